Source: an optimization exercise on an open RTL-to-GDS flow (aim: small area). Production flows keep margins and buffers that such runs may drop.
The RTL was checked by simulation tests, not by an equivalence proof against the original design.
The runs stand in the order in which they began. Some may have run side by side, so a run need not build on the results above it, and the first need not be the original design.
Some runs may be left out. An edit can pass the tests and still lose a function that they never use.
No driver is modelled on the clock port, so clocking that relies on it looks cheaper here than on a real chip.
No activity file was given, so power comes from the tool's default toggle rates.

`design.v`:
```
module reg_file #(
  parameter int DATA_WIDTH = 64,
  parameter int ADDR_WIDTH = 5,
  parameter int ZERO_REG   = 31
) (
  input  logic                  clk,
  input  logic                  rst_n,
  input  logic [ADDR_WIDTH-1:0] read_reg1,
  input  logic [ADDR_WIDTH-1:0] read_reg2,
  input  logic [ADDR_WIDTH-1:0] write_reg,
  input  logic [DATA_WIDTH-1:0] write_data,
  input  logic                  reg_write,
  output logic [DATA_WIDTH-1:0] read_data1,
  output logic [DATA_WIDTH-1:0] read_data2
);
  localparam int                    NUM_REGS = 1 << ADDR_WIDTH;
  localparam logic [ADDR_WIDTH-1:0] ZERO_IDX = ADDR_WIDTH'(ZERO_REG);
  logic [DATA_WIDTH-1:0] regs [NUM_REGS];
  logic write_live;
  assign write_live = reg_write && rst_n;
  always_ff @(posedge clk or negedge rst_n) begin
    if (!rst_n) begin
      for (int i = 0; i < NUM_REGS; i++) begin
        regs[i] <= '0;
      end
    end else if (reg_write && (write_reg != ZERO_IDX)) begin
      regs[write_reg] <= write_data;
    end
  end
  always_comb begin
    read_data1 = regs[read_reg1];
    if (read_reg1 == ZERO_IDX) begin
      read_data1 = '0;
    end else if (write_live && (write_reg == read_reg1)) begin
      read_data1 = write_data;
    end
  end
  always_comb begin
    read_data2 = regs[read_reg2];
    if (read_reg2 == ZERO_IDX) begin
      read_data2 = '0;
    end else if (write_live && (write_reg == read_reg2)) begin
      read_data2 = write_data;
    end
  end
endmodule
```
`run.sh`:
```
#!/bin/bash
# synth_recipe.tcl (not shown) runs the flow's synth.tcl, then flattens the netlist and writes it again
# the make line also repeats each setting of config.mk as NAME=value (left out here)
make -C /OpenROAD-flow-scripts/flow DESIGN_CONFIG=/design/flow/config.mk WORK_HOME=/design/flow/orfs CLKGATE_MAP_FILE= SYNTH_SCRIPT=/design/flow/synth_recipe.tcl finish
```
`config.mk`:
```
export PLATFORM = sky130hd
export DESIGN_NAME = reg_file
export DESIGN_NICKNAME = reg_file
export VERILOG_FILES = /design/flow/design.v
export SDC_FILE = /design/flow/constraint.sdc
export NUM_CORES = 8
export LEC_CHECK = 0
export CAP_MARGIN = 20
export CORE_MARGIN = 2
export CORE_UTILIZATION = 40
export SLEW_MARGIN = 20
```
`constraint.sdc`:
```
create_clock -name core_clock -period 10.0 [get_ports {clk}]
set_input_delay 2.0000 -clock core_clock [delete_from_list [all_inputs] [get_ports {clk}]]
set_output_delay 2.0000 -clock core_clock [all_outputs]
set_load 0.01 [all_outputs]
```
==> results.json, run 1 <==
{
  "peakVddDrop_mv": 0.2099,
  "cts_sinks": 1984,
  "switching_share_pct": 30.85,
  "critPathRequiredTime_ns": 8.00,
  "cp-end-kind": "output pin",
  "path_buf_inv": 4,
  "clockPowerShare_pct": 35.3,
  "ys_seq_elements": 1984,
  "power_density_nw_per_um2": 203.2,
  "largest-register": "regs",
  "leakagePower_nw": 48.86,
  "core_sq_um": 250500,
  "fp.dieW_um": 505.2,
  "critPathMaxFanout": 18,
  "ys_types": 86,
  "cts_root_buf": "clkbuf_16",
  "comb_power_share_pct": 16.2,
  "post_drt_wl_per_cell_um": 47.84,
  "synth_area_per_cell_sq_um": 12.11,
  "cts_setup_buffers": 0,
  "initial_utilization_pct": 40.12,
  "syn_inst": 8296,
  "seq_area_frac_synth_pct": 49.41,
  "holdPathStages": 1,
  "ys_async_sr_fraction_pct": 100.0,
  "clkTransAtPathRegs_ns": 0.07,
  "netlist_area_sq_um": 100500,
  "hold_viol_final": 0,
  "ant_nets": 0,
  "min_period_ns": 8.922,
  "rsz0062_at_grt": "false",
  "final_cell_area_sq_um": 113900,
  "finalMaxSlewViolations": 0,
  "vias_per_cell": 7.881,
  "cpMostUsedCell": "buf_4",
  "crit_path_top_delay_cell": "nor2_4",
  "cap_violations": 0,
  "start_kind": "primary input",
  "cts-hold-fix-buffers": 0,
  "cts_tree": "done",
  "crit_family": "simple AND/OR/NAND/NOR gates",
  "hold_class": "reg2reg",
  "worstPathCellList": "buf_2 -> buf_4 -> or3b_1 -> nor2_4 -> buf_4 -> a22oi_1 -> nand4_1 -> nor2_1 -> a21oi_1 -> clkdlybuf4s50_1",
  "tightest_slew_ns": 1.369,
  "syn_nets": 8378,
  "top_regs": "regs (1984)",
  "fmax_mhz": 112.1,
  "yosysWarnings": 2,
  "first_global_vias": 87227,
  "cts_max_path_buffers": 3,
  "cpPeakStageDelay_ns": 1.08,
  "largest_reg_flops": 1984,
  "synth_ff_type": "dfrtp_1",
  "finalSetupViolations": 0,
  "synth_edf_count": 0,
  "r2r_cells": 1,
  "gp_congestion": 1.011,
  "status": "finished clean",
  "clock_skew_ns": 0,
  "drive_gt1_share_pct": 34.64,
  "antenna_found_initial": 65,
  "cts.repair.resized": 0,
  "min_period_over_period_pct": 89.22,
  "internal-power_mw": 16.01,
  "pwr-share-seq_pct": 48.5,
  "numCtsBuffers": 210,
  "dpl.hpwl_mm": 321.7,
  "worstPathArrival_ns": 6.92,
  "area_growth_pct": 13.35,
  "drc_errors": 0,
  "p_sw_mw": 7.141,
  "max_slew_margin_pct": 8.709,
  "dieArea_sq_um": 255200,
  "grt_max_degree": 169,
  "wl_mm": 566.5,
  "dr.pass1.iters": 13,
  "path_depth": 10,
  "io_buffers": 209,
  "crit_type": "in2out",
  "cts_htree_levels": 4,
  "vias": 93329,
  "track_usage_pct": 42.88,
  "ios": 210,
  "fp.dieH_um": 505.2,
  "postPlaceCellArea_sq_um": 106500,
  "drt_first_iter_violations": 21092,
  "final.setup.tns_ns": 0,
  "grt_pass1_wl_mm": 758.9,
  "final_nets": 8325,
  "clk_latency_ns": 0.92,
  "row_count": 184,
  "grt-ovfl-total": 0
}
==> through the flow <==
stage	setup slack (ns)	hold WS, ns	cells	util, %	power [mW]
finish	1.078	0.5341	11843	45.47	23.15
global route	1.339	0.5452	11774	45.40	23.66
CTS	1.423	0.5310	11759	45.35	22.80
detailed placement	1.413	0.5177	11371	42.53	14.81
global placement	1.476	0.5079	11368	42.51	14.66
floorplan	4.340	0.4912	8296	-	12.85
==> cells by family after synthesis <==
logic type / share of synthesized area [%]
simple gates: 6.053
compound gates: 15.86
mux: 24.25
flops: 49.41
buf+inv: 4.331
xor+xnor: 0.1021
==> final timing paths <==
kind,start,endpoint,slack [ns]
max,read_reg2[2],read_data2[62],1.08
min,regs[28][63],regs[28][63],0.53
max reg2reg,regs[4][49],regs[4][49],8.90
min reg2reg,regs[28][63],regs[28][63],0.53
max in group asynchronous,rst_n,regs[9][55],4.38
min in group asynchronous,rst_n,regs[15][6],1.00
==> power groups by stage <==
stage	Combinational, mW	Clock, mW	Sequential [mW]
6_report	3.76	8.17	11.2
5_1_grt	3.91	8.47	11.3
4_1_cts	3.63	8.11	11.1
3_5_place_dp	3.61	0	11.2
3_3_place_gp	3.52	0	11.1
2_1_floorplan	2.27	0	10.6
==> metal layers <==
| metal | vias to the layer above | GRT usage (%) | routed length [um] | part of all wire, % |
|---|---|---|---|---|
| li1 | 32064 | - | - | - |
| met1 | 46675 | 51.65 | 194700 | 34 |
| met2 | 10745 | 55.85 | 215400 | 38 |
| met3 | 3772 | 23.76 | 98520 | 17 |
| met4 | 73 | 33.20 | 57190 | 10 |
| met5 | - | 0.7695 | 699 | 0.12 |
==> cells in the final DEF, fill, tap and decap left out, drive strengths merged, types with 7 or more instances in the layout <==
cell type and instances:
a32oi 23, nand3 129, nand2 272, a211oi 11
or3b 7, and2 12, nor3 109, clkinv 43
a21oi 184, a22oi 1146, nand2b 13, nor2b 18
a221oi 217, nand4 223, nand3b 10, clkbuf 329
nor2 246, o32ai 22, o22ai 35, a221o 19
mux2i 156, o21ai 138, a22o 208, a2111oi 22
buf 414, and3 7, and4 10, dfrtp 1984
clkdlybuf4s50 179, mux2 2013, nor4 56, diode 76
or3 8, bufinv 8, a222oi 44, o2bb2ai 10
clkinvlp 7
==> cells in the mapped netlist, types with 127 or more instances <==
cell / number / area [sq um]
a21oi_1: 184 / 920.9
o21ai_0: 134 / 670.6
nand4_1: 223 / 1395
a221oi_1: 213 / 1866
dfrtp_1: 1984 / 49650
nor2_1: 195 / 732.0
a22oi_1: 1146 / 8603
mux2_2: 2013 / 22670
a22o_1: 208 / 1822
buf_2: 410 / 2052
mux2i_1: 156 / 1562
clkbuf_1: 299 / 1122
nand3_1: 127 / 635.6
nand2_1: 267 / 1002
==> final cells by class <==
cell class | instances | area [sq um]
fillers | 22950 | 136600
flip-flops and latches | 1984 | 49650
multi-input cells | 5450 | 47070
clock buffers | 328 | 6352
repair buffers | 594 | 5731
well taps | 3348 | 4189
clock inverters | 60 | 708.2
diodes | 76 | 190.2
inverters | 3 | 11.26
==> run 2, diff against run 1 <==
==> design.v (replaced) <==
module rf_aoi222 (
  input  logic a0, b0, a1, b1, a2, b2,
  output logic y
);
  assign y = ~((a0 & b0) | (a1 & b1) | (a2 & b2));
endmodule
module rf_aoi22 (
  input  logic a0, b0, a1, b1,
  output logic y
);
  assign y = ~((a0 & b0) | (a1 & b1));
endmodule
module rf_nand11 (
  input  logic [10:0] a,
  output logic        y
);
  assign y = ~&a;
endmodule
module rf_rdbit (
  input  logic [31:0] sel,
  input  logic [31:0] d,
  output logic        y
);
  logic [10:0] t;
  for (genvar g = 0; g < 10; g++) begin : g_aoi
    rf_aoi222 u_aoi (
      .a0(sel[3*g]),   .b0(d[3*g]),
      .a1(sel[3*g+1]), .b1(d[3*g+1]),
      .a2(sel[3*g+2]), .b2(d[3*g+2]),
      .y(t[g])
    );
  end
  rf_aoi22 u_aoi_last (
    .a0(sel[30]), .b0(d[30]),
    .a1(sel[31]), .b1(d[31]),
    .y(t[10])
  );
  rf_nand11 u_or (.a(t), .y(y));
endmodule
module reg_file #(
  parameter int DATA_WIDTH = 64,
  parameter int ADDR_WIDTH = 5,
  parameter int ZERO_REG   = 31
) (
  input  logic                  clk,
  input  logic                  rst_n,
  input  logic [ADDR_WIDTH-1:0] read_reg1,
  input  logic [ADDR_WIDTH-1:0] read_reg2,
  input  logic [ADDR_WIDTH-1:0] write_reg,
  input  logic [DATA_WIDTH-1:0] write_data,
  input  logic                  reg_write,
  output logic [DATA_WIDTH-1:0] read_data1,
  output logic [DATA_WIDTH-1:0] read_data2
);
  localparam int NUM_REGS = 32;
  logic [DATA_WIDTH-1:0] regs [NUM_REGS-1];
  logic [NUM_REGS-2:0]   written;
  logic write_live;
  assign write_live = reg_write && rst_n;
  logic [NUM_REGS-2:0] wen;
  logic [NUM_REGS-1:0] sel1, sel2;
  logic                byp1, byp2;
  for (genvar k = 0; k < NUM_REGS - 1; k++) begin : g_dec
    localparam logic [ADDR_WIDTH-1:0] NUM = ADDR_WIDTH'((k < ZERO_REG) ? k : k + 1);
    assign wen[k]  = write_live && (write_reg == NUM);
    assign sel1[k] = (read_reg1 == NUM) && written[k] && !byp1;
    assign sel2[k] = (read_reg2 == NUM) && written[k] && !byp2;
  end
  assign byp1 = write_live && (write_reg == read_reg1) && (read_reg1 != ADDR_WIDTH'(ZERO_REG));
  assign byp2 = write_live && (write_reg == read_reg2) && (read_reg2 != ADDR_WIDTH'(ZERO_REG));
  assign sel1[NUM_REGS-1] = byp1;
  assign sel2[NUM_REGS-1] = byp2;
  always_ff @(posedge clk or negedge rst_n) begin
    if (!rst_n) begin
      written <= '0;
    end else begin
      written <= written | wen;
    end
  end
  always_ff @(posedge clk) begin
    for (int k = 0; k < NUM_REGS - 1; k++) begin
      if (wen[k]) begin
        regs[k] <= write_data;
      end
    end
  end
  for (genvar b = 0; b < DATA_WIDTH; b++) begin : g_bit
    logic [NUM_REGS-1:0] d;
    for (genvar k = 0; k < NUM_REGS - 1; k++) begin : g_k
      assign d[k] = regs[k][b];
    end
    assign d[NUM_REGS-1] = write_data[b];
    rf_rdbit u_rd1 (.sel(sel1), .d(d), .y(read_data1[b]));
    rf_rdbit u_rd2 (.sel(sel2), .d(d), .y(read_data2[b]));
  end
endmodule
--- a/config.mk
+++ b/config.mk
@@ -9,3 +9,4 @@
 export CORE_MARGIN = 2
 export CORE_UTILIZATION = 40
 export SLEW_MARGIN = 20
+export SYNTH_HIERARCHICAL = 1
==> run 2 against run 1 <==
Still clean. Sequential share of layout area increased by 21 points. Via count decreased by 37%. Core utilization increased by 1.7 points. Cell count decreased by 36%. Critical path type unchanged. Critical endpoint is now read_data1[43]. Highest routed layer unchanged.
==> results.json, run 2 <==
{
  "layout_common_cells": "1984 x edfxtp_1, 1280 x a222oi_1, 268 x nand4_1",
  "cts_sinks": 2015,
  "ant_nets": 0,
  "drt_first_iter_violations": 15461,
  "drive_gt1_share_pct": 14.65,
  "critPathRequiredTime_ns": 8.00,
  "netlist_area_sq_um": 79240,
  "cap_violations": 0,
  "syn_nets": 4268,
  "numCtsBuffers": 202,
  "hold_viol_final": 0,
  "layout_commonest_cell": "edfxtp_1",
  "final_nets": 4849,
  "grt-ovfl-total": 0,
  "status": "finished clean",
  "syn_inst": 4186,
  "cts_root_buf": "clkbuf_16",
  "clock_skew_ns": 0,
  "io_buffers": 209,
  "cts_tree": "done",
  "wl_mm": 319.6,
  "synth_ff_type": "edfxtp_1",
  "cpMostUsedCell": "clkdlybuf4s50_1",
  "yosysWarnings": 8,
  "crit_type": "in2out",
  "clkTransAtPathRegs_ns": 0.06,
  "first_global_vias": 57387,
  "synth_edf_count": 1984,
  "worstPathCellList": "clkdlybuf4s50_1 -> nand2_1 -> o21ai_0 -> nor3_2 -> buf_4 -> nor2_4 -> buf_12 -> a222oi_1 -> nand4_1 -> or3_1 -> clkdlybuf4s50_1",
  "largest_reg_flops": 1984,
  "hold_end": "written[26]",
  "holdPathStages": 1,
  "antenna_found_initial": 13,
  "finalMaxSlewViolations": 0,
  "dr.pass1.iters": 13,
  "clk_latency_ns": 0.85,
  "vias_per_cell": 7.782,
  "row_count": 163,
  "power_density_nw_per_um2": 188.2,
  "fp.dieW_um": 449.1,
  "gp_congestion": 0.8489,
  "start_kind": "primary input",
  "rsz0062_at_grt": "false",
  "finalSetupViolations": 0,
  "fmax_mhz": 112.9,
  "final_cell_area_sq_um": 93020,
  "largest-register": "regs",
  "r2r_end": "written[19]",
  "initial_utilization_pct": 40.22,
  "crit_path_top_delay_cell": "nor3_2",
  "fp.dieH_um": 449.1,
  "cts.repair.resized": 0,
  "ys_async_sr_fraction_pct": 1.538,
  "ys_seq_elements": 2015,
  "reg2reg_from": "written[19]",
  "r2r_cells": 1,
  "tightest_slew_ns": 1.271,
  "drc_errors": 0,
  "grt_max_degree": 65,
  "cpPeakStageDelay_ns": 0.82,
  "cts-hold-fix-buffers": 0,
  "min_period_ns": 8.856,
  "cts_setup_buffers": 0,
  "ys_types": 39,
  "leakagePower_nw": 28.31,
  "synth_area_per_cell_sq_um": 18.93,
  "hold_class": "reg2reg",
  "cts_htree_levels": 4,
  "post_drt_wl_per_cell_um": 42.20,
  "r2r_setup_slack_ns": 9.12,
  "hold_slack_ns": 0.5015,
  "max_slew_margin_pct": 15.10,
  "postPlaceCellArea_sq_um": 86940,
  "cp-end-kind": "output pin",
  "hold_path_startpoint": "written[26]",
  "top_regs": "regs (1984), written (31)",
  "cts_max_path_buffers": 3,
  "critPathMaxFanout": 49,
  "core_sq_um": 197000,
  "synth_most_common_cell": "edfxtp_1",
  "min_period_over_period_pct": 88.56,
  "dieArea_sq_um": 201700,
  "final.setup.tns_ns": 0,
  "grt_pass1_wl_mm": 434.7,
  "synth_top_area_share_pct": 75.18,
  "worstPathArrival_ns": 6.86,
  "synth_common_cells": "1984 x edfxtp_1, 1280 x a222oi_1, 268 x nand4_1",
  "dpl.hpwl_mm": 169.5,
  "seq_area_frac_synth_pct": 76.16,
  "synthTopCellsByArea": "edfxtp_1 75%, a222oi_1 16%, nand4_1 2.1%",
  "synth_top_area_cell": "edfxtp_1",
  "vias": 58945,
  "ios": 210,
  "track_usage_pct": 30.33,
  "area_growth_pct": 17.38,
  "peakVddDrop_mv": 0.1872
}
run 2: changes by cell type in the layout (fill, tap and decap cells not counted), moves of 160 or more:
cell | previous run | this run
mux2_2 | 2013 | 0
edfxtp_1 | 0 | 1984
dfrtp_1 | 1984 | 31
a222oi_1 | 44 | 1280
a22oi_1 | 1146 | 0
nand2_1 | 257 | 26
a221oi_1 | 213 | 0
a22o_1 | 208 | 0
a21oi_1 | 184 | 0
nor2_1 | 167 | 7
run 2: where the power goes:
part	total, mW	switching [mW]	internal (mW)
sequential	9.41	0.0492	9.36
clock	7.18	3.20	3.98
combinational	0.914	0.589	0.325
run 2: routing by layer:
layer	up-vias	routed length, um	global-route usage [%]
li1	22260	-	-
met1	29716	108400	39.21
met2	5837	139500	45.23
met3	1120	51970	9.753
met4	12	19510	16.62
met5	-	222	0.5919
run 2: layout make-up:
class                   instances  area (sq um)
clock buffers                 264          5309
inverters                       3         11.26
well taps                    2640          3303
multi-input cells            2146         19530
repair buffers                399          3720
flip-flops and latches       2015         60350
fillers                     16621        104000
clock inverters               102         778.2
diodes                          6         15.01
run 2: cells by family (layout without fill, tap and decap cells):
logic type	Yosys count	count (layout)	synth area share [%]
compound gates	1443	1443	18.52
xor+xnor	8	8	0.1074
buf+inv	25	768	0.1453
flops	2015	2015	76.16
other cells	0	6	0
simple gates	695	695	5.064
run 2: critical path, delay by kind of cell:
| kind | cells | cell delay [ns] |
|---|---|---|
| buffers and inverters | 4 | 1.75 |
| AOI/OAI and AO/OA | 2 | 0.74 |
| and+or+nand+nor | 5 | 2.30 |
run 2: how the worst max path moves through the flow:
stage	from	depth (start not counted)	slack, ns	to
floorplan	write_reg[3]	9	0.02	read_data1[0]
global placement	write_reg[4]	11	1.39	read_data2[24]
detailed placement	write_reg[4]	11	1.38	read_data2[24]
CTS	read_reg1[2]	11	1.35	read_data1[43]
global route	read_reg1[2]	11	1.09	read_data1[43]
finish	read_reg1[2]	11	1.14	read_data1[43]
run 2: through the flow:
| stage | util [%] | worst slack, ns | power (mW) | std cells |
|---|---|---|---|---|
| after floorplan | - | 0.02107 | 9.893 | 4186 |
| after global placement | 44.12 | 1.392 | 10.48 | 7195 |
| final | 47.21 | 1.144 | 17.50 | 7575 |
| after detailed placement | 44.13 | 1.376 | 10.49 | 7197 |
| after global routing | 47.21 | 1.085 | 17.90 | 7571 |
| after CTS | 47.22 | 1.346 | 17.52 | 7563 |
run 2: modules after synthesis (local to each module, per instance), a selection:
module     area, sq um  flops+latches  cells
reg_file         61790           2015   2266
rf_aoi222        10.01              0      1
rf_nand11        23.77              0      4
rf_aoi22         12.51              0      1
==> run 3, diff against run 2 <==
--- a/design.v
+++ b/design.v
@@ -63,8 +63,8 @@
   for (genvar k = 0; k < NUM_REGS - 1; k++) begin : g_dec
     localparam logic [ADDR_WIDTH-1:0] NUM = ADDR_WIDTH'((k < ZERO_REG) ? k : k + 1);
     assign wen[k]  = write_live && (write_reg == NUM);
-    assign sel1[k] = (read_reg1 == NUM) && written[k] && !byp1;
-    assign sel2[k] = (read_reg2 == NUM) && written[k] && !byp2;
+    assign sel1[k] = rst_n && (read_reg1 == NUM) && written[k] && !byp1;
+    assign sel2[k] = rst_n && (read_reg2 == NUM) && written[k] && !byp2;
   end
   assign byp1 = write_live && (write_reg == read_reg1) && (read_reg1 != ADDR_WIDTH'(ZERO_REG));
   assign byp2 = write_live && (write_reg == read_reg2) && (read_reg2 != ADDR_WIDTH'(ZERO_REG));
--- a/config.mk
+++ b/config.mk
@@ -7,6 +7,8 @@
 export LEC_CHECK = 0
 export CAP_MARGIN = 20
 export CORE_MARGIN = 2
-export CORE_UTILIZATION = 40
+export CORE_UTILIZATION = 60
+export CTS_BUF_LIST = sky130_fd_sc_hd__clkbuf_8
+export CTS_CLUSTER_SIZE = 20
 export SLEW_MARGIN = 20
 export SYNTH_HIERARCHICAL = 1
==> run 3 against run 2 <==
Area after synthesis about the same. Setup slack got worse by 0.085 ns. Flip-flop and latch count unchanged. Non-clock buffer count increased by 40. Worst hold slack improved by 0.0064 ns. Register-to-register slack about the same. Sequential share of layout area increased by 0.79 points. Core utilization increased by 23 points. Clock power decreased by 7.8%. Critical path type unchanged. Largest power group unchanged. Highest routed layer unchanged.
==> results.json, run 3 <==
{
  "drt_first_iter_violations": 18548,
  "r2r_end": "written[30]",
  "synth_area_per_cell_sq_um": 18.88,
  "track_usage_pct": 47.61,
  "cap_violations": 0,
  "post_drt_wl_per_cell_um": 47.48,
  "drive_gt1_share_pct": 17.34,
  "top_regs": "regs (1984), written (31)",
  "layout_commonest_cell": "edfxtp_1",
  "holdPathStages": 1,
  "cts-hold-fix-buffers": 0,
  "ys_types": 36,
  "layout.cells.non_filler": 6943,
  "grt_pass1_wl_mm": 446.3,
  "syn_nets": 4281,
  "ios": 210,
  "min_period_ns": 8.941,
  "critPathMaxFanout": 27,
  "pre_cts_ws_ns": 1.369,
  "finalSetupViolations": 0,
  "first_global_vias": 59789,
  "dp_cells": 6371,
  "clk_latency_ns": 0.99,
  "start_kind": "primary input",
  "largest_reg_flops": 1984,
  "grt-ovfl-total": 0,
  "dpl.hpwl_mm": 176.5,
  "dr.pass1.iters": 15,
  "finalMaxSlewViolations": 0,
  "final_nets": 5038,
  "layout_setup_ws_ns": 1.059,
  "antenna_found_initial": 25,
  "area_growth_pct": 15.91,
  "hold_class": "reg2reg",
  "cts_sinks": 2015,
  "critPathRequiredTime_ns": 8.00,
  "worstPathArrival_ns": 6.94,
  "cts_max_path_buffers": 4,
  "synth_top_area_cell": "edfxtp_1",
  "hold_viol_final": 0,
  "vias_per_cell": 9.009,
  "layout_common_cells": "1984 x edfxtp_1, 1280 x a222oi_1, 342 x clkbuf_8",
  "final.setup.tns_ns": 0,
  "hold_path_startpoint": "written[1]",
  "synth_most_common_cell": "edfxtp_1",
  "global_route.usage.met3_pct": 20.84,
  "crit_type": "in2out",
  "synthTopCellsByArea": "edfxtp_1 75%, a222oi_1 16%, nand4_1 2.2%",
  "r2r_setup_slack_ns": 9.13,
  "numCtsBuffers": 332,
  "synth_top_area_share_pct": 75.14,
  "largest-register": "regs",
  "row_count": 133,
  "core_sq_um": 131300,
  "syn_inst": 4199,
  "ys_async_sr_fraction_pct": 1.538,
  "min_period_over_period_pct": 89.41,
  "cts.repair.resized": 0,
  "io_buffers": 209,
  "ant_nets": 0,
  "hold_end": "written[1]",
  "clock_skew_ns": 0,
  "fp.dieH_um": 367.5,
  "synth_ff_type": "edfxtp_1",
  "cts_htree_levels": 5,
  "busiest_layer": "met2",
  "cts_tree": "done",
  "initial_utilization_pct": 60.39,
  "dieArea_sq_um": 135100,
  "power_density_nw_per_um2": 181.6,
  "leakagePower_nw": 29.02,
  "wl_mm": 329.7,
  "fp.dieW_um": 367.5,
  "synth_common_cells": "1984 x edfxtp_1, 1280 x a222oi_1, 273 x nand4_1",
  "r2r_cells": 1,
  "vias": 62549,
  "max_slew_margin_pct": 11.19,
  "status": "finished clean",
  "use_met2_pct": 67.88,
  "gp_congestion": 0.9240,
  "peakVddDrop_mv": 0.1401,
  "clkTransAtPathRegs_ns": 0.05,
  "grt_max_degree": 65,
  "tightest_slew_ns": 1.329,
  "rsz0062_at_grt": "false",
  "ys_seq_elements": 2015,
  "cts_root_buf": "clkbuf_8",
  "yosysWarnings": 8,
  "fmax_mhz": 111.8,
  "hold_slack_ns": 0.5079,
  "cts_setup_buffers": 0,
  "cp-end-kind": "output pin",
  "reg2reg_from": "written[30]",
  "synth_edf_count": 1984,
  "drc_errors": 0,
  "grt_use_met1_pct": 60.75,
  "seq_area_frac_synth_pct": 76.12,
  "netlist_area_sq_um": 79290
}
run 3: power breakdown:
| group | internal [mW] | switching (mW) | total, mW | leakage (nW) |
|---|---|---|---|---|
| combinational | 0.220 | 0.442 | 0.662 | 7.43 |
| sequential | 9.36 | 0.0492 | 9.41 | 18.2 |
| clock | 3.36 | 3.26 | 6.62 | 3.35 |
run 3: worst max path at each step:
stage / slack (ns) / start / endpoint / cells after the start
6_report: 1.06 / read_reg2[0] / read_data2[25] / 9
5_1_grt: 1.18 / read_reg2[0] / read_data2[25] / 9
4_1_cts: 1.33 / read_reg2[2] / read_data2[15] / 11
3_5_place_dp: 1.37 / read_reg1[4] / read_data1[33] / 9
3_3_place_gp: 1.17 / write_reg[0] / read_data1[24] / 11
2_1_floorplan: 0.04 / read_reg2[2] / read_data2[0] / 8
run 3: layer usage:
layer / vias to the layer above / wire, um / share of wire (%)
met4: 28 / 22670 / 6.9
li1: 22662 / - / -
met1: 30587 / 101900 / 31
met3: 1624 / 65370 / 20
met5: - / 285 / 0.086
met2: 7648 / 139400 / 42
run 3: layout make-up:
class,count,area (sq um)
Fill cell,8502,39400
Antenna cell,10,25.02
Multi-Input combinational cell,2166,19460
Inverter,2,7.507
Tap cell,1755,2196
Clock inverter,214,1106
Sequential cell,2015,60350
Clock buffer,342,4707
Timing Repair Buffer,439,4041
run 3: critical path, stage by stage:
cell and delay [ns]:
clkdlybuf4s50_1 0.60, nor2b_1 0.78, nand3_1 0.42, nor2_4 1.02, buf_4 0.66, a222oi_1 0.21, nand4_1 0.16, or3_1 0.39
clkdlybuf4s50_1 0.66
run 3: modules after synthesis, one instance, submodules excluded, a selection:
module,copies in the design,flip-flops and latches
rf_nand11,128,0
rf_aoi222,1280,0
reg_file,1,2015
rf_aoi22,128,0
run 3: kinds of logic (layout without fill, tap and decap cells):
family | count (synthesis) | in the layout | share of synthesized area, %
flops | 2015 | 2015 | 76.12
other cells | 0 | 10 | 0
compound gates | 1431 | 1431 | 18.42
xor+xnor | 8 | 8 | 0.1073
simple gates | 727 | 727 | 5.228
buf+inv | 18 | 997 | 0.1278
run 3: through the flow:
step / area (sq um) / utilization, % / power [mW]
6_report: 91900 / 69.99 / 16.69
3_3_place_gp: 86010 / 65.50 / 10.21
4_1_cts: 91860 / 69.96 / 16.63
5_1_grt: 91890 / 69.98 / 17.04
3_5_place_dp: 86050 / 65.54 / 10.22
2_1_floorplan: 79290 / - / 9.779
==> run 4, diff against run 3 <==
--- a/config.mk
+++ b/config.mk
@@ -8,7 +8,6 @@
 export CAP_MARGIN = 20
 export CORE_MARGIN = 2
 export CORE_UTILIZATION = 60
-export CTS_BUF_LIST = sky130_fd_sc_hd__clkbuf_8
-export CTS_CLUSTER_SIZE = 20
+export CTS_BUF_LIST = sky130_fd_sc_hd__clkbuf_4 sky130_fd_sc_hd__clkbuf_8
 export SLEW_MARGIN = 20
 export SYNTH_HIERARCHICAL = 1
==> run 4 against run 3 <==
Clock power is 5.3% higher. Combinational power hardly changed. Sequential power hardly changed. Sequential share of layout area is 0.26 points lower. Worst hold slack hardly changed. Die area stayed put. Design area is 0.40% higher. Largest cell class unchanged. Global-route usage hardly changed. Non-clock buffer count is 1 lower. Critical endpoint unchanged. Maximum frequency is 0.40% higher.
==> results.json, run 4 <==
{
  "status": "finished clean",
  "cp-end-kind": "output pin",
  "numCtsBuffers": 331,
  "cts.repair.resized": 0,
  "postPlaceCellArea_sq_um": 86050,
  "core_sq_um": 131300,
  "leakagePower_nw": 28.92,
  "yosysWarnings": 8,
  "syn_inst": 4199,
  "hold_viol_final": 0,
  "post_drt_wl_per_cell_um": 47.39,
  "worstPathCellList": "clkdlybuf4s50_1 -> nor2b_1 -> nand3_1 -> nor2_4 -> buf_4 -> a222oi_1 -> nand4_1 -> or3_1 -> clkdlybuf4s50_1",
  "cts_sinks": 2015,
  "final.setup.tns_ns": 0,
  "cap_violations": 0,
  "peakVddDrop_mv": 0.1397,
  "ys_async_sr_fraction_pct": 1.538,
  "cpPeakStageDelay_ns": 1.04,
  "clk_latency_ns": 1.00,
  "tightest_slew_ns": 1.264,
  "synth_most_common_cell": "edfxtp_1",
  "cpMostUsedCell": "clkdlybuf4s50_1",
  "top_regs": "regs (1984), written (31)",
  "min_period_ns": 8.905,
  "layout.cells.non_filler": 6952,
  "seq_area_frac_synth_pct": 76.12,
  "clkTransAtPathRegs_ns": 0.06,
  "vias": 62420,
  "min_period_over_period_pct": 89.05,
  "dieArea_sq_um": 135100,
  "crit_type": "in2out",
  "dr.pass1.iters": 15,
  "wl_mm": 329.5,
  "cts_root_buf": "clkbuf_8",
  "cts_tree": "done",
  "finalSetupViolations": 0,
  "finalMaxSlewViolations": 0,
  "critPathMaxFanout": 27,
  "cts_htree_levels": 5,
  "gp_congestion": 0.9240,
  "ys_types": 36,
  "synth_top_area_share_pct": 75.14,
  "ys_seq_elements": 2015,
  "start_kind": "primary input",
  "synthTopCellsByArea": "edfxtp_1 75%, a222oi_1 16%, nand4_1 2.2%",
  "power_density_nw_per_um2": 184.7,
  "critPathRequiredTime_ns": 8.00,
  "synth_top_area_cell": "edfxtp_1",
  "ant_nets": 0,
  "path_buf_inv": 3,
  "row_count": 133,
  "synth_edf_count": 1984,
  "synth_common_cells": "1984 x edfxtp_1, 1280 x a222oi_1, 273 x nand4_1",
  "final_cell_area_sq_um": 92270,
  "drc_errors": 0,
  "max_slew_margin_pct": 15.54,
  "worstPathArrival_ns": 6.91,
  "initial_utilization_pct": 60.39,
  "crit_path_top_delay_cell": "nor2_4",
  "grt-ovfl-total": 0,
  "largest_reg_flops": 1984,
  "dp_cells": 6371,
  "grt_pass1_wl_mm": 446.5,
  "clock_skew_ns": 0,
  "cts_setup_buffers": 0,
  "hold_class": "reg2reg",
  "cts_max_path_buffers": 4,
  "layout_commonest_cell": "edfxtp_1",
  "vias_per_cell": 8.979,
  "fp.dieW_um": 367.5,
  "antenna_found_initial": 22,
  "first_global_vias": 59664,
  "synth_ff_type": "edfxtp_1",
  "layout_common_cells": "1984 x edfxtp_1, 1280 x a222oi_1, 342 x clkbuf_8",
  "fmax_mhz": 112.3,
  "track_usage_pct": 47.63,
  "area_growth_pct": 16.37,
  "drive_gt1_share_pct": 19.25,
  "largest-register": "regs",
  "drt_first_iter_violations": 18369,
  "netlist_area_sq_um": 79290,
  "dpl.hpwl_mm": 176.5,
  "syn_nets": 4281,
  "io_buffers": 209,
  "final_nets": 5036,
  "synth_area_per_cell_sq_um": 18.88,
  "grt_max_degree": 65,
  "rsz0062_at_grt": "false",
  "cts-hold-fix-buffers": 0,
  "fp.dieH_um": 367.5,
  "ios": 210,
  "crit_family": "simple AND/OR/NAND/NOR gates"
}
## run 4: cell counts after synthesis
No cell type changed its count.
## run 4: Yosys stat by module, one instance, submodules excluded, excerpt
module | flops+latches | copies in the design | cells | area [sq um]
rf_aoi222 | 0 | 1280 | 1 | 10.01
rf_aoi22 | 0 | 128 | 1 | 12.51
rf_nand11 | 0 | 128 | 4 | 23.77
reg_file | 2015 | 1 | 2279 | 61830
## run 4: path summary, 6_finish.rpt
check / cells past startpoint / to / start / slack [ns]
worst max-delay path: 9 / read_data2[25] / read_reg2[0] / 1.09
worst min-delay path: 1 / written[1] / written[1] / 0.51
worst max register to register: 1 / written[30] / written[30] / 9.13
worst min register to register: 1 / written[1] / written[1] / 0.51
max in group asynchronous: 2 / written[6] / rst_n / 8.42
min in group asynchronous: 2 / written[2] / rst_n / 1.12
## run 4: area by class of cell
| cell class | count | area (sq um) |
|---|---|---|
| antenna | 22 | 55.05 |
| clock buffer | 444 | 5473 |
| clock inverter | 110 | 686.9 |
| fill | 8438 | 39030 |
| inverter | 2 | 7.507 |
| multi-input combinational | 2166 | 19460 |
| sequential | 2015 | 60350 |
| tap | 1755 | 2196 |
| timing repair buffer | 438 | 4033 |
## run 4: through the flow
stage	power (mW)	util [%]	setup slack, ns	hold WS (ns)
finish	17.04	70.27	1.095	0.5080
floorplan	9.779	-	0.04367	0.4575
global placement	10.21	65.50	1.175	0.4819
CTS	16.98	70.23	1.333	0.5063
global route	17.38	70.24	1.144	0.5205
detailed placement	10.22	65.54	1.369	0.4906
## run 4: metal layers
layer	global-route usage [%]	part of all wire, %	vias to the layer above	routed length [um]
met5	0.4630	0.074	-	243
met4	27.60	7.0	24	23140
met3	20.65	19	1668	64120
met2	68.09	42	7566	139500
met1	60.79	31	30480	102500
li1	-	-	22682	-
## run 4: report_power, final
part	switching, mW	total [mW]	internal [mW]
clock network	3.26	6.97	3.71
registers	0.0489	9.41	9.36
logic	0.441	0.661	0.220
total	3.75	17.0	13.3
## run 4: logic make-up after synthesis
family | count (synthesis) | share of synthesized area, %
DFF | 2015 | 76.12
and+or+nand+nor | 727 | 5.228
xor gates and xnor gates | 8 | 0.1073
buffers and inverters | 18 | 0.1278
AOI/OAI and AO/OA | 1431 | 18.42
==> run 5, diff against run 4 <==
==> flow/run.sh (new file) <==
#!/bin/bash
# Layout flow: the standard ORFS flow, with smaller port buffers, a clock
# tree with larger sink clusters, and power recovery (downsizing) after
# global routing. Each tool's output goes to a log file in this folder.
cp standard.sh standard.sh.log
export BUFFER_PORTS_ARGS="-buffer_cell sky130_fd_sc_hd__buf_1"
export CTS_ARGS="-sink_clustering_enable -repair_clock_nets -sink_clustering_size 25 -sink_clustering_max_diameter 100 -buf_list sky130_fd_sc_hd__clkbuf_16"
export RECOVER_POWER=100
bash standard.sh > flow_standard.log 2>&1
==> standard.sh (new file) <==
#!/bin/bash
# synth_recipe.tcl (not shown) runs the flow's synth.tcl, then flattens the netlist and writes it again
# the make line also repeats each setting of config.mk as NAME=value (left out here)
make -C /OpenROAD-flow-scripts/flow DESIGN_CONFIG=/design/flow/config.mk WORK_HOME=/design/flow/orfs CLKGATE_MAP_FILE= SYNTH_SCRIPT=/design/flow/synth_recipe.tcl "${@:-finish}"
--- a/config.mk
+++ b/config.mk
@@ -7,7 +7,6 @@
 export LEC_CHECK = 0
 export CAP_MARGIN = 20
 export CORE_MARGIN = 2
-export CORE_UTILIZATION = 60
-export CTS_BUF_LIST = sky130_fd_sc_hd__clkbuf_4 sky130_fd_sc_hd__clkbuf_8
+export CORE_UTILIZATION = 40
 export SLEW_MARGIN = 20
 export SYNTH_HIERARCHICAL = 1
removed: run.sh
==> run 5 against run 4 <==
The layout now fails its checks (max-capacitance violations, max-slew violations). Setup slack got worse by 0.20 ns. Highest routed layer unchanged. Total power decreased by 16%. Die area increased by 49%. Area after synthesis unchanged. Maximum frequency decreased by 2.2%. Via count decreased by 7.3%.
==> results.json, run 5 <==
{
  "dpl.hpwl_mm": 171.2,
  "drt_first_iter_violations": 14921,
  "area_growth_pct": 10.50,
  "synthAdderAreaFrac_pct": 0,
  "hold_viol_final": 0,
  "synth_top_area_share_pct": 75.14,
  "hold_class": "reg2reg",
  "finalSetupViolations": 0,
  "core_sq_um": 197200,
  "io_buffers": 209,
  "path_buf_inv": 3,
  "top_regs": "regs (1984), written (31)",
  "startpoint": "rst_n",
  "max_slew_margin_pct": -251.7,
  "syn_nets": 4281,
  "post_drt_wl_per_cell_um": 42.71,
  "ys_seq_elements": 2015,
  "first_global_vias": 56218,
  "worstPathCellList": "clkbuf_2 -> o2111ai_1 -> nor2_4 -> nor2_4 -> clkbuf_2 -> a222oi_1 -> nand4_1 -> or3_1 -> buf_1",
  "tightest_slew_ns": 5.276,
  "synth_area_per_cell_sq_um": 18.88,
  "hold_end": "written[19]",
  "holdPathStages": 1,
  "power_density_nw_per_um2": 163.3,
  "crit_path_top_delay_cell": "clkbuf_2",
  "yosysWarnings": 8,
  "synth_mux_area_share_pct": 0,
  "rsz0062_at_grt": "false",
  "numCtsBuffers": 92,
  "r2r_end": "written[29]",
  "clock_skew_ns": 0,
  "grt_max_degree": 60,
  "cpPeakStageDelay_ns": 1.05,
  "synthTopCellsByArea": "edfxtp_1 75%, a222oi_1 16%, nand4_1 2.2%",
  "final.setup.tns_ns": 0,
  "synth_comb_area_leader": "compound AO/OA/AOI/OAI gates",
  "crit_type": "in2out",
  "synth_compound_area_share_pct": 18.42,
  "hold_path_startpoint": "written[19]",
  "final_nets": 4774,
  "min_period_over_period_pct": 91.06,
  "peakVddDrop_mv": 0.1242,
  "so_faults": "max-capacitance violations, max-slew violations",
  "cts_setup_buffers": 0,
  "grt-ovfl-total": 0,
  "gp_congestion": 0.8976,
  "cts.repair.resized": 0,
  "synth_common_cells": "1984 x edfxtp_1, 1280 x a222oi_1, 273 x nand4_1",
  "layout_common_cells": "1984 x edfxtp_1, 1280 x a222oi_1, 273 x nand4_1",
  "row_count": 163,
  "ios": 210,
  "clk_latency_ns": 0.80,
  "ys_async_sr_fraction_pct": 1.538,
  "cts_tree": "done",
  "clkTransAtPathRegs_ns": 0.10,
  "nFillCells": 17093,
  "worstPathArrival_ns": 7.11,
  "syn_inst": 4199,
  "critPathMaxFanout": 41,
  "leakagePower_nw": 25.86,
  "vias": 57837,
  "reg2reg_from": "written[29]",
  "critPathRequiredTime_ns": 8.00,
  "cap_violations": 80,
  "cts_max_path_buffers": 3,
  "synth_top_area_cell": "edfxtp_1",
  "cp-end-kind": "output pin",
  "synth_ff_type": "edfxtp_1",
  "fp.dieW_um": 449.2,
  "r2r_setup_slack_ns": 9.15,
  "dieArea_sq_um": 201800,
  "vias_per_cell": 7.852,
  "status": "failed layout checks",
  "wl_mm": 314.6,
  "synth_xor_area_share_pct": 0.1073,
  "cts_htree_levels": 3,
  "ant_nets": 0,
  "layout_commonest_cell": "edfxtp_1",
  "crit_family": "simple AND/OR/NAND/NOR gates",
  "totalPowerFinal_mw": 14.30,
  "min_period_ns": 9.106,
  "drc_errors": 0,
  "track_usage_pct": 29.90,
  "fmax_mhz": 109.8,
  "start_kind": "primary input",
  "largest-register": "regs",
  "drive_gt1_share_pct": 9.114,
  "largest_reg_flops": 1984,
  "synth_edf_count": 1984,
  "r2r_cells": 1,
  "finalMaxSlewViolations": 2536,
  "netlist_area_sq_um": 79290,
  "antenna_found_initial": 18,
  "fp.dieH_um": 449.2,
  "seq_area_frac_synth_pct": 76.12,
  "ys_types": 36,
  "grt_pass1_wl_mm": 429.8,
  "cts-hold-fix-buffers": 0,
  "synth_most_common_cell": "edfxtp_1",
  "synth-simple-area-share_pct": 5.228,
  "cts_sinks": 2015,
  "cts_root_buf": "clkbuf_16",
  "dr.pass1.iters": 11,
  "initial_utilization_pct": 40.20
}
run 5: cell types whose count changed in the layout (fill, tap and decap cells not counted), moves of 56 or more:
cell	change
clkbuf_8	-342
buf_4	-115
clkinv_1	-56
clkbuf_16	+92
clkbuf_1	+128
clkbuf_4	-102
buf_1	+182
clkdlybuf4s50_1	-185
run 5: worst max path at each step:
stage | to | slack, ns | cells after the start
floorplan | read_data2[0] | 0.04 | 8
detailed placement | read_data1[52] | 1.64 | 9
CTS | read_data1[52] | 1.65 | 9
finish | read_data1[39] | 0.89 | 9
global placement | read_data1[52] | 1.71 | 9
run 5: per-layer routing:
layer	vias to the layer above	share of wire, %	global-route usage (%)
met5	-	0.027	0
met4	10	7.4	18.59
met3	1233	14	7.313
met2	5523	45	46.88
met1	29120	33	37.34
li1	21951	-	-
run 5: through the flow:
step	setup slack [ns]	hold WS, ns	instance area, sq um	instances	util, %
finish	0.8941	0.5113	87610	7366	44.43
global route	0.8569	0.5225	87600	7361	44.42
CTS	1.648	0.5080	88120	7352	44.68
detailed placement	1.639	0.4815	85590	7232	43.40
global placement	1.706	0.4745	85530	7229	43.37
floorplan	0.04367	0.4575	79290	4199	-
run 5: cells by family after synthesis:
group,count (synthesis)
flip-flops,2015
AO/OA/AOI/OAI,1431
AND/OR/NAND/NOR,727
buffers and inverters,18
XOR/XNOR,8
run 5: area by class of cell:
class | instances | area [sq um] | share of cell area [%]
multi-input cells | 2166 | 19280 | 22.01
clock buffers | 92 | 2302 | 2.628
repair buffers | 415 | 2125 | 2.425
inverters | 2 | 7.507 | 0.008568
diodes | 8 | 20.02 | 0.02285
flip-flops and latches | 2015 | 60350 | 68.88
clock inverters | 28 | 221.5 | 0.2528
well taps | 2640 | 3303 | 3.770
run 5: modules after synthesis, one instance, submodules excluded, a selection:
module	flip-flops and latches	copies in the design	cells	area (sq um)
rf_aoi22	0	128	1	12.51
rf_aoi222	0	1280	1	10.01
reg_file	2015	1	2279	61830
rf_nand11	0	128	4	23.77
run 5: power by group:
part	internal, mW	switching (mW)	leakage [nW]	total (mW)
combinational	0.136	0.422	6.33	0.558
clock	1.71	2.63	1.29	4.35
sequential	9.35	0.0451	18.2	9.40
total	11.2	3.10	25.9	14.3
==> run 6, diff against run 5 <==
==> flow/run.sh (replaced) <==
#!/bin/bash
# Layout flow: the standard ORFS flow, with smaller port buffers, a clock
# tree with larger sink clusters, and gate downsizing after CTS. Each tool's
# output goes to a log file in this folder.
here=$(pwd)
export BUFFER_PORTS_ARGS="-buffer_cell sky130_fd_sc_hd__buf_1"
export CTS_ARGS="-sink_clustering_enable -repair_clock_nets -sink_clustering_size 25 -sink_clustering_max_diameter 100 -buf_list sky130_fd_sc_hd__clkbuf_16"
export POST_CTS_TCL=$here/flow/post_cts.tcl
bash standard.sh > flow_standard.log 2>&1
==> flow/post_cts.tcl (new file) <==
# After CTS: downsize gates with timing slack, then fix any slew or
# capacitance violation this leaves and legalize the placement again.
log_cmd repair_timing -recover_power 100 -verbose
log_cmd estimate_parasitics -placement
repair_design_helper
log_cmd detailed_placement
log_cmd estimate_parasitics -placement
==> run 6 against run 5 <==
Sequential share of layout area fell by 1.3 points. Combinational power rose by 3%. Clock skew did not move. Highest routed layer unchanged. Worst hold slack improved by 0.0022 ns. The run now finishes clean. Critical path depth did not move. Core utilization rose by 0.87 points. Wire length rose by 0.28%.
==> results.json, run 6 <==
{
  "status": "finished clean",
  "comb_power_share_pct": 4.0,
  "dieArea_sq_um": 201800,
  "ant_nets": 0,
  "synth_top_area_share_pct": 75.14,
  "vias": 58538,
  "synth_most_common_cell": "edfxtp_1",
  "core_sq_um": 197200,
  "antenna_found_initial": 18,
  "final_nets": 4827,
  "netlist_area_sq_um": 79290,
  "yosysWarnings": 8,
  "finalMaxSlewViolations": 0,
  "post_drt_wl_per_cell_um": 42.50,
  "seq_area_frac_synth_pct": 76.12,
  "clkTransAtPathRegs_ns": 0.11,
  "vias_per_cell": 7.886,
  "critPathMaxFanout": 47,
  "drc_errors": 0,
  "clock_skew_ns": 0,
  "internal-power_mw": 11.20,
  "dr.pass1.iters": 11,
  "cap_violations": 0,
  "top_regs": "regs (1984), written (31)",
  "gp_congestion": 0.8976,
  "p_sw_mw": 3.099,
  "worstPathArrival_ns": 6.41,
  "largest_reg_flops": 1984,
  "synth_ff_type": "edfxtp_1",
  "ys_seq_elements": 2015,
  "cpMostUsedCell": "nor2_4",
  "clk_latency_ns": 0.81,
  "switching_share_pct": 21.67,
  "power_density_nw_per_um2": 160.1,
  "grt-ovfl-total": 0,
  "fp.dieH_um": 449.2,
  "crit_type": "in2out",
  "grt_max_degree": 60,
  "ys_async_sr_fraction_pct": 1.538,
  "peakVddDrop_mv": 0.1246,
  "ios": 210,
  "rsz0062_at_grt": "false",
  "pwr-share-seq_pct": 65.7,
  "synth_top_area_cell": "edfxtp_1",
  "fp.dieW_um": 449.2,
  "leakagePower_nw": 26.75,
  "ys_types": 36,
  "cts_tree": "done",
  "track_usage_pct": 29.99,
  "worstPathCellList": "clkbuf_1 -> o2111ai_1 -> nor2_4 -> nor2_4 -> buf_4 -> a222oi_1 -> nand4_1 -> or3_1 -> buf_1",
  "synthTopCellsByArea": "edfxtp_1 75%, a222oi_1 16%, nand4_1 2.2%",
  "final.setup.tns_ns": 0,
  "synth_common_cells": "1984 x edfxtp_1, 1280 x a222oi_1, 273 x nand4_1",
  "syn_inst": 4199,
  "min_period_ns": 8.408,
  "start_kind": "primary input",
  "fmax_mhz": 118.9,
  "drt_first_iter_violations": 15244,
  "synth_area_per_cell_sq_um": 18.88,
  "min_period_over_period_pct": 84.08,
  "drive_gt1_share_pct": 12.87,
  "dpl.hpwl_mm": 171.2,
  "first_global_vias": 56782,
  "max_slew_margin_pct": 16.41,
  "tightest_slew_ns": 1.254,
  "synth_edf_count": 1984,
  "layout_commonest_cell": "edfxtp_1",
  "area_growth_pct": 12.67,
  "critPathRequiredTime_ns": 8.00,
  "syn_nets": 4281,
  "io_buffers": 209,
  "finalSetupViolations": 0,
  "layout_common_cells": "1984 x edfxtp_1, 1280 x a222oi_1, 273 x nand4_1",
  "hold_viol_final": 0,
  "crit_path_top_delay_cell": "nor2_4",
  "initial_utilization_pct": 40.20,
  "largest-register": "regs",
  "cpPeakStageDelay_ns": 1.00,
  "totalPowerFinal_mw": 14.30,
  "row_count": 163,
  "cts_sinks": 2015,
  "hold_class": "reg2reg",
  "grt_pass1_wl_mm": 431.3,
  "cp-end-kind": "output pin",
  "wl_mm": 315.5,
  "clockPowerShare_pct": 30.3
}
run 6: cell counts after synthesis:
No cell type changed its count.
run 6: critical path: cells and delay by family:
kind / cells / cell delay (ns)
buffers and inverters: 3 / 1.07
AOI/OAI and AO/OA: 2 / 0.97
and+or+nand+nor: 4 / 2.24
run 6: metrics by stage:
stage / std cells / area, sq um / util [%] / hold WS [ns] / setup WS (ns)
floorplan: 4199 / 79290 / - / 0.4575 / 0.04367
global placement: 7229 / 85530 / 43.37 / 0.4745 / 1.706
detailed placement: 7232 / 85590 / 43.40 / 0.4815 / 1.639
global route: 7416 / 89310 / 45.29 / 0.5226 / 1.476
finish: 7423 / 89330 / 45.30 / 0.5135 / 1.592
run 6: logic make-up (layout without fill, tap and decap cells):
logic type                after synthesis  in the layout  synth area share [%]
xor gates and xnor gates                8              8                0.1073
AOI/OAI and AO/OA                    1431           1431                 18.42
buffers and inverters                  18            590                0.1278
other                                   0             12                     0
and+or+nand+nor                       727            727                 5.228
DFF                                  2015           2015                 76.12
run 6: final cells by class:
class                   count  area, sq um
clock inverters            28        221.5
flip-flops and latches   2015        60350
repair buffers            468         3667
clock buffers              92         2302
inverters                   2        7.507
well taps                2640         3303
diodes                     12        30.03
fillers                 16868       107900
multi-input cells        2166        19450
run 6: Yosys stat by module, one instance, submodules excluded, a selection:
module     cells inside  times used  cell area (sq um)  flops+latches
rf_nand11             4         128              23.77              0
rf_aoi22              1         128              12.51              0
reg_file           2279           1              61830           2015
rf_aoi222             1        1280              10.01              0
run 6: final timing paths:
check                           cells past startpoint  slack, ns             end        start
worst max-delay path                                9       1.59  read_data1[15]        rst_n
worst min-delay path                                1       0.51     written[23]  written[23]
worst max register to register                      1       9.16     written[17]  written[17]
worst min register to register                      1       0.51     written[23]  written[23]
max in group asynchronous                           2       8.08      written[1]        rst_n
min in group asynchronous                           1       1.11     written[16]        rst_n
run 6: routing by layer:
layer | vias up | global-route usage (%) | routed length, um
li1 | 22071 | - | -
met1 | 29650 | 37.37 | 104700
met2 | 5542 | 46.79 | 142000
met3 | 1269 | 7.471 | 44870
met4 | 6 | 19.14 | 23870
met5 | - | 0 | 46
run 6: power by group through the flow:
| stage | combinational, mW | clock, mW | sequential (mW) |
|---|---|---|---|
| global placement | 0.556 | 0 | 9.58 |
| global route | 0.597 | 4.63 | 9.40 |
| detailed placement | 0.565 | 0 | 9.58 |
| finish | 0.573 | 4.34 | 9.39 |
| floorplan | 0.208 | 0 | 9.57 |
==> run 7, diff against run 6 <==
==> flow/run.sh (replaced) <==
#!/bin/bash
# Layout flow: the standard ORFS flow, with smaller port buffers and a
# clock tree with larger sink clusters. Each tool's output goes to a log file
# in this folder.
export BUFFER_PORTS_ARGS="-buffer_cell sky130_fd_sc_hd__buf_1"
export CTS_ARGS="-sink_clustering_enable -repair_clock_nets -sink_clustering_size 25 -sink_clustering_max_diameter 100 -buf_list sky130_fd_sc_hd__clkbuf_16"
bash standard.sh > flow_standard.log 2>&1
removed: flow/post_cts.tcl
==> run 7 against run 6 <==
Cell count shrank 0.74%. Largest power group unchanged. Area after synthesis did not move. First-iteration DRC count is 0.93% lower. Global-route usage fell by 0.091 points. Clock skew is the same. Critical path depth is the same. Register-to-register slack about the same. Via count down 0.64%. Still clean. Total power hardly changed. Maximum frequency fell by 0.52%. Design area down 1.2%.
==> results.json, run 7 <==
{
  "area_growth_pct": 11.35,
  "status": "finished clean",
  "synthTopCellsByArea": "edfxtp_1 75%, a222oi_1 16%, nand4_1 2.2%",
  "power_density_nw_per_um2": 162.1,
  "dieArea_sq_um": 201800,
  "tightest_slew_ns": 1.255,
  "critPathMaxFanout": 49,
  "cts_setup_buffers": 0,
  "synth_most_common_cell": "edfxtp_1",
  "fmax_mhz": 118.3,
  "hold_class": "reg2reg",
  "numCtsBuffers": 92,
  "final.setup.tns_ns": 0,
  "vias_per_cell": 7.894,
  "fp.dieW_um": 449.2,
  "clock_skew_ns": 0,
  "layout_commonest_cell": "edfxtp_1",
  "grt_pass1_wl_mm": 429.8,
  "crit_type": "in2out",
  "internal-power_mw": 11.20,
  "ys_seq_elements": 2015,
  "fp.dieH_um": 449.2,
  "cts.repair.resized": 0,
  "syn_nets": 4281,
  "layout_common_cells": "1984 x edfxtp_1, 1280 x a222oi_1, 273 x nand4_1",
  "worstPathCellList": "clkbuf_2 -> o2111ai_1 -> nor2_4 -> nor2_4 -> buf_4 -> a222oi_1 -> nand4_1 -> or3_1 -> buf_1",
  "r2r_setup_slack_ns": 9.16,
  "synth_edf_count": 1984,
  "drt_first_iter_violations": 15102,
  "start_kind": "primary input",
  "max_slew_margin_pct": 16.32,
  "cts_tree": "done",
  "postPlaceCellArea_sq_um": 85590,
  "worstPathArrival_ns": 6.45,
  "nFillCells": 16983,
  "ys_types": 36,
  "seqCellArea_sq_um": 60350,
  "final_nets": 4774,
  "min_period_over_period_pct": 84.52,
  "synth_top_area_cell": "edfxtp_1",
  "ys_async_sr_fraction_pct": 1.538,
  "wl_mm": 314.8,
  "cp-end-kind": "output pin",
  "netlist_area_sq_um": 79290,
  "comb_power_share_pct": 4.0,
  "dr.pass1.iters": 11,
  "critPathRequiredTime_ns": 8.00,
  "first_global_vias": 56218,
  "clockPowerShare_pct": 30.4,
  "largest_reg_flops": 1984,
  "finalMaxSlewViolations": 0,
  "rsz0062_at_grt": "false",
  "multi_input_area_sq_um": 19460,
  "antenna_found_initial": 18,
  "top_regs": "regs (1984), written (31)",
  "cts_max_path_buffers": 3,
  "vias": 58164,
  "cpPeakStageDelay_ns": 1.00,
  "ant_nets": 0,
  "initial_utilization_pct": 40.20,
  "cpMostUsedCell": "nor2_4",
  "finalSetupViolations": 0,
  "synth_top_area_share_pct": 75.14,
  "final_cell_area_sq_um": 88290,
  "seq_area_frac_synth_pct": 76.12,
  "synth_area_per_cell_sq_um": 18.88,
  "gp_congestion": 0.8976,
  "hold_viol_final": 0,
  "drc_errors": 0,
  "grt-ovfl-total": 0,
  "syn_inst": 4199,
  "cts-hold-fix-buffers": 0,
  "clk_latency_ns": 0.80,
  "ios": 210,
  "largest-register": "regs",
  "yosysWarnings": 8,
  "switching_share_pct": 21.69,
  "peakVddDrop_mv": 0.1243,
  "leakagePower_nw": 26.33,
  "clkTransAtPathRegs_ns": 0.11,
  "cts_htree_levels": 3,
  "drive_gt1_share_pct": 12.04,
  "post_drt_wl_per_cell_um": 42.72,
  "grt_max_degree": 60,
  "cts_root_buf": "clkbuf_16",
  "core_sq_um": 197200,
  "p_sw_mw": 3.103,
  "synth_common_cells": "1984 x edfxtp_1, 1280 x a222oi_1, 273 x nand4_1",
  "io_buffers": 209,
  "pwr-share-seq_pct": 65.6,
  "dpl.hpwl_mm": 171.2,
  "crit_path_top_delay_cell": "nor2_4",
  "cts_sinks": 2015,
  "track_usage_pct": 29.90,
  "cap_violations": 0,
  "row_count": 163,
  "synth_ff_type": "edfxtp_1",
  "min_period_ns": 8.452
}
## run 7: cell counts after synthesis
No cell type changed its count.
## run 7: layout make-up
cell class	count	area share (%)
diodes	10	0.02834
clock buffers	92	2.608
clock inverters	28	0.2508
inverters	2	0.008503
multi-input cells	2166	22.05
flip-flops and latches	2015	68.36
well taps	2640	3.741
repair buffers	415	2.956
## run 7: per-module statistics from Yosys (local to each module, per instance), excerpt
module	cells	area (sq um)
rf_nand11	4	23.77
rf_aoi22	1	12.51
rf_aoi222	1	10.01
reg_file	2279	61830
## run 7: critical path: cells and delay by family
kind,cells,cell delay [ns]
AOI/OAI and AO/OA,2,1.02
buffers and inverters,3,1.18
and+or+nand+nor,4,2.18
## run 7: worst paths after layout
check,startpoint,end,cells after the start
max,rst_n,read_data1[50],9
min,written[16],written[16],1
max reg2reg,written[29],written[29],1
min reg2reg,written[16],written[16],1
max in group asynchronous,rst_n,written[8],2
min in group asynchronous,rst_n,written[30],1
## run 7: power groups by stage
stage / Clock (mW) / Combinational (mW) / Sequential, mW
2_1_floorplan: 0 / 0.208 / 9.57
3_3_place_gp: 0 / 0.556 / 9.58
3_5_place_dp: 0 / 0.565 / 9.58
4_1_cts: 4.36 / 0.566 / 9.39
5_1_grt: 4.62 / 0.598 / 9.40
6_report: 4.34 / 0.574 / 9.39
## run 7: routing by layer
layer	global-route usage, %	share of wire, %	wire length, um
met5	0	0.022	70
met3	7.313	15	46100
met1	37.34	33	103400
met4	18.59	7.3	22930
met2	46.88	45	142200
## run 7: cell families after synthesis
kind of cell | count (synthesis) | synth area share [%]
flip-flops | 2015 | 76.12
XOR/XNOR | 8 | 0.1073
AO/OA/AOI/OAI | 1431 | 18.42
buffers and inverters | 18 | 0.1278
AND/OR/NAND/NOR | 727 | 5.228
## run 7: stage by stage
| stage | hold WS [ns] | util (%) | total power [mW] | cells | worst slack [ns] |
|---|---|---|---|---|---|
| floorplan | 0.4575 | - | 9.779 | 4199 | 0.04367 |
| global placement | 0.4745 | 43.37 | 10.13 | 7229 | 1.706 |
| detailed placement | 0.4815 | 43.40 | 10.14 | 7232 | 1.639 |
| CTS | 0.5080 | 44.68 | 14.31 | 7352 | 1.648 |
| global route | 0.5225 | 44.76 | 14.62 | 7361 | 1.370 |
| finish | 0.5140 | 44.77 | 14.31 | 7368 | 1.548 |
==> run 8, diff against run 7 <==
==> flow/run.sh (replaced) <==
#!/bin/bash
# Layout flow: the standard ORFS flow, with smaller port buffers, a clock
# tree with larger sink clusters and the read selector's gates downsized
# after floorplan. Each tool's output goes to a log file in this folder.
here=$(pwd)
export BUFFER_PORTS_ARGS="-buffer_cell sky130_fd_sc_hd__buf_1"
export CTS_ARGS="-sink_clustering_enable -repair_clock_nets -sink_clustering_size 25 -sink_clustering_max_diameter 100 -buf_list sky130_fd_sc_hd__clkbuf_16"
export POST_FLOORPLAN_TCL=$here/flow/post_floorplan.tcl
bash standard.sh > flow_standard.log 2>&1
==> flow/post_floorplan.tcl (new file) <==
# After floorplan: return the read selector's AND-OR-invert gates that
# synthesis upsized to the smallest drive strength; each drives one gate input.
set n 0
foreach inst [get_cells *] {
  if { [get_property $inst ref_name] == "sky130_fd_sc_hd__a22oi_2" } {
    replace_cell $inst sky130_fd_sc_hd__a22oi_1
    incr n
  }
}
puts "Downsized $n a22oi_2 cells to a22oi_1"
--- a/config.mk
+++ b/config.mk
@@ -8,5 +8,6 @@
 export CAP_MARGIN = 20
 export CORE_MARGIN = 2
 export CORE_UTILIZATION = 40
+export PLACE_DENSITY = 0.75
 export SLEW_MARGIN = 20
 export SYNTH_HIERARCHICAL = 1
==> run 8 against run 7 <==
Maximum frequency shrank 1.2%. Worst hold slack hardly changed. Design area down 0.78%. Total power fell by 0.58%. Non-clock buffer count down 21. Synthesized cell count unchanged. Global-route usage is 0.56 points lower. Via count up 3.0%. First-iteration DRC count rose by 16%. Largest cell class unchanged. Highest routed layer unchanged.
==> results.json, run 8 <==
{
  "status": "finished clean",
  "r2r_setup_slack_ns": 9.16,
  "leakagePower_nw": 26.27,
  "gp_congestion": 0.9399,
  "tightest_slew_ns": 1.330,
  "cp-end-kind": "output pin",
  "internal-power_mw": 11.18,
  "crit_family": "simple AND/OR/NAND/NOR gates",
  "finalMaxSlewViolations": 0,
  "clockPowerShare_pct": 29.9,
  "clk_latency_ns": 0.76,
  "dpl.hpwl_mm": 164.3,
  "synth_area_per_cell_sq_um": 18.88,
  "final_cell_area_sq_um": 87600,
  "comb_power_share_pct": 4.0,
  "ys_types": 36,
  "cpPeakStageDelay_ns": 0.95,
  "fp.dieW_um": 449.2,
  "cap_violations": 0,
  "grt_max_degree": 65,
  "synth_edf_count": 1984,
  "switching_share_pct": 21.39,
  "syn_nets": 4281,
  "fmax_mhz": 116.9,
  "post_drt_wl_per_cell_um": 42.19,
  "synth_most_common_cell": "edfxtp_1",
  "crit_end": "read_data2[27]",
  "critPathMaxFanout": 45,
  "cts_setup_buffers": 0,
  "grt_pass1_wl_mm": 425.6,
  "syn_inst": 4199,
  "final.setup.tns_ns": 0,
  "cts_max_path_buffers": 3,
  "cts_root_buf": "clkbuf_16",
  "row_count": 163,
  "ys_seq_elements": 2015,
  "finalSetupViolations": 0,
  "numCtsBuffers": 91,
  "clock_skew_ns": 0,
  "pwr-share-seq_pct": 66.0,
  "core_sq_um": 197200,
  "min_period_ns": 8.554,
  "synth_ff_type": "edfxtp_1",
  "reg2reg_from": "written[23]",
  "cts-hold-fix-buffers": 0,
  "io_buffers": 209,
  "path_depth": 11,
  "track_usage_pct": 29.34,
  "r2r_end": "written[23]",
  "ant_nets": 0,
  "synth_top_area_share_pct": 75.14,
  "dr.pass1.iters": 13,
  "cts.repair.resized": 0,
  "layout_common_cells": "1984 x edfxtp_1, 1280 x a222oi_1, 273 x nand4_1",
  "start_kind": "primary input",
  "vias_per_cell": 8.148,
  "fp.dieH_um": 449.2,
  "area_growth_pct": 10.48,
  "hold_class": "reg2reg",
  "rsz0062_at_grt": "false",
  "largest_reg_flops": 1984,
  "crit_path_top_delay_cell": "nor2_4",
  "top_regs": "regs (1984), written (31)",
  "hold_viol_final": 0,
  "r2r_cells": 1,
  "initial_utilization_pct": 40.20,
  "vias": 59889,
  "final_nets": 4752,
  "cts_htree_levels": 3,
  "largest-register": "regs",
  "layout_commonest_cell": "edfxtp_1",
  "cpMostUsedCell": "buf_4",
  "clkTransAtPathRegs_ns": 0.11,
  "totalPowerFinal_mw": 14.22,
  "peakVddDrop_mv": 0.1366,
  "synthTopCellsByArea": "edfxtp_1 75%, a222oi_1 16%, nand4_1 2.2%",
  "ios": 210,
  "dieArea_sq_um": 201800,
  "cts_tree": "done",
  "startpoint": "rst_n",
  "ys_async_sr_fraction_pct": 1.538,
  "max_slew_margin_pct": 11.35,
  "min_period_over_period_pct": 85.54,
  "critPathRequiredTime_ns": 8.00,
  "cts_sinks": 2015,
  "p_sw_mw": 3.043,
  "power_density_nw_per_um2": 162.4,
  "drc_errors": 0,
  "first_global_vias": 58608,
  "synth_common_cells": "1984 x edfxtp_1, 1280 x a222oi_1, 273 x nand4_1",
  "seq_area_frac_synth_pct": 76.12,
  "antenna_found_initial": 35,
  "crit_type": "in2out",
  "worstPathCellList": "clkbuf_2 -> buf_4 -> nand2_1 -> nor2_1 -> nand3_1 -> nor2_4 -> buf_4 -> a222oi_1 -> nand4_1 -> or3_1 -> buf_1",
  "yosysWarnings": 8,
  "postLayoutCoreUtil_pct": 44.42,
  "wl_mm": 310.1,
  "netlist_area_sq_um": 79290,
  "synth_top_area_cell": "edfxtp_1",
  "postPlaceCellArea_sq_um": 84790,
  "grt-ovfl-total": 0,
  "worstPathArrival_ns": 6.55,
  "drive_gt1_share_pct": 9.436,
  "path_buf_inv": 4,
  "drt_first_iter_violations": 17529
}
-- run 8: cell counts after synthesis --
No cell type changed its count.
-- run 8: kinds of logic after synthesis --
family                    synth area share, %
AOI/OAI and AO/OA                       18.42
xor gates and xnor gates               0.1073
buffers and inverters                  0.1278
DFF                                     76.12
and+or+nand+nor                         5.228
-- run 8: layer usage --
metal | global-route usage, % | share of wire (%)
met5 | 0.5445 | 0.13
met4 | 22.34 | 9.2
met3 | 10.89 | 19
met2 | 44.29 | 43
met1 | 33.94 | 29
-- run 8: per-stage QoR --
step / hold slack (ns) / setup WS [ns] / instances
after floorplan: 0.4575 / 0.04367 / 4199
after global placement: 0.4777 / 1.913 / 7201
after detailed placement: 0.4860 / 1.877 / 7207
after CTS: 0.5102 / 1.827 / 7325
after global routing: 0.5287 / 1.364 / 7344
final: 0.5142 / 1.446 / 7350
-- run 8: modules after synthesis, one instance, submodules excluded, excerpt --
module	cell area, sq um	flip-flops and latches	cells	times used
reg_file	61830	2015	2279	1
rf_nand11	23.77	0	4	128
rf_aoi22	12.51	0	1	128
rf_aoi222	10.01	0	1	1280
-- run 8: power by group through the flow --
| stage | Combinational [mW] | Sequential, mW | Clock, mW |
|---|---|---|---|
| CTS | 0.545 | 9.39 | 4.20 |
| global placement | 0.527 | 9.58 | 0 |
| global route | 0.590 | 9.40 | 4.48 |
| detailed placement | 0.544 | 9.58 | 0 |
| floorplan | 0.208 | 9.57 | 0 |
| finish | 0.571 | 9.39 | 4.26 |
-- run 8: worst min path at each step --
stage | start | endpoint | depth (start not counted)
floorplan | written[0] | written[0] | 1
global placement | written[25] | written[25] | 1
detailed placement | written[21] | written[21] | 1
CTS | written[28] | written[28] | 1
global route | written[18] | written[18] | 1
finish | written[18] | written[18] | 1
-- run 8: layout make-up --
| class | count | area [sq um] |
|---|---|---|
| Antenna cell | 15 | 37.54 |
| Multi-Input combinational cell | 2166 | 18820 |
| Sequential cell | 2015 | 60350 |
| Inverter | 2 | 7.507 |
| Timing Repair Buffer | 394 | 2580 |
| Clock buffer | 93 | 2327 |
| Tap cell | 2640 | 3303 |
| Fill cell | 16627 | 109600 |
| Clock inverter | 25 | 162.7 |
==> run 9, diff against run 8 <==
--- a/config.mk
+++ b/config.mk
@@ -8,6 +8,5 @@
 export CAP_MARGIN = 20
 export CORE_MARGIN = 2
 export CORE_UTILIZATION = 40
-export PLACE_DENSITY = 0.75
 export SLEW_MARGIN = 20
 export SYNTH_HIERARCHICAL = 1
==> run 9 against run 8 <==
Still clean on timing, DRC and antenna. Cell count up 0.24%. Sequential share of layout area about the same. Die area did not move. Critical path depth stayed put. Combinational power barely moved. Critical path type unchanged. Largest cell class unchanged. Largest power group unchanged. Highest routed layer unchanged.
==> results.json, run 9 <==
{
  "tightest_slew_ns": 1.280,
  "final_nets": 4772,
  "r2r_end": "written[30]",
  "hold_class": "reg2reg",
  "peakVddDrop_mv": 0.1227,
  "layout_commonest_cell": "edfxtp_1",
  "min_period_over_period_pct": 84.96,
  "reg2reg_from": "written[30]",
  "min_period_ns": 8.496,
  "cts.repair.resized": 0,
  "grt_pass1_wl_mm": 440.4,
  "synth_top_area_cell": "edfxtp_1",
  "grt_max_degree": 65,
  "drc_errors": 0,
  "cts_max_path_buffers": 3,
  "core_sq_um": 197200,
  "synth_area_per_cell_sq_um": 18.88,
  "clk_latency_ns": 0.78,
  "switching_share_pct": 21.54,
  "synth_common_cells": "1984 x edfxtp_1, 1280 x a222oi_1, 273 x nand4_1",
  "initial_utilization_pct": 40.20,
  "vias_per_cell": 7.995,
  "numCtsBuffers": 92,
  "hold_viol_final": 0,
  "leakagePower_nw": 26.28,
  "post_drt_wl_per_cell_um": 43.80,
  "row_count": 163,
  "clkTransAtPathRegs_ns": 0.10,
  "status": "finished clean",
  "cts-hold-fix-buffers": 0,
  "cts_sinks": 2015,
  "r2r_cells": 1,
  "crit_path_top_delay_cell": "buf_4",
  "ys_seq_elements": 2015,
  "synth_edf_count": 1984,
  "vias": 58910,
  "drt_first_iter_violations": 16587,
  "syn_inst": 4199,
  "cts_htree_levels": 3,
  "dp_cells": 7236,
  "rsz0062_at_grt": "false",
  "totalPowerFinal_mw": 14.33,
  "largest-register": "regs",
  "critPathMaxFanout": 49,
  "io_buffers": 209,
  "synth_top_area_share_pct": 75.14,
  "final.setup.tns_ns": 0,
  "finalMaxSlewViolations": 0,
  "start_kind": "primary input",
  "clock_skew_ns": 0,
  "worstPathArrival_ns": 6.50,
  "fp.dieW_um": 449.2,
  "max_slew_margin_pct": 14.69,
  "power_density_nw_per_um2": 163.6,
  "cpMostUsedCell": "buf_4",
  "largest_reg_flops": 1984,
  "track_usage_pct": 30.62,
  "synth_most_common_cell": "edfxtp_1",
  "crit_type": "in2out",
  "wl_mm": 322.7,
  "ant_nets": 0,
  "netlist_area_sq_um": 79290,
  "internal-power_mw": 11.24,
  "cp-end-kind": "output pin",
  "dr.pass1.iters": 14,
  "pwr-share-seq_pct": 65.5,
  "area_growth_pct": 10.52,
  "final_cell_area_sq_um": 87630,
  "dieArea_sq_um": 201800,
  "clockPowerShare_pct": 30.5,
  "worstPathCellList": "clkbuf_2 -> buf_4 -> nand2_1 -> nor3_1 -> nand3_1 -> nor2_4 -> buf_4 -> a222oi_1 -> nand4_1 -> or3_1 -> buf_1",
  "r2r_setup_slack_ns": 9.16,
  "path_depth": 11,
  "p_sw_mw": 3.088,
  "yosysWarnings": 8,
  "first_global_vias": 57126,
  "cpPeakStageDelay_ns": 0.91,
  "crit_end": "read_data1[35]",
  "drive_gt1_share_pct": 9.284,
  "cts_tree": "done",
  "finalSetupViolations": 0,
  "crit_family": "simple AND/OR/NAND/NOR gates",
  "fmax_mhz": 117.7,
  "syn_nets": 4281,
  "critPathRequiredTime_ns": 8.00,
  "ys_types": 36,
  "synth_ff_type": "edfxtp_1",
  "cap_violations": 0,
  "synthTopCellsByArea": "edfxtp_1 75%, a222oi_1 16%, nand4_1 2.2%",
  "fp.dieH_um": 449.2,
  "layout_common_cells": "1984 x edfxtp_1, 1280 x a222oi_1, 273 x nand4_1",
  "layout.cells.non_filler": 7368,
  "startpoint": "rst_n",
  "antenna_found_initial": 17,
  "ios": 210,
  "postPlaceCellArea_sq_um": 85030,
  "top_regs": "regs (1984), written (31)",
  "cts_setup_buffers": 0,
  "grt-ovfl-total": 0,
  "seq_area_frac_synth_pct": 76.12,
  "cts_root_buf": "clkbuf_16",
  "dpl.hpwl_mm": 171.8,
  "comb_power_share_pct": 4.0,
  "gp_congestion": 0.8837,
  "holdPathStages": 1,
  "ys_async_sr_fraction_pct": 1.538,
  "path_buf_inv": 4
}
==> run 9: cell families (layout without fill, tap and decap cells) <==
kind of cell	count (synthesis)	in the layout	synth area share, %
compound gates	1431	1431	18.42
other cells	0	10	0
xor+xnor	8	8	0.1073
simple gates	727	727	5.228
flops	2015	2015	76.12
buf+inv	18	537	0.1278
==> run 9: area by class of cell <==
class / count / area (sq um)
Clock inverter: 25 / 140.1
Timing Repair Buffer: 413 / 2550
Tap cell: 2640 / 3303
Multi-Input combinational cell: 2166 / 18820
Antenna cell: 10 / 25.02
Sequential cell: 2015 / 60350
Clock buffer: 97 / 2427
Inverter: 2 / 7.507
Fill cell: 17137 / 109600
==> run 9: routing by layer <==
| metal | GRT usage (%) | wire (um) | vias to the layer above |
|---|---|---|---|
| met4 | 19.07 | 23820 | 14 |
| met5 | 0 | 89 | - |
| met3 | 7.516 | 47370 | 1236 |
| li1 | - | - | 21974 |
| met1 | 38.47 | 107000 | 29725 |
| met2 | 47.72 | 144500 | 5961 |
==> run 9: worst min-delay path by stage <==
stage | startpoint | to | slack (ns)
CTS | written[1] | written[1] | 0.52
finish | written[27] | written[27] | 0.52
floorplan | written[0] | written[0] | 0.46
detailed placement | written[1] | written[1] | 0.49
global route | written[23] | written[23] | 0.54
global placement | written[19] | written[19] | 0.49
==> run 9: power by group through the flow <==
stage	Clock, mW	Combinational (mW)	Sequential, mW
finish	4.37	0.569	9.39
global route	4.65	0.592	9.40
CTS	4.37	0.559	9.39
detailed placement	0	0.558	9.58
global placement	0	0.548	9.58
floorplan	0	0.208	9.57
==> run 9: modules after synthesis, one instance, submodules excluded, excerpt <==
module / cell area [sq um] / cells inside
rf_nand11: 23.77 / 4
rf_aoi22: 12.51 / 1
reg_file: 61830 / 2279
rf_aoi222: 10.01 / 1
==> run 9: stage by stage <==
step | utilization [%] | setup WS, ns | hold WS (ns)
5_1_grt | 44.42 | 1.420 | 0.5363
2_1_floorplan | - | 0.04367 | 0.4575
6_report | 44.43 | 1.504 | 0.5204
4_1_cts | 44.42 | 1.653 | 0.5171
3_5_place_dp | 43.11 | 1.658 | 0.4899
3_3_place_gp | 43.06 | 1.676 | 0.4852
==> run 10, diff against run 9 <==
==> flow/run.sh (replaced) <==
#!/bin/bash
# Layout flow: the standard ORFS flow, with smaller port buffers, a clock
# tree with larger sink clusters and the read selector's gates downsized
# after floorplan. Each tool's output goes to a log file in this folder.
here=$(pwd)
export BUFFER_PORTS_ARGS="-buffer_cell sky130_fd_sc_hd__buf_1"
export CTS_ARGS="-sink_clustering_enable -repair_clock_nets -sink_clustering_size 27 -sink_clustering_max_diameter 100 -buf_list sky130_fd_sc_hd__clkbuf_16 -dont_use_dummy_load"
export POST_FLOORPLAN_TCL=$here/flow/post_floorplan.tcl
bash standard.sh > flow_standard.log 2>&1
--- a/config.mk
+++ b/config.mk
@@ -5,8 +5,8 @@
 export SDC_FILE = /design/flow/constraint.sdc
 export NUM_CORES = 8
 export LEC_CHECK = 0
-export CAP_MARGIN = 20
+export CAP_MARGIN = 5
 export CORE_MARGIN = 2
 export CORE_UTILIZATION = 40
-export SLEW_MARGIN = 20
+export SLEW_MARGIN = 5
 export SYNTH_HIERARCHICAL = 1
==> run 10 against run 9 <==
Still clean. Critical path depth did not move. Worst hold slack improved by 0.0010 ns. Non-clock buffer count fell by 1. Sequential share of layout area rose by 0.35 points. Clock power fell by 5.9%. Flip-flop and latch count did not move. Synthesized cell count did not move. Largest cell class unchanged. Largest power group unchanged.
==> results.json, run 10 <==
{
  "status": "finished clean",
  "cp-end-kind": "output pin",
  "grt_max_degree": 65,
  "cts-hold-fix-buffers": 0,
  "crit_type": "in2out",
  "largest-register": "regs",
  "postLayoutCoreUtil_pct": 44.21,
  "critPathMaxFanout": 49,
  "clk_latency_ns": 0.73,
  "area_growth_pct": 9.962,
  "r2r_end": "written[20]",
  "final.setup.tns_ns": 0,
  "dpl.hpwl_mm": 171.2,
  "row_count": 163,
  "synth_top_area_share_pct": 75.14,
  "synth_xor_area_share_pct": 0.1073,
  "hold_class": "reg2reg",
  "numCtsBuffers": 87,
  "io_buffers": 209,
  "cts_tree": "done",
  "gp_congestion": 0.8837,
  "first_global_vias": 57306,
  "cts_htree_levels": 3,
  "min_period_over_period_pct": 85.49,
  "synth_edf_count": 1984,
  "tightest_slew_ns": 1.423,
  "dr.pass1.iters": 14,
  "cts.repair.resized": 0,
  "grt-ovfl-total": 0,
  "hold_path_startpoint": "written[18]",
  "cts_setup_buffers": 0,
  "final_nets": 4766,
  "synth_mux_area_share_pct": 0,
  "fp.dieH_um": 449.2,
  "hold_end": "written[18]",
  "finalSetupViolations": 0,
  "power_density_nw_per_um2": 161.4,
  "fp.dieW_um": 449.2,
  "peakVddDrop_mv": 0.1384,
  "top_regs": "regs (1984), written (31)",
  "layout_commonest_cell": "edfxtp_1",
  "synth-simple-area-share_pct": 5.228,
  "synth_comb_area_leader": "compound AO/OA/AOI/OAI gates",
  "cts_sinks": 2015,
  "finalMaxSlewViolations": 0,
  "cap_violations": 0,
  "drive_gt1_share_pct": 8.885,
  "ys_types": 36,
  "worstPathArrival_ns": 6.55,
  "rsz0062_at_grt": "false",
  "reg2reg_from": "written[20]",
  "synth_common_cells": "1984 x edfxtp_1, 1280 x a222oi_1, 273 x nand4_1",
  "track_usage_pct": 30.69,
  "synth_most_common_cell": "edfxtp_1",
  "grt_pass1_wl_mm": 440.8,
  "ys_async_sr_fraction_pct": 1.538,
  "clock_skew_ns": 0,
  "pre_cts_ws_ns": 1.668,
  "synth_ff_type": "edfxtp_1",
  "drt_first_iter_violations": 16575,
  "wl_mm": 323.5,
  "core_sq_um": 197200,
  "yosysWarnings": 8,
  "critPathRequiredTime_ns": 8.00,
  "netlist_area_sq_um": 79290,
  "syn_inst": 4199,
  "initial_utilization_pct": 40.20,
  "largest_reg_flops": 1984,
  "layout_common_cells": "1984 x edfxtp_1, 1280 x a222oi_1, 273 x nand4_1",
  "ios": 210,
  "synth_area_per_cell_sq_um": 18.88,
  "holdPathStages": 1,
  "vias": 58754,
  "antenna_found_initial": 14,
  "seq_area_frac_synth_pct": 76.12,
  "synth_compound_area_share_pct": 18.42,
  "synthAdderAreaFrac_pct": 0,
  "hold_viol_final": 0,
  "syn_nets": 4281,
  "leakagePower_nw": 26.01,
  "layout_setup_ws_ns": 1.451,
  "dieArea_sq_um": 201800,
  "vias_per_cell": 8.019,
  "cts_root_buf": "clkbuf_16",
  "fmax_mhz": 117.0,
  "r2r_setup_slack_ns": 9.15,
  "min_period_ns": 8.549,
  "ant_nets": 0,
  "synthTopCellsByArea": "edfxtp_1 75%, a222oi_1 16%, nand4_1 2.2%",
  "max_slew_margin_pct": 5.162,
  "drc_errors": 0,
  "r2r_cells": 1,
  "post_drt_wl_per_cell_um": 44.16,
  "synth_top_area_cell": "edfxtp_1",
  "ys_seq_elements": 2015,
  "cts_max_path_buffers": 3,
  "clkTransAtPathRegs_ns": 0.11,
  "start_kind": "primary input"
}
-- run 10: stage by stage --
stage	area, sq um	hold slack (ns)	instances	total power [mW]
after floorplan	79290	0.4575	4199	9.779
after global placement	84930	0.4852	7231	10.13
after detailed placement	84930	0.4927	7231	10.14
after CTS	87110	0.5166	7318	14.04
after global routing	87180	0.5442	7323	14.36
final	87190	0.5214	7327	14.07
-- run 10: how the worst max path moves through the flow --
stage | end | depth (start not counted) | slack, ns | from
4_1_cts | read_data1[35] | 9 | 1.66 | rst_n
2_1_floorplan | read_data2[0] | 8 | 0.04 | read_reg2[2]
5_1_grt | read_data1[35] | 11 | 1.48 | rst_n
3_3_place_gp | read_data1[35] | 9 | 1.68 | rst_n
3_5_place_dp | read_data1[35] | 9 | 1.67 | rst_n
6_report | read_data2[12] | 11 | 1.45 | read_reg2[3]
-- run 10: metal layers --
metal / vias to the layer above / GRT usage (%) / wire (um)
met5: - / 0 / 59
met4: 8 / 18.31 / 23200
met3: 1243 / 8.068 / 48480
met2: 5910 / 48.04 / 145000
met1: 29692 / 38.33 / 106800
li1: 21901 / - / -
-- run 10: layout make-up --
type / count / area (sq um)
diodes: 5 / 12.51
clock buffers: 87 / 2177
fillers: 17143 / 110000
inverters: 2 / 7.507
multi-input cells: 2166 / 18820
flip-flops and latches: 2015 / 60350
well taps: 2640 / 3303
repair buffers: 412 / 2509
-- run 10: critical path, cell delays in order --
cell and delay, ns:
buf_1 0.37, xnor2_2 0.17, nand3_2 0.13, a211oi_4 0.56, buf_4 0.76, nor2_4 0.34, buf_4 0.55, a222oi_1 0.74
nand4_1 0.26, or3_1 0.45, buf_1 0.15
-- run 10: cell families (layout without fill, tap and decap cells) --
kind of cell    after synthesis  count (layout)
compound gates             1431            1431
buf+inv                      18             501
other cells                   0               5
simple gates                727             727
xor+xnor                      8               8
flops                      2015            2015
-- run 10: report_power, final --
group,internal (mW),leakage (nW),switching [mW],total (mW)
combinational,0.145,6.70,0.426,0.571
clock,1.56,1.07,2.55,4.11
sequential,9.34,18.2,0.0491,9.39
-- run 10: modules after synthesis (local to each module, per instance), excerpt --
module     area, sq um  copies in the design  flip-flops and latches
rf_aoi222        10.01                  1280                       0
rf_aoi22         12.51                   128                       0
reg_file         61830                     1                    2015
rf_nand11        23.77                   128                       0
==> run 11, diff against run 10 <==
--- a/config.mk
+++ b/config.mk
@@ -5,8 +5,9 @@
 export SDC_FILE = /design/flow/constraint.sdc
 export NUM_CORES = 8
 export LEC_CHECK = 0
-export CAP_MARGIN = 5
+export CAP_MARGIN = 20
 export CORE_MARGIN = 2
 export CORE_UTILIZATION = 40
-export SLEW_MARGIN = 5
+export PLACE_DENSITY = 0.75
+export SLEW_MARGIN = 20
 export SYNTH_HIERARCHICAL = 1
==> run 11 against run 10 <==
Setup slack gained 0.0059 ns. Clock power shrank 4%. Flip-flop and latch count is the same. Non-clock buffer count shrank 19. Area after synthesis is the same. Sequential share of layout area is essentially flat. Wire length shrank 4.5%. Total power shrank 1.1%. Register-to-register slack is essentially flat. Cell count shrank 0.15%. Critical path depth is the same. Maximum frequency is essentially flat.
==> results.json, run 11 <==
{
  "hold_end": "written[18]",
  "synthTopCellsByArea": "edfxtp_1 75%, a222oi_1 16%, nand4_1 2.2%",
  "yosysWarnings": 8,
  "synth_most_common_cell": "edfxtp_1",
  "cts_sinks": 2015,
  "synth_top_area_cell": "edfxtp_1",
  "min_period_over_period_pct": 85.43,
  "synth_edf_count": 1984,
  "max_slew_margin_pct": 12.01,
  "switching_share_pct": 21.02,
  "r2r_cells": 1,
  "ys_types": 36,
  "cpPeakStageDelay_ns": 1.01,
  "syn_inst": 4199,
  "grt_max_degree": 65,
  "cts.repair.resized": 0,
  "finalSetupViolations": 0,
  "numCtsBuffers": 84,
  "layout_common_cells": "1984 x edfxtp_1, 1280 x a222oi_1, 273 x nand4_1",
  "dr.pass1.iters": 14,
  "synth_top_area_share_pct": 75.14,
  "layout.cells.non_filler": 7316,
  "grt_pass1_wl_mm": 424.8,
  "dp_cells": 7207,
  "cpMostUsedCell": "buf_4",
  "crit_path_top_delay_cell": "buf_4",
  "p_sw_mw": 2.927,
  "gp_congestion": 0.9399,
  "finalMaxSlewViolations": 0,
  "ant_nets": 0,
  "track_usage_pct": 29.25,
  "status": "finished clean",
  "synth_area_per_cell_sq_um": 18.88,
  "clock_skew_ns": 0,
  "totalPowerFinal_mw": 13.93,
  "fp.dieW_um": 449.2,
  "wl_mm": 309.1,
  "worstPathArrival_ns": 6.54,
  "syn_nets": 4281,
  "postLayoutCoreUtil_pct": 44.20,
  "cp-end-kind": "output pin",
  "initial_utilization_pct": 40.20,
  "cts_max_path_buffers": 3,
  "cts-hold-fix-buffers": 0,
  "largest_reg_flops": 1984,
  "clk_latency_ns": 0.75,
  "pre_cts_ws_ns": 1.877,
  "core_sq_um": 197200,
  "reg2reg_from": "written[23]",
  "antenna_found_initial": 35,
  "cts_root_buf": "clkbuf_16",
  "drt_first_iter_violations": 18195,
  "cts_htree_levels": 3,
  "largest-register": "regs",
  "cap_violations": 0,
  "ys_async_sr_fraction_pct": 1.538,
  "row_count": 163,
  "hold_path_startpoint": "written[18]",
  "min_period_ns": 8.543,
  "io_buffers": 209,
  "crit_type": "in2out",
  "tightest_slew_ns": 1.320,
  "area_growth_pct": 9.953,
  "clockPowerShare_pct": 28.5,
  "comb_power_share_pct": 4.1,
  "path_buf_inv": 4,
  "ys_seq_elements": 2015,
  "start_kind": "primary input",
  "crit_family": "simple AND/OR/NAND/NOR gates",
  "internal-power_mw": 11.00,
  "leakagePower_nw": 26.01,
  "drive_gt1_share_pct": 9.120,
  "clkTransAtPathRegs_ns": 0.11,
  "cts_tree": "done",
  "synth_ff_type": "edfxtp_1",
  "post_drt_wl_per_cell_um": 42.24,
  "power_density_nw_per_um2": 159.7,
  "grt-ovfl-total": 0,
  "pwr-share-seq_pct": 67.5,
  "peakVddDrop_mv": 0.1384,
  "hold_class": "reg2reg",
  "worstPathCellList": "clkbuf_2 -> buf_4 -> nand2_1 -> nor3_1 -> nand3_1 -> nor2_4 -> buf_4 -> a222oi_1 -> nand4_1 -> or3_1 -> buf_1",
  "hold_viol_final": 0,
  "holdPathStages": 1,
  "fp.dieH_um": 449.2,
  "top_regs": "regs (1984), written (31)",
  "drc_errors": 0,
  "layout_setup_ws_ns": 1.457,
  "final_nets": 4744,
  "dpl.hpwl_mm": 164.3,
  "fmax_mhz": 117.1,
  "vias": 59826,
  "final.setup.tns_ns": 0,
  "critPathMaxFanout": 53,
  "first_global_vias": 58520,
  "ios": 210,
  "netlist_area_sq_um": 79290,
  "r2r_end": "written[23]",
  "seq_area_frac_synth_pct": 76.12,
  "dieArea_sq_um": 201800,
  "layout_commonest_cell": "edfxtp_1",
  "synth_common_cells": "1984 x edfxtp_1, 1280 x a222oi_1, 273 x nand4_1",
  "r2r_setup_slack_ns": 9.16,
  "cts_setup_buffers": 0,
  "vias_per_cell": 8.177,
  "rsz0062_at_grt": "false",
  "critPathRequiredTime_ns": 8.00
}
==> run 11: cell types whose count changed in the layout (fill, tap and decap cells not counted) <==
cell	previous run	this run
buf_1	200	169
buf_4	186	157
clkbuf_2	9	35
diode_2	5	16
buf_12	13	19
buf_2	0	5
buf_16	0	4
buf_6	1	4
buf_8	3	0
clkbuf_16	87	84
==> run 11: how the worst max path moves through the flow <==
stage | start | endpoint | slack (ns) | cells past startpoint
floorplan | read_reg2[2] | read_data2[0] | 0.04 | 8
global placement | read_reg2[0] | read_data2[19] | 1.91 | 12
detailed placement | rst_n | read_data1[23] | 1.88 | 11
CTS | rst_n | read_data1[23] | 1.85 | 11
global route | rst_n | read_data1[23] | 1.40 | 12
finish | rst_n | read_data1[27] | 1.46 | 11
==> run 11: layout make-up <==
type                       instances  area [sq um]
fill                           16651        110000
sequential                      2015         60350
multi-input combinational       2166         18820
tap                             2640          3303
timing repair buffer             393          2549
clock buffer                      84          2102
antenna                           16         40.04
inverter                           2         7.507
==> run 11: cell families (layout without fill, tap and decap cells) <==
group                  Yosys count  count (layout)  synth area share (%)
AND/OR/NAND/NOR                727             727                 5.228
buffers and inverters           18             479                0.1278
flip-flops                    2015            2015                 76.12
other                            0              16                     0
XOR/XNOR                         8               8                0.1073
AO/OA/AOI/OAI                 1431            1431                 18.42
==> run 11: metrics by stage <==
| step | hold WS [ns] | cell area (sq um) |
|---|---|---|
| after global routing | 0.5285 | 87170 |
| after global placement | 0.4777 | 84670 |
| after detailed placement | 0.4860 | 84790 |
| after floorplan | 0.4575 | 79290 |
| final | 0.5147 | 87180 |
| after CTS | 0.5112 | 86890 |
==> run 11: modules after synthesis, one instance, submodules excluded, a selection <==
module / flip-flops and latches / cell area, sq um / times used
reg_file: 2015 / 61830 / 1
rf_nand11: 0 / 23.77 / 128
rf_aoi22: 0 / 12.51 / 128
rf_aoi222: 0 / 10.01 / 1280
==> run 11: metal layers <==
| metal | vias up | track usage (%) | part of all wire (%) |
|---|---|---|---|
| met4 | 43 | 22.14 | 9.2 |
| met2 | 7398 | 44.23 | 43 |
| li1 | 21876 | - | - |
| met1 | 28542 | 33.58 | 29 |
| met3 | 1967 | 11.28 | 19 |
| met5 | - | 0.1657 | 0.098 |
==> run 11: power groups by stage <==
stage                     Sequential [mW]  Clock, mW  Combinational [mW]
after floorplan                      9.57          0               0.208
after global placement               9.58          0               0.527
after detailed placement             9.58          0               0.544
after CTS                            9.39       3.92               0.545
after global routing                 9.40       4.18               0.590
final                                9.39       3.96               0.570
==> run 12, diff against run 11 <==
--- a/config.mk
+++ b/config.mk
@@ -5,9 +5,10 @@
 export SDC_FILE = /design/flow/constraint.sdc
 export NUM_CORES = 8
 export LEC_CHECK = 0
-export CAP_MARGIN = 20
+export CAP_MARGIN = 5
 export CORE_MARGIN = 2
 export CORE_UTILIZATION = 40
+export GPL_TIMING_DRIVEN = 0
 export PLACE_DENSITY = 0.75
-export SLEW_MARGIN = 20
+export SLEW_MARGIN = 5
 export SYNTH_HIERARCHICAL = 1
==> run 12 against run 11 <==
Clock skew unchanged. Highest routed layer unchanged. Wire length rose by 2.4%. Register-to-register slack worse by 0.03 ns. Area after synthesis stayed put. Still clean. Critical path depth stayed put. Clock power about the same. Sequential share of layout area shrank 3.1 points. Worst hold slack improved by 0.0040 ns.
==> results.json, run 12 <==
{
  "status": "finished clean",
  "crit_path_top_delay_cell": "buf_6",
  "ys_async_sr_fraction_pct": 1.538,
  "io_buffers": 205,
  "peakVddDrop_mv": 0.1374,
  "max_slew_margin_pct": 5.199,
  "layout_commonest_cell": "edfxtp_1",
  "numCtsBuffers": 84,
  "first_global_vias": 60552,
  "hold_viol_final": 0,
  "row_count": 163,
  "syn_inst": 4199,
  "cp-end-kind": "output pin",
  "cts_setup_buffers": 0,
  "netlist_area_sq_um": 79290,
  "start_kind": "primary input",
  "drc_errors": 0,
  "ys_types": 36,
  "postLayoutCoreUtil_pct": 46.27,
  "grt-ovfl-total": 0,
  "finalSetupViolations": 0,
  "crit_type": "in2out",
  "final_nets": 4870,
  "initial_utilization_pct": 40.20,
  "clkTransAtPathRegs_ns": 0.11,
  "syn_nets": 4281,
  "drt_first_iter_violations": 18078,
  "cts-hold-fix-buffers": 0,
  "area_growth_pct": 15.08,
  "dr.pass1.iters": 23,
  "dpl.hpwl_mm": 207.2,
  "largest-register": "regs",
  "min_period_ns": 9.267,
  "synth_top_area_cell": "edfxtp_1",
  "rsz0062_at_grt": "false",
  "min_period_over_period_pct": 92.67,
  "clock_skew_ns": 0,
  "synth_area_per_cell_sq_um": 18.88,
  "hold_class": "reg2reg",
  "yosysWarnings": 8,
  "leakagePower_nw": 27.36,
  "top_regs": "regs (1984), written (31)",
  "tightest_slew_ns": 1.417,
  "core_sq_um": 197200,
  "critPathRequiredTime_ns": 8.00,
  "post_drt_wl_per_cell_um": 42.52,
  "fp.dieH_um": 449.2,
  "vias_per_cell": 8.210,
  "synth_common_cells": "1984 x edfxtp_1, 1280 x a222oi_1, 273 x nand4_1",
  "r2r_setup_slack_ns": 9.13,
  "cpPeakStageDelay_ns": 1.02,
  "vias": 61126,
  "synth_most_common_cell": "edfxtp_1",
  "synth_top_area_share_pct": 75.14,
  "worstPathArrival_ns": 7.27,
  "track_usage_pct": 30.09,
  "grt_pass1_wl_mm": 437.7,
  "layout_common_cells": "1984 x edfxtp_1, 1280 x a222oi_1, 273 x nand4_1",
  "synth_edf_count": 1984,
  "cts_htree_levels": 3,
  "cts_max_path_buffers": 3,
  "wl_mm": 316.6,
  "gp_congestion": 0.8785,
  "synth_ff_type": "edfxtp_1",
  "cts_sinks": 2015,
  "ant_nets": 0,
  "ys_seq_elements": 2015,
  "cts_root_buf": "clkbuf_16",
  "final.setup.tns_ns": 0,
  "fp.dieW_um": 449.2,
  "largest_reg_flops": 1984,
  "critPathMaxFanout": 73,
  "worstPathCellList": "buf_2 -> o2111ai_2 -> a211oi_4 -> buf_6 -> nor2_4 -> buf_16 -> buf_12 -> a222oi_1 -> nand4_1 -> or3_1 -> buf_1",
  "ios": 210,
  "antenna_found_initial": 36,
  "drive_gt1_share_pct": 10.82,
  "dieArea_sq_um": 201800,
  "seq_area_frac_synth_pct": 76.12,
  "grt_max_degree": 74,
  "fmax_mhz": 107.9,
  "cts_tree": "done",
  "cts.repair.resized": 0,
  "power_density_nw_per_um2": 152.7,
  "synthTopCellsByArea": "edfxtp_1 75%, a222oi_1 16%, nand4_1 2.2%",
  "cap_violations": 0,
  "clk_latency_ns": 0.74,
  "finalMaxSlewViolations": 0
}
-- run 12: cell counts after synthesis --
No cell type changed its count.
-- run 12: final cells by class --
| type | count | area, sq um |
|---|---|---|
| buffer | 16 | 93.84 |
| fill | 15977 | 106000 |
| timing repair buffer | 503 | 6529 |
| antenna | 19 | 47.55 |
| inverter | 2 | 7.507 |
| clock buffer | 84 | 2102 |
| sequential | 2015 | 60350 |
| multi-input combinational | 2166 | 18810 |
| tap | 2640 | 3303 |
-- run 12: logic make-up after synthesis --
group                     Yosys count  share of synthesized area (%)
DFF                              2015                          76.12
AOI/OAI and AO/OA                1431                          18.42
and+or+nand+nor                   727                          5.228
buffers and inverters              18                         0.1278
xor gates and xnor gates            8                         0.1073
-- run 12: worst paths after layout --
path,startpoint,end,depth (start not counted)
max in group asynchronous,rst_n,written[16],1
hold / removal,written[29],written[29],1
hold reg to reg,written[29],written[29],1
setup / recovery,rst_n,read_data2[40],11
min in group asynchronous,rst_n,written[15],1
setup reg to reg,written[23],written[23],1
-- run 12: worst max-delay path, delay by kind of cell --
| kind | cells | cell delay [ns] |
|---|---|---|
| AO/OA/AOI/OAI | 3 | 1.59 |
| buffers and inverters | 5 | 2.45 |
| AND/OR/NAND/NOR | 3 | 1.13 |
-- run 12: metal layers --
metal	track usage (%)	vias up	routed length, um
met5	0.8286	-	288
met4	26.07	40	35760
met3	12.71	2555	56490
met2	45.54	7649	136100
met1	32.36	28733	87900
li1	-	22149	-
-- run 12: report_power, final --
part           internal [mW]  total, mW  switching [mW]
registers               9.35       9.40          0.0561
clock network           1.51       3.94            2.43
logic                  0.154      0.589           0.435
-- run 12: per-module statistics from Yosys (local to each module, per instance), excerpt --
module / copies in the design / cells / flip-flops and latches / area, sq um
reg_file: 1 / 2279 / 2015 / 61830
rf_aoi222: 1280 / 1 / 0 / 10.01
rf_nand11: 128 / 4 / 0 / 23.77
rf_aoi22: 128 / 1 / 0 / 12.51
-- run 12: stage by stage --
| stage | hold slack, ns | power [mW] | instance area, sq um | instances | setup slack, ns |
|---|---|---|---|---|---|
| 2_1_floorplan | 0.4575 | 9.779 | 79290 | 4199 | 0.04367 |
| 3_3_place_gp | 0.4755 | 10.08 | 82720 | 7044 | -12.08 |
| 3_5_place_dp | 0.4868 | 10.14 | 89020 | 7337 | 1.051 |
| 4_1_cts | 0.5113 | 13.84 | 91120 | 7421 | 1.020 |
| 5_1_grt | 0.5389 | 14.17 | 91220 | 7433 | 0.6827 |
| 6_report | 0.5188 | 13.94 | 91250 | 7445 | 0.7334 |
==> run 13, diff against run 12 <==
--- a/design.v
+++ b/design.v
@@ -10,11 +10,23 @@
 );
   assign y = ~((a0 & b0) | (a1 & b1));
 endmodule
-module rf_nand11 (
-  input  logic [10:0] a,
-  output logic        y
+module rf_nand4 (
+  input  logic [3:0] a,
+  output logic       y
 );
   assign y = ~&a;
+endmodule
+module rf_nand3 (
+  input  logic [2:0] a,
+  output logic       y
+);
+  assign y = ~&a;
+endmodule
+module rf_or3 (
+  input  logic [2:0] a,
+  output logic       y
+);
+  assign y = |a;
 endmodule
 module rf_rdbit (
   input  logic [31:0] sel,
@@ -35,7 +47,11 @@
     .a1(sel[31]), .b1(d[31]),
     .y(t[10])
   );
-  rf_nand11 u_or (.a(t), .y(y));
+  logic [2:0] p;
+  rf_nand4 u_n0 (.a(t[3:0]),  .y(p[0]));
+  rf_nand4 u_n1 (.a(t[7:4]),  .y(p[1]));
+  rf_nand3 u_n2 (.a(t[10:8]), .y(p[2]));
+  rf_or3   u_or (.a(p),       .y(y));
 endmodule
 module reg_file #(
   parameter int DATA_WIDTH = 64,
==> flow/run.sh (replaced) <==
#!/bin/bash
# Layout flow: the standard ORFS flow (standard.sh) with these changes:
#  - the register array is pre-placed as a regular grid (grid_place.tcl)
#    before global placement and released before detailed placement
#    (grid_release.tcl);
#  - the read selector's gates that synthesis upsized are downsized after
#    floorplan (post_floorplan.tcl);
#  - port buffers are the smallest buffer;
#  - the clock tree uses larger sink clusters and no dummy loads.
# Each tool's output goes to a log file in this folder.
here=$(pwd)
export BUFFER_PORTS_ARGS="-buffer_cell sky130_fd_sc_hd__buf_1"
export CTS_ARGS="-sink_clustering_enable -repair_clock_nets -sink_clustering_size 27 -sink_clustering_max_diameter 100 -buf_list sky130_fd_sc_hd__clkbuf_16 -dont_use_dummy_load"
export POST_FLOORPLAN_TCL=$here/flow/post_floorplan.tcl
export PRE_GLOBAL_PLACE_SKIP_IO_TCL=$here/flow/grid_place.tcl
export POST_GLOBAL_PLACE_TCL=$here/flow/grid_release.tcl
bash standard.sh > flow_standard.log 2>&1
==> flow/grid_place.tcl (new file) <==
# Pre-places the register array as a regular grid before global placement:
# one row per data bit; along the row, groups of three registers' flip-flops
# followed by the two read ports' AND-OR-invert gates that select among them,
# with the gates that combine those outputs next to their inputs. The select
# and write-enable nets then run straight across the rows. The grid cells are
# held (FIRM) while the global placer places everything else around them;
# grid_release.tcl lets detailed placement legalize them later.
set block [ord::get_db_block]
set rows [$block getRows]
set nrows [llength $rows]
set nbits 64
set first_row [expr {($nrows - $nbits) / 2}]

proc plain {name} { return [string map {"\\" ""} $name] }
proc driver {net} {
  foreach it [$net getITerms] {
    if {[$it isOutputSignal]} { return [$it getInst] }
  }
  return ""
}
proc input_drivers {inst} {
  set d {}
  foreach it [$inst getITerms] {
    if {[$it isInputSignal] && [$it getNet] != "NULL"} {
      set x [driver [$it getNet]]
      if {$x != ""} { lappend d $x }
    }
  }
  return $d
}
proc width {inst} { return [[$inst getMaster] getWidth] }

# Flip-flops by register and bit.
array set ff {}
foreach inst [$block getInsts] {
  if {[regexp {^regs\[(\d+)\]\[(\d+)\]} [plain [$inst getName]] -> k b]} {
    set ff($k,$b) $inst
  }
}
# Read-port gates by bit, port and group, found by their output nets, and the
# final OR of each read port bit.
array set aoi {}
array set group {}
array set orgate {}
foreach net [$block getNets] {
  set n [plain [$net getName]]
  if {[regexp {^g_bit\[(\d+)\]\.u_rd(\d)\.g_aoi\[(\d+)\]\.u_aoi\.y$} $n -> b p g]} {
  } elseif {[regexp {^g_bit\[(\d+)\]\.u_rd(\d)\.t\[10\]$} $n -> b p]} {
    set g 10
  } elseif {[regexp {^g_bit\[(\d+)\]\.u_rd(\d)\.u_or\.y$} $n -> b p]} {
    set orgate($b,$p) [driver $net]
    continue
  } else {
    continue
  }
  set aoi($b,$p,$g) [driver $net]
  set group([$aoi($b,$p,$g) getName]) $g
}
puts "grid: [array size ff] flip-flops, [array size aoi] read gates, [array size orgate] output gates"

set placed 0
for {set b 0} {$b < $nbits} {incr b} {
  # Blocks along the row: groups 0-9 hold registers 3g..3g+2, group 10 holds
  # register 30 and the bypass.
  for {set g 0} {$g <= 10} {incr g} {
    set blk($g) {}
    for {set k [expr {3 * $g}]} {$k < [expr {min(3 * $g + 3, 31)}]} {incr k} {
      lappend blk($g) $ff($k,$b)
    }
    lappend blk($g) $aoi($b,1,$g) $aoi($b,2,$g)
  }
  # Each gate that combines AND-OR-invert outputs goes after the middle
  # group it reads; the final OR goes with its middle input.
  foreach p {1 2} {
    set og $orgate($b,$p)
    set at {}
    foreach c [input_drivers $og] {
      set gs {}
      foreach a [input_drivers $c] {
        if {[info exists group([$a getName])]} { lappend gs $group([$a getName]) }
      }
      if {[llength $gs] == 0} { continue }
      set gs [lsort -integer $gs]
      set g [lindex $gs [expr {([llength $gs] - 1) / 2}]]
      lappend blk($g) $c
      lappend at $g
    }
    set at [lsort -integer $at]
    lappend blk([lindex $at [expr {([llength $at] - 1) / 2}]]) $og
  }
  set row [lindex $rows [expr {$first_row + $b}]]
  set rb [$row getBBox]
  set y [$rb yMin]
  set orient [$row getOrient]
  set site [[$row getSite] getWidth]
  set total 0
  for {set g 0} {$g <= 10} {incr g} { foreach c $blk($g) { incr total [width $c] } }
  set avail [expr {[$rb xMax] - [$rb xMin]}]
  set gap [expr {($avail - $total) / 11}]
  set x [expr {[$rb xMin] + $gap / 2}]
  for {set g 0} {$g <= 10} {incr g} {
    foreach c $blk($g) {
      set xs [expr {[$rb xMin] + (($x - [$rb xMin]) / $site) * $site}]
      $c setOrient $orient
      $c setLocation $xs $y
      $c setPlacementStatus FIRM
      incr x [width $c]
      incr placed
    }
    incr x $gap
  }
}
puts "grid: placed $placed cells in rows $first_row..[expr {$first_row + $nbits - 1}]"
==> flow/grid_release.tcl (new file) <==
# Lets detailed placement move the pre-placed grid cells again.
set n 0
foreach inst [[ord::get_db_block] getInsts] {
  if {[$inst getPlacementStatus] == "FIRM"} {
    $inst setPlacementStatus PLACED
    incr n
  }
}
puts "grid: released $n cells"
==> config.mk (replaced) <==
export PLATFORM = sky130hd
export DESIGN_NAME = reg_file
export DESIGN_NICKNAME = reg_file
export VERILOG_FILES = /design/flow/design.v
export SDC_FILE = /design/flow/constraint.sdc
export NUM_CORES = 8
export LEC_CHECK = 0
export CAP_MARGIN = 20
export CORE_AREA = 4 4 568 278
export DIE_AREA = 0 0 572 282
export SLEW_MARGIN = 20
export SYNTH_HIERARCHICAL = 1
==> run 13 against run 12 <==
The run now fails in 5_1_grt. Area after synthesis stayed put. Synthesized cell count stayed put.
==> results.json, run 13 <==
{
  "status": "stopped before the end",
  "stop_stage": "5_1_grt",
  "stop_error": "[ERROR GRT-0116] Global routing finished with congestion. Check the congestion regions in the DRC Viewer.",
  "synth_edf_count": 1984,
  "syn_inst": 4199,
  "synth_top_area_cell": "edfxtp_1",
  "synth_common_cells": "1984 x edfxtp_1, 1280 x a222oi_1, 273 x nand4_1",
  "pre_cts_ws_ns": 1.606,
  "cts_setup_buffers": 0,
  "grt_pass1_wl_mm": 542.1,
  "dpl.hpwl_mm": 250.8,
  "ys_types": 36,
  "track_usage_pct": 51.23,
  "netlist_area_sq_um": 79290,
  "cts_root_buf": "clkbuf_16",
  "row_count": 100,
  "synth_top_area_share_pct": 75.14,
  "ios": 210,
  "synth_area_per_cell_sq_um": 18.88,
  "fp.dieW_um": 572,
  "fp.dieH_um": 282,
  "grt_max_degree": 66,
  "cts_max_path_buffers": 3,
  "cts_htree_levels": 3,
  "synth_most_common_cell": "edfxtp_1",
  "grt-ovfl-total": 241,
  "yosysWarnings": 8,
  "ys_async_sr_fraction_pct": 1.538,
  "cts_sinks": 2015,
  "initial_utilization_pct": 51.73,
  "syn_nets": 4281,
  "synth_ff_type": "edfxtp_1",
  "ys_seq_elements": 2015,
  "synthTopCellsByArea": "edfxtp_1 75%, a222oi_1 16%, nand4_1 2.2%",
  "cts-hold-fix-buffers": 0,
  "first_global_vias": 54212,
  "cts.repair.resized": 0,
  "numCtsBuffers": 84,
  "io_buffers": 209,
  "seq_area_frac_synth_pct": 76.12
}
## run 13: cell counts after synthesis
Identical to the previous run, type by type.
## run 13: Yosys stat by module (local to each module, per instance), a selection
module	times used	flops+latches	cells inside	area (sq um)
reg_file	1	2015	2279	61830
rf_aoi22	128	0	1	12.51
rf_aoi222	1280	0	1	10.01
rf_nand4	256	0	1	6.256
rf_or3	128	0	1	6.256
rf_nand3	128	0	1	5.005
## run 13: metal layers
metal	GRT overflow	global-route usage [%]
met1	66	61.34
met3	103	54.12
met2	32	54.00
met5	8	30.69
met4	32	20.82
## run 13: power by group through the flow
| stage | clock (mW) | combinational (mW) | sequential, mW |
|---|---|---|---|
| 4_1_cts | 3.90 | 0.669 | 9.41 |
| 3_5_place_dp | 0 | 0.662 | 9.60 |
| 3_3_place_gp | 0 | 0.649 | 9.60 |
| 2_1_floorplan | 0 | 0.208 | 9.57 |
## run 13: worst min-delay path by stage
stage                start     endpoint  slack, ns  cells past startpoint
2_1_floorplan   written[0]   written[0]       0.46                      1
3_3_place_gp   written[28]  written[28]       0.49                      1
3_5_place_dp    written[6]   written[6]       0.50                      1
4_1_cts         written[6]   written[6]       0.52                      1
## run 13: metrics by stage
| step | instance area (sq um) | hold WS, ns | utilization, % | instances |
|---|---|---|---|---|
| 2_1_floorplan | 79290 | 0.4575 | - | 4199 |
| 3_3_place_gp | 83020 | 0.4864 | 54.17 | 6490 |
| 3_5_place_dp | 83020 | 0.5035 | 54.17 | 6490 |
| 4_1_cts | 85130 | 0.5200 | 55.54 | 6574 |
## run 13: logic make-up after synthesis
family / Yosys count / share of synthesized area (%)
AOI/OAI and AO/OA: 1431 / 18.42
and+or+nand+nor: 727 / 5.228
DFF: 2015 / 76.12
buffers and inverters: 18 / 0.1278
xor gates and xnor gates: 8 / 0.1073
==> run 14, diff against run 13 <==
--- a/flow/grid_place.tcl
+++ b/flow/grid_place.tcl
@@ -70,10 +70,9 @@
     lappend blk($g) $aoi($b,1,$g) $aoi($b,2,$g)
   }
   # Each gate that combines AND-OR-invert outputs goes after the middle
-  # group it reads; the final OR goes with its middle input.
+  # group it reads; the final OR goes at the end of the row.
   foreach p {1 2} {
     set og $orgate($b,$p)
-    set at {}
     foreach c [input_drivers $og] {
       set gs {}
       foreach a [input_drivers $c] {
@@ -83,10 +82,8 @@
       set gs [lsort -integer $gs]
       set g [lindex $gs [expr {([llength $gs] - 1) / 2}]]
       lappend blk($g) $c
-      lappend at $g
     }
-    set at [lsort -integer $at]
-    lappend blk([lindex $at [expr {([llength $at] - 1) / 2}]]) $og
+    lappend blk(10) $og
   }
   set row [lindex $rows [expr {$first_row + $b}]]
   set rb [$row getBBox]
--- a/config.mk
+++ b/config.mk
@@ -6,7 +6,7 @@
 export NUM_CORES = 8
 export LEC_CHECK = 0
 export CAP_MARGIN = 20
-export CORE_AREA = 4 4 568 278
-export DIE_AREA = 0 0 572 282
+export CORE_AREA = 4 4 636 336
+export DIE_AREA = 0 0 640 340
 export SLEW_MARGIN = 20
 export SYNTH_HIERARCHICAL = 1
==> run 14 against run 13 <==
The run again fails in 5_1_grt. Synthesized cell count stayed put. Area after synthesis is the same.
==> results.json, run 14 <==
{
  "synth_xor_area_share_pct": 0.1073,
  "synthAdderAreaFrac_pct": 0,
  "synth_compound_area_share_pct": 18.42,
  "cts_max_path_buffers": 3,
  "ys_seq_elements": 2015,
  "numCtsBuffers": 84,
  "seq_area_frac_synth_pct": 76.12,
  "cts_root_buf": "clkbuf_16",
  "dp_cells": 7351,
  "row_count": 121,
  "yosysWarnings": 8,
  "synth_most_common_cell": "edfxtp_1",
  "cts.repair.resized": 0,
  "initial_utilization_pct": 38.14,
  "fp.dieH_um": 340,
  "grt_max_degree": 72,
  "cts_setup_buffers": 0,
  "stop_stage": "5_1_grt",
  "track_usage_pct": 38.27,
  "netlist_area_sq_um": 79290,
  "io_buffers": 209,
  "stop_error": "[ERROR GRT-0116] Global routing finished with congestion. Check the congestion regions in the DRC Viewer.",
  "synth_comb_area_leader": "compound AO/OA/AOI/OAI gates",
  "synth_common_cells": "1984 x edfxtp_1, 1280 x a222oi_1, 273 x nand4_1",
  "ys_types": 36,
  "cts_sinks": 2015,
  "synth_ff_type": "edfxtp_1",
  "ys_async_sr_fraction_pct": 1.538,
  "ios": 210,
  "fp.dieW_um": 640,
  "synth_mux_area_share_pct": 0,
  "syn_inst": 4199,
  "grt-ovfl-total": 108,
  "synth-simple-area-share_pct": 5.228,
  "cts_htree_levels": 3,
  "synthTopCellsByArea": "edfxtp_1 75%, a222oi_1 16%, nand4_1 2.2%",
  "synth_edf_count": 1984,
  "grt_pass1_wl_mm": 525.7,
  "dpl.hpwl_mm": 298.1,
  "synth_top_area_cell": "edfxtp_1",
  "synth_area_per_cell_sq_um": 18.88,
  "first_global_vias": 47187,
  "synth_top_area_share_pct": 75.14,
  "status": "stopped before the end",
  "cts-hold-fix-buffers": 0,
  "syn_nets": 4281
}
run 14: worst max-delay path by stage:
stage / from / endpoint / slack [ns] / depth (start not counted)
after global placement: rst_n / read_data1[56] / 1.27 / 10
after floorplan: read_reg2[2] / read_data2[0] / 0.04 / 8
after detailed placement: rst_n / read_data1[56] / 1.23 / 10
after CTS: rst_n / read_data1[56] / 1.22 / 10
run 14: kinds of logic after synthesis:
logic type	count (synthesis)
flops	2015
simple gates	727
buf+inv	18
xor+xnor	8
compound gates	1431
run 14: metal layers:
layer / GRT usage [%] / GRT overflow
met1: 53.68 / 37
met2: 31.70 / 19
met3: 42.79 / 41
met4: 11.79 / 8
met5: 15.34 / 3
run 14: stage by stage:
step           hold WS, ns  power [mW]  setup WS, ns  instance area [sq um]
4_1_cts             0.5081       14.06         1.219                  87040
3_5_place_dp        0.4814       10.35         1.229                  84940
3_3_place_gp        0.4866       10.35         1.269                  84940
2_1_floorplan       0.4575       9.779       0.04490                  79290
run 14: power groups by stage:
| stage | Sequential, mW | Clock, mW | Combinational [mW] |
|---|---|---|---|
| 4_1_cts | 9.40 | 3.89 | 0.764 |
| 3_5_place_dp | 9.59 | 0 | 0.758 |
| 3_3_place_gp | 9.59 | 0 | 0.756 |
| 2_1_floorplan | 9.57 | 0 | 0.208 |
run 14: modules after synthesis (local to each module, per instance), a selection:
module | times used | cells inside
rf_aoi22 | 128 | 1
reg_file | 1 | 2279
rf_or3 | 128 | 1
rf_aoi222 | 1280 | 1
rf_nand3 | 128 | 1
rf_nand4 | 256 | 1
==> run 15, diff against run 14 <==
--- a/flow/grid_place.tcl
+++ b/flow/grid_place.tcl
@@ -70,7 +70,7 @@
     lappend blk($g) $aoi($b,1,$g) $aoi($b,2,$g)
   }
   # Each gate that combines AND-OR-invert outputs goes after the middle
-  # group it reads; the final OR goes at the end of the row.
+  # group it reads; the final OR goes in the middle of the row.
   foreach p {1 2} {
     set og $orgate($b,$p)
     foreach c [input_drivers $og] {
@@ -83,7 +83,7 @@
       set g [lindex $gs [expr {([llength $gs] - 1) / 2}]]
       lappend blk($g) $c
     }
-    lappend blk(10) $og
+    lappend blk(5) $og
   }
   set row [lindex $rows [expr {$first_row + $b}]]
   set rb [$row getBBox]
@@ -92,9 +92,11 @@
   set site [[$row getSite] getWidth]
   set total 0
   for {set g 0} {$g <= 10} {incr g} { foreach c $blk($g) { incr total [width $c] } }
-  set avail [expr {[$rb xMax] - [$rb xMin]}]
+  # A margin at each end of the row leaves room for the port buffers.
+  set margin [expr {20 * [$block getDbUnitsPerMicron]}]
+  set avail [expr {[$rb xMax] - [$rb xMin] - 2 * $margin}]
   set gap [expr {($avail - $total) / 11}]
-  set x [expr {[$rb xMin] + $gap / 2}]
+  set x [expr {[$rb xMin] + $margin + $gap / 2}]
   for {set g 0} {$g <= 10} {incr g} {
     foreach c $blk($g) {
       set xs [expr {[$rb xMin] + (($x - [$rb xMin]) / $site) * $site}]
==> run 15 against run 14 <==
The flow again stops in 5_1_grt. Area after synthesis is the same. Synthesized cell count did not move.
==> results.json, run 15 <==
{
  "status": "stopped before the end",
  "stop_stage": "5_1_grt",
  "stop_error": "[ERROR GRT-0116] Global routing finished with congestion. Check the congestion regions in the DRC Viewer.",
  "ys_seq_elements": 2015,
  "seq_area_frac_synth_pct": 76.12,
  "synth_top_area_cell": "edfxtp_1",
  "initial_utilization_pct": 38.14,
  "syn_nets": 4281,
  "io_buffers": 209,
  "cts_htree_levels": 3,
  "yosysWarnings": 8,
  "cts_setup_buffers": 0,
  "ys_types": 36,
  "numCtsBuffers": 84,
  "grt-ovfl-total": 48,
  "fp.dieW_um": 640,
  "netlist_area_sq_um": 79290,
  "cts-hold-fix-buffers": 0,
  "cts_root_buf": "clkbuf_16",
  "fp.dieH_um": 340,
  "synth_common_cells": "1984 x edfxtp_1, 1280 x a222oi_1, 273 x nand4_1",
  "first_global_vias": 49371,
  "row_count": 121,
  "synthTopCellsByArea": "edfxtp_1 75%, a222oi_1 16%, nand4_1 2.2%",
  "synth_area_per_cell_sq_um": 18.88,
  "synth_ff_type": "edfxtp_1",
  "grt_pass1_wl_mm": 520.1,
  "cts.repair.resized": 0,
  "synth_edf_count": 1984,
  "dpl.hpwl_mm": 263.0,
  "syn_inst": 4199,
  "synth_top_area_share_pct": 75.14,
  "cts_sinks": 2015,
  "track_usage_pct": 36.67,
  "cts_max_path_buffers": 3,
  "ys_async_sr_fraction_pct": 1.538,
  "synth_most_common_cell": "edfxtp_1",
  "ios": 210,
  "grt_max_degree": 83
}
## run 15: worst max path at each step
stage                 start             end  cells after the start
2_1_floorplan  read_reg2[2]   read_data2[0]                      8
3_3_place_gp          rst_n  read_data1[21]                      9
3_5_place_dp          rst_n  read_data1[21]                      9
4_1_cts               rst_n  read_data1[21]                      9
## run 15: cell families after synthesis
kind of cell	share of synthesized area (%)
AO/OA/AOI/OAI	18.42
XOR/XNOR	0.1073
buffers and inverters	0.1278
flip-flops	76.12
AND/OR/NAND/NOR	5.228
## run 15: stage by stage
| stage | hold WS (ns) | setup slack [ns] | instances | total power, mW | area, sq um |
|---|---|---|---|---|---|
| after floorplan | 0.4575 | 0.04490 | 4199 | 9.779 | 79290 |
| after global placement | 0.4816 | 1.699 | 7212 | 10.28 | 83910 |
| after detailed placement | 0.4793 | 1.655 | 7212 | 10.28 | 83910 |
| after CTS | 0.5064 | 1.647 | 7296 | 13.99 | 86010 |
## run 15: per-layer routing
metal	GRT overflow	GRT usage, %
met1	11	43.24
met2	8	36.40
met3	21	41.03
met4	5	16.18
met5	3	25.47
## run 15: Yosys stat by module (local to each module, per instance), a selection
module	cell area, sq um	cells
rf_aoi222	10.01	1
rf_or3	6.256	1
rf_nand3	5.005	1
rf_nand4	6.256	1
reg_file	61830	2279
rf_aoi22	12.51	1
## run 15: power groups by stage
| stage | Sequential, mW | Combinational [mW] | Clock (mW) |
|---|---|---|---|
| after global placement | 9.59 | 0.687 | 0 |
| after detailed placement | 9.59 | 0.691 | 0 |
| after CTS | 9.40 | 0.698 | 3.89 |
| after floorplan | 9.57 | 0.208 | 0 |
==> run 16, diff against run 15 <==
==> flow/run.sh (replaced) <==
#!/bin/bash
# Layout flow: the standard ORFS flow (standard.sh) with these changes:
#  - the read selector's gates that synthesis upsized are downsized after
#    floorplan (post_floorplan.tcl);
#  - port buffers are the smallest buffer;
#  - after global placement, each net with many loads gets one buffer in
#    place of the buffer tree placement built (post_global_place.tcl);
#  - the clock tree uses larger sink clusters and no dummy loads.
# Each tool's output goes to a log file in this folder.
here=$(pwd)
export BUFFER_PORTS_ARGS="-buffer_cell sky130_fd_sc_hd__buf_1"
export CTS_ARGS="-sink_clustering_enable -repair_clock_nets -sink_clustering_size 27 -sink_clustering_max_diameter 100 -buf_list sky130_fd_sc_hd__clkbuf_16 -dont_use_dummy_load"
export POST_FLOORPLAN_TCL=$here/flow/post_floorplan.tcl
export POST_GLOBAL_PLACE_TCL=$here/flow/post_global_place.tcl
bash standard.sh > flow_standard.log 2>&1
==> flow/post_global_place.tcl (new file) <==
# After timing-driven global placement: the buffer trees that placement's
# repair built on each net with many loads (the read selects, the write
# enables and the write data) are replaced by one buffer at the loads'
# centroid, and the net's driver is returned to the smallest drive strength.
# The resizer's repair after placement then sizes that buffer.
set min_fanout 30
set buf_cell sky130_fd_sc_hd__buf_4
set block [ord::get_db_block]
proc is_tree_buf {inst} {
  set m [[$inst getMaster] getName]
  return [expr {[regexp {__(buf|clkbuf)_\d+$} $m] && ![regexp {^(input|output)\d+} [$inst getName]]}]
}
proc out_net {inst} {
  foreach it [$inst getITerms] { if {[$it isOutputSignal]} { return [$it getNet] } }
  return "NULL"
}
proc sinks {net} {
  set s {}
  foreach it [$net getITerms] { if {[$it isInputSignal]} { lappend s $it } }
  return $s
}
# Collect the tree below a net: buffers and the final sink pins.
proc tree {net bufs_var leaves_var} {
  upvar $bufs_var bufs
  upvar $leaves_var leaves
  foreach it [sinks $net] {
    set i [$it getInst]
    if {[is_tree_buf $i]} {
      lappend bufs $i
      set on [out_net $i]
      if {$on != "NULL"} { tree $on bufs leaves }
    } else {
      lappend leaves $it
    }
  }
}
# Pass 1: the nets to re-buffer, by driver, and the buffers to remove.
set drivers {}
set allbufs {}
foreach net [$block getNets] {
  if {[$net getSigType] != "SIGNAL"} continue
  set drv ""
  foreach it [$net getITerms] { if {[$it isOutputSignal]} { set drv [$it getInst] } }
  if {$drv == "" || [is_tree_buf $drv]} continue
  set bufs {}; set leaves {}
  tree $net bufs leaves
  if {[llength $leaves] < $min_fanout || [llength $bufs] == 0} continue
  lappend drivers [$drv getName]
  foreach b $bufs { lappend allbufs [$b getName] }
}
puts "post_global_place: [llength $drivers] nets, [llength $allbufs] buffers to remove"
# remove_buffers removes every buffer that is not dont_touch, so the others
# are marked dont_touch for the call.
set keep {}
foreach inst [$block getInsts] {
  if {[regexp {__(buf|clkbuf)_\d+$} [[$inst getMaster] getName]] && [lsearch -exact $allbufs [$inst getName]] < 0} {
    lappend keep [$inst getName]
  }
}
if {[llength $keep] > 0} { set_dont_touch [get_cells $keep] }
if {[llength $allbufs] > 0} { remove_buffers }
if {[llength $keep] > 0} { unset_dont_touch [get_cells $keep] }
# Pass 2: one buffer per net at the loads' centroid; the driver then drives
# a single buffer input, so it goes back to the smallest drive strength.
set dbu [$block getDbUnitsPerMicron]
set done 0
foreach dn $drivers {
  set drv [$block findInst $dn]
  set net [out_net $drv]
  if {$net == "NULL"} { puts "post_global_place: no net on $dn [[$drv getMaster] getName]"; continue }
  set leaves [sinks $net]
  set sx 0; set sy 0
  foreach it $leaves { set l [[$it getInst] getLocation]; incr sx [lindex $l 0]; incr sy [lindex $l 1] }
  set n [llength $leaves]
  set cx [expr {double($sx) / $n / $dbu}]; set cy [expr {double($sy) / $n / $dbu}]
  insert_buffer -net [$net getName] -buffer_cell $buf_cell -location [list $cx $cy]
  set m [[$drv getMaster] getName]
  if {[regexp {^(.*)_(\d+)$} $m -> base sz] && $sz > 1 && ![regexp {^(input|output)\d+} $dn]} {
    if {[llength [get_lib_cells */${base}_1]] > 0} { replace_cell [get_cells $dn] ${base}_1 }
  }
  incr done
}
puts "post_global_place: $done nets, removed [llength $allbufs] buffers"
--- a/config.mk
+++ b/config.mk
@@ -6,7 +6,8 @@
 export NUM_CORES = 8
 export LEC_CHECK = 0
 export CAP_MARGIN = 20
-export CORE_AREA = 4 4 636 336
-export DIE_AREA = 0 0 640 340
+export CORE_MARGIN = 2
+export CORE_UTILIZATION = 40
+export PLACE_DENSITY = 0.75
 export SLEW_MARGIN = 20
 export SYNTH_HIERARCHICAL = 1
removed: flow/grid_place.tcl
removed: flow/grid_release.tcl
==> run 16 against run 15 <==
Synthesized cell count unchanged. Area after synthesis unchanged. Now fails the layout checks on max-capacitance violations, max-slew violations.
==> results.json, run 16 <==
{
  "syn_inst": 4199,
  "final.setup.tns_ns": 0,
  "ios": 210,
  "vias": 61228,
  "row_count": 163,
  "largest_reg_flops": 1984,
  "track_usage_pct": 31.46,
  "fp.dieH_um": 449.2,
  "core_sq_um": 197200,
  "leakagePower_nw": 25.92,
  "cts_setup_buffers": 0,
  "hold_class": "reg2reg",
  "power_density_nw_per_um2": 161.3,
  "syn_nets": 4281,
  "min_period_ns": 9.734,
  "drt_first_iter_violations": 20756,
  "ys_types": 36,
  "cp-end-kind": "output pin",
  "netlist_area_sq_um": 79290,
  "start_kind": "primary input",
  "io_buffers": 209,
  "clock_skew_ns": 0,
  "grt_max_degree": 83,
  "synth_edf_count": 1984,
  "cpMostUsedCell": "buf_4",
  "cts_sinks": 2015,
  "layout_setup_ws_ns": 0.2658,
  "postPlaceCellArea_sq_um": 84220,
  "wl_mm": 329.2,
  "dp_cells": 7184,
  "nFillCells": 16592,
  "synth_common_cells": "1984 x edfxtp_1, 1280 x a222oi_1, 273 x nand4_1",
  "first_global_vias": 57572,
  "grt_pass1_wl_mm": 447.7,
  "synth_most_common_cell": "edfxtp_1",
  "ys_async_sr_fraction_pct": 1.538,
  "clkTransAtPathRegs_ns": 0.10,
  "synth_top_area_cell": "edfxtp_1",
  "pre_cts_ws_ns": 0.8855,
  "layout_common_cells": "1984 x edfxtp_1, 1280 x a222oi_1, 273 x nand4_1",
  "min_period_over_period_pct": 97.34,
  "worstPathArrival_ns": 7.73,
  "hold_viol_final": 0,
  "drive_gt1_share_pct": 6.958,
  "fmax_mhz": 102.7,
  "rsz0062_at_grt": "false",
  "crit_path_top_delay_cell": "a211oi_1",
  "max_slew_margin_pct": -9.918,
  "worstPathCellList": "clkbuf_2 -> buf_4 -> o2111ai_2 -> a211oi_1 -> buf_6 -> nor2_2 -> buf_4 -> buf_16 -> a222oi_1 -> nand4_1 -> or3_1 -> buf_1",
  "peakVddDrop_mv": 0.1240,
  "fp.dieW_um": 449.2,
  "ant_nets": 0,
  "layout_commonest_cell": "edfxtp_1",
  "yosysWarnings": 8,
  "drc_errors": 0,
  "dpl.hpwl_mm": 158.3,
  "postLayoutCoreUtil_pct": 44.00,
  "crit_type": "in2out",
  "synth_ff_type": "edfxtp_1",
  "totalPowerFinal_mw": 13.99,
  "finalSetupViolations": 0,
  "area_growth_pct": 9.435,
  "post_drt_wl_per_cell_um": 45.06,
  "top_regs": "regs (1984), written (31)",
  "critPathRequiredTime_ns": 8.00,
  "final_cell_area_sq_um": 86770,
  "cts_tree": "done",
  "cpPeakStageDelay_ns": 1.13,
  "synthTopCellsByArea": "edfxtp_1 75%, a222oi_1 16%, nand4_1 2.2%",
  "cts_root_buf": "clkbuf_16",
  "status": "failed layout checks",
  "cap_violations": 2,
  "hold_slack_ns": 0.5125,
  "antenna_found_initial": 39,
  "cts_max_path_buffers": 3,
  "dr.pass1.iters": 28,
  "synth_top_area_share_pct": 75.14,
  "initial_utilization_pct": 40.20,
  "grt-ovfl-total": 0,
  "clk_latency_ns": 0.75,
  "layout.cells.non_filler": 7305,
  "seq_area_frac_synth_pct": 76.12,
  "cts-hold-fix-buffers": 0,
  "final_nets": 4726,
  "cts_htree_levels": 3,
  "largest-register": "regs",
  "cts.repair.resized": 0,
  "so_faults": "max-capacitance violations, max-slew violations",
  "synth_area_per_cell_sq_um": 18.88,
  "ys_seq_elements": 2015,
  "numCtsBuffers": 85,
  "vias_per_cell": 8.382,
  "dieArea_sq_um": 201800,
  "tightest_slew_ns": 1.643,
  "finalMaxSlewViolations": 4,
  "critPathMaxFanout": 82
}
[run 16: cell counts after synthesis]
No cell type changed its count.
[run 16: worst paths after layout]
path	cells past startpoint	slack [ns]	from	end
min in group asynchronous	2	1.45	rst_n	written[25]
max in group asynchronous	2	8.13	rst_n	written[3]
worst max-delay path	12	0.27	rst_n	read_data2[50]
worst max register to register	1	9.16	written[19]	written[19]
worst min-delay path	1	0.51	written[4]	written[4]
worst min register to register	1	0.51	written[4]	written[4]
[run 16: worst max-delay path: cells and delay by family]
kind                   cells  cell delay, ns
buffers and inverters      6            2.47
AO/OA/AOI/OAI              3            1.85
AND/OR/NAND/NOR            3            1.27
[run 16: modules after synthesis, one instance, submodules excluded, a selection]
module     cell area (sq um)  flip-flops and latches  cells  copies in the design
reg_file               61830                    2015   2279                     1
rf_aoi22               12.51                       0      1                   128
rf_aoi222              10.01                       0      1                  1280
rf_nand3               5.005                       0      1                   128
rf_nand4               6.256                       0      1                   256
rf_or3                 6.256                       0      1                   128
[run 16: kinds of logic after synthesis]
family                 share of synthesized area, %
AO/OA/AOI/OAI                                 18.42
XOR/XNOR                                     0.1073
buffers and inverters                        0.1278
flip-flops                                    76.12
AND/OR/NAND/NOR                               5.228
[run 16: cell type report]
cell class                      count  area (sq um)  area share [%]
Sequential cell                  2015         60350           69.56
Tap cell                         2640          3303           3.807
Multi-Input combinational cell   2166         18250           21.03
Timing Repair Buffer              374          2673           3.080
Clock buffer                       85          2127           2.451
Antenna cell                       23         57.56         0.06633
Inverter                            2         7.507        0.008652
[run 16: metal layers]
metal | share of wire, % | wire, um | vias to the layer above | global-route usage [%]
met5 | 0.22 | 714 | - | 4.238
met4 | 11 | 35140 | 44 | 24.03
met3 | 21 | 67490 | 2123 | 18.12
met2 | 41 | 135000 | 8103 | 44.28
met1 | 28 | 90880 | 29107 | 34.55
li1 | - | - | 21851 | -
[run 16: where the power goes]
part,internal (mW),switching (mW),leakage [nW]
sequential,9.34,0.0487,18.2
combinational,0.141,0.443,6.63
clock,1.53,2.49,1.05
total,11.0,2.98,25.9
==> run 17, diff against run 16 <==
--- a/flow/post_global_place.tcl
+++ b/flow/post_global_place.tcl
@@ -1,7 +1,7 @@
 # After timing-driven global placement: the buffer trees that placement's
 # repair built on each net with many loads (the read selects, the write
-# enables and the write data) are replaced by one buffer at the loads'
-# centroid, and the net's driver is returned to the smallest drive strength.
+# enables and the write data) are replaced by one buffer next to the net's
+# driver, and the driver is returned to the smallest drive strength.
 # The resizer's repair after placement then sizes that buffer.
 set min_fanout 30
 set buf_cell sky130_fd_sc_hd__buf_4
@@ -60,7 +60,7 @@
 if {[llength $keep] > 0} { set_dont_touch [get_cells $keep] }
 if {[llength $allbufs] > 0} { remove_buffers }
 if {[llength $keep] > 0} { unset_dont_touch [get_cells $keep] }
-# Pass 2: one buffer per net at the loads' centroid; the driver then drives
+# Pass 2: one buffer per net next to its driver, which then drives
 # a single buffer input, so it goes back to the smallest drive strength.
 set dbu [$block getDbUnitsPerMicron]
 set done 0
@@ -68,11 +68,8 @@
   set drv [$block findInst $dn]
   set net [out_net $drv]
   if {$net == "NULL"} { puts "post_global_place: no net on $dn [[$drv getMaster] getName]"; continue }
-  set leaves [sinks $net]
-  set sx 0; set sy 0
-  foreach it $leaves { set l [[$it getInst] getLocation]; incr sx [lindex $l 0]; incr sy [lindex $l 1] }
-  set n [llength $leaves]
-  set cx [expr {double($sx) / $n / $dbu}]; set cy [expr {double($sy) / $n / $dbu}]
+  set dl [$drv getLocation]
+  set cx [expr {double([lindex $dl 0]) / $dbu}]; set cy [expr {double([lindex $dl 1]) / $dbu}]
   insert_buffer -net [$net getName] -buffer_cell $buf_cell -location [list $cx $cy]
   set m [[$drv getMaster] getName]
   if {[regexp {^(.*)_(\d+)$} $m -> base sz] && $sz > 1 && ![regexp {^(input|output)\d+} $dn]} {
==> run 17 against run 16 <==
The run now finishes clean. Synthesized cell count is the same. Core utilization shrank 0.14 points. Sequential power is essentially flat. Setup slack gained 1.5 ns. Die area is the same. Critical path type unchanged. Critical endpoint is now read_data2[5].
==> results.json, run 17 <==
{
  "status": "finished clean",
  "fmax_mhz": 122.0,
  "synth_most_common_cell": "edfxtp_1",
  "fp.dieW_um": 449.2,
  "cap_violations": 0,
  "dpl.hpwl_mm": 139.5,
  "largest_reg_flops": 1984,
  "finalSetupViolations": 0,
  "layout.cells.non_filler": 7276,
  "r2r_end": "written[30]",
  "post_drt_wl_per_cell_um": 40.93,
  "cts_max_path_buffers": 3,
  "clock_skew_ns": 0,
  "cts_setup_buffers": 0,
  "hold_end": "written[21]",
  "grt_max_degree": 83,
  "clkTransAtPathRegs_ns": 0.11,
  "dr_wl_met2_mm": 130.4,
  "min_period_over_period_pct": 81.99,
  "highest_layer": "met5",
  "io_buffers": 209,
  "numCtsBuffers": 86,
  "cts_tree": "done",
  "holdPathStages": 1,
  "grt-ovfl-total": 0,
  "syn_inst": 4199,
  "dp_cells": 7178,
  "layout_common_cells": "1984 x edfxtp_1, 1280 x a222oi_1, 273 x nand4_1",
  "cts.repair.resized": 0,
  "synth_common_cells": "1984 x edfxtp_1, 1280 x a222oi_1, 273 x nand4_1",
  "ys_types": 36,
  "hold_viol_final": 0,
  "seq_area_frac_synth_pct": 76.12,
  "vias_per_cell": 8.100,
  "top_regs": "regs (1984), written (31)",
  "grt_pass1_wl_mm": 410.6,
  "postPlaceCellArea_sq_um": 84040,
  "crit_type": "in2out",
  "cpPeakStageDelay_ns": 0.78,
  "layout_commonest_cell": "edfxtp_1",
  "wl_mm": 297.8,
  "synth_top_area_share_pct": 75.14,
  "cp-end-kind": "output pin",
  "drive_gt1_share_pct": 6.176,
  "cpMostUsedCell": "buf_4",
  "syn_nets": 4281,
  "ant_nets": 0,
  "vias": 58936,
  "r2r_cells": 1,
  "netlist_area_sq_um": 79290,
  "synth_area_per_cell_sq_um": 18.88,
  "crit_path_top_delay_cell": "buf_6",
  "fp.dieH_um": 449.2,
  "largest-register": "regs",
  "ys_async_sr_fraction_pct": 1.538,
  "dieArea_sq_um": 201800,
  "final_cell_area_sq_um": 86500,
  "nFillCells": 16644,
  "synth_edf_count": 1984,
  "drt_first_iter_violations": 18941,
  "leakagePower_nw": 25.84,
  "crit_family": "buffers and inverters",
  "clk_latency_ns": 0.74,
  "max_slew_margin_pct": 11.58,
  "power_density_nw_per_um2": 161.2,
  "cts-hold-fix-buffers": 0,
  "cts_sinks": 2015,
  "ios": 210,
  "hold_path_startpoint": "written[21]",
  "synthTopCellsByArea": "edfxtp_1 75%, a222oi_1 16%, nand4_1 2.2%",
  "first_global_vias": 57131,
  "multi_input_area_sq_um": 18170,
  "met1_length_mm": 86.93,
  "tightest_slew_ns": 1.326,
  "worstPathCellList": "clkbuf_2 -> buf_4 -> o2111ai_2 -> a211oi_1 -> buf_6 -> nor2_1 -> buf_4 -> buf_12 -> a222oi_1 -> nand4_1 -> or3_1 -> buf_1",
  "ys_seq_elements": 2015,
  "seqCellArea_sq_um": 60350,
  "final.setup.tns_ns": 0,
  "critPathRequiredTime_ns": 8.00,
  "r2r_setup_slack_ns": 9.16,
  "start_kind": "primary input",
  "synth_ff_type": "edfxtp_1",
  "path_buf_inv": 6,
  "cts_htree_levels": 3,
  "finalMaxSlewViolations": 0,
  "final_nets": 4715,
  "antenna_found_initial": 12,
  "track_usage_pct": 28.01,
  "postLayoutCoreUtil_pct": 43.86,
  "dr.pass1.iters": 15,
  "peakVddDrop_mv": 0.1574,
  "core_sq_um": 197200,
  "synth_top_area_cell": "edfxtp_1",
  "rsz0062_at_grt": "false",
  "drc_errors": 0,
  "row_count": 163,
  "initial_utilization_pct": 40.20,
  "critPathMaxFanout": 82,
  "min_period_ns": 8.199,
  "cts_root_buf": "clkbuf_16",
  "reg2reg_from": "written[30]",
  "worstPathArrival_ns": 6.20,
  "yosysWarnings": 8,
  "hold_class": "reg2reg",
  "area_growth_pct": 9.094,
  "routed-wl-met3_mm": 54.45
}
-- run 17: how the worst max path moves through the flow --
| stage | from | end | slack [ns] | cells after the start |
|---|---|---|---|---|
| 5_1_grt | rst_n | read_data2[12] | 1.65 | 12 |
| 2_1_floorplan | read_reg2[2] | read_data2[0] | 0.04 | 8 |
| 6_report | rst_n | read_data2[5] | 1.80 | 12 |
| 4_1_cts | rst_n | read_data2[9] | 1.87 | 11 |
| 3_5_place_dp | rst_n | read_data2[9] | 1.87 | 11 |
| 3_3_place_gp | rst_n | read_data2[54] | 1.87 | 10 |
-- run 17: logic make-up (layout without fill, tap and decap cells) --
| logic type | after synthesis | after routing | share of synthesized area, % |
|---|---|---|---|
| buffers and inverters | 18 | 450 | 0.1278 |
| DFF | 2015 | 2015 | 76.12 |
| and+or+nand+nor | 727 | 727 | 5.228 |
| other | 0 | 5 | 0 |
| xor gates and xnor gates | 8 | 8 | 0.1073 |
| AOI/OAI and AO/OA | 1431 | 1431 | 18.42 |
-- run 17: cell type report --
cell class                      count  area share (%)
Timing Repair Buffer              362           2.889
Inverter                            2        0.008679
Tap cell                         2640           3.819
Antenna cell                        5         0.01447
Clock buffer                       86           2.488
Multi-Input combinational cell   2166           21.01
Sequential cell                  2015           69.77
-- run 17: metrics by stage --
stage	hold WS, ns	total power, mW	setup slack [ns]
finish	0.5137	13.94	1.801
global route	0.5292	14.21	1.652
CTS	0.5084	13.89	1.871
detailed placement	0.4821	10.12	1.874
global placement	0.4773	10.11	1.870
floorplan	0.4575	9.779	0.04490
-- run 17: report_power, final --
| part | leakage (nW) | switching [mW] | internal (mW) |
|---|---|---|---|
| combinational | 6.55 | 0.419 | 0.140 |
| clock | 1.06 | 2.45 | 1.55 |
| sequential | 18.2 | 0.0477 | 9.34 |
-- run 17: per-module statistics from Yosys (local to each module, per instance), excerpt --
module | copies in the design | cells inside
reg_file | 1 | 2279
rf_aoi22 | 128 | 1
rf_aoi222 | 1280 | 1
rf_nand4 | 256 | 1
rf_or3 | 128 | 1
rf_nand3 | 128 | 1
-- run 17: routing by layer --
metal  track usage, %  vias up
met1            33.21    28277
met5           0.3314        -
li1                 -    21810
met4            19.24        8
met2            43.17     7210
met3            9.321     1631
==> run 18, diff against run 17 <==
--- a/config.mk
+++ b/config.mk
@@ -8,6 +8,5 @@
 export CAP_MARGIN = 20
 export CORE_MARGIN = 2
 export CORE_UTILIZATION = 40
-export PLACE_DENSITY = 0.75
 export SLEW_MARGIN = 20
 export SYNTH_HIERARCHICAL = 1
==> run 18 against run 17 <==
Design area is 0.13% higher. Register-to-register slack lost 0.02 ns. Combinational power about the same. Synthesized cell count unchanged. Critical path depth unchanged. Clock power grew 1%. Setup slack lost 0.33 ns. Die area did not move. Clock skew stayed put.
==> results.json, run 18 <==
{
  "hold_class": "reg2reg",
  "pwr-share-seq_pct": 67.1,
  "clkTransAtPathRegs_ns": 0.11,
  "switching_share_pct": 21.15,
  "largest-register": "regs",
  "finalMaxSlewViolations": 0,
  "area_growth_pct": 9.232,
  "first_global_vias": 55794,
  "ys_types": 36,
  "cts_setup_buffers": 0,
  "internal-power_mw": 11.03,
  "leakagePower_nw": 25.87,
  "peakVddDrop_mv": 0.1323,
  "syn_inst": 4199,
  "synth_area_per_cell_sq_um": 18.88,
  "dr.pass1.iters": 13,
  "synth_ff_type": "edfxtp_1",
  "cts.repair.resized": 0,
  "seq_area_frac_synth_pct": 76.12,
  "drive_gt1_share_pct": 6.161,
  "numCtsBuffers": 86,
  "core_sq_um": 197200,
  "largest_reg_flops": 1984,
  "wl_mm": 307.5,
  "seqCellArea_sq_um": 60350,
  "max_slew_margin_pct": 15.20,
  "min_period_over_period_pct": 85.25,
  "dieArea_sq_um": 201800,
  "synth_top_area_share_pct": 75.14,
  "min_period_ns": 8.525,
  "synth_edf_count": 1984,
  "start_kind": "primary input",
  "post_drt_wl_per_cell_um": 42.17,
  "cts_max_path_buffers": 3,
  "grt-ovfl-total": 0,
  "cts-hold-fix-buffers": 0,
  "synth_common_cells": "1984 x edfxtp_1, 1280 x a222oi_1, 273 x nand4_1",
  "hold_slack_ns": 0.5137,
  "worstPathArrival_ns": 6.53,
  "final.setup.tns_ns": 0,
  "multi_input_area_sq_um": 18170,
  "grt_pass1_wl_mm": 422.2,
  "critPathRequiredTime_ns": 8.00,
  "cts_root_buf": "clkbuf_16",
  "p_sw_mw": 2.960,
  "drc_errors": 0,
  "cap_violations": 0,
  "synth_compound_area_share_pct": 18.42,
  "cts_tree": "done",
  "cts_sinks": 2015,
  "fp.dieW_um": 449.2,
  "synth_top_area_cell": "edfxtp_1",
  "status": "finished clean",
  "grt_use_met1_pct": 37.18,
  "cp-end-kind": "output pin",
  "ys_async_sr_fraction_pct": 1.538,
  "synth_most_common_cell": "edfxtp_1",
  "io_buffers": 209,
  "clk_latency_ns": 0.73,
  "synth_xor_area_share_pct": 0.1073,
  "synthAdderAreaFrac_pct": 0,
  "clock_skew_ns": 0,
  "hold_viol_final": 0,
  "global_route.usage.met3_pct": 7.925,
  "layout_common_cells": "1984 x edfxtp_1, 1280 x a222oi_1, 273 x nand4_1",
  "row_count": 163,
  "layout_commonest_cell": "edfxtp_1",
  "synth-simple-area-share_pct": 5.228,
  "synth_mux_area_share_pct": 0,
  "busiest_layer": "met2",
  "fp.dieH_um": 449.2,
  "ant_nets": 0,
  "cts_htree_levels": 3,
  "fmax_mhz": 117.3,
  "tightest_slew_ns": 1.272,
  "crit_type": "in2out",
  "nFillCells": 17104,
  "yosysWarnings": 8,
  "grt_max_degree": 83,
  "synth_comb_area_leader": "compound AO/OA/AOI/OAI gates",
  "initial_utilization_pct": 40.20,
  "vias_per_cell": 7.916,
  "synthTopCellsByArea": "edfxtp_1 75%, a222oi_1 16%, nand4_1 2.2%",
  "final_nets": 4726,
  "finalSetupViolations": 0,
  "dpl.hpwl_mm": 148.4,
  "vias": 57713,
  "antenna_found_initial": 13,
  "critPathMaxFanout": 82,
  "netlist_area_sq_um": 79290,
  "drt_first_iter_violations": 16191,
  "comb_power_share_pct": 4.0,
  "clockPowerShare_pct": 28.9,
  "ys_seq_elements": 2015,
  "power_density_nw_per_um2": 161.6,
  "syn_nets": 4281,
  "track_usage_pct": 29.18,
  "use_met2_pct": 45.11,
  "top_regs": "regs (1984), written (31)",
  "rsz0062_at_grt": "false",
  "ios": 210
}
## run 18: cell count changes in the layout (fill, tap and decap cells not counted)
cell | before | now
diode_2 | 5 | 9
buf_1 | 184 | 195
buf_4 | 59 | 68
buf_6 | 81 | 83
buf_12 | 4 | 1
buf_16 | 9 | 12
buf_2 | 1 | 3
clkbuf_2 | 24 | 11
## run 18: final timing paths
check	from	endpoint	slack, ns	cells past startpoint
max in group asynchronous	rst_n	written[7]	8.13	2
min in group asynchronous	rst_n	written[6]	1.38	2
max reg2reg	written[25]	written[25]	9.14	1
max	rst_n	read_data2[52]	1.47	12
min reg2reg	written[10]	written[10]	0.51	1
min	written[10]	written[10]	0.51	1
## run 18: critical path: stages
cell	delay (ns)
clkbuf_2	0.08
buf_4	0.52
o2111ai_2	0.28
a211oi_1	0.29
buf_6	0.85
nor2_1	0.11
buf_4	0.31
buf_16	0.23
a222oi_1	0.48
nand4_1	0.41
or3_1	0.59
buf_1	0.18
## run 18: through the flow
step | std cells | instance area (sq um) | utilization (%) | setup slack, ns | total power, mW
after floorplan | 4199 | 79290 | - | 0.04490 | 9.779
after detailed placement | 7190 | 84240 | 42.71 | 1.645 | 10.13
after global placement | 7241 | 84860 | 43.03 | 1.752 | 10.13
after global routing | 7285 | 86590 | 43.91 | 1.414 | 14.32
final | 7291 | 86610 | 43.91 | 1.475 | 13.99
after CTS | 7276 | 86390 | 43.80 | 1.647 | 13.99
## run 18: final cells by class
class | count | area share (%)
multi-input cells | 2166 | 20.98
diodes | 9 | 0.02600
well taps | 2640 | 3.814
inverters | 2 | 0.008668
flip-flops and latches | 2015 | 69.69
clock buffers | 86 | 2.485
repair buffers | 373 | 2.999
## run 18: modules after synthesis, one instance, submodules excluded, a selection
module	copies in the design	cells inside	cell area [sq um]
rf_aoi222	1280	1	10.01
rf_or3	128	1	6.256
reg_file	1	2279	61830
rf_nand4	256	1	6.256
rf_aoi22	128	1	12.51
rf_nand3	128	1	5.005
## run 18: logic make-up (layout without fill, tap and decap cells)
group / count (synthesis) / in the layout
DFF: 2015 / 2015
AOI/OAI and AO/OA: 1431 / 1431
other: 0 / 9
and+or+nand+nor: 727 / 727
xor gates and xnor gates: 8 / 8
buffers and inverters: 18 / 461
## run 18: metal layers
layer,routed length (um),vias up
met3,46320,1002
met4,19290,10
met2,137000,5640
met1,104800,29223
met5,72,-
li1,-,21838
## run 18: power by group through the flow
stage                     logic [mW]  registers [mW]  clock network (mW)
after floorplan                0.208            9.57                   0
after global placement         0.552            9.58                   0
after detailed placement       0.550            9.58                   0
after CTS                      0.551            9.39                4.06
after global routing           0.587            9.40                4.33
final                          0.562            9.39                4.04
==> run 19, diff against run 18 <==
--- a/flow/run.sh
+++ b/flow/run.sh
@@ -9,7 +9,7 @@
 # Each tool's output goes to a log file in this folder.
 here=$(pwd)
 export BUFFER_PORTS_ARGS="-buffer_cell sky130_fd_sc_hd__buf_1"
-export CTS_ARGS="-sink_clustering_enable -repair_clock_nets -sink_clustering_size 27 -sink_clustering_max_diameter 100 -buf_list sky130_fd_sc_hd__clkbuf_16 -dont_use_dummy_load"
+export CTS_ARGS="-sink_clustering_enable -repair_clock_nets -sink_clustering_size 29 -sink_clustering_max_diameter 100 -buf_list sky130_fd_sc_hd__clkbuf_16 -dont_use_dummy_load"
 export POST_FLOORPLAN_TCL=$here/flow/post_floorplan.tcl
 export POST_GLOBAL_PLACE_TCL=$here/flow/post_global_place.tcl
 bash standard.sh > flow_standard.log 2>&1
==> run 19 against run 18 <==
Synthesized cell count is the same. Clock skew is the same. Area after synthesis is the same. Die area is the same. Register-to-register slack is essentially flat. Critical endpoint unchanged. Largest power group unchanged. First-iteration DRC count shrank 0.93%. Flip-flop and latch count is the same. Maximum frequency grew 0.43%. Total power shrank 0.70%.
==> results.json, run 19 <==
{
  "status": "finished clean",
  "reg2reg_from": "written[25]",
  "track_usage_pct": 29.10,
  "worstPathArrival_ns": 6.49,
  "synth_area_per_cell_sq_um": 18.88,
  "cp-end-kind": "output pin",
  "cts.repair.resized": 0,
  "initial_utilization_pct": 40.20,
  "min_period_ns": 8.489,
  "seq_area_frac_synth_pct": 76.12,
  "core_sq_um": 197200,
  "hold_class": "reg2reg",
  "synth_edf_count": 1984,
  "synth_most_common_cell": "edfxtp_1",
  "hold_path_startpoint": "written[18]",
  "ant_nets": 0,
  "cpPeakStageDelay_ns": 0.84,
  "pwr-share-seq_pct": 67.6,
  "yosysWarnings": 8,
  "dieArea_sq_um": 201800,
  "final.setup.tns_ns": 0,
  "max_slew_margin_pct": 16.34,
  "cts_setup_buffers": 0,
  "synth_top_area_cell": "edfxtp_1",
  "clkTransAtPathRegs_ns": 0.12,
  "cpMostUsedCell": "buf_4",
  "top_regs": "regs (1984), written (31)",
  "ios": 210,
  "tightest_slew_ns": 1.255,
  "finalMaxSlewViolations": 0,
  "synth_ff_type": "edfxtp_1",
  "io_buffers": 209,
  "antenna_found_initial": 15,
  "synth_common_cells": "1984 x edfxtp_1, 1280 x a222oi_1, 273 x nand4_1",
  "drive_gt1_share_pct": 6.040,
  "start_kind": "primary input",
  "vias_per_cell": 7.929,
  "p_sw_mw": 2.944,
  "cts_sinks": 2015,
  "cts_max_path_buffers": 3,
  "totalPowerFinal_mw": 13.89,
  "switching_share_pct": 21.19,
  "numCtsBuffers": 81,
  "comb_power_share_pct": 4.0,
  "hold_viol_final": 0,
  "fmax_mhz": 117.8,
  "fp.dieW_um": 449.2,
  "grt_pass1_wl_mm": 421.4,
  "drt_first_iter_violations": 16040,
  "grt_max_degree": 83,
  "cap_violations": 0,
  "peakVddDrop_mv": 0.1305,
  "internal-power_mw": 10.95,
  "dp_cells": 7190,
  "netlist_area_sq_um": 79290,
  "synthTopCellsByArea": "edfxtp_1 75%, a222oi_1 16%, nand4_1 2.2%",
  "min_period_over_period_pct": 84.89,
  "r2r_setup_slack_ns": 9.15,
  "vias": 57795,
  "clock_skew_ns": 0,
  "syn_nets": 4281,
  "finalSetupViolations": 0,
  "synth_top_area_share_pct": 75.14,
  "wl_mm": 307.6,
  "largest-register": "regs",
  "post_drt_wl_per_cell_um": 42.20,
  "dpl.hpwl_mm": 148.4,
  "largest_reg_flops": 1984,
  "area_growth_pct": 9.056,
  "fp.dieH_um": 449.2,
  "leakagePower_nw": 25.80,
  "startpoint": "rst_n",
  "ys_types": 36,
  "syn_inst": 4199,
  "worstPathCellList": "clkbuf_2 -> buf_4 -> o2111ai_2 -> a211oi_1 -> buf_6 -> nor3_1 -> buf_4 -> a222oi_1 -> nand4_1 -> or3_1 -> buf_1",
  "cts_htree_levels": 3,
  "dr.pass1.iters": 11,
  "layout_common_cells": "1984 x edfxtp_1, 1280 x a222oi_1, 273 x nand4_1",
  "rsz0062_at_grt": "false",
  "cts_root_buf": "clkbuf_16",
  "row_count": 163,
  "hold_slack_ns": 0.5163,
  "layout.cells.non_filler": 7289,
  "cts_tree": "done",
  "clk_latency_ns": 0.71,
  "ys_seq_elements": 2015,
  "first_global_vias": 55973,
  "crit_type": "in2out",
  "layout_commonest_cell": "edfxtp_1",
  "ys_async_sr_fraction_pct": 1.538,
  "critPathRequiredTime_ns": 8.00,
  "crit_path_top_delay_cell": "buf_6",
  "power_density_nw_per_um2": 160.7,
  "drc_errors": 0,
  "grt-ovfl-total": 0,
  "final_nets": 4720,
  "cts-hold-fix-buffers": 0,
  "clockPowerShare_pct": 28.4,
  "critPathMaxFanout": 82
}
run 19: worst max-delay path: cells and delay by family:
family          cells  cell delay, ns
buf+inv             5            2.17
simple gates        3            1.11
compound gates      3            1.04
run 19: stage by stage:
step	utilization, %	cell area, sq um	setup slack (ns)
after floorplan	-	79290	0.04490
final	43.84	86470	1.511
after global routing	43.83	86440	1.451
after CTS	43.74	86260	1.648
after global placement	43.03	84860	1.752
after detailed placement	42.71	84240	1.645
run 19: cell type report:
cell class | count | area, sq um
Fill cell | 17126 | 110700
Multi-Input combinational cell | 2166 | 18170
Clock buffer | 81 | 2027
Inverter | 2 | 7.507
Sequential cell | 2015 | 60350
Timing Repair Buffer | 372 | 2574
Tap cell | 2640 | 3303
Antenna cell | 13 | 32.53
run 19: per-module statistics from Yosys (local to each module, per instance), excerpt:
module	cells inside	area, sq um	copies in the design
rf_or3	1	6.256	128
rf_nand4	1	6.256	256
reg_file	2279	61830	1
rf_aoi22	1	12.51	128
rf_aoi222	1	10.01	1280
rf_nand3	1	5.005	128
run 19: routing by layer:
metal	track usage, %	up-vias	share of wire (%)
li1	-	21829	-
met1	36.99	29136	34
met2	44.75	5774	45
met3	7.928	1048	15
met4	17.09	8	6.5
met5	0	-	0.017
run 19: power groups by stage:
| stage | Sequential (mW) | Clock [mW] | Combinational, mW |
|---|---|---|---|
| detailed placement | 9.58 | 0 | 0.550 |
| CTS | 9.39 | 3.96 | 0.551 |
| finish | 9.39 | 3.94 | 0.562 |
| global route | 9.40 | 4.22 | 0.587 |
| floorplan | 9.57 | 0 | 0.208 |
| global placement | 9.58 | 0 | 0.552 |
run 19: final timing paths:
path | end | cells after the start
setup / recovery | read_data2[52] | 11
hold / removal | written[18] | 1
setup reg to reg | written[25] | 1
hold reg to reg | written[18] | 1
max in group asynchronous | written[7] | 2
min in group asynchronous | written[9] | 2
run 19: logic make-up after synthesis:
| family | after synthesis | share of synthesized area (%) |
|---|---|---|
| compound gates | 1431 | 18.42 |
| xor+xnor | 8 | 0.1073 |
| buf+inv | 18 | 0.1278 |
| flops | 2015 | 76.12 |
| simple gates | 727 | 5.228 |
==> run 20, diff against run 19 <==
--- a/flow/run.sh
+++ b/flow/run.sh
@@ -9,7 +9,7 @@
 # Each tool's output goes to a log file in this folder.
 here=$(pwd)
 export BUFFER_PORTS_ARGS="-buffer_cell sky130_fd_sc_hd__buf_1"
-export CTS_ARGS="-sink_clustering_enable -repair_clock_nets -sink_clustering_size 29 -sink_clustering_max_diameter 100 -buf_list sky130_fd_sc_hd__clkbuf_16 -dont_use_dummy_load"
+export CTS_ARGS="-sink_clustering_enable -repair_clock_nets -sink_clustering_size 16 -sink_clustering_max_diameter 80 -buf_list sky130_fd_sc_hd__clkbuf_8 -dont_use_dummy_load"
 export POST_FLOORPLAN_TCL=$here/flow/post_floorplan.tcl
 export POST_GLOBAL_PLACE_TCL=$here/flow/post_global_place.tcl
 bash standard.sh > flow_standard.log 2>&1
--- a/config.mk
+++ b/config.mk
@@ -8,5 +8,6 @@
 export CAP_MARGIN = 20
 export CORE_MARGIN = 2
 export CORE_UTILIZATION = 40
+export PLACE_DENSITY = 0.75
 export SLEW_MARGIN = 20
 export SYNTH_HIERARCHICAL = 1
==> run 20 against run 19 <==
First-iteration DRC count grew 15%. Critical endpoint is now read_data2[50]. Largest power group unchanged. Setup slack gained 0.26 ns. Wire length shrank 2.7%. Maximum frequency grew 3.2%.
==> results.json, run 20 <==
{
  "status": "finished clean",
  "synth_ff_type": "edfxtp_1",
  "netlist_area_sq_um": 79290,
  "ys_async_sr_fraction_pct": 1.538,
  "dr.pass1.iters": 14,
  "rsz0062_at_grt": "false",
  "final_nets": 4773,
  "largest_reg_flops": 1984,
  "hold_class": "reg2reg",
  "ios": 210,
  "power_density_nw_per_um2": 159.5,
  "holdPathStages": 1,
  "syn_nets": 4281,
  "clock_skew_ns": 0,
  "critPathMaxFanout": 82,
  "cpPeakStageDelay_ns": 0.76,
  "pwr-share-seq_pct": 68.2,
  "hold_path_startpoint": "written[9]",
  "crit_type": "in2out",
  "cts_setup_buffers": 0,
  "syn_inst": 4199,
  "drt_first_iter_violations": 18397,
  "hold_viol_final": 0,
  "clk_latency_ns": 0.97,
  "ant_nets": 0,
  "ys_seq_elements": 2015,
  "row_count": 163,
  "io_buffers": 209,
  "core_sq_um": 197200,
  "drive_gt1_share_pct": 7.336,
  "vias": 59240,
  "finalMaxSlewViolations": 0,
  "peakVddDrop_mv": 0.1264,
  "start_kind": "primary input",
  "synth_top_area_cell": "edfxtp_1",
  "clkTransAtPathRegs_ns": 0.10,
  "totalPowerFinal_mw": 13.77,
  "synth_common_cells": "1984 x edfxtp_1, 1280 x a222oi_1, 273 x nand4_1",
  "clockPowerShare_pct": 27.7,
  "cts_sinks": 2015,
  "cts.repair.resized": 0,
  "cts_max_path_buffers": 3,
  "seq_area_frac_synth_pct": 76.12,
  "fp.dieW_um": 449.2,
  "yosysWarnings": 8,
  "r2r_setup_slack_ns": 9.16,
  "path_buf_inv": 6,
  "cap_violations": 0,
  "cts-hold-fix-buffers": 0,
  "vias_per_cell": 8.071,
  "min_period_over_period_pct": 82.29,
  "first_global_vias": 57542,
  "cts_htree_levels": 4,
  "max_slew_margin_pct": 19.94,
  "synthTopCellsByArea": "edfxtp_1 75%, a222oi_1 16%, nand4_1 2.2%",
  "switching_share_pct": 21.64,
  "worstPathArrival_ns": 6.23,
  "comb_power_share_pct": 4.1,
  "dieArea_sq_um": 201800,
  "synth_edf_count": 1984,
  "grt_max_degree": 83,
  "fmax_mhz": 121.5,
  "dpl.hpwl_mm": 139.5,
  "synth_most_common_cell": "edfxtp_1",
  "initial_utilization_pct": 40.20,
  "top_regs": "regs (1984), written (31)",
  "tightest_slew_ns": 1.201,
  "finalSetupViolations": 0,
  "r2r_end": "written[25]",
  "numCtsBuffers": 145,
  "p_sw_mw": 2.979,
  "hold_end": "written[9]",
  "track_usage_pct": 28.20,
  "grt_pass1_wl_mm": 412.5,
  "internal-power_mw": 10.79,
  "r2r_cells": 1,
  "drc_errors": 0,
  "synth_area_per_cell_sq_um": 18.88,
  "postLayoutCoreUtil_pct": 43.78,
  "reg2reg_from": "written[25]",
  "leakagePower_nw": 25.82,
  "cpMostUsedCell": "buf_4",
  "ys_types": 36,
  "wl_mm": 299.3,
  "largest-register": "regs",
  "cp-end-kind": "output pin",
  "post_drt_wl_per_cell_um": 40.78,
  "area_growth_pct": 8.891,
  "crit_path_top_delay_cell": "buf_6",
  "crit_family": "buffers and inverters",
  "path_depth": 12,
  "layout_commonest_cell": "edfxtp_1",
  "cts_root_buf": "clkbuf_8",
  "final.setup.tns_ns": 0,
  "cts_tree": "done",
  "antenna_found_initial": 10,
  "grt-ovfl-total": 0,
  "synth_top_area_share_pct": 75.14,
  "layout_common_cells": "1984 x edfxtp_1, 1280 x a222oi_1, 273 x nand4_1",
  "critPathRequiredTime_ns": 8.00,
  "worstPathCellList": "clkbuf_2 -> buf_4 -> o2111ai_2 -> a211oi_1 -> buf_6 -> nor2_1 -> buf_4 -> buf_12 -> a222oi_1 -> nand4_1 -> or3_1 -> buf_1",
  "fp.dieH_um": 449.2,
  "min_period_ns": 8.229
}
-- run 20: cell counts after synthesis --
No cell type changed its count.
-- run 20: cells by family after synthesis --
group,count (synthesis),synth area share (%)
flops,2015,76.12
compound gates,1431,18.42
simple gates,727,5.228
buf+inv,18,0.1278
xor+xnor,8,0.1073
-- run 20: metal layers --
| layer | up-vias | GRT usage (%) | routed length (um) |
|---|---|---|---|
| li1 | 21888 | - | - |
| met1 | 28338 | 33.31 | 87490 |
| met2 | 7326 | 43.15 | 129900 |
| met3 | 1684 | 9.765 | 55380 |
| met4 | 4 | 19.84 | 26480 |
| met5 | - | 0 | 26 |
-- run 20: power by group through the flow --
stage	clock (mW)	sequential (mW)	combinational (mW)
6_report	3.82	9.39	0.558
5_1_grt	4.06	9.40	0.577
4_1_cts	3.79	9.39	0.538
3_5_place_dp	0	9.58	0.538
3_3_place_gp	0	9.58	0.538
2_1_floorplan	0	9.57	0.208
-- run 20: per-stage QoR --
step | cells | hold WS (ns) | instance area (sq um) | setup WS, ns
after floorplan | 4199 | 0.4575 | 79290 | 0.04490
after global placement | 7207 | 0.4773 | 84700 | 1.870
after detailed placement | 7178 | 0.4821 | 84040 | 1.874
after CTS | 7323 | 0.5100 | 86030 | 1.858
after global routing | 7337 | 0.5299 | 86330 | 1.612
final | 7340 | 0.5166 | 86340 | 1.771
-- run 20: area by class of cell --
class / count / area [sq um]
multi-input combinational: 2166 / 18170
tap: 2640 / 3303
sequential: 2015 / 60350
antenna: 11 / 27.53
timing repair buffer: 361 / 2479
clock buffer: 145 / 1996
fill: 16685 / 110900
inverter: 2 / 7.507
-- run 20: worst max path at each step --
stage,startpoint,end,slack [ns]
finish,rst_n,read_data2[50],1.77
global route,rst_n,read_data2[50],1.61
CTS,rst_n,read_data2[9],1.86
detailed placement,rst_n,read_data2[9],1.87
global placement,rst_n,read_data2[54],1.87
floorplan,read_reg2[2],read_data2[0],0.04
-- run 20: modules after synthesis, one instance, submodules excluded, a selection --
module,flip-flops and latches,times used,cells inside,area [sq um]
reg_file,2015,1,2279,61830
rf_aoi22,0,128,1,12.51
rf_aoi222,0,1280,1,10.01
rf_nand4,0,256,1,6.256
rf_or3,0,128,1,6.256
rf_nand3,0,128,1,5.005
==> run 21, diff against run 20 <==
--- a/flow/run.sh
+++ b/flow/run.sh
@@ -9,7 +9,7 @@
 # Each tool's output goes to a log file in this folder.
 here=$(pwd)
 export BUFFER_PORTS_ARGS="-buffer_cell sky130_fd_sc_hd__buf_1"
-export CTS_ARGS="-sink_clustering_enable -repair_clock_nets -sink_clustering_size 16 -sink_clustering_max_diameter 80 -buf_list sky130_fd_sc_hd__clkbuf_8 -dont_use_dummy_load"
+export CTS_ARGS="-sink_clustering_enable -repair_clock_nets -sink_clustering_size 27 -sink_clustering_max_diameter 100 -buf_list sky130_fd_sc_hd__clkbuf_16 -dont_use_dummy_load"
 export POST_FLOORPLAN_TCL=$here/flow/post_floorplan.tcl
 export POST_GLOBAL_PLACE_TCL=$here/flow/post_global_place.tcl
 bash standard.sh > flow_standard.log 2>&1
--- a/flow/post_global_place.tcl
+++ b/flow/post_global_place.tcl
@@ -1,7 +1,8 @@
 # After timing-driven global placement: the buffer trees that placement's
 # repair built on each net with many loads (the read selects, the write
 # enables and the write data) are replaced by one buffer next to the net's
-# driver, and the driver is returned to the smallest drive strength.
+# driver, and the driver is returned to the smallest drive strength; where
+# the driver is an input port's buffer, that buffer is resized instead.
 # The resizer's repair after placement then sizes that buffer.
 set min_fanout 30
 set buf_cell sky130_fd_sc_hd__buf_4
@@ -68,11 +69,17 @@
   set drv [$block findInst $dn]
   set net [out_net $drv]
   if {$net == "NULL"} { puts "post_global_place: no net on $dn [[$drv getMaster] getName]"; continue }
+  if {[regexp {^input\d+} $dn]} {
+    # An input port's buffer drives the net itself, sized like the others.
+    replace_cell [get_cells $dn] $buf_cell
+    incr done
+    continue
+  }
   set dl [$drv getLocation]
   set cx [expr {double([lindex $dl 0]) / $dbu}]; set cy [expr {double([lindex $dl 1]) / $dbu}]
   insert_buffer -net [$net getName] -buffer_cell $buf_cell -location [list $cx $cy]
   set m [[$drv getMaster] getName]
-  if {[regexp {^(.*)_(\d+)$} $m -> base sz] && $sz > 1 && ![regexp {^(input|output)\d+} $dn]} {
+  if {[regexp {^(.*)_(\d+)$} $m -> base sz] && $sz > 1 && ![regexp {^output\d+} $dn]} {
     if {[llength [get_lib_cells */${base}_1]] > 0} { replace_cell [get_cells $dn] ${base}_1 }
   }
   incr done
--- a/config.mk
+++ b/config.mk
@@ -8,6 +8,5 @@
 export CAP_MARGIN = 20
 export CORE_MARGIN = 2
 export CORE_UTILIZATION = 40
-export PLACE_DENSITY = 0.75
 export SLEW_MARGIN = 20
 export SYNTH_HIERARCHICAL = 1
==> run 21 against run 20 <==
Non-clock buffer count is 42 lower. Core utilization hardly changed. Sequential power hardly changed. Design area hardly changed. Cell count is 1.4% lower. Critical path depth is 2 lower. Clock power is 5.8% higher. Maximum frequency is 2.1% lower. Highest routed layer unchanged. Combinational power is 0.7% lower. Synthesized cell count stayed put. Register-to-register slack hardly changed.
==> results.json, run 21 <==
{
  "status": "finished clean",
  "layout.cells.non_filler": 7237,
  "syn_inst": 4199,
  "core_sq_um": 197200,
  "holdPathStages": 1,
  "hold_end": "written[21]",
  "fp.dieH_um": 449.2,
  "grt_pass1_wl_mm": 421.3,
  "ys_async_sr_fraction_pct": 1.538,
  "synth_xor_area_share_pct": 0.1073,
  "cp-end-kind": "output pin",
  "crit_path_top_delay_cell": "buf_6",
  "synth_most_common_cell": "edfxtp_1",
  "top_regs": "regs (1984), written (31)",
  "reg2reg_from": "written[19]",
  "drive_gt1_share_pct": 6.168,
  "clk_latency_ns": 0.74,
  "r2r_setup_slack_ns": 9.15,
  "switching_share_pct": 21.14,
  "synth_area_per_cell_sq_um": 18.88,
  "area_growth_pct": 8.929,
  "cpMostUsedCell": "buf_4",
  "critPathMaxFanout": 82,
  "ys_seq_elements": 2015,
  "leakagePower_nw": 25.79,
  "io_buffers": 209,
  "syn_nets": 4281,
  "wl_mm": 307.3,
  "min_period_ns": 8.403,
  "drt_first_iter_violations": 15978,
  "seq_area_frac_synth_pct": 76.12,
  "fmax_mhz": 119.0,
  "cpPeakStageDelay_ns": 0.86,
  "internal-power_mw": 11.03,
  "tightest_slew_ns": 1.265,
  "crit_type": "in2out",
  "hold_viol_final": 0,
  "synth-simple-area-share_pct": 5.228,
  "clkTransAtPathRegs_ns": 0.11,
  "r2r_cells": 1,
  "comb_power_share_pct": 4.0,
  "dr.pass1.iters": 14,
  "peakVddDrop_mv": 0.1325,
  "finalSetupViolations": 0,
  "hold_class": "reg2reg",
  "synth_comb_area_leader": "compound AO/OA/AOI/OAI gates",
  "layout_commonest_cell": "edfxtp_1",
  "synth_edf_count": 1984,
  "fp.dieW_um": 449.2,
  "critPathRequiredTime_ns": 8.00,
  "yosysWarnings": 8,
  "synthTopCellsByArea": "edfxtp_1 75%, a222oi_1 16%, nand4_1 2.2%",
  "grt_max_degree": 83,
  "worstPathArrival_ns": 6.40,
  "track_usage_pct": 29.12,
  "ios": 210,
  "row_count": 163,
  "cts_max_path_buffers": 3,
  "cts-hold-fix-buffers": 0,
  "synth_top_area_share_pct": 75.14,
  "synth_ff_type": "edfxtp_1",
  "layout_common_cells": "1984 x edfxtp_1, 1280 x a222oi_1, 273 x nand4_1",
  "cts_htree_levels": 3,
  "dp_cells": 7138,
  "r2r_end": "written[19]",
  "pwr-share-seq_pct": 67.2,
  "grt-ovfl-total": 0,
  "hold_path_startpoint": "written[21]",
  "start_kind": "primary input",
  "cts.repair.resized": 0,
  "drc_errors": 0,
  "cts_root_buf": "clkbuf_16",
  "synthAdderAreaFrac_pct": 0,
  "p_sw_mw": 2.956,
  "finalMaxSlewViolations": 0,
  "initial_utilization_pct": 40.20,
  "ys_types": 36,
  "numCtsBuffers": 86,
  "rsz0062_at_grt": "false",
  "antenna_found_initial": 12,
  "largest-register": "regs",
  "dpl.hpwl_mm": 148.6,
  "netlist_area_sq_um": 79290,
  "power_density_nw_per_um2": 161.9,
  "cts_setup_buffers": 0,
  "ant_nets": 0,
  "cts_tree": "done",
  "vias": 57546,
  "clockPowerShare_pct": 28.9,
  "largest_reg_flops": 1984,
  "synth_mux_area_share_pct": 0,
  "min_period_over_period_pct": 84.03,
  "clock_skew_ns": 0,
  "synth_compound_area_share_pct": 18.42,
  "synth_top_area_cell": "edfxtp_1",
  "first_global_vias": 55476,
  "final_nets": 4672,
  "cts_sinks": 2015,
  "vias_per_cell": 7.952,
  "final.setup.tns_ns": 0,
  "totalPowerFinal_mw": 13.98,
  "dieArea_sq_um": 201800,
  "worstPathCellList": "buf_4 -> o2111ai_2 -> a211oi_1 -> buf_6 -> nor3_1 -> buf_4 -> a222oi_1 -> nand4_1 -> or3_1 -> buf_1",
  "post_drt_wl_per_cell_um": 42.47,
  "cap_violations": 0,
  "synth_common_cells": "1984 x edfxtp_1, 1280 x a222oi_1, 273 x nand4_1",
  "max_slew_margin_pct": 15.65
}
-- run 21: cell counts after synthesis --
Identical to the previous run, type by type.
-- run 21: critical path: cells and delay by family --
family,cells,cell delay [ns]
AOI/OAI and AO/OA,3,1.01
buffers and inverters,4,2.09
and+or+nand+nor,3,1.14
-- run 21: cell type report --
class                   count  area, sq um
repair buffers            319         2357
clock buffers              86         2152
diodes                      9        22.52
flip-flops and latches   2015        60350
inverters                   2        7.507
well taps                2640         3303
multi-input cells        2166        18170
fillers                 17122       110800
-- run 21: layer usage --
layer  up-vias  global-route usage, %  wire (um)
li1      21713                      -          -
met1     29164                  37.46     105200
met2      5639                  45.31     137400
met3      1020                  7.341      45440
met4        10                  15.81      19240
met5         -                0.04735         72
-- run 21: worst max-delay path by stage --
stage,startpoint,to,cells after the start
after floorplan,read_reg2[2],read_data2[0],8
after global placement,read_reg1[0],read_data1[52],11
after detailed placement,rst_n,read_data2[50],10
after CTS,rst_n,read_data2[50],10
after global routing,rst_n,read_data2[52],10
final,rst_n,read_data2[52],10
-- run 21: per-module statistics from Yosys (local to each module, per instance), excerpt --
| module | area (sq um) | times used | cells inside | flops+latches |
|---|---|---|---|---|
| rf_aoi22 | 12.51 | 128 | 1 | 0 |
| rf_or3 | 6.256 | 128 | 1 | 0 |
| rf_nand3 | 5.005 | 128 | 1 | 0 |
| rf_nand4 | 6.256 | 256 | 1 | 0 |
| rf_aoi222 | 10.01 | 1280 | 1 | 0 |
| reg_file | 61830 | 1 | 2279 | 2015 |
-- run 21: power by group through the flow --
stage	combinational (mW)	sequential (mW)	clock, mW
2_1_floorplan	0.208	9.57	0
5_1_grt	0.577	9.40	4.33
3_5_place_dp	0.544	9.58	0
6_report	0.554	9.39	4.04
3_3_place_gp	0.552	9.58	0
4_1_cts	0.544	9.39	4.06
-- run 21: logic make-up after synthesis --
logic type             Yosys count
AND/OR/NAND/NOR                727
buffers and inverters           18
XOR/XNOR                         8
flip-flops                    2015
AO/OA/AOI/OAI                 1431
-- run 21: stage by stage --
step                      setup slack (ns)  utilization, %  hold slack, ns  area (sq um)
final                                1.597           43.79          0.5087         86370
after global routing                 1.477           43.78          0.5303         86350
after CTS                            1.734           43.70          0.5079         86190
after detailed placement             1.735           42.61          0.4835         84040
after global placement               1.752           43.03          0.4784         84860
after floorplan                    0.04490               -          0.4575         79290

## re-timing with driven ports
Ports are ideal in the flow. The routed layouts listed here were re-timed in OpenROAD.
Step 1 (the two cells are an assumption about what drives the block):
set clk [get_ports {clk}]
set_driving_cell -lib_cell sky130_fd_sc_hd__clkbuf_16 $clk
set_driving_cell -lib_cell sky130_fd_sc_hd__buf_2 [delete_from_list [all_inputs] $clk]
Step 2 times the ports against the registers' clock, not the clock port: input delays grow and output delays shrink by t, the midpoint of the rising clock arrivals with the driver on.
Three values: no drivers, after step 1, after step 2; two values: the first two.
| run | t (ns) | setup slack, ns | worst hold slack (ns) | latest minus earliest clock arrival (ns) | pins driven straight from the clock port |
|---|---|---|---|---|---|
| run 1 | 1.018 | 1.078 / 0.969 / 0.969 | 0.534 / 0.534 / 0.534 | 0.076 / 0.075 | 1 |
| run 2 | 0.923 | 1.144 / 1.121 / 1.121 | 0.502 / 0.502 / 0.502 | 0.057 / 0.057 | 1 |
| run 3 | 1.101 | 1.059 / 1.036 / 1.036 | 0.508 / 0.508 / 0.508 | 0.061 / 0.062 | 1 |
| run 4 | 1.091 | 1.095 / 1.072 / 1.072 | 0.508 / 0.508 / 0.508 | 0.053 / 0.053 | 1 |
| run 5 | 0.866 | 0.894 / 0.857 / 0.331 | 0.511 / 0.511 / 0.511 | 0.037 / 0.036 | 1 |
| run 6 | 0.871 | 1.592 / 1.553 / 1.553 | 0.514 / 0.514 / 0.514 | 0.052 / 0.052 | 1 |
| run 7 | 0.865 | 1.548 / 1.511 / 1.511 | 0.514 / 0.514 / 0.514 | 0.043 / 0.043 | 1 |
| run 8 | 0.851 | 1.446 / 1.424 / 1.424 | 0.514 / 0.514 / 0.514 | 0.038 / 0.039 | 1 |
| run 9 | 0.861 | 1.504 / 1.475 / 1.475 | 0.520 / 0.520 / 0.520 | 0.045 / 0.044 | 1 |
| run 10 | 0.835 | 1.451 / 1.408 / 1.408 | 0.521 / 0.521 / 0.521 | 0.095 / 0.095 | 1 |
| run 11 | 0.819 | 1.457 / 1.435 / 1.435 | 0.515 / 0.515 / 0.515 | 0.058 / 0.058 | 1 |
| run 12 | 0.820 | 0.733 / 0.699 / 0.699 | 0.519 / 0.519 / 0.519 | 0.072 / 0.072 | 1 |
| run 16 | 0.839 | 0.266 / 0.239 / 0.239 | 0.513 / 0.513 / 0.513 | 0.107 / 0.106 | 1 |
| run 17 | 0.820 | 1.801 / 1.774 / 1.774 | 0.514 / 0.514 / 0.514 | 0.100 / 0.100 | 1 |
| run 18 | 0.833 | 1.475 / 1.449 / 1.449 | 0.514 / 0.514 / 0.514 | 0.075 / 0.075 | 1 |
| run 19 | 0.828 | 1.511 / 1.485 / 1.485 | 0.516 / 0.516 / 0.516 | 0.114 / 0.114 | 1 |
| run 20 | 0.993 | 1.771 / 1.743 / 1.743 | 0.517 / 0.517 / 0.517 | 0.110 / 0.111 | 1 |
| run 21 | 0.823 | 1.597 / 1.572 / 1.572 | 0.509 / 0.509 / 0.509 | 0.085 / 0.085 | 1 |
For run 5, which loses most, drivers alone change the setup slack by -0.037 ns; drivers and shift together by -0.563 ns.
